From an optimization exercise on the open Yosys and OpenROAD flow, aimed at small area, a short achievable clock period and few clock cycles per item; shortcuts taken in it are not production practice.
In this exercise RTL edits were held to simulation tests only and were not proved equivalent to the original.
Runs are listed by start time; runs that overlapped did not see each other's results, and the first one shown may already differ from the original design.
Not every run is shown, and edits may drop behaviour that the tests do not exercise.
Power and IR drop assume default switching activity.

$ cat flow/config.mk
export PLATFORM = sky130hd
export DESIGN_NAME = double_ended_queue_unit
export DESIGN_NICKNAME = double_ended_queue_unit
export VERILOG_FILES = /design/flow/design.v
export SDC_FILE = /design/flow/constraint.sdc
export NUM_CORES = 4
export LEC_CHECK = 0
export CAP_MARGIN = 20
export CORE_MARGIN = 2
export CORE_UTILIZATION = 40
export SLEW_MARGIN = 20
$ cat flow/constraint.sdc
create_clock -name core_clock -period 5.0 [get_ports {clk}]
set_input_delay 1.0000 -clock core_clock [delete_from_list [all_inputs] [get_ports {clk}]]
set_output_delay 1.0000 -clock core_clock [all_outputs]
set_load 0.01 [all_outputs]
$ cat flow/design.v
package deq_pkg;
  localparam int DEQ_DEPTH = 16;
  localparam int WORD_W    = 32;
  typedef enum logic [1:0] {
    OP_PUSH_FRONT = 2'd0,
    OP_PUSH_BACK  = 2'd1,
    OP_POP_FRONT  = 2'd2,
    OP_POP_BACK   = 2'd3
  } deq_op_t;
  typedef enum logic [1:0] {
    ST_DONE  = 2'd0,
    ST_EMPTY = 2'd1,
    ST_FULL  = 2'd2
  } deq_status_t;
  typedef struct packed {
    logic                     add_front;
    logic                     add_back;
    logic                     take_front;
    logic                     take_back;
    logic signed [WORD_W-1:0] word;
  } cell_ctrl_t;
endpackage
module deq_cell (
  input  logic                              clk,
  input  logic                              rst_n,
  input  deq_pkg::cell_ctrl_t               ctrl,
  input  logic                              left_valid,
  input  logic signed [deq_pkg::WORD_W-1:0] left_data,
  input  logic                              right_valid,
  input  logic signed [deq_pkg::WORD_W-1:0] right_data,
  output logic                              valid,
  output logic signed [deq_pkg::WORD_W-1:0] data,
  output logic signed [deq_pkg::WORD_W-1:0] back_data
);
  logic                     valid_r, valid_nxt;
  logic signed [deq_pkg::WORD_W-1:0] data_r, data_nxt;
  logic                     is_last;
  logic                     is_free_tail;
  assign is_last      = valid_r && !right_valid;
  assign is_free_tail = left_valid && !valid_r;
  always_comb begin
    valid_nxt = valid_r;
    data_nxt  = data_r;
    if (ctrl.add_front) begin
      valid_nxt = left_valid;
      data_nxt  = left_data;
    end else if (ctrl.take_front) begin
      valid_nxt = right_valid;
      data_nxt  = right_data;
    end else if (ctrl.add_back && is_free_tail) begin
      valid_nxt = 1'b1;
      data_nxt  = ctrl.word;
    end else if (ctrl.take_back && is_last) begin
      valid_nxt = 1'b0;
    end
  end
  always_ff @(posedge clk) begin
    if (!rst_n) begin
      valid_r <= 1'b0;
    end else begin
      valid_r <= valid_nxt;
    end
  end
  always_ff @(posedge clk) begin
    data_r <= data_nxt;
  end
  assign valid     = valid_r;
  assign data      = data_r;
  assign back_data = is_last ? data_r : '0;
endmodule
module double_ended_queue_unit #(
  parameter int DEPTH = deq_pkg::DEQ_DEPTH,
  parameter int CNT_W = $clog2(DEPTH + 1)
) (
  input  logic                              clk,
  input  logic                              rst_n,
  input  logic                              in_valid,
  output logic                              in_ready,
  input  logic [1:0]                        in_func,
  input  logic signed [deq_pkg::WORD_W-1:0] in_value,
  output logic                              out_valid,
  input  logic                              out_ready,
  output logic signed [deq_pkg::WORD_W-1:0] out_popped,
  output logic [1:0]                        out_status,
  output logic [CNT_W-1:0]                  out_occupancy
);
  logic [DEPTH-1:0]         valid_vec;
  logic signed [deq_pkg::WORD_W-1:0] data_arr [DEPTH];
  logic signed [deq_pkg::WORD_W-1:0] back_arr [DEPTH];
  logic signed [deq_pkg::WORD_W-1:0] back_word;
  deq_pkg::cell_ctrl_t               ctrl;
  logic [CNT_W-1:0]         cnt_r, cnt_nxt;
  logic                     out_valid_r;
  logic signed [deq_pkg::WORD_W-1:0] popped_r, popped_nxt;
  deq_pkg::deq_status_t              status_r, status_nxt;
  logic [CNT_W-1:0]         occ_r;
  deq_pkg::deq_op_t op;
  logic    accept;
  logic    full;
  logic    empty;
  assign op       = deq_pkg::deq_op_t'(in_func);
  assign in_ready = !out_valid_r || out_ready;
  assign accept   = in_valid && in_ready;
  assign full     = valid_vec[DEPTH-1];
  assign empty    = !valid_vec[0];
  genvar g;
  generate
    for (g = 0; g < DEPTH; g++) begin : g_cell
      logic                     lv, rv;
      logic signed [deq_pkg::WORD_W-1:0] ld, rd;
      if (g == 0) begin : g_first
        assign lv = 1'b1;
        assign ld = in_value;
      end else begin : g_mid
        assign lv = valid_vec[g-1];
        assign ld = data_arr[g-1];
      end
      if (g == DEPTH - 1) begin : g_last
        assign rv = 1'b0;
        assign rd = '0;
      end else begin : g_body
        assign rv = valid_vec[g+1];
        assign rd = data_arr[g+1];
      end
      deq_cell u_cell (
        .clk         (clk),
        .rst_n       (rst_n),
        .ctrl        (ctrl),
        .left_valid  (lv),
        .left_data   (ld),
        .right_valid (rv),
        .right_data  (rd),
        .valid       (valid_vec[g]),
        .data        (data_arr[g]),
        .back_data   (back_arr[g])
      );
    end
  endgenerate
  always_comb begin
    back_word = '0;
    for (int i = 0; i < DEPTH; i++) begin
      back_word = back_word | back_arr[i];
    end
  end
  always_comb begin
    ctrl       = '0;
    ctrl.word  = in_value;
    popped_nxt = '0;
    status_nxt = deq_pkg::ST_DONE;
    cnt_nxt    = cnt_r;
    unique case (op)
      deq_pkg::OP_PUSH_FRONT, deq_pkg::OP_PUSH_BACK: begin
        if (full) begin
          status_nxt = deq_pkg::ST_FULL;
        end else begin
          ctrl.add_front = accept && (op == deq_pkg::OP_PUSH_FRONT);
          ctrl.add_back  = accept && (op == deq_pkg::OP_PUSH_BACK);
          cnt_nxt        = cnt_r + CNT_W'(1);
        end
      end
      deq_pkg::OP_POP_FRONT, deq_pkg::OP_POP_BACK: begin
        if (empty) begin
          popped_nxt = '1;
          status_nxt = deq_pkg::ST_EMPTY;
        end else begin
          ctrl.take_front = accept && (op == deq_pkg::OP_POP_FRONT);
          ctrl.take_back  = accept && (op == deq_pkg::OP_POP_BACK);
          popped_nxt      = (op == deq_pkg::OP_POP_FRONT) ? data_arr[0] : back_word;
          cnt_nxt         = cnt_r - CNT_W'(1);
        end
      end
      default: ;
    endcase
  end
  always_ff @(posedge clk) begin
    if (!rst_n) begin
      cnt_r       <= '0;
      out_valid_r <= 1'b0;
    end else begin
      if (accept) begin
        cnt_r       <= cnt_nxt;
        out_valid_r <= 1'b1;
      end else if (out_ready) begin
        out_valid_r <= 1'b0;
      end
    end
  end
  always_ff @(posedge clk) begin
    if (accept) begin
      popped_r <= popped_nxt;
      status_r <= status_nxt;
      occ_r    <= cnt_nxt;
    end
  end
  assign out_valid     = out_valid_r;
  assign out_popped    = popped_r;
  assign out_status    = status_r;
  assign out_occupancy = occ_r;
endmodule
$ cat flow/run.sh
#!/bin/bash
# synth_recipe.tcl (not shown) runs the flow's synth.tcl, then flattens the netlist and writes it again
# the make line also repeats each setting of config.mk as NAME=value (left out here)
make -C /OpenROAD-flow-scripts/flow DESIGN_CONFIG=/design/flow/config.mk WORK_HOME=/design/flow/orfs CLKGATE_MAP_FILE= SYNTH_SCRIPT=/design/flow/synth_recipe.tcl finish
==> impl_results.md, run 1 <==
* Post-Syn Area per Cell at 13.6 sq um
* Post-Layout Cell Count at 2998
* Crit path time final at 3.57 ns
* Crit end category: flop
* Setup WS pre-CTS at 0.870 ns
* Total GRT Usage at 0.278
* First-pass GRT wire length at 146 mm
* WL final at 101 mm
* GR Overflow Total at 0
* Period utilisation layout at 0.714
* Final core occ at 0.465
* Die area at 71700 sq um
* I/O Buffers at 78
* Min setup slack post-route at 1.43 ns
* Async SR Flop Fraction at 0
* Top FF cell, synth: edfxtp_1
* Placed insts at 2877
* Crit. path cell count at 6
* 1st-iter DRT viols at 3806
* Critical Path Slowest Stage Cell: o21ai_4
* Critical path class: primary input to flop
* WP data required at 5.27 ns
* Arrival time worst endpoint at 3.84 ns
* Number of synthesized flops with an enable pin at 551
* Post-synth cell types at 53
* Die Span Y at 268 um
* CTS max path bufs at 3
* Syn-to-layout area delta at 14.7%
* Final Max Tran Viols at 0
* Drc violations at 0
* WP buf/inv at 3
* Hold Crit Class: flop to flop
* Vias per inst at 7.33
* Vias in the first global route at 20800
* Yosys reg bits at 573
* Synthesized area at 27800 sq um
* Ys Warns at 4
* Achievable Freq at 280 MHz
* Type of origin of the critical path: primary input
* Cell Rows at 96
* Via count at 22000
* Clk slew on worst S/H paths at 0.06 ns
* CTS tree: done
* Max-cap check violation count at 0
* Clock Sinks at 573
* Critical Path Fanout Max at 19
* Floorplan core area at 68700 sq um
* Final Skew at 0.0374 ns
* Final Hold Fails at 0
* Syn Inst Count at 2048
* Global placement routability congestion at 0.864
* RSZ-0062 raised after global routing: false
* Fillers at 6054
* Total CTS buffers at 66
* R2r worst-path depth at 4
* Sequential area share after synthesis at 0.610
* Slew headroom at 0.302
* Syn Nets at 2088
* Post-DRT Antenna Nets at 0
* Hold_buf cts at 0
* Avg WL per Cell at 33.8 um
* # resized after CTS at 0
* Clk Latency, worst-skew pair at 0.61 ns
* Status: complete, no violations
* Largest stage delay, worst path at 1.05 ns
* Initial core utilization at 0.405
* CTS root buf: clkbuf_16
* Leakage at 10.8 nW
* Top-Level Pins at 79
* Initial antenna violation count at 5
* Setup TNS at 0 ns
* Measured slew at the worst slew-check pin at 1.04 ns
* Final setup violation count at 0
* Setup bufs post-CTS at 0
* Area after DPL at 29800 sq um
* H-tree depth at 3
* HPWL Detailed at 56.5 mm
* Worst path cell trace: clkdlybuf4s50_1 > nor2b_4 > inv_2 > nand3_2 > o21ai_4 > buf_4
* PD cells at 375 nW/um^2
* Worst IR drop on VDD at 0.204 mV
* Critical path's top delay family: buffers and inverters
* Die X-Extent at 268 um
* Hold Crit Depth at 2
* TritonRoute pass-1 iters at 8
* Share of cells above drive strength 1 at 0.116
* Post-route cell area at 31900 sq um
* Largest net degree at the start of global routing at 136
* Final nets at 2054
kinds of logic (layout without fill, tap and decap cells):
family	after synthesis	in the layout	share of synthesized area
AOI/OAI and AO/OA	866	866	0.275
DFF	573	573	0.610
and+or+nand+nor	321	321	0.0677
buffers and inverters	281	298	0.0446
xor gates and xnor gates	5	5	0.00157
adders and majority gates	2	2	0.000898
other	0	2	0
cells in the final DEF, fill, tap and decap left out, drive strengths merged, types with 3 or more instances in the layout:
| master | n |
|---|---|
| nor4 | 5 |
| edfxtp | 551 |
| a221oi | 18 |
| clkdlybuf4s50 | 77 |
| o21ai | 60 |
| a21oi | 28 |
| a21o | 32 |
| a222oi | 14 |
| o221a | 19 |
| nor3 | 3 |
| xnor2 | 4 |
| a221o | 449 |
| inv | 14 |
| a31oi | 32 |
| and4 | 13 |
| nor2 | 25 |
| nor2b | 18 |
| nand2 | 119 |
| clkinv | 23 |
| and2 | 4 |
| clkbuf | 90 |
| nand3 | 7 |
| and3 | 49 |
| and3b | 63 |
| nand3b | 3 |
| nand4 | 6 |
| dfxtp | 22 |
| a2111oi | 39 |
| a32o | 9 |
| buf | 89 |
| a22o | 75 |
| a22oi | 81 |
| bufinv | 4 |
final cells by class:
cell class,instances,area (sq um),share of cell area
flip-flops and latches,573,17000,0.532
clock inverters,29,238,0.00745
inverters,13,48.8,0.00153
multi-input cells,1194,9920,0.311
repair buffers,166,1720,0.0539
clock buffers,90,1850,0.0579
diodes,2,5.00,0.000157
well taps,931,1160,0.0365
synth_stat cells, types with 10 or more instances:
cell type	number	share of area
o221a_2	19	0.0077
nand2_1	119	0.016
dfxtp_1	22	0.016
nor2b_1	17	0.0038
a22oi_1	81	0.022
a2111oi_0	39	0.012
a221oi_1	18	0.0057
nor2_1	25	0.0034
o21ai_0	60	0.011
and4_1	13	0.0041
edfxtp_1	551	0.59
a31oi_1	32	0.0072
a221o_1	449	0.16
clkbuf_1	149	0.020
and3_1	46	0.010
a21oi_1	28	0.0050
and3b_1	63	0.020
inv_1	10	0.0013
a22o_1	75	0.024
a21o_1	32	0.0086
a222oi_1	14	0.0050
buf_2	104	0.019
per-stage QoR:
step | hold WS [ns] | power [mW]
global route | 0.556 | 12.3
finish | 0.520 | 12.0
floorplan | 0.478 | 6.64
detailed placement | 0.514 | 7.24
CTS | 0.522 | 12.0
global placement | 0.501 | 7.21
state kept, by name, indices dropped and copies added, names as in the netlist:
name,flops
status_r,2
out_valid_r,1
popped_r,32
g_cell.u_cell.data_r,512
cnt_r,5
occ_r,5
g_cell.u_cell.valid_r,16
report_power, final:
| part | switching [mW] | leakage [nW] | total, mW | internal, mW |
|---|---|---|---|---|
| clock | 1.98 | 1.02 | 4.78 | 2.79 |
| combinational | 0.866 | 4.46 | 1.40 | 0.535 |
| sequential | 0.197 | 5.28 | 5.79 | 5.60 |
final timing paths:
| check | from | slack (ns) | to |
|---|---|---|---|
| max | out_ready | 1.43 | g_cell[6].u_cell.data_r[1] |
| min | cnt_r[1] | 0.52 | cnt_r[1] |
| max reg2reg | g_cell[4].u_cell.valid_r | 1.53 | g_cell[5].u_cell.data_r[31] |
| min reg2reg | cnt_r[1] | 0.52 | cnt_r[1] |
worst reg2reg max path, delay by kind of cell, from the launching register on:
kind	cells	cell delay (ns)
and+or+nand+nor	2	1.09
DFF	1	0.84
AOI/OAI and AO/OA	1	0.58
buffers and inverters	1	0.54
metal layers:
layer	track usage	share of wire
met1	0.390	0.39
met2	0.410	0.43
met3	0.0668	0.13
met4	0.123	0.048
met5	0	0
Testbench counts, summed over its fixed seeds: cycles 24,008, items 24,000.
==> inputs of run 2 (changes only) <==
==> flow/design.v (replaced) <==
package deq_pkg;
  localparam int DEQ_DEPTH = 16;
  localparam int WORD_W    = 32;
  typedef enum logic [1:0] {
    OP_PUSH_FRONT = 2'd0,
    OP_PUSH_BACK  = 2'd1,
    OP_POP_FRONT  = 2'd2,
    OP_POP_BACK   = 2'd3
  } deq_op_t;
  typedef enum logic [1:0] {
    ST_DONE  = 2'd0,
    ST_EMPTY = 2'd1,
    ST_FULL  = 2'd2
  } deq_status_t;
  typedef struct packed {
    logic                     add_front;
    logic                     add_back;
    logic                     take_front;
    logic                     take_back;
    logic signed [WORD_W-1:0] word;
  } cell_ctrl_t;
endpackage
module deq_cell (
  input  logic                              clk,
  input  logic                              we,
  input  logic signed [deq_pkg::WORD_W-1:0] wdata,
  output logic signed [deq_pkg::WORD_W-1:0] data
);
  always_ff @(posedge clk) begin
    if (we) data <= wdata;
  end
endmodule
module double_ended_queue_unit #(
  parameter int DEPTH = deq_pkg::DEQ_DEPTH,
  parameter int CNT_W = $clog2(DEPTH + 1)
) (
  input  logic                              clk,
  input  logic                              rst_n,
  input  logic                              in_valid,
  output logic                              in_ready,
  input  logic [1:0]                        in_func,
  input  logic signed [deq_pkg::WORD_W-1:0] in_value,
  output logic                              out_valid,
  input  logic                              out_ready,
  output logic signed [deq_pkg::WORD_W-1:0] out_popped,
  output logic [1:0]                        out_status,
  output logic [CNT_W-1:0]                  out_occupancy
);
  localparam int PTR_W = $clog2(DEPTH);
  localparam int W     = deq_pkg::WORD_W;
  logic [CNT_W-1:0] cnt_r;
  logic [PTR_W-1:0] hd_r, bk_r;
  logic [DEPTH-1:0] hd_oh, bk_oh;
  logic             full, empty;
  logic             out_valid_r;
  logic [W-1:0]     popped_r;
  logic [1:0]       status_r;
  logic [CNT_W-1:0] occ_r;
  logic             sk_valid_r;
  logic [PTR_W-1:0] sk_addr_r;
  logic             sk_pop_r, sk_empty_r;
  logic [1:0]       sk_status_r;
  logic [CNT_W-1:0] sk_occ_r;
  logic             accept, is_push, is_pop, do_push, do_pop, f_back;
  logic [1:0]       status_nxt;
  logic [CNT_W-1:0] occ_nxt;
  logic             out_free;
  logic [W-1:0]     mem [DEPTH];
  logic [DEPTH-1:0] we, rsel;
  logic [W-1:0]     rword;
  assign full   = cnt_r[CNT_W-1];
  assign empty  = (cnt_r == '0);
  assign in_ready = !sk_valid_r;
  assign accept   = in_valid && !sk_valid_r;
  assign f_back   = in_func[0];
  assign is_push  = !in_func[1];
  assign is_pop   = in_func[1];
  assign do_push  = accept && is_push && !full;
  assign do_pop   = accept && is_pop && !empty;
  assign out_free = !out_valid_r || out_ready;
  always_comb begin
    hd_oh = '0;
    bk_oh = '0;
    hd_oh[hd_r] = 1'b1;
    bk_oh[bk_r] = 1'b1;
  end
  genvar g;
  generate
    for (g = 0; g < DEPTH; g++) begin : g_word
      assign we[g] = do_push && (f_back ? bk_oh[(g + DEPTH - 1) % DEPTH]
                                        : hd_oh[(g + 1) % DEPTH]);
      deq_cell u_cell (
        .clk   (clk),
        .we    (we[g]),
        .wdata (in_value),
        .data  (mem[g])
      );
    end
  endgenerate
  logic [DEPTH-1:0] sk_oh;
  always_comb begin
    sk_oh = '0;
    sk_oh[sk_addr_r] = 1'b1;
  end
  assign rsel = sk_valid_r ? sk_oh : (f_back ? bk_oh : hd_oh);
  always_comb begin
    rword = '0;
    for (int i = 0; i < DEPTH; i++) begin
      rword = rword | (mem[i] & {W{rsel[i]}});
    end
  end
  always_comb begin
    status_nxt = deq_pkg::ST_DONE;
    occ_nxt    = cnt_r;
    if (is_push) begin
      if (full) status_nxt = deq_pkg::ST_FULL;
      else      occ_nxt    = cnt_r + CNT_W'(1);
    end else begin
      if (empty) status_nxt = deq_pkg::ST_EMPTY;
      else       occ_nxt    = cnt_r - CNT_W'(1);
    end
  end
  always_ff @(posedge clk) begin
    if (!rst_n) begin
      cnt_r <= '0;
      hd_r  <= '0;
      bk_r  <= PTR_W'(DEPTH - 1);
    end else if (accept) begin
      cnt_r <= occ_nxt;
      if (do_push && !f_back) hd_r <= hd_r - PTR_W'(1);
      if (do_pop  && !f_back) hd_r <= hd_r + PTR_W'(1);
      if (do_push &&  f_back) bk_r <= bk_r + PTR_W'(1);
      if (do_pop  &&  f_back) bk_r <= bk_r - PTR_W'(1);
    end
  end
  logic m_pop, m_empty;
  assign m_pop   = sk_valid_r ? sk_pop_r   : is_pop;
  assign m_empty = sk_valid_r ? sk_empty_r : empty;
  always_ff @(posedge clk) begin
    if (!rst_n) begin
      out_valid_r <= 1'b0;
      sk_valid_r  <= 1'b0;
    end else begin
      if (out_free) out_valid_r <= sk_valid_r || accept;
      if (sk_valid_r) begin
        if (out_free) sk_valid_r <= 1'b0;
      end else begin
        sk_valid_r <= accept && !out_free;
      end
    end
  end
  always_ff @(posedge clk) begin
    if (out_free) begin
      popped_r <= {W{m_pop}} & ({W{m_empty}} | rword);
      status_r <= sk_valid_r ? sk_status_r : status_nxt;
      occ_r    <= sk_valid_r ? sk_occ_r    : occ_nxt;
    end
  end
  always_ff @(posedge clk) begin
    if (!sk_valid_r) begin
      sk_addr_r   <= f_back ? bk_r : hd_r;
      sk_pop_r    <= is_pop;
      sk_empty_r  <= empty;
      sk_status_r <= status_nxt;
      sk_occ_r    <= occ_nxt;
    end
  end
  assign out_valid     = out_valid_r;
  assign out_popped    = popped_r;
  assign out_status    = status_r;
  assign out_occupancy = occ_r;
endmodule
==> impl_results.md, run 2 <==
* Synth cell count leaders: 555 x edfxtp_1, 149 x nand2_1, 89 x clkbuf_1
* Initial antenna violation count at 2 (-3)
* Hold Crit Class: flop to flop
* WP data required at 5.46 ns (+0.19 ns)
* RR Startpoint: bk_r[0]
* First-pass GRT wire length at 133 mm (-8.9%)
* Final Max Tran Viols at 0 (unchanged)
* Clk slew on worst S/H paths at 0.06 ns (about the same)
* Arrival time worst endpoint at 4.82 ns (+0.98 ns)
* Worst IR drop on VDD at 0.238 mV (+17%)
* Crit path time final at 4.35 ns (+0.779 ns)
* Ys Warns at 3 (-1)
* Final setup violation count at 0 (unchanged)
* Flop2flop setup slack at 0.65 ns (-0.88 ns)
* Total CTS buffers at 60 (-9.1%)
* Final nets at 2032 (-1.1%)
* Cell with the most instances after synthesis: edfxtp_1
* H-tree depth at 2 (-1)
* Vias in the first global route at 19100 (-8.2%)
* Avg WL per Cell at 32.2 um (-4.8%)
* Critical path class: flop to flop
* Syn Nets at 1939 (-7.1%)
* Period utilisation layout at 0.870 (+0.156)
* Most frequent cell on the critical path: a31oi_1
* # resized after CTS at 0 (unchanged)
* Drc violations at 0 (unchanged)
* RR Endpoint: popped_r[0]
* Final Hold Fails at 0 (unchanged)
* GR Overflow Total at 0 (unchanged)
* Total GRT Usage at 0.274 (-0.00372)
* Sequential area share after synthesis at 0.664 (+0.0542)
* Setup TNS at 0 ns (unchanged)
* CTS max path bufs at 3 (unchanged)
* Slew headroom at 0.199 (-0.102)
* Hold Crit Depth at 2 (unchanged)
* Die Span Y at 258 um (-3.7%)
* Critical path's top delay family: compound AO/OA/AOI/OAI gates
* Initial core utilization at 0.403 (-0.00265)
* WP buf/inv at 2 (-1)
* Post-Syn Area per Cell at 13.7 sq um (+0.94%)
* Die X-Extent at 258 um (-3.7%)
* Synthesized area at 25800 sq um (-7.3%)
* Max reg flops at 512 (unchanged)
* Yosys reg bits at 579 (+1.0%)
* Number of synthesized flops with an enable pin at 555 (+0.73%)
* Status: complete, no violations
* Achievable Freq at 230 MHz (-18%)
* TritonRoute pass-1 iters at 9 (+1)
* CTS root buf: clkbuf_16
* Type of origin of the critical path: flop
* Clk Latency, worst-skew pair at 0.63 ns (+0.02 ns)
* WL final at 92.9 mm (-8.4%)
* HP Start: sk_occ_r[4]
* Floorplan core area at 64100 sq um (-6.7%)
* Setup bufs post-CTS at 0 (unchanged)
* Global placement routability congestion at 0.936 (+8.4%)
* Biggest register: g_word.u_cell.data
* Async SR Flop Fraction at 0 (unchanged)
* Hold_buf cts at 0 (unchanged)
* Syn Inst Count at 1881 (-8.2%)
* Measured slew at the worst slew-check pin at 1.20 ns (+0.157 ns)
* Critical Path Fanout Max at 17 (-2)
* Share of the synthesized area in the top cell type at 0.646 (+0.0514)
* Die area at 66600 sq um (-7.2%)
* Worst path cell trace: inv_1 > ha_1 > nand2b_1 > o21ai_1 > a31oi_1 > a31oi_4 > buf_4 > a22oi_1 > and3_1 > a31oi_1
* HPWL Detailed at 55.6 mm (-1.5%)
* Vias per inst at 6.79 (-7.3%)
* I/O Buffers at 78 (unchanged)
* Hold Path Sink: sk_occ_r[4]
* Crit end category: flop
* Largest cells by area after synthesis: edfxtp_1 65%, a22o_1 2.8%, a22oi_1 2.4%, nand2_1 2.2%, dfxtp_1 1.9%
* Post-synth cell types at 86 (+62%)
* Top FF cell, synth: edfxtp_1
* Commonest non-fill, non-tap cell in the layout: edfxtp_1
* Post-DRT Antenna Nets at 0 (unchanged)
* RSZ-0062 raised after global routing: false
* Area leader, netlist: edfxtp_1
* Power, Total at 12.0 mW (about the same)
* Critical Path Slowest Stage Cell: a31oi_4
* CTS tree: done
* Max-cap check violation count at 0 (unchanged)
* PD cells at 396 nW/um^2 (+5.5%)
* Final Skew at 0.0256 ns (-0.0118 ns)
* Largest registers: g_word.u_cell.data (512), popped_r (32)
* Cell Rows at 93 (-3.1%)
* R2r worst-path depth at 10 (+6)
* CP Launch Point: bk_r[0]
* Top-Level Pins at 79 (unchanged)
* Syn-to-layout area delta at 17.2%
* Most frequent cells in the layout: 555 x edfxtp_1, 148 x nand2_1, 84 x a22oi_1, 84 x a22o_1, 81 x buf_4
* Via count at 19600 (-11%)
* Leakage at 9.92 nW (-7.8%)
* Largest net degree at the start of global routing at 42 (-69%)
* Share of cells above drive strength 1 at 0.128 (+0.0116)
* Largest stage delay, worst path at 0.76 ns (-0.29 ns)
* 1st-iter DRT viols at 3460 (-9.1%)
* Clock Sinks at 579 (+1.0%)
-- run 2: area by class of cell --
cell class / instances / area, sq um
Fill cell: 5512 / 33900
Sequential cell: 579 / 17100
Multi-Input combinational cell: 1131 / 8230
Clock buffer: 74 / 1680
Timing Repair Buffer: 170 / 1610
Tap cell: 855 / 1070
Clock inverter: 40 / 389
Inverter: 32 / 121
Antenna cell: 2 / 5.00
-- run 2: worst max-delay path by stage --
stage	end	slack, ns	cells past startpoint
2_1_floorplan	g_word[9].u_cell.data[0]	0.88	7
6_report	popped_r[0]	0.65	10
3_3_place_gp	popped_r[5]	0.74	8
3_5_place_dp	g_word[3].u_cell.data[21]	0.54	6
4_1_cts	popped_r[0]	0.75	10
5_1_grt	popped_r[12]	0.38	10
-- run 2: worst reg2reg max path: stages (launching register included) --
cell and delay (ns):
dfxtp_1 0.44, inv_1 0.23, ha_1 0.56, nand2b_1 0.27, o21ai_1 0.59, a31oi_1 0.38, a31oi_4 0.76, buf_4 0.43
a22oi_1 0.15, and3_1 0.21, a31oi_1 0.18
-- run 2: metal layers --
layer	share of wire	wire length [um]	vias up	GRT usage
met5	0	0	-	0
met4	0.059	5460	0	0.139
met3	0.14	12900	348	0.0706
met2	0.43	39500	1655	0.406
met1	0.38	35000	9569	0.374
li1	-	-	8004	-
-- run 2: kinds of logic (layout without fill, tap and decap cells) --
group           Yosys count  after routing  synth area share
compound gates          677            677             0.207
flops                   579            579             0.664
simple gates            409            409            0.0813
buf+inv                 171            316            0.0277
fa+ha+maj                20             20            0.0103
mux                      13             13           0.00519
xor+xnor                 12             12           0.00407
other cells               0              2                 0
-- run 2: where the power goes --
group	internal, mW	switching (mW)
combinational	0.651	1.03
clock	2.74	1.90
sequential	5.52	0.130
-- run 2: metrics by stage --
stage	setup WS [ns]	hold slack, ns	instances	util	instance area [sq um]
finish	0.649	0.463	2883	0.472	30300
global route	0.385	0.493	2882	0.472	30200
detailed placement	0.537	0.456	2767	0.439	28200
CTS	0.746	0.471	2881	0.472	30200
global placement	0.739	0.442	2767	0.439	28200
floorplan	0.877	0.427	1881	-	25800
Testbench counts for the RTL of run 2, summed over its fixed seeds: cycles 24,008, items 24,000.
==> inputs of run 3 (changes only) <==
==> flow/design.v (replaced) <==
package deq_pkg;
  localparam int DEQ_DEPTH = 16;
  localparam int WORD_W    = 32;
  typedef enum logic [1:0] {
    OP_PUSH_FRONT = 2'd0,
    OP_PUSH_BACK  = 2'd1,
    OP_POP_FRONT  = 2'd2,
    OP_POP_BACK   = 2'd3
  } deq_op_t;
  typedef enum logic [1:0] {
    ST_DONE  = 2'd0,
    ST_EMPTY = 2'd1,
    ST_FULL  = 2'd2
  } deq_status_t;
  typedef struct packed {
    logic                     add_front;
    logic                     add_back;
    logic                     take_front;
    logic                     take_back;
    logic signed [WORD_W-1:0] word;
  } cell_ctrl_t;
endpackage
module deq_cell (
  input  logic                              clk,
  input  logic                              we,
  input  logic signed [deq_pkg::WORD_W-1:0] wdata,
  output logic signed [deq_pkg::WORD_W-1:0] data
);
  always_ff @(posedge clk) begin
    if (we) data <= wdata;
  end
endmodule
module double_ended_queue_unit #(
  parameter int DEPTH = deq_pkg::DEQ_DEPTH,
  parameter int CNT_W = $clog2(DEPTH + 1)
) (
  input  logic                              clk,
  input  logic                              rst_n,
  input  logic                              in_valid,
  output logic                              in_ready,
  input  logic [1:0]                        in_func,
  input  logic signed [deq_pkg::WORD_W-1:0] in_value,
  output logic                              out_valid,
  input  logic                              out_ready,
  output logic signed [deq_pkg::WORD_W-1:0] out_popped,
  output logic [1:0]                        out_status,
  output logic [CNT_W-1:0]                  out_occupancy
);
  localparam int PTR_W = DEPTH / 2;   
  localparam int W     = deq_pkg::WORD_W;
  logic [CNT_W-1:0] cnt_r;
  logic             full_r, empty_r;
  logic [PTR_W-1:0] hd_r, bk_r;
  logic [DEPTH-1:0] hd_oh, bk_oh;
  logic             out_valid_r;
  logic [W-1:0]     popped_r;
  logic [1:0]       status_r;
  logic [CNT_W-1:0] occ_r;
  logic             sk_valid_r, in_ready_r;
  logic             sk_rdf_r, sk_rdb_r, sk_pe_r;
  logic [1:0]       sk_status_r;
  logic [CNT_W-1:0] sk_occ_r;
  logic             accept, wr_f, wr_b, rd_f, rd_b, mv_f, mv_b, pop_empty;
  logic [1:0]       status_nxt;
  logic [CNT_W-1:0] occ_nxt;
  logic             out_free;
  logic [W-1:0]     mem [DEPTH];
  logic [DEPTH-1:0] we, rsel;
  logic [W-1:0]     rword;
  assign in_ready  = in_ready_r;
  assign accept    = in_valid && !sk_valid_r;
  assign out_free  = !out_valid_r || out_ready;
  assign wr_f      = accept && !in_func[1] && !in_func[0] && !full_r;
  assign wr_b      = accept && !in_func[1] &&  in_func[0] && !full_r;
  assign rd_f      = sk_valid_r ? sk_rdf_r : (in_func[1] && !in_func[0] && !empty_r);
  assign rd_b      = sk_valid_r ? sk_rdb_r : (in_func[1] &&  in_func[0] && !empty_r);
  assign pop_empty = sk_valid_r ? sk_pe_r  : (in_func[1] && empty_r);
  assign mv_f      = out_free && (sk_valid_r || accept) && rd_f;
  assign mv_b      = out_free && (sk_valid_r || accept) && rd_b;
  function automatic logic [DEPTH-1:0] jdec(input logic [PTR_W-1:0] j);
    jdec[0]     = !j[PTR_W-1] && !j[0];
    jdec[PTR_W] =  j[PTR_W-1] &&  j[0];
    for (int k = 1; k < PTR_W; k++) begin
      jdec[k]         =  j[k-1] && !j[k];
      jdec[PTR_W + k] = !j[k-1] &&  j[k];
    end
  endfunction
  function automatic logic [PTR_W-1:0] jinc(input logic [PTR_W-1:0] j);
    jinc = {j[PTR_W-2:0], !j[PTR_W-1]};
  endfunction
  function automatic logic [PTR_W-1:0] jdecr(input logic [PTR_W-1:0] j);
    jdecr = {!j[0], j[PTR_W-1:1]};
  endfunction
  assign hd_oh = jdec(hd_r);
  assign bk_oh = jdec(bk_r);
  genvar g;
  generate
    for (g = 0; g < DEPTH; g++) begin : g_word
      assign we[g]   = (wr_f && hd_oh[(g + 1) % DEPTH]) ||
                       (wr_b && bk_oh[(g + DEPTH - 1) % DEPTH]);
      assign rsel[g] = (rd_f && hd_oh[g]) || (rd_b && bk_oh[g]);
      deq_cell u_cell (
        .clk   (clk),
        .we    (we[g]),
        .wdata (in_value),
        .data  (mem[g])
      );
    end
  endgenerate
  always_comb begin
    rword = {W{pop_empty}};
    for (int i = 0; i < DEPTH; i++) begin
      rword = rword | (mem[i] & {W{rsel[i]}});
    end
  end
  always_comb begin
    status_nxt = deq_pkg::ST_DONE;
    occ_nxt    = cnt_r;
    if (!in_func[1]) begin
      if (full_r) status_nxt = deq_pkg::ST_FULL;
      else        occ_nxt    = cnt_r + CNT_W'(1);
    end else begin
      if (empty_r) status_nxt = deq_pkg::ST_EMPTY;
      else         occ_nxt    = cnt_r - CNT_W'(1);
    end
  end
  always_ff @(posedge clk) begin
    if (!rst_n) begin
      cnt_r   <= '0;
      full_r  <= 1'b0;
      empty_r <= 1'b1;
      hd_r    <= '0;                         
      bk_r    <= PTR_W'(1) << (PTR_W - 1);   
    end else begin
      if (accept) begin
        cnt_r   <= occ_nxt;
        full_r  <= (occ_nxt == CNT_W'(DEPTH));
        empty_r <= (occ_nxt == '0);
      end
      if (wr_f) hd_r <= jdecr(hd_r);
      if (mv_f) hd_r <= jinc(hd_r);
      if (wr_b) bk_r <= jinc(bk_r);
      if (mv_b) bk_r <= jdecr(bk_r);
    end
  end
  always_ff @(posedge clk) begin
    if (!rst_n) begin
      out_valid_r <= 1'b0;
      sk_valid_r  <= 1'b0;
      in_ready_r  <= 1'b1;
    end else begin
      if (out_free) out_valid_r <= sk_valid_r || accept;
      if (sk_valid_r) begin
        if (out_free) begin
          sk_valid_r <= 1'b0;
          in_ready_r <= 1'b1;
        end
      end else begin
        sk_valid_r <= accept && !out_free;
        in_ready_r <= !(accept && !out_free);
      end
    end
  end
  always_ff @(posedge clk) begin
    if (out_free) begin
      popped_r <= rword;
      status_r <= sk_valid_r ? sk_status_r : status_nxt;
      occ_r    <= sk_valid_r ? sk_occ_r    : occ_nxt;
    end
  end
  always_ff @(posedge clk) begin
    if (!sk_valid_r) begin
      sk_rdf_r    <= rd_f;
      sk_rdb_r    <= rd_b;
      sk_pe_r     <= pop_empty;
      sk_status_r <= status_nxt;
      sk_occ_r    <= occ_nxt;
    end
  end
  assign out_valid     = out_valid_r;
  assign out_popped    = popped_r;
  assign out_status    = status_r;
  assign out_occupancy = occ_r;
endmodule
--- a/flow/config.mk
+++ b/flow/config.mk
@@ -9,3 +9,4 @@
 export CORE_MARGIN = 2
 export CORE_UTILIZATION = 40
+export SETUP_SLACK_MARGIN = 2.5
 export SLEW_MARGIN = 20
==> impl_results.md, run 3 <==
* Initial antenna violation count at 5 (+3)
* Status: complete, no violations
* Initial core utilization at 0.404 (+0.00108)
* Post-synth cell types at 63 (-27%)
* Global placement routability congestion at 0.831 (-11%)
* Drc violations at 0 (unchanged)
* Largest stage delay, worst path at 0.57 ns (-0.19 ns)
* TritonRoute pass-1 iters at 6 (-3)
* R2r worst-path depth at 11 (+1)
* Cell with the most instances after synthesis: edfxtp_1
* Final Hold Fails at 0 (unchanged)
* Syn Inst Count at 1228 (-35%)
* Slew headroom at 0.424 (+0.224)
* Hold Crit Class: flop to flop
* Setup TNS at 0 ns (unchanged)
* Top FF cell, synth: edfxtp_1
* Post-DRT Antenna Nets at 0 (unchanged)
* Worst path cell trace: buf_8 > or4b_4 > and2_4 > buf_12 > buf_12 > o22ai_4 > buf_6 > clkbuf_16 > buf_6 > buf_12 > a222oi_1 > nand4_1
* Biggest register: g_word.u_cell.data
* Vias per inst at 6.12 (-9.8%)
* Syn Nets at 1268 (-35%)
* H-tree depth at 2 (unchanged)
* Final hold slack at 0.442 ns (-0.0211 ns)
* Crit end category: flop
* Share of the synthesized area in the top cell type at 0.766 (+0.120)
* Synthesized area at 21700 sq um (-16%)
* Commonest non-fill, non-tap cell in the layout: edfxtp_1
* Vias in the first global route at 12700 (-34%)
* Area leader, netlist: edfxtp_1
* Floorplan core area at 53800 sq um (-16%)
* Final nets at 1455 (-28%)
* Hold Crit Depth at 2 (unchanged)
* WP data required at 5.48 ns (+0.02 ns)
* Synth cell count leaders: 554 x edfxtp_1, 101 x a22oi_1, 57 x a222oi_1
* RSZ-0062 raised after global routing: true
* Share of cells above drive strength 1 at 0.207 (+0.0787)
* Yosys reg bits at 587 (+1.4%)
* WL final at 63.3 mm (-32%)
* Measured slew at the worst slew-check pin at 0.861 ns (-0.340 ns)
* Fillers at 4356 (-21%)
* CTS max path bufs at 3 (unchanged)
* Sequential area share after synthesis at 0.796 (+0.132)
* 1st-iter DRT viols at 1952 (-44%)
* Crit path time final at 2.61 ns (-1.74 ns)
* HPWL Detailed at 30.5 mm (-45%)
* Clk slew on worst S/H paths at 0.06 ns (about the same)
* First-pass GRT wire length at 89.0 mm (-33%)
* Avg WL per Cell at 29.3 um (-9.0%)
* Leakage at 8.69 nW (-12%)
* Max-cap check violation count at 0 (unchanged)
* Total CTS buffers at 57 (-5.0%)
* Die X-Extent at 237 um (-8.1%)
* Die area at 56200 sq um (-16%)
* Largest cells by area after synthesis: edfxtp_1 77%, a22oi_1 3.5%, dfxtp_1 3.0%, a222oi_1 2.6%, a221oi_1 1.9%
* Critical path class: primary input to flop
* Final Skew at 0.0224 ns (-0.00317 ns)
* CTS tree: done
* Syn-to-layout area delta at 24.7%
* Most frequent cell on the critical path: buf_12
* Max reg flops at 512 (unchanged)
* Number of synthesized flops with an enable pin at 554 (-0.18%)
* Worst IR drop on VDD at 0.262 mV (+9.9%)
* Top-Level Pins at 79 (unchanged)
* Die Span Y at 237 um (-8.1%)
* Async SR Flop Fraction at 0 (unchanged)
* Total GRT Usage at 0.219 (-0.0554)
* Period utilisation layout at 0.522 (-0.349)
* Arrival time worst endpoint at 3.09 ns (-1.73 ns)
* Type of origin of the critical path: primary input
* Clock Sinks at 587 (+1.4%)
* Critical Path Fanout Max at 6 (-11)
* Critical Path Slowest Stage Cell: or4b_4
* Clk Latency, worst-skew pair at 0.63 ns (about the same)
* Final setup violation count at 0 (unchanged)
* Largest registers: g_word.u_cell.data (512), popped_r (32)
* Post-Syn Area per Cell at 17.7 sq um (+29%)
* I/O Buffers at 78 (unchanged)
* GR Overflow Total at 0 (unchanged)
* Most frequent cells in the layout: 554 x edfxtp_1, 94 x a22oi_1, 62 x clkbuf_16
* Largest net degree at the start of global routing at 33 (-21%)
* Final Max Tran Viols at 0 (unchanged)
* Ys Warns at 3 (unchanged)
* PD cells at 383 nW/um^2 (-3.1%)
* Achievable Freq at 383 MHz (+67%)
* Cell Rows at 85 (-8.6%)
* CTS root buf: clkbuf_16
* Via count at 13200 (-32%)
-- run 3: stage by stage --
step           cells  total power [mW]  setup slack [ns]   util  instance area, sq um
2_1_floorplan   1228              5.92              1.78      -                 22300
3_3_place_gp    1966              6.21             0.901  0.442                 23800
3_5_place_dp    1966              6.22             0.913  0.442                 23800
4_1_cts         2121              10.4              2.45  0.492                 26500
5_1_grt         2160              10.7              2.38  0.504                 27100
6_report        2161              10.4              2.39  0.504                 27100
-- run 3: final cells by class --
| type | count | area [sq um] | share of cell area |
|---|---|---|---|
| inverters | 15 | 56.3 | 0.00208 |
| diodes | 3 | 7.51 | 0.000277 |
| clock buffers | 66 | 1460 | 0.0539 |
| clock inverters | 40 | 363 | 0.0134 |
| flip-flops and latches | 587 | 17300 | 0.639 |
| well taps | 696 | 871 | 0.0321 |
| repair buffers | 196 | 2370 | 0.0873 |
| multi-input cells | 558 | 4670 | 0.172 |
-- run 3: layer usage --
layer | GRT usage | up-vias | wire [um]
met5 | 0 | - | 23
met1 | 0.308 | 6786 | 25700
met3 | 0.0427 | 111 | 6360
met2 | 0.343 | 738 | 29400
met4 | 0.0753 | 4 | 1850
li1 | - | 5590 | -
-- run 3: repair_timing --
item / CTS / global route
hold buffers: 0 / 0
setup buffers: 38 / 31
gates resized for setup: 123 / 57
gates cloned: 11 / 6
endpoints found under the setup margin: 591 / 413
pin swaps: 16 / 46
-- run 3: worst paths after layout --
kind | start | to | slack (ns)
worst max-delay path | in_func[0] | popped_r[19] | 2.39
worst min-delay path | in_ready_r | in_ready_r | 0.44
worst max register to register | sk_valid_r | popped_r[19] | 2.45
worst min register to register | in_ready_r | in_ready_r | 0.44
-- run 3: kinds of logic (layout without fill, tap and decap cells) --
| logic type | count (synthesis) | in the layout | share of synthesized area |
|---|---|---|---|
| fa+ha+maj | 2 | 2 | 0.00115 |
| mux | 6 | 6 | 0.00288 |
| xor+xnor | 5 | 5 | 0.00202 |
| flops | 587 | 587 | 0.796 |
| simple gates | 209 | 214 | 0.0512 |
| other cells | 0 | 3 | 0 |
| buf+inv | 92 | 317 | 0.0206 |
| compound gates | 327 | 331 | 0.126 |
-- run 3: power breakdown --
part           switching (mW)  internal [mW]
combinational           0.342          0.237
sequential             0.0687           5.51
clock                    1.83           2.40
-- run 3: worst max-delay path, delay by kind of cell --
| kind | cells | cell delay (ns) |
|---|---|---|
| buffers and inverters | 7 | 0.89 |
| and+or+nand+nor | 3 | 0.87 |
| AOI/OAI and AO/OA | 2 | 0.32 |
Testbench counts for the RTL of run 3, summed over its fixed seeds: cycles 24,008, items 24,000.
==> inputs of run 4 (changes only) <==
==> flow/flow/run.sh (new file) <==
#!/bin/bash
# Standard layout, with the port buffers made from buf_2 cells instead of the
# cell buffer_ports picks by itself.
cp standard.sh standard_sh_copy.txt
export BUFFER_PORTS_ARGS="-buffer_cell sky130_fd_sc_hd__buf_2"
bash standard.sh > standard.log 2>&1
==> flow/standard.sh (new file) <==
#!/bin/bash
# synth_recipe.tcl (not shown) runs the flow's synth.tcl, then flattens the netlist and writes it again
# the make line also repeats each setting of config.mk as NAME=value (left out here)
make -C /OpenROAD-flow-scripts/flow DESIGN_CONFIG=/design/flow/config.mk WORK_HOME=/design/flow/orfs CLKGATE_MAP_FILE= SYNTH_SCRIPT=/design/flow/synth_recipe.tcl "${@:-finish}"
removed: flow/run.sh
==> impl_results.md, run 4 <==
* Biggest register: g_word.u_cell.data
* Avg WL per Cell at 29.7 um (+1.3%)
* WL final at 64.2 mm (+1.4%)
* Die X-Extent at 237 um (unchanged)
* Async SR Flop Fraction at 0 (unchanged)
* I/O Buffers at 78 (unchanged)
* Combinational power share at 0.054 (-0.002)
* WP buf/inv at 5 (-2)
* Syn Nets at 1268 (unchanged)
* Crit end category: flop
* RSZ-0062 raised after global routing: true
* Largest cells by area after synthesis: edfxtp_1 77%, a22oi_1 3.5%, dfxtp_1 3.0%, a222oi_1 2.6%, a221oi_1 1.9%
* Hold Crit Class: flop to flop
* Max reg flops at 512 (unchanged)
* Synth cell count leaders: 554 x edfxtp_1, 101 x a22oi_1, 57 x a222oi_1
* Share of cells above drive strength 1 at 0.268 (+0.0615)
* Total CTS buffers at 55 (-3.5%)
* Internal at 7.87 mW (-3.4%)
* Leakage at 8.57 nW (-1.5%)
* Worst path cell trace: buf_12 > or4b_4 > and2_4 > buf_4 > buf_6 > buf_4 > o32ai_4 > buf_8 > a222oi_1 > nand4_1
* Largest registers: g_word.u_cell.data (512), popped_r (32)
* Post-Syn Area per Cell at 17.7 sq um (unchanged)
* Cell Rows at 85 (unchanged)
* Syn-to-layout area delta at 22.6%
* Critical Path Fanout Max at 13 (+7)
* Power, Total at 10.1 mW (-2.8%)
* GR Overflow Total at 0 (unchanged)
* Largest net degree at the start of global routing at 43 (+30%)
* Crit path time final at 2.66 ns (+0.0569 ns)
* H-tree depth at 2 (unchanged)
* Vias in the first global route at 13000 (+2.2%)
* PD cells at 379 nW/um^2 (-1.0%)
* Largest stage delay, worst path at 0.49 ns (-0.08 ns)
* Sw Share at 0.221 (+0.00503)
* Period utilisation layout at 0.533 (+0.0114)
* Ys Warns at 3 (unchanged)
* Syn Inst Count at 1228 (unchanged)
* TritonRoute pass-1 iters at 9 (+3)
* Sequential area share after synthesis at 0.796 (unchanged)
* Die Span Y at 237 um (unchanged)
* Clk Latency, worst-skew pair at 0.63 ns (about the same)
* Via count at 13400 (+0.94%)
* Critical Path Slowest Stage Cell: a222oi_1
* Setup TNS at 0 ns (unchanged)
* Floorplan core area at 53800 sq um (unchanged)
* Measured slew at the worst slew-check pin at 0.927 ns (+0.0660 ns)
* Post-synth cell types at 63 (unchanged)
* Critical path's top delay family: simple AND/OR/NAND/NOR gates
* Total GRT Usage at 0.223 (+0.00381)
* Most frequent cells in the layout: 554 x edfxtp_1, 90 x a22oi_1, 78 x buf_2
* Global placement routability congestion at 0.887 (+6.7%)
* Die area at 56200 sq um (unchanged)
* Synthesized area at 21700 sq um (unchanged)
* Achievable Freq at 375 MHz (-2.1%)
* Clk slew on worst S/H paths at 0.06 ns (about the same)
* Final Hold Fails at 0 (unchanged)
* Final setup violation count at 0 (unchanged)
* Sequential share of power at 0.552 (+0.015)
* Max-cap check violation count at 0 (unchanged)
* 1st-iter DRT viols at 1885 (-3.4%)
* Number of synthesized flops with an enable pin at 554 (unchanged)
* First-pass GRT wire length at 90.8 mm (+2.0%)
* WP data required at 5.29 ns (-0.19 ns)
* Type of origin of the critical path: primary input
* Final Max Tran Viols at 0 (unchanged)
* Final Skew at 0.0289 ns (+0.00645 ns)
* Vias per inst at 6.18 (+0.89%)
* Clock network power share at 0.394 (-0.013)
* Final nets at 1464 (+0.62%)
* Initial core utilization at 0.404 (unchanged)
* CTS max path bufs at 3 (unchanged)
* Status: complete, no violations
* Worst IR drop on VDD at 0.332 mV (+27%)
* HPWL Detailed at 31.9 mm (+4.5%)
* Top FF cell, synth: edfxtp_1
* Top-Level Pins at 79 (unchanged)
* Post-DRT Antenna Nets at 0 (unchanged)
* ANT cells at 0 (-3)
* Switch Pwr at 2.23 mW (-0.49%)
* Slew headroom at 0.382 (-0.0418)
* Commonest non-fill, non-tap cell in the layout: edfxtp_1
* Share of the synthesized area in the top cell type at 0.766 (unchanged)
* Cell with the most instances after synthesis: edfxtp_1
* Area leader, netlist: edfxtp_1
* Most frequent cell on the critical path: buf_4
* Yosys reg bits at 587 (unchanged)
* Drc violations at 0 (unchanged)
* Clock Sinks at 587 (unchanged)
* Initial antenna violation count at 2 (-3)
* CTS tree: done
* Critical path class: primary input to flop
* Area after DPL at 23300 sq um (-1.9%)
* Arrival time worst endpoint at 2.95 ns (-0.14 ns)
* Post-route cell area at 26600 sq um (-1.7%)
* CTS root buf: clkbuf_16
==> run 4: cell families after synthesis <==
kind of cell	share of synthesized area
xor gates and xnor gates	0.00202
adders and majority gates	0.00115
AOI/OAI and AO/OA	0.126
DFF	0.796
buffers and inverters	0.0206
muxes	0.00288
and+or+nand+nor	0.0512
==> run 4: worst min-delay path, delay by kind of cell, from the launching register on <==
kind | cells | cell delay, ns
AND/OR/NAND/NOR | 2 | 0.09
flip-flops | 1 | 0.31
==> run 4: timing repair <==
item | in CTS | in global routing
setup buffers | 63 | 17
gates resized for setup | 75 | 49
endpoints found under the setup margin | 546 | 62
pin swaps | 28 | 41
cloned | 13 | 4
hold buffers | 0 | 0
==> run 4: power groups by stage <==
| stage | Clock (mW) | Combinational, mW | Sequential, mW |
|---|---|---|---|
| finish | 3.98 | 0.547 | 5.58 |
| floorplan | 0 | 0.245 | 5.67 |
| global placement | 0 | 0.465 | 5.68 |
| CTS | 4.03 | 0.525 | 5.58 |
| global route | 4.20 | 0.582 | 5.59 |
| detailed placement | 0 | 0.476 | 5.68 |
==> run 4: worst paths after layout <==
kind	from	end	slack (ns)	depth (start not counted)
max	in_func[1]	popped_r[18]	2.34	10
min	in_ready_r	in_ready_r	0.44	2
max reg2reg	sk_valid_r	popped_r[8]	2.43	12
min reg2reg	in_ready_r	in_ready_r	0.44	2
==> run 4: metal layers <==
layer	up-vias	part of all wire	GRT usage
met5	-	0.00048	0
li1	5595	-	-
met2	719	0.47	0.364
met3	143	0.093	0.0458
met4	4	0.031	0.0690
met1	6892	0.41	0.302
==> run 4: final cells by class <==
cell class                      count  area [sq um]
Tap cell                          696           871
Inverter                           15          56.3
Clock buffer                       68          1450
Fill cell                        4372         27200
Clock inverter                     31           236
Timing Repair Buffer              209          2020
Multi-Input combinational cell    556          4680
Sequential cell                   587         17300
==> run 4: stage by stage <==
| step | utilization | hold slack, ns | setup slack [ns] | std cells |
|---|---|---|---|---|
| 3_5_place_dp | 0.433 | 0.435 | 1.29 | 1966 |
| 4_1_cts | 0.486 | 0.444 | 2.38 | 2141 |
| 2_1_floorplan | - | 0.431 | 1.78 | 1228 |
| 6_report | 0.495 | 0.441 | 2.34 | 2162 |
| 5_1_grt | 0.495 | 0.497 | 2.38 | 2162 |
| 3_3_place_gp | 0.433 | 0.435 | 1.35 | 1966 |
==> inputs of run 5 (changes only) <==
--- a/flow/design.v
+++ b/flow/design.v
@@ -53,29 +53,32 @@
   logic [PTR_W-1:0] hd_r, bk_r;
   logic [DEPTH-1:0] hd_oh, bk_oh;
+  logic             a_valid_r;
+  logic [DEPTH-1:0] a_sel_r;   
+  logic             a_pe_r;
+  logic [1:0]       a_status_r;
+  logic [CNT_W-1:0] a_occ_r;
+  logic             s_valid_r, in_ready_r;
+  logic [W-1:0]     s_popped_r;
+  logic [1:0]       s_status_r;
+  logic [CNT_W-1:0] s_occ_r;
   logic             out_valid_r;
   logic [W-1:0]     popped_r;
   logic [1:0]       status_r;
   logic [CNT_W-1:0] occ_r;
-  logic             sk_valid_r, in_ready_r;
-  logic             sk_rdf_r, sk_rdb_r, sk_pe_r;
-  logic [1:0]       sk_status_r;
-  logic [CNT_W-1:0] sk_occ_r;
-  logic             accept, wr_f, wr_b, rd_f, rd_b, mv_f, mv_b, pop_empty;
+  logic             accept, wr_en, wr_f, wr_b, pop_f, pop_b;
   logic [1:0]       status_nxt;
   logic [CNT_W-1:0] occ_nxt;
-  logic             out_free;
+  logic             out_free, a_to_s;
   logic [W-1:0]     mem [DEPTH];
-  logic [DEPTH-1:0] we, rsel;
-  logic [W-1:0]     rword;
-  assign in_ready  = in_ready_r;
-  assign accept    = in_valid && !sk_valid_r;
-  assign out_free  = !out_valid_r || out_ready;
-  assign wr_f      = accept && !in_func[1] && !in_func[0] && !full_r;
-  assign wr_b      = accept && !in_func[1] &&  in_func[0] && !full_r;
-  assign rd_f      = sk_valid_r ? sk_rdf_r : (in_func[1] && !in_func[0] && !empty_r);
-  assign rd_b      = sk_valid_r ? sk_rdb_r : (in_func[1] &&  in_func[0] && !empty_r);
-  assign pop_empty = sk_valid_r ? sk_pe_r  : (in_func[1] && empty_r);
-  assign mv_f      = out_free && (sk_valid_r || accept) && rd_f;
-  assign mv_b      = out_free && (sk_valid_r || accept) && rd_b;
+  logic [DEPTH-1:0] we;
+  logic [W-1:0]     a_word;
+  assign in_ready = in_ready_r;
+  assign accept   = in_valid && in_ready_r;   
+  assign out_free = !out_valid_r || out_ready;
+  assign wr_en    = accept && !in_func[1];
+  assign wr_f     = wr_en && !in_func[0] && !full_r;
+  assign wr_b     = wr_en &&  in_func[0] && !full_r;
+  assign pop_f    = accept && in_func[1] && !in_func[0] && !empty_r;
+  assign pop_b    = accept && in_func[1] &&  in_func[0] && !empty_r;
   function automatic logic [DEPTH-1:0] jdec(input logic [PTR_W-1:0] j);
     jdec[0]     = !j[PTR_W-1] && !j[0];
@@ -97,7 +100,8 @@
   generate
     for (g = 0; g < DEPTH; g++) begin : g_word
-      assign we[g]   = (wr_f && hd_oh[(g + 1) % DEPTH]) ||
-                       (wr_b && bk_oh[(g + DEPTH - 1) % DEPTH]);
-      assign rsel[g] = (rd_f && hd_oh[g]) || (rd_b && bk_oh[g]);
+      logic pre_f, post_b;
+      assign pre_f   = hd_oh[(g + 1) % DEPTH];
+      assign post_b  = bk_oh[(g + DEPTH - 1) % DEPTH];
+      assign we[g]   = wr_en && !full_r && (in_func[0] ? post_b : pre_f);
       deq_cell u_cell (
         .clk   (clk),
@@ -109,7 +113,7 @@
   endgenerate
   always_comb begin
-    rword = {W{pop_empty}};
+    a_word = {W{a_pe_r}};
     for (int i = 0; i < DEPTH; i++) begin
-      rword = rword | (mem[i] & {W{rsel[i]}});
+      a_word = a_word | (mem[i] & {W{a_sel_r[i]}});
     end
   end
@@ -138,42 +142,58 @@
         empty_r <= (occ_nxt == '0);
       end
-      if (wr_f) hd_r <= jdecr(hd_r);
-      if (mv_f) hd_r <= jinc(hd_r);
-      if (wr_b) bk_r <= jinc(bk_r);
-      if (mv_b) bk_r <= jdecr(bk_r);
-    end
-  end
+      if (wr_f)  hd_r <= jdecr(hd_r);
+      if (pop_f) hd_r <= jinc(hd_r);
+      if (wr_b)  bk_r <= jinc(bk_r);
+      if (pop_b) bk_r <= jdecr(bk_r);
+    end
+  end
+  assign a_to_s = !out_free && a_valid_r && accept;
   always_ff @(posedge clk) begin
     if (!rst_n) begin
+      a_valid_r   <= 1'b0;
+      s_valid_r   <= 1'b0;
+      in_ready_r  <= 1'b1;
       out_valid_r <= 1'b0;
-      sk_valid_r  <= 1'b0;
-      in_ready_r  <= 1'b1;
     end else begin
-      if (out_free) out_valid_r <= sk_valid_r || accept;
-      if (sk_valid_r) begin
+      if (s_valid_r) begin
         if (out_free) begin
-          sk_valid_r <= 1'b0;
-          in_ready_r <= 1'b1;
+          out_valid_r <= 1'b1;
+          s_valid_r   <= a_valid_r;
+          in_ready_r  <= !a_valid_r;
+          a_valid_r   <= 1'b0;
+        end
+      end else if (out_free) begin
+        out_valid_r <= a_valid_r;
+        a_valid_r   <= accept;
+      end else if (a_valid_r) begin
+        if (accept) begin
+          s_valid_r  <= 1'b1;
+          in_ready_r <= 1'b0;
         end
       end else begin
-        sk_valid_r <= accept && !out_free;
-        in_ready_r <= !(accept && !out_free);
+        a_valid_r <= accept;
       end
     end
   end
   always_ff @(posedge clk) begin
+    if (accept) begin
+      a_sel_r    <= ({DEPTH{pop_f}} & hd_oh) | ({DEPTH{pop_b}} & bk_oh);
+      a_pe_r     <= in_func[1] && empty_r;
+      a_status_r <= status_nxt;
+      a_occ_r    <= occ_nxt;
+    end
+  end
+  always_ff @(posedge clk) begin
+    if (a_to_s || (s_valid_r && out_free)) begin
+      s_popped_r <= a_word;
+      s_status_r <= a_status_r;
+      s_occ_r    <= a_occ_r;
+    end
+  end
+  always_ff @(posedge clk) begin
     if (out_free) begin
-      popped_r <= rword;
-      status_r <= sk_valid_r ? sk_status_r : status_nxt;
-      occ_r    <= sk_valid_r ? sk_occ_r    : occ_nxt;
-    end
-  end
-  always_ff @(posedge clk) begin
-    if (!sk_valid_r) begin
-      sk_rdf_r    <= rd_f;
-      sk_rdb_r    <= rd_b;
-      sk_pe_r     <= pop_empty;
-      sk_status_r <= status_nxt;
-      sk_occ_r    <= occ_nxt;
+      popped_r <= s_valid_r ? s_popped_r : a_word;
+      status_r <= s_valid_r ? s_status_r : a_status_r;
+      occ_r    <= s_valid_r ? s_occ_r    : a_occ_r;
     end
   end
==> flow/flow/run.sh (replaced) <==
#!/bin/bash
# The standard layout (standard.sh, all ORFS steps), except that the port
# buffers are buf_2 cells instead of the cell buffer_ports picks by itself.
# make's output goes to standard.log; each ORFS step logs under orfs/logs/.
set -euo pipefail
export BUFFER_PORTS_ARGS="-buffer_cell sky130_fd_sc_hd__buf_2"
bash standard.sh > standard.log 2>&1
--- a/flow/config.mk
+++ b/flow/config.mk
@@ -9,4 +9,4 @@
 export CORE_MARGIN = 2
 export CORE_UTILIZATION = 40
-export SETUP_SLACK_MARGIN = 2.5
+export SETUP_SLACK_MARGIN = 3.0
 export SLEW_MARGIN = 20
==> impl_results.md, run 5 <==
* Status: complete, no violations
* Post-DRT Antenna Nets at 0 (unchanged)
* Post-synthesis adder-cell area fraction at 0.00107 (-0.0000842)
* Clock Sinks at 641 (+9.2%)
* Total GRT Usage at 0.209 (-0.0133)
* Global placement routability congestion at 0.843 (-4.9%)
* Post-route cell area at 28800 sq um (+8.3%)
* Most frequent cells in the layout: 614 x edfxtp_1, 161 x a22oi_1, 72 x buf_2
* Final Skew at 0.0195 ns (-0.00941 ns)
* Final setup violation count at 0 (unchanged)
* Post-Layout Cell Count at 2304 (+6.6%)
* Sequential area share after synthesis at 0.810 (+0.0135)
* Area after DPL at 25200 sq um (+7.9%)
* Area leader, netlist: edfxtp_1
* Cell with the most instances after synthesis: edfxtp_1
* Xor/xnor share of the synthesized area at 0.00224 (+0.000226)
* Commonest non-fill, non-tap cell in the layout: edfxtp_1
* CTS max path bufs at 3 (unchanged)
* Arrival time worst endpoint at 2.66 ns (-0.29 ns)
* Largest cells by area after synthesis: edfxtp_1 79%, a22oi_1 6.1%, dfxtp_1 2.3%, mux2_2 1.9%, a2111o_1 1.5%
* Setup TNS at 0 ns (unchanged)
* Crit path time final at 2.27 ns (-0.390 ns)
* Critical Path Fanout Max at 13 (unchanged)
* Largest family of logic cells by synthesized area: compound AO/OA/AOI/OAI gates
* Die Span Y at 246 um (+3.8%)
* Initial core utilization at 0.406 (+0.00177)
* Syn-to-layout area delta at 23.0%
* Fillers at 4635 (+6.0%)
* Hold Crit Class: flop to flop
* Setup WS pre-CTS at 1.27 ns (-0.0251 ns)
* Final core occ at 0.499 (+0.00404)
* Worst IR drop on VDD at 0.253 mV (-24%)
* Final nets at 1529 (+4.4%)
* Ys Warns at 3 (unchanged)
* Met2 Routed Length at 31.6 mm (+4.7%)
* Die area at 60600 sq um (+7.7%)
* Number of synthesized flops with an enable pin at 614 (+11%)
* CP endpoint: popped_r[10]
* ANT cells at 0 (unchanged)
* Clk Latency, worst-skew pair at 0.65 ns (+0.02 ns)
* Drc violations at 0 (unchanged)
* R2r worst-path depth at 5 (-7)
* Syn Inst Count at 1302 (+6.0%)
* Share of cells above drive strength 1 at 0.272 (+0.00353)
* RR Startpoint: a_sel_r[6]
* 1st-iter DRT viols at 1596 (-15%)
* Critical path class: flop to flop
* Vias in the first global route at 13600 (+4.8%)
* Top-Level Pins at 79 (unchanged)
* Area occupied by multi-input gates at 4640 sq um (-0.91%)
* Post-synthesis compound-gate area fraction at 0.110 (-0.0159)
* RR Endpoint: popped_r[10]
* Synthesized area at 23400 sq um (+7.9%)
* Syn Nets at 1342 (+5.8%)
* Achievable Freq at 440 MHz (+17%)
* Simple-Gate Fraction of Synth Area at 0.0399 (-0.0113)
* Reg area at 19000 sq um (+9.7%)
* CTS tree: done
* WP data required at 5.39 ns (+0.10 ns)
* Max-cap check violation count at 0 (unchanged)
* Clk slew on worst S/H paths at 0.06 ns (about the same)
* Biggest register: g_word.u_cell.data
* RSZ-0062 raised after global routing: true
* H-tree depth at 2 (unchanged)
* Type of origin of the critical path: flop
* Final Max Tran Viols at 0 (unchanged)
* Min setup slack post-route at 2.73 ns (+0.390 ns)
* Floorplan core area at 57800 sq um (+7.4%)
* Max reg flops at 512 (unchanged)
* Avg WL per Cell at 28.3 um (-4.8%)
* Measured slew at the worst slew-check pin at 0.821 ns (-0.106 ns)
* Initial antenna violation count at 0 (-2)
* Mux cell area share after synthesis at 0.0192 (+0.0163)
* Slew headroom at 0.452 (+0.0704)
* Async SR Flop Fraction at 0 (unchanged)
* First-pass GRT wire length at 92.2 mm (+1.6%)
* Flop2flop setup slack at 2.73 ns (+0.30 ns)
* Final Hold Fails at 0 (unchanged)
* Final hold slack at 0.458 ns (+0.0173 ns)
* Met1 WL at 26.1 mm (+0.24%)
* Top sig layer: met4
* Yosys reg bits at 641 (+9.2%)
* Cell Rows at 88 (+3.5%)
* Power, Total at 11.2 mW (+11%)
* Via count at 13700 (+2.6%)
* Leakage at 9.10 nW (+6.2%)
* Die X-Extent at 246 um (+3.8%)
* Post-Syn Area per Cell at 18.0 sq um (+1.8%)
* Top FF cell, synth: edfxtp_1
* Crit end category: flop
* Period utilisation layout at 0.455 (-0.0780)
* CP Launch Point: a_sel_r[6]
* GR Overflow Total at 0 (unchanged)
* TritonRoute pass-1 iters at 5 (-4)
* Share of the synthesized area in the top cell type at 0.787 (+0.0209)
* I/O Buffers at 78 (unchanged)
* HPWL Detailed at 32.0 mm (+0.41%)
* Vias per inst at 5.95 (-3.7%)
* Total CTS buffers at 60 (+9.1%)
* PD cells at 390 nW/um^2 (+2.8%)
* WL final at 65.2 mm (+1.5%)
* Placed insts at 2105 (+7.1%)
* Largest registers: g_word.u_cell.data (512), popped_r (32), s_popped_r (32)
* Synth cell count leaders: 614 x edfxtp_1, 192 x a22oi_1, 65 x clkbuf_1
* CTS root buf: clkbuf_16
* Post-synth cell types at 46 (-27%)
* Largest net degree at the start of global routing at 43 (unchanged)
* Met3 routed WL at 5.22 mm (-13%)
run 5: changes by cell type after synthesis, sizes merged, moves of 25 or more:
cell	delta
a22oi	+91
edfxtp	+60
a221oi	-44
clkbuf	+42
buf	-39
mux2	+37
a2111o	+32
a222oi	-25
run 5: critical path, stage by stage, from the launching register on:
cell and delay [ns]:
edfxtp_1 0.45, buf_12 0.20, a222oi_1 0.52, nand3_1 0.17, a2111o_1 0.40, mux2_2 0.27
run 5: layer usage:
layer,global-route usage,vias to the layer above
li1,-,5823
met5,0,-
met3,0.0320,106
met1,0.282,7079
met4,0.0838,0
met2,0.341,694
run 5: timing repair:
item                       in CTS  in global routing
hold buffers                    0                  0
setup endpoints to repair     618                587
gates cloned                    8                  8
setup buffers                  53                 18
pin swaps                      39                 45
gates resized for setup       103                 62
run 5: power breakdown:
group / switching (mW) / total [mW] / internal, mW
Clock: 2.04 / 4.73 / 2.70
Combinational: 0.347 / 0.527 / 0.180
Sequential: 0.0395 / 5.99 / 5.95
Total: 2.42 / 11.2 / 8.83
run 5: worst min-delay path by stage:
| stage | startpoint | to | slack (ns) | cells after the start |
|---|---|---|---|---|
| finish | a_occ_r[1] | s_occ_r[1] | 0.46 | 0 |
| global route | a_occ_r[1] | s_occ_r[1] | 0.48 | 0 |
| CTS | a_occ_r[1] | s_occ_r[1] | 0.46 | 0 |
| detailed placement | a_occ_r[4] | s_occ_r[4] | 0.44 | 0 |
| global placement | a_status_r[1] | s_status_r[1] | 0.44 | 0 |
| floorplan | a_occ_r[0] | s_occ_r[0] | 0.42 | 0 |
run 5: cell type report:
class / count / area share
flip-flops and latches: 641 / 0.658
multi-input cells: 563 / 0.161
repair buffers: 202 / 0.0728
clock buffers: 68 / 0.0535
well taps: 765 / 0.0332
clock inverters: 44 / 0.0177
inverters: 20 / 0.00330
repair inverters: 1 / 0.000304
run 5: cells by family after synthesis:
kind of cell	after synthesis
flip-flops	641
XOR/XNOR	6
multiplexers	40
AO/OA/AOI/OAI	323
buffers and inverters	100
AND/OR/NAND/NOR	190
adder cells (fa/ha/maj)	2
Testbench counts for the RTL of run 5, summed over its fixed seeds: cycles 24,016, items 24,000.
==> inputs of run 6 (changes only) <==
--- a/flow/design.v
+++ b/flow/design.v
@@ -53,32 +53,35 @@
   logic [PTR_W-1:0] hd_r, bk_r;
   logic [DEPTH-1:0] hd_oh, bk_oh;
-  logic             a_valid_r;
-  logic [DEPTH-1:0] a_sel_r;   
-  logic             a_pe_r;
-  logic [1:0]       a_status_r;
-  logic [CNT_W-1:0] a_occ_r;
-  logic             s_valid_r, in_ready_r;
-  logic [W-1:0]     s_popped_r;
-  logic [1:0]       s_status_r;
-  logic [CNT_W-1:0] s_occ_r;
+  logic             a1_valid_r;
+  logic [DEPTH-1:0] a1_sel_r;
+  logic             a1_pe_r;
+  logic [1:0]       a1_status_r;
+  logic [CNT_W-1:0] a1_occ_r;
+  logic             a2_valid_r, in_ready_r;
+  logic             a2_rdf_r, a2_rdb_r, a2_pe_r;
+  logic [1:0]       a2_status_r;
+  logic [CNT_W-1:0] a2_occ_r;
+  logic             w_valid_r, w_blk_r, w_back_r;
+  logic [W-1:0]     w_data_r;
   logic             out_valid_r;
   logic [W-1:0]     popped_r;
   logic [1:0]       status_r;
   logic [CNT_W-1:0] occ_r;
-  logic             accept, wr_en, wr_f, wr_b, pop_f, pop_b;
+  logic             accept, push_ok, pop_f, pop_b;
+  logic [DEPTH-1:0] new_sel, a2_sel;
   logic [1:0]       status_nxt;
   logic [CNT_W-1:0] occ_nxt;
-  logic             out_free, a_to_s;
+  logic             out_free, a1_go, w_write;
   logic [W-1:0]     mem [DEPTH];
   logic [DEPTH-1:0] we;
-  logic [W-1:0]     a_word;
+  logic [W-1:0]     a1_word;
   assign in_ready = in_ready_r;
   assign accept   = in_valid && in_ready_r;   
   assign out_free = !out_valid_r || out_ready;
-  assign wr_en    = accept && !in_func[1];
-  assign wr_f     = wr_en && !in_func[0] && !full_r;
-  assign wr_b     = wr_en &&  in_func[0] && !full_r;
+  assign a1_go    = out_free && a1_valid_r;
+  assign push_ok  = accept && !in_func[1] && !full_r;
   assign pop_f    = accept && in_func[1] && !in_func[0] && !empty_r;
   assign pop_b    = accept && in_func[1] &&  in_func[0] && !empty_r;
+  assign w_write  = w_valid_r && !w_blk_r;
   function automatic logic [DEPTH-1:0] jdec(input logic [PTR_W-1:0] j);
     jdec[0]     = !j[PTR_W-1] && !j[0];
@@ -100,20 +103,20 @@
   generate
     for (g = 0; g < DEPTH; g++) begin : g_word
-      logic pre_f, post_b;
-      assign pre_f   = hd_oh[(g + 1) % DEPTH];
-      assign post_b  = bk_oh[(g + DEPTH - 1) % DEPTH];
-      assign we[g]   = wr_en && !full_r && (in_func[0] ? post_b : pre_f);
+      assign we[g]     = w_write && (w_back_r ? bk_oh[g] : hd_oh[g]);
+      assign a2_sel[g] = (a2_rdf_r && hd_oh[(g + 1) % DEPTH]) ||
+                         (a2_rdb_r && bk_oh[(g + DEPTH - 1) % DEPTH]);
       deq_cell u_cell (
         .clk   (clk),
         .we    (we[g]),
-        .wdata (in_value),
+        .wdata (w_data_r),
         .data  (mem[g])
       );
     end
   endgenerate
+  assign new_sel = ({DEPTH{pop_f}} & hd_oh) | ({DEPTH{pop_b}} & bk_oh);
   always_comb begin
-    a_word = {W{a_pe_r}};
+    a1_word = {W{a1_pe_r}};
     for (int i = 0; i < DEPTH; i++) begin
-      a_word = a_word | (mem[i] & {W{a_sel_r[i]}});
+      a1_word = a1_word | (mem[i] & {W{a1_sel_r[i]}});
     end
   end
@@ -142,58 +145,77 @@
         empty_r <= (occ_nxt == '0);
       end
-      if (wr_f)  hd_r <= jdecr(hd_r);
-      if (pop_f) hd_r <= jinc(hd_r);
-      if (wr_b)  bk_r <= jinc(bk_r);
-      if (pop_b) bk_r <= jdecr(bk_r);
-    end
-  end
-  assign a_to_s = !out_free && a_valid_r && accept;
+      if (push_ok && !in_func[0]) hd_r <= jdecr(hd_r);
+      if (pop_f)                  hd_r <= jinc(hd_r);
+      if (push_ok &&  in_func[0]) bk_r <= jinc(bk_r);
+      if (pop_b)                  bk_r <= jdecr(bk_r);
+    end
+  end
   always_ff @(posedge clk) begin
     if (!rst_n) begin
-      a_valid_r   <= 1'b0;
-      s_valid_r   <= 1'b0;
+      a1_valid_r  <= 1'b0;
+      a2_valid_r  <= 1'b0;
       in_ready_r  <= 1'b1;
       out_valid_r <= 1'b0;
     end else begin
-      if (s_valid_r) begin
-        if (out_free) begin
-          out_valid_r <= 1'b1;
-          s_valid_r   <= a_valid_r;
-          in_ready_r  <= !a_valid_r;
-          a_valid_r   <= 1'b0;
-        end
-      end else if (out_free) begin
-        out_valid_r <= a_valid_r;
-        a_valid_r   <= accept;
-      end else if (a_valid_r) begin
-        if (accept) begin
-          s_valid_r  <= 1'b1;
-          in_ready_r <= 1'b0;
-        end
-      end else begin
-        a_valid_r <= accept;
+      if (out_free) out_valid_r <= a1_valid_r;
+      if (a1_go) begin
+        a1_valid_r <= a2_valid_r || accept;
+        a2_valid_r <= 1'b0;
+        in_ready_r <= 1'b1;
+      end else if (accept) begin
+        a1_valid_r <= 1'b1;
+        a2_valid_r <= a1_valid_r;
+        in_ready_r <= !a1_valid_r;
       end
     end
   end
   always_ff @(posedge clk) begin
-    if (accept) begin
-      a_sel_r    <= ({DEPTH{pop_f}} & hd_oh) | ({DEPTH{pop_b}} & bk_oh);
-      a_pe_r     <= in_func[1] && empty_r;
-      a_status_r <= status_nxt;
-      a_occ_r    <= occ_nxt;
-    end
-  end
-  always_ff @(posedge clk) begin
-    if (a_to_s || (s_valid_r && out_free)) begin
-      s_popped_r <= a_word;
-      s_status_r <= a_status_r;
-      s_occ_r    <= a_occ_r;
+    if (a1_go && a2_valid_r) begin
+      a1_sel_r    <= a2_sel;
+      a1_pe_r     <= a2_pe_r;
+      a1_status_r <= a2_status_r;
+      a1_occ_r    <= a2_occ_r;
+    end else if (a1_go || !a1_valid_r) begin
+      a1_sel_r    <= new_sel;
+      a1_pe_r     <= in_func[1] && empty_r;
+      a1_status_r <= status_nxt;
+      a1_occ_r    <= occ_nxt;
+    end
+  end
+  always_ff @(posedge clk) begin
+    if (!a2_valid_r) begin
+      a2_rdf_r    <= pop_f;
+      a2_rdb_r    <= pop_b;
+      a2_pe_r     <= in_func[1] && empty_r;
+      a2_status_r <= status_nxt;
+      a2_occ_r    <= occ_nxt;
     end
   end
   always_ff @(posedge clk) begin
     if (out_free) begin
-      popped_r <= s_valid_r ? s_popped_r : a_word;
-      status_r <= s_valid_r ? s_status_r : a_status_r;
-      occ_r    <= s_valid_r ? s_occ_r    : a_occ_r;
+      popped_r <= a1_word;
+      status_r <= a1_status_r;
+      occ_r    <= a1_occ_r;
+    end
+  end
+  always_ff @(posedge clk) begin
+    if (!rst_n) begin
+      w_valid_r <= 1'b0;
+      w_blk_r   <= 1'b0;
+    end else begin
+      if (push_ok) begin
+        w_valid_r <= 1'b1;
+        w_blk_r   <= a1_valid_r && !a1_go && (a1_sel_r != '0);
+      end else if (w_write) begin
+        w_valid_r <= 1'b0;
+      end else if (a1_go) begin
+        w_blk_r   <= 1'b0;
+      end
+    end
+  end
+  always_ff @(posedge clk) begin
+    if (!w_blk_r) begin
+      w_data_r <= in_value;
+      w_back_r <= in_func[0];
     end
   end
--- a/flow/config.mk
+++ b/flow/config.mk
@@ -9,4 +9,6 @@
 export CORE_MARGIN = 2
 export CORE_UTILIZATION = 40
+export CTS_CLUSTER_DIAMETER = 60
+export CTS_CLUSTER_SIZE = 25
 export SETUP_SLACK_MARGIN = 3.0
 export SLEW_MARGIN = 20
==> impl_results.md, run 6 <==
* RR Endpoint: g_word[3].u_cell.data[11]
* Hold_buf cts at 0 (unchanged)
* Largest net degree at the start of global routing at 40 (-7.0%)
* Final Max Tran Viols at 0 (unchanged)
* Avg WL per Cell at 27.4 um (-3.3%)
* Number of synthesized flops with an enable pin at 616 (+0.33%)
* Clock Sinks at 645 (+0.62%)
* Clk slew on worst S/H paths at 0.08 ns (+0.02 ns)
* Final core occ at 0.460 (-0.0386)
* Measured slew at the worst slew-check pin at 0.726 ns (-0.0945 ns)
* Critical Path Fanout Max at 1 (-12)
* Biggest register: g_word.u_cell.data
* WL final at 60.7 mm (-6.8%)
* Post-Syn Area per Cell at 17.9 sq um (-0.47%)
* Syn Nets at 1358 (+1.2%)
* Placed insts at 2113 (+0.38%)
* Share of the synthesized area in the top cell type at 0.783 (-0.00337)
* Final nets at 1456 (-4.8%)
* Die area at 61000 sq um (+0.75%)
* Post-Layout Cell Count at 2220 (-3.6%)
* Final Hold Fails at 0 (unchanged)
* Critical path class: flop to primary output
* Largest family of logic cells by synthesized area: compound AO/OA/AOI/OAI gates
* Share of cells above drive strength 1 at 0.189 (-0.0822)
* CTS tree: done
* Final setup violation count at 0 (unchanged)
* Flop2flop setup slack at 3.01 ns (+0.28 ns)
* Simple-Gate Fraction of Synth Area at 0.0448 (+0.00494)
* Global placement routability congestion at 0.772 (-8.5%)
* Top FF cell, synth: edfxtp_1
* Synth cell count leaders: 616 x edfxtp_1, 206 x a22oi_1, 80 x clkbuf_1
* Leakage at 8.67 nW (-4.7%)
* Die Span Y at 247 um (+0.37%)
* WP data required at 4.00 ns (-1.39 ns)
* I/O Buffers at 78 (unchanged)
* Crit path time final at 2.15 ns (-0.129 ns)
* Total CTS buffers at 42 (-30%)
* TritonRoute pass-1 iters at 6 (+1)
* Sequential area share after synthesis at 0.808 (-0.00185)
* Final Skew at 0.0376 ns (+0.0181 ns)
* Syn Inst Count at 1318 (+1.2%)
* Arrival time worst endpoint at 1.15 ns (-1.51 ns)
* Largest registers: g_word.u_cell.data (512), popped_r (32), w_data_r (32)
* Post-synthesis adder-cell area fraction at 0.00106 (-0.00000803)
* Status: complete, no violations
* Synthesized area at 23600 sq um (+0.76%)
* PD cells at 391 nW/um^2 (+0.35%)
* Largest stage delay, worst path at 0.42 ns (-0.10 ns)
* Initial core utilization at 0.402 (-0.00305)
* GR Overflow Total at 0 (unchanged)
* Floorplan core area at 58700 sq um (+1.5%)
* Yosys reg bits at 645 (+0.62%)
* Hold Path Sink: occ_r[4]
* Worst path cell trace: buf_2
* Largest cells by area after synthesis: edfxtp_1 78%, a22oi_1 6.5%, dfxtp_1 2.5%, a222oi_1 1.7%, a2111o_1 1.5%
* H-tree depth at 2 (unchanged)
* 1st-iter DRT viols at 1544 (-3.3%)
* Commonest non-fill, non-tap cell in the layout: edfxtp_1
* Post-synth cell types at 53 (+15%)
* Async SR Flop Fraction at 0 (unchanged)
* Total GRT Usage at 0.200 (-0.00949)
* Most frequent cells in the layout: 616 x edfxtp_1, 206 x a22oi_1, 74 x buf_2
* Post-synthesis compound-gate area fraction at 0.117 (+0.00664)
* Achievable Freq at 466 MHz (+6.0%)
* Worst IR drop on VDD at 0.309 mV (+22%)
* Max reg flops at 512 (unchanged)
* HPWL Detailed at 31.3 mm (-2.3%)
* CTS max path bufs at 3 (unchanged)
* First-pass GRT wire length at 88.7 mm (-3.8%)
* Period utilisation layout at 0.429 (-0.0258)
* Initial antenna violation count at 0 (unchanged)
* WP buf/inv at 1 (unchanged)
* Syn-to-layout area delta at 14.4%
* Critical Path Slowest Stage Cell: edfxtp_1
* Power, Total at 10.6 mW (-6.0%)
* Die X-Extent at 247 um (+0.37%)
* Type of origin of the critical path: flop
* Vias in the first global route at 13100 (-3.5%)
* Drc violations at 0 (unchanged)
* Clk Latency, worst-skew pair at 0.59 ns (-0.06 ns)
* RR Startpoint: hd_r[2]
* Mux cell area share after synthesis at 0.00969 (-0.00947)
* Crit end category: primary output
* Slew headroom at 0.516 (+0.0636)
* Post-DRT Antenna Nets at 0 (unchanged)
* Critical path's top delay family: flip-flops
* Hold Crit Depth at 0 (unchanged)
* Setup WS pre-CTS at 2.33 ns (+1.07 ns)
* Cell with the most instances after synthesis: edfxtp_1
* HP Start: a1_occ_r[4]
* Area leader, netlist: edfxtp_1
* RSZ-0062 raised after global routing: true
* Cell Rows at 89 (+1.1%)
* Max-cap check violation count at 0 (unchanged)
* Min setup slack post-route at 2.85 ns (+0.129 ns)
* Xor/xnor share of the synthesized area at 0.00185 (-0.000388)
* ANT cells at 0 (unchanged)
* Top-Level Pins at 79 (unchanged)
* CTS root buf: clkbuf_16
* Setup TNS at 0 ns (unchanged)
* Via count at 13200 (-3.6%)
* Ys Warns at 3 (unchanged)
* Hold Crit Class: flop to flop
* R2r worst-path depth at 4 (-1)
* Vias per inst at 5.95 (about the same)
-- run 6: cell families after synthesis --
| group | after synthesis |
|---|---|
| DFF | 645 |
| AOI/OAI and AO/OA | 342 |
| and+or+nand+nor | 199 |
| buffers and inverters | 103 |
| muxes | 22 |
| xor gates and xnor gates | 5 |
| adders and majority gates | 2 |
-- run 6: per-stage QoR --
stage	area (sq um)	hold slack, ns
finish	27000	0.424
global route	27000	0.435
CTS	26900	0.429
detailed placement	25100	0.409
global placement	25100	0.415
floorplan	23900	0.400
-- run 6: how the worst max path moves through the flow --
stage	start	to	slack [ns]	cells after the start
final	status_r[0]	out_status[0]	2.85	1
after global routing	status_r[0]	out_status[0]	2.81	1
after CTS	status_r[0]	out_status[0]	2.82	1
after detailed placement	w_back_r	g_word[4].u_cell.data[15]	2.33	3
after global placement	w_back_r	g_word[11].u_cell.data[31]	2.20	3
after floorplan	out_ready	a1_occ_r[0]	2.32	6
-- run 6: cell type report --
type	instances	area, sq um
Fill cell	4950	31700
Sequential cell	645	19100
Multi-Input combinational cell	574	4400
Clock buffer	45	1080
Timing Repair Buffer	143	1030
Tap cell	773	967
Clock inverter	30	399
Inverter	10	47.5
-- run 6: power breakdown --
| group | leakage [nW] | internal [mW] | switching, mW | total [mW] |
|---|---|---|---|---|
| combinational | 1.98 | 0.228 | 0.380 | 0.608 |
| sequential | 5.97 | 6.07 | 0.111 | 6.18 |
| clock | 0.716 | 1.80 | 1.98 | 3.79 |
-- run 6: per-layer routing --
layer  vias to the layer above  global-route usage  part of all wire  wire length [um]
met2                       626               0.323              0.48             29200
met4                         0              0.0532             0.020              1190
li1                       5697                   -                 -                 -
met3                        78              0.0306             0.079              4770
met5                         -                   0                 0                 0
met1                      6808               0.283              0.42             25500
-- run 6: repair_timing --
item / 4_1_cts / 5_1_grt
gates cloned: 4 / 0
resized for setup: 13 / 23
setup endpoints to repair: 544 / 218
pin swaps: 11 / 5
setup buffers: 26 / 2
Testbench counts for the RTL of run 6, summed over its fixed seeds: cycles 24,016, items 24,000.
==> inputs of run 7 (changes only) <==
--- a/flow/config.mk
+++ b/flow/config.mk
@@ -8,7 +8,8 @@
 export CAP_MARGIN = 20
 export CORE_MARGIN = 2
-export CORE_UTILIZATION = 40
+export CORE_UTILIZATION = 65
 export CTS_CLUSTER_DIAMETER = 60
 export CTS_CLUSTER_SIZE = 25
+export PLACE_DENSITY = 0.75
 export SETUP_SLACK_MARGIN = 3.0
 export SLEW_MARGIN = 20
==> impl_results.md, run 7 <==
* Largest registers: g_word.u_cell.data (512), popped_r (32), w_data_r (32)
* CTS root buf: clkbuf_16
* Synthesized area at 23600 sq um (unchanged)
* Hold_buf cts at 0 (unchanged)
* First-pass GRT wire length at 83.2 mm (-6.2%)
* CP Launch Point: popped_r[19]
* Total GRT Usage at 0.300 (+0.0998)
* Die Span Y at 195 um (-21%)
* HPWL Detailed at 28.9 mm (-7.6%)
* WL final at 56.2 mm (-7.4%)
* Top-Level Pins at 79 (unchanged)
* Initial core utilization at 0.662 (+0.260)
* Global placement routability congestion at 0.865 (+12%)
* Met3 routed WL at 6.33 mm (+33%)
* Syn Inst Count at 1318 (unchanged)
* Total CTS buffers at 38 (-9.5%)
* WP data required at 4.00 ns (about the same)
* Cell Rows at 69 (-22%)
* Vias in the first global route at 13400 (+2.1%)
* Share of the synthesized area in the top cell type at 0.783 (unchanged)
* Hold Crit Class: flop to flop
* Largest stage delay, worst path at 0.41 ns (about the same)
* Top sig layer: met4
* Final hold slack at 0.429 ns (+0.00457 ns)
* Avg WL per Cell at 29.4 um (+7.3%)
* PD cells at 380 nW/um^2 (-2.9%)
* CTS tree: done
* Area occupied by multi-input gates at 4390 sq um (about the same)
* Yosys reg bits at 645 (unchanged)
* Ys Warns at 3 (unchanged)
* Async SR Flop Fraction at 0 (unchanged)
* Sequential area share after synthesis at 0.808 (unchanged)
* Post-synth cell types at 53 (unchanged)
* TritonRoute pass-1 iters at 6 (unchanged)
* Critical path's top delay family: flip-flops
* Crit end category: primary output
* Initial antenna violation count at 0 (unchanged)
* I/O Buffers at 78 (unchanged)
* Max-cap check violation count at 0 (unchanged)
* Type of origin of the critical path: flop
* Arrival time worst endpoint at 1.12 ns (-0.03 ns)
* Via count at 13400 (+1.3%)
* Setup TNS at 0 ns (unchanged)
* Final Max Tran Viols at 0 (unchanged)
* Worst IR drop on VDD at 0.271 mV (-12%)
* Area leader, netlist: edfxtp_1
* Clk slew on worst S/H paths at 0.09 ns (about the same)
* Number of synthesized flops with an enable pin at 616 (unchanged)
* HP Start: a1_occ_r[0]
* Critical path class: flop to primary output
* Cell with the most instances after synthesis: edfxtp_1
* Synth cell count leaders: 616 x edfxtp_1, 206 x a22oi_1, 80 x clkbuf_1
* Final Skew at 0.0386 ns (+0.00101 ns)
* Final nets at 1469 (+0.89%)
* Share of cells above drive strength 1 at 0.191 (+0.00171)
* Biggest register: g_word.u_cell.data
* CTS max path bufs at 3 (unchanged)
* Fillers at 2046 (-59%)
* Met2 Routed Length at 26.9 mm (-8.1%)
* Post-Syn Area per Cell at 17.9 sq um (unchanged)
* RR Startpoint: hd_r[7]
* Final Hold Fails at 0 (unchanged)
* H-tree depth at 2 (unchanged)
* Measured slew at the worst slew-check pin at 0.870 ns (+0.144 ns)
* Vias per inst at 6.98 (+17%)
* Post-DRT Antenna Nets at 0 (unchanged)
* Clock Sinks at 645 (unchanged)
* Achievable Freq at 471 MHz (+1.1%)
* Met1 WL at 21.4 mm (-16%)
* Slew headroom at 0.403 (-0.113)
* Reg area at 19100 sq um (about the same)
* Drc violations at 0 (unchanged)
* Most frequent cells in the layout: 616 x edfxtp_1, 206 x a22oi_1, 76 x buf_2
* Commonest non-fill, non-tap cell in the layout: edfxtp_1
* ANT cells at 0 (unchanged)
* Syn-to-layout area delta at 13.0%
* Largest net degree at the start of global routing at 40 (unchanged)
* Period utilisation layout at 0.424 (-0.00469)
* Die area at 37900 sq um (-38%)
* Top FF cell, synth: edfxtp_1
* Clk Latency, worst-skew pair at 0.59 ns (about the same)
* Flop2flop setup slack at 3.00 ns (about the same)
* 1st-iter DRT viols at 1890 (+22%)
* Crit path time final at 2.12 ns (-0.0234 ns)
* Critical Path Fanout Max at 1 (unchanged)
* Status: complete, no violations
* Die X-Extent at 195 um (-21%)
* Syn Nets at 1358 (unchanged)
* GR Overflow Total at 0 (unchanged)
* Floorplan core area at 35700 sq um (-39%)
* Max reg flops at 512 (unchanged)
* Leakage at 8.69 nW (+0.23%)
* Final setup violation count at 0 (unchanged)
* Largest cells by area after synthesis: edfxtp_1 78%, a22oi_1 6.5%, dfxtp_1 2.5%, a222oi_1 1.7%, a2111o_1 1.5%
* Worst path cell trace: buf_2
* Critical Path Slowest Stage Cell: edfxtp_1
* WP buf/inv at 1 (unchanged)
* RSZ-0062 raised after global routing: true
-- run 7: cell counts after synthesis --
No cell type changed its count.
-- run 7: report_power, final --
group	internal, mW	switching, mW
clock network	1.57	1.78
logic	0.236	0.373
registers	6.07	0.111
total	7.87	2.27
-- run 7: final timing paths --
check	endpoint	cells past startpoint
worst min register to register	occ_r[0]	0
worst max register to register	g_word[15].u_cell.data[18]	4
worst max-delay path	out_popped[19]	1
worst min-delay path	occ_r[0]	0
-- run 7: final cells by class --
| type | count | area share |
|---|---|---|
| Clock inverter | 23 | 0.00933 |
| Sequential cell | 645 | 0.715 |
| Clock buffer | 43 | 0.0375 |
| Timing Repair Buffer | 159 | 0.0499 |
| Multi-Input combinational cell | 574 | 0.165 |
| Tap cell | 461 | 0.0216 |
| Timing Repair inverter | 1 | 0.000281 |
| Inverter | 10 | 0.00188 |
-- run 7: logic make-up (layout without fill, tap and decap cells) --
group,count (synthesis),after routing,share of synthesized area
xor+xnor,5,5,0.00185
flops,645,645,0.808
simple gates,199,203,0.0448
compound gates,342,342,0.117
mux,22,22,0.00969
fa+ha+maj,2,2,0.00106
buf+inv,103,236,0.0180
-- run 7: timing repair --
action | 4_1_cts | 5_1_grt
cloned | 5 | 1
gates resized for setup | 11 | 27
setup buffers | 38 | 9
pin swaps | 16 | 6
setup endpoints to repair | 595 | 274
-- run 7: metal layers --
layer,GRT usage,vias up
met1,0.421,6644
met3,0.0602,112
met5,0,-
met2,0.483,921
li1,-,5701
met4,0.0943,0
-- run 7: through the flow --
stage	instances	cell area (sq um)	setup slack, ns	utilization	power [mW]
after global placement	1793	24600	2.00	0.690	6.85
after detailed placement	1797	24700	1.90	0.693	6.87
after global routing	1916	26700	2.83	0.749	10.4
after CTS	1906	26500	2.85	0.742	10.1
after floorplan	1318	23900	2.32	-	6.61
final	1916	26700	2.88	0.749	10.1
==> inputs of run 8 (changes only) <==
==> flow/flow/run.sh (replaced) <==
#!/bin/bash
set -euo pipefail
export BUFFER_PORTS_ARGS="-buffer_cell sky130_fd_sc_hd__buf_2"
export CTS_ARGS="-sink_clustering_enable -repair_clock_nets -sink_clustering_size 25 -sink_clustering_max_diameter 60 -dont_use_dummy_load"
bash standard.sh > standard.log 2>&1
==> impl_results.md, run 8 <==
* Status: complete, no violations
* Cell with the most instances after synthesis: edfxtp_1
* Sequential area share after synthesis at 0.808 (unchanged)
* Floorplan core area at 35700 sq um (unchanged)
* Type of origin of the critical path: flop
* Period utilisation layout at 0.422 (-0.00193)
* Post-DRT Antenna Nets at 0 (unchanged)
* Synth cell count leaders: 616 x edfxtp_1, 206 x a22oi_1, 80 x clkbuf_1
* Sequential share of power at 0.636 (+0.027)
* Syn Inst Count at 1318 (unchanged)
* Clock network power share at 0.301 (-0.030)
* PD cells at 368 nW/um^2 (-3.3%)
* Async SR Flop Fraction at 0 (unchanged)
* Largest cells by area after synthesis: edfxtp_1 78%, a22oi_1 6.5%, dfxtp_1 2.5%, a222oi_1 1.7%, a2111o_1 1.5%
* Switch Pwr at 2.06 mW (-9.3%)
* Biggest register: g_word.u_cell.data
* First-pass GRT wire length at 83.3 mm (about the same)
* Leakage at 8.56 nW (-1.5%)
* WL final at 56.7 mm (+0.87%)
* Initial core utilization at 0.662 (unchanged)
* Worst path cell trace: buf_2
* Critical path's top delay family: flip-flops
* Fillers at 2099 (+2.6%)
* Share of the synthesized area in the top cell type at 0.783 (unchanged)
* Setup TNS at 0 ns (unchanged)
* Crit path time final at 2.11 ns (-0.00965 ns)
* Syn Nets at 1358 (unchanged)
* Largest registers: g_word.u_cell.data (512), popped_r (32), w_data_r (32)
* Via count at 13400 (+0.42%)
* I/O Buffers at 78 (unchanged)
* H-tree depth at 2 (unchanged)
* TritonRoute pass-1 iters at 8 (+2)
* Most frequent cells in the layout: 616 x edfxtp_1, 206 x a22oi_1, 76 x buf_2
* Synthesized area at 23600 sq um (unchanged)
* CTS tree: done
* RSZ-0062 raised after global routing: true
* Sw Share at 0.212 (-0.0119)
* Vias per inst at 7.12 (+1.9%)
* ANT cells at 0 (unchanged)
* Number of synthesized flops with an enable pin at 616 (unchanged)
* WP data required at 4.00 ns (about the same)
* Vias in the first global route at 13300 (-0.76%)
* Final Max Tran Viols at 0 (unchanged)
* Max reg flops at 512 (unchanged)
* Clk slew on worst S/H paths at 0.09 ns (about the same)
* Commonest non-fill, non-tap cell in the layout: edfxtp_1
* Final Skew at 0.0610 ns (+0.0224 ns)
* Achievable Freq at 473 MHz (+0.46%)
* Yosys reg bits at 645 (unchanged)
* Post-synth cell types at 53 (unchanged)
* Max-cap check violation count at 0 (unchanged)
* Total GRT Usage at 0.301 (+0.00132)
* Final Hold Fails at 0 (unchanged)
* Hold Crit Class: flop to flop
* Clock Sinks at 645 (unchanged)
* Slew headroom at 0.377 (-0.0265)
* Die area at 37900 sq um (unchanged)
* 1st-iter DRT viols at 1829 (-3.2%)
* Total CTS buffers at 38 (unchanged)
* Clk Latency, worst-skew pair at 0.58 ns (about the same)
* Final setup violation count at 0 (unchanged)
* Drc violations at 0 (unchanged)
* Final hold slack at 0.429 ns (-0.0000930 ns)
* Worst IR drop on VDD at 0.224 mV (-17%)
* Measured slew at the worst slew-check pin at 0.909 ns (+0.0386 ns)
* Initial antenna violation count at 0 (unchanged)
* Die X-Extent at 195 um (unchanged)
* GR Overflow Total at 0 (unchanged)
* Top-Level Pins at 79 (unchanged)
* Critical path class: flop to primary output
* Top FF cell, synth: edfxtp_1
* Combinational power share at 0.062 (+0.002)
* Arrival time worst endpoint at 1.11 ns (about the same)
* Syn-to-layout area delta at 11.9%
* WP buf/inv at 1 (unchanged)
* Largest net degree at the start of global routing at 40 (unchanged)
* Avg WL per Cell at 30.1 um (+2.4%)
* Crit end category: primary output
* Cell Rows at 69 (unchanged)
* Area leader, netlist: edfxtp_1
* Ys Warns at 3 (unchanged)
* CTS root buf: clkbuf_16
* Critical Path Slowest Stage Cell: edfxtp_1
* Share of cells above drive strength 1 at 0.179 (-0.0124)
* HPWL Detailed at 28.9 mm (unchanged)
* Global placement routability congestion at 0.865 (unchanged)
* Critical Path Fanout Max at 1 (unchanged)
* Hold_buf cts at 0 (unchanged)
* Internal at 7.66 mW (-2.7%)
* Final nets at 1469 (unchanged)
* Largest stage delay, worst path at 0.40 ns (about the same)
* Die Span Y at 195 um (unchanged)
* Post-Syn Area per Cell at 17.9 sq um (unchanged)
* CTS max path bufs at 3 (unchanged)
## run 8: metal layers
metal,wire [um],GRT usage
met3,6250,0.0623
met4,1770,0.0892
met1,21600,0.422
met2,27200,0.487
met5,0,0
## run 8: worst paths after layout
| kind | endpoint | cells after the start | slack, ns | start |
|---|---|---|---|---|
| setup / recovery | out_popped[11] | 1 | 2.89 | popped_r[11] |
| hold / removal | occ_r[0] | 0 | 0.43 | a1_occ_r[0] |
| setup reg to reg | g_word[9].u_cell.data[4] | 4 | 3.06 | hd_r[0] |
| hold reg to reg | occ_r[0] | 0 | 0.43 | a1_occ_r[0] |
## run 8: per-stage QoR
stage | power, mW | cells | utilization | area, sq um | setup slack (ns)
detailed placement | 6.87 | 1797 | 0.693 | 24700 | 1.90
finish | 9.71 | 1888 | 0.741 | 26400 | 2.89
CTS | 9.70 | 1876 | 0.735 | 26200 | 2.88
global route | 9.97 | 1888 | 0.741 | 26400 | 2.85
global placement | 6.85 | 1793 | 0.690 | 24600 | 2.00
floorplan | 6.61 | 1318 | - | 23900 | 2.32
## run 8: power groups by stage
stage	Sequential (mW)	Combinational, mW	Clock, mW
2_1_floorplan	6.30	0.316	0
3_3_place_gp	6.30	0.548	0
3_5_place_dp	6.31	0.559	0
4_1_cts	6.18	0.591	2.93
5_1_grt	6.20	0.650	3.11
6_report	6.18	0.607	2.93
## run 8: area by class of cell
type / instances / area (sq um) / area share
repair inverters: 1 / 7.51 / 0.000284
flip-flops and latches: 645 / 19100 / 0.722
repair buffers: 158 / 1370 / 0.0518
well taps: 461 / 577 / 0.0218
clock buffers: 38 / 951 / 0.0360
multi-input cells: 575 / 4390 / 0.166
inverters: 10 / 50.0 / 0.00189
## run 8: kinds of logic after synthesis
kind of cell	after synthesis	synth area share
mux	22	0.00969
fa+ha+maj	2	0.00106
xor+xnor	5	0.00185
simple gates	199	0.0448
flops	645	0.808
compound gates	342	0.117
buf+inv	103	0.0180
## run 8: what timing repair did
action / 4_1_cts / 5_1_grt
setup endpoints to repair: 595 / 217
gates resized for setup: 15 / 18
gates cloned: 5 / 2
setup buffers: 36 / 10
pin swaps: 12 / 8
==> inputs of run 9 (changes only) <==
--- a/flow/config.mk
+++ b/flow/config.mk
@@ -12,4 +12,4 @@
 export CTS_CLUSTER_SIZE = 25
 export PLACE_DENSITY = 0.75
-export SETUP_SLACK_MARGIN = 3.0
+export SETUP_SLACK_MARGIN = 3.3
 export SLEW_MARGIN = 20
==> impl_results.md, run 9 <==
* Status: complete, no violations
* RSZ-0062 raised after global routing: true
* Top-Level Pins at 79 (unchanged)
* PD cells at 339 nW/um^2 (-7.6%)
* Post-synth cell types at 53 (unchanged)
* Yosys reg bits at 645 (unchanged)
* Final nets at 1616 (+10%)
* R2r worst-path depth at 5 (+1)
* Clk slew on worst S/H paths at 0.08 ns (about the same)
* Hold Crit Class: flop to flop
* Number of synthesized flops with an enable pin at 616 (unchanged)
* Critical Path Fanout Max at 1 (unchanged)
* Global placement routability congestion at 0.855 (-1.1%)
* Setup TNS at 0 ns (unchanged)
* Arrival time worst endpoint at 1.14 ns (+0.03 ns)
* Share of cells above drive strength 1 at 0.334 (+0.155)
* Final hold slack at 0.437 ns (+0.00797 ns)
* Post-DRT Antenna Nets at 0 (unchanged)
* CTS root buf: clkbuf_16
* Final setup violation count at 0 (unchanged)
* Cell Rows at 69 (unchanged)
* Post-Layout Cell Count at 2036 (+7.8%)
* Most frequent cells in the layout: 616 x edfxtp_1, 161 x a22oi_1, 73 x buf_2
* Die area at 37900 sq um (unchanged)
* Worst path cell trace: buf_2
* Commonest non-fill, non-tap cell in the layout: edfxtp_1
* Share of the synthesized area in the top cell type at 0.783 (unchanged)
* Synth cell count leaders: 616 x edfxtp_1, 206 x a22oi_1, 80 x clkbuf_1
* Syn Nets at 1358 (unchanged)
* Worst IR drop on VDD at 0.312 mV (+40%)
* Setup WS pre-CTS at 2.16 ns (+0.265 ns)
* Type of origin of the critical path: flop
* Top FF cell, synth: edfxtp_1
* RR Startpoint: a1_sel_r[3]
* Total GRT Usage at 0.344 (+0.0427)
* CTS max path bufs at 3 (unchanged)
* Cell with the most instances after synthesis: edfxtp_1
* Die Span Y at 195 um (unchanged)
* Initial antenna violation count at 2 (+2)
* Crit end category: primary output
* Min setup slack post-route at 2.86 ns (-0.0304 ns)
* Crit path time final at 2.14 ns (+0.0304 ns)
* CTS tree: done
* Crit. path cell count at 1 (unchanged)
* Power, Total at 10.1 mW (+4.3%)
* Largest cells by area after synthesis: edfxtp_1 78%, a22oi_1 6.5%, dfxtp_1 2.5%, a222oi_1 1.7%, a2111o_1 1.5%
* Largest registers: g_word.u_cell.data (512), popped_r (32), w_data_r (32)
* Critical path class: flop to primary output
* WP data required at 4.00 ns (about the same)
* Syn Inst Count at 1318 (unchanged)
* Final Hold Fails at 0 (unchanged)
* H-tree depth at 2 (unchanged)
* Die X-Extent at 195 um (unchanged)
* Combinational power share at 0.084 (+0.022)
* Placed insts at 1800 (+0.17%)
* Post-route cell area at 29800 sq um (+13%)
* Critical path's top delay family: flip-flops
* Clock network power share at 0.303 (+0.002)
* Sequential area share after synthesis at 0.808 (unchanged)
* Ys Warns at 3 (unchanged)
* Via count at 15900 (+19%)
* First-pass GRT wire length at 94.2 mm (+13%)
* Floorplan core area at 35700 sq um (unchanged)
* Internal at 7.83 mW (+2.2%)
* Clock Sinks at 645 (unchanged)
* Flop2flop setup slack at 2.88 ns (-0.18 ns)
* Total CTS buffers at 39 (+2.6%)
* TritonRoute pass-1 iters at 8 (unchanged)
* Largest net degree at the start of global routing at 40 (unchanged)
* Final core occ at 0.837 (+0.0957)
* Measured slew at the worst slew-check pin at 0.724 ns (-0.185 ns)
* Async SR Flop Fraction at 0 (unchanged)
* 1st-iter DRT viols at 2930 (+60%)
* HP Start: a1_occ_r[1]
* Vias per inst at 7.82 (+10%)
* Period utilisation layout at 0.429 (+0.00609)
* Sequential share of power at 0.613 (-0.023)
* Slew headroom at 0.516 (+0.139)
* Largest stage delay, worst path at 0.43 ns (+0.03 ns)
* Final Skew at 0.0747 ns (+0.0137 ns)
* Hold Crit Depth at 0 (unchanged)
* Final Max Tran Viols at 0 (unchanged)
* Leakage at 9.92 nW (+16%)
* Clk Latency, worst-skew pair at 0.58 ns (about the same)
* Syn-to-layout area delta at 26.3%
* Achievable Freq at 467 MHz (-1.4%)
* Max-cap check violation count at 0 (unchanged)
* Area after DPL at 24800 sq um (+0.51%)
* Post-Syn Area per Cell at 17.9 sq um (unchanged)
* Vias in the first global route at 14200 (+7.1%)
* Area leader, netlist: edfxtp_1
* RR Endpoint: popped_r[6]
* I/O Buffers at 78 (unchanged)
* Drc violations at 0 (unchanged)
* Biggest register: g_word.u_cell.data
* Switch Pwr at 2.30 mW (+12%)
* Synthesized area at 23600 sq um (unchanged)
* Sw Share at 0.227 (+0.0155)
* Max reg flops at 512 (unchanged)
* WP buf/inv at 1 (unchanged)
* Hold Path Sink: occ_r[1]
* HPWL Detailed at 29.9 mm (+3.3%)
* Avg WL per Cell at 38.9 um (+29%)
* WL final at 79.1 mm (+39%)
* Hold_buf cts at 0 (unchanged)
* GR Overflow Total at 0 (unchanged)
* Initial core utilization at 0.662 (unchanged)
* Critical Path Slowest Stage Cell: edfxtp_1
==> run 9: cell counts after synthesis <==
No cell type changed its count.
==> run 9: per-layer routing <==
metal / global-route usage / share of wire / vias to the layer above / routed length, um
li1: - / - / 5988 / -
met4: 0.126 / 0.070 / 2 / 5560
met1: 0.479 / 0.31 / 7794 / 24700
met5: 0 / 0.00011 / - / 9
met2: 0.546 / 0.46 / 1703 / 36100
met3: 0.0731 / 0.16 / 442 / 12800
==> run 9: cells by family (layout without fill, tap and decap cells) <==
family | after synthesis | in the layout | synth area share
other cells | 0 | 1 | 0
mux | 22 | 22 | 0.00969
xor+xnor | 5 | 5 | 0.00185
simple gates | 199 | 201 | 0.0448
compound gates | 342 | 342 | 0.117
fa+ha+maj | 2 | 2 | 0.00106
buf+inv | 103 | 357 | 0.0180
flops | 645 | 645 | 0.808
==> run 9: repair_timing <==
item | 4_1_cts | 5_1_grt
pin swaps | 60 | 88
gates resized for setup | 189 | 148
setup endpoints to repair | 686 | 610
gates cloned | 19 | 34
setup buffers | 95 | 48
==> run 9: power groups by stage <==
stage,logic (mW),clock network [mW],registers (mW)
2_1_floorplan,0.321,0,6.30
3_3_place_gp,0.550,0,6.31
5_1_grt,0.876,3.22,6.22
4_1_cts,0.708,2.95,6.19
6_report,0.853,3.07,6.21
3_5_place_dp,0.559,0,6.32
==> run 9: how the worst max path moves through the flow <==
stage          slack [ns]                         end         start
6_report             2.86            out_occupancy[3]      occ_r[3]
3_3_place_gp         2.12  g_word[10].u_cell.data[17]       w_blk_r
4_1_cts              2.90              out_popped[13]  popped_r[13]
5_1_grt              2.85            out_occupancy[3]      occ_r[3]
3_5_place_dp         2.16   g_word[11].u_cell.data[7]       w_blk_r
2_1_floorplan        2.32                 a1_occ_r[0]     out_ready
==> run 9: final cells by class <==
class	count	area, sq um
sequential	645	19100
clock buffer	39	976
fill	1428	5810
timing repair buffer	307	4030
multi-input combinational	572	5090
tap	461	577
inverter	10	53.8
timing repair inverter	1	7.51
antenna	1	2.50
==> inputs of run 10 (changes only) <==
--- a/flow/config.mk
+++ b/flow/config.mk
@@ -8,8 +8,8 @@
 export CAP_MARGIN = 20
 export CORE_MARGIN = 2
-export CORE_UTILIZATION = 65
+export CORE_UTILIZATION = 75
 export CTS_CLUSTER_DIAMETER = 60
 export CTS_CLUSTER_SIZE = 25
-export PLACE_DENSITY = 0.75
-export SETUP_SLACK_MARGIN = 3.3
+export PLACE_DENSITY = 0.85
+export SETUP_SLACK_MARGIN = 3.0
 export SLEW_MARGIN = 20
==> impl_results.md, run 10 <==
* Worst IR drop on VDD at 0.367 mV (+17%)
* Final Hold Fails at 0 (unchanged)
* Critical path's top delay family: buffers and inverters
* Placed insts at 1732 (-3.8%)
* Post-Syn Area per Cell at 17.9 sq um (unchanged)
* Vias in the first global route at 14300 (+0.32%)
* Avg WL per Cell at 36.0 um (-7.3%)
* Crit end category: flop
* Worst path cell trace: buf_2 > nor2b_4 > clkinvlp_4 > buf_12 > nand2_4 > nor2_4 > buf_12 > a221oi_1 > a21oi_1
* Sequential area share after synthesis at 0.808 (unchanged)
* Synth cell count leaders: 616 x edfxtp_1, 206 x a22oi_1, 80 x clkbuf_1
* WP buf/inv at 4 (+3)
* H-tree depth at 2 (unchanged)
* WL final at 65.7 mm (-17%)
* Crit path time final at 2.26 ns (+0.114 ns)
* 1st-iter DRT viols at 2812 (-4.0%)
* Flop2flop setup slack at 2.87 ns (about the same)
* Area leader, netlist: edfxtp_1
* Critical Path Fanout Max at 10 (+9)
* Hold Crit Class: flop to flop
* PD cells at 368 nW/um^2 (+8.5%)
* Leakage at 8.63 nW (-13%)
* CP endpoint: a1_sel_r[13]
* Vias per inst at 7.99 (+2.2%)
* Async SR Flop Fraction at 0 (unchanged)
* Share of cells above drive strength 1 at 0.188 (-0.145)
* Total CTS buffers at 36 (-7.7%)
* Yosys reg bits at 645 (unchanged)
* WP data required at 5.27 ns (+1.27 ns)
* RR Endpoint: g_word[1].u_cell.data[20]
* Syn Nets at 1358 (unchanged)
* Final nets at 1471 (-9.0%)
* Measured slew at the worst slew-check pin at 0.754 ns (+0.0298 ns)
* Die Span Y at 181 um (-6.8%)
* Met2 Routed Length at 31.0 mm (-14%)
* Critical Path Slowest Stage Cell: a221oi_1
* Biggest register: g_word.u_cell.data
* CTS max path bufs at 3 (unchanged)
* Most frequent cell on the critical path: buf_12
* Commonest non-fill, non-tap cell in the layout: edfxtp_1
* Max reg flops at 512 (unchanged)
* Most frequent cells in the layout: 616 x edfxtp_1, 205 x a22oi_1, 74 x buf_2
* Post-Layout Cell Count at 1825 (-10%)
* HPWL Detailed at 30.5 mm (+2.1%)
* GR Overflow Total at 0 (unchanged)
* I/O Buffers at 78 (unchanged)
* First-pass GRT wire length at 89.2 mm (-5.3%)
* Post-DRT Antenna Nets at 0 (unchanged)
* Initial core utilization at 0.766 (+0.104)
* Max-cap check violation count at 0 (unchanged)
* Final Max Tran Viols at 0 (unchanged)
* Arrival time worst endpoint at 2.53 ns (+1.39 ns)
* Ys Warns at 3 (unchanged)
* Final setup violation count at 0 (unchanged)
* Achievable Freq at 443 MHz (-5.1%)
* Slew headroom at 0.483 (-0.0332)
* Syn Inst Count at 1318 (unchanged)
* CP Launch Point: out_ready
* Fillers at 1174 (-18%)
* Drc violations at 0 (unchanged)
* Top-Level Pins at 79 (unchanged)
* Power, Total at 9.75 mW (-3.8%)
* Share of the synthesized area in the top cell type at 0.783 (unchanged)
* Clock Sinks at 645 (unchanged)
* Top sig layer: met4
* Met3 routed WL at 10.3 mm (-19%)
* Synthesized area at 23600 sq um (unchanged)
* Total GRT Usage at 0.376 (+0.0320)
* TritonRoute pass-1 iters at 6 (-2)
* Floorplan core area at 30800 sq um (-14%)
* RR Startpoint: bk_r[0]
* Final Skew at 0.0488 ns (-0.0259 ns)
* Largest cells by area after synthesis: edfxtp_1 78%, a22oi_1 6.5%, dfxtp_1 2.5%, a222oi_1 1.7%, a2111o_1 1.5%
* CTS tree: done
* RSZ-0062 raised after global routing: true
* Type of origin of the critical path: primary input
* R2r worst-path depth at 5 (unchanged)
* Via count at 14600 (-8.4%)
* Die area at 32900 sq um (-13%)
* Syn-to-layout area delta at 12.1%
* Cell Rows at 64 (-7.2%)
* Post-synth cell types at 53 (unchanged)
* Largest stage delay, worst path at 0.36 ns (-0.07 ns)
* Hold_buf cts at 0 (unchanged)
* Initial antenna violation count at 1 (-1)
* Crit. path cell count at 9 (+8)
* Global placement routability congestion at 0.872 (+1.9%)
* Met1 WL at 20.5 mm (-17%)
* Number of synthesized flops with an enable pin at 616 (unchanged)
* Top FF cell, synth: edfxtp_1
* Die X-Extent at 181 um (-6.8%)
* Largest registers: g_word.u_cell.data (512), popped_r (32), w_data_r (32)
* Clk slew on worst S/H paths at 0.09 ns (about the same)
* Setup TNS at 0 ns (unchanged)
* Period utilisation layout at 0.451 (+0.0229)
* Critical path class: primary input to flop
* ANT cells at 0 (-1)
* Clk Latency, worst-skew pair at 0.56 ns (-0.02 ns)
* Largest net degree at the start of global routing at 36 (-10%)
* Status: complete, no violations
* Cell with the most instances after synthesis: edfxtp_1
* CTS root buf: clkbuf_16
## run 10: layout make-up
type	count	area [sq um]	share of cell area
clock buffer	36	901	0.0340
inverter	10	50.0	0.00189
multi-input combinational	574	4470	0.169
sequential	645	19100	0.721
tap	396	495	0.0187
timing repair buffer	163	1460	0.0550
timing repair inverter	1	7.51	0.000284
## run 10: how the worst min path moves through the flow
stage	depth (start not counted)	slack, ns	to	from
CTS	0	0.42	occ_r[3]	a1_occ_r[3]
global route	0	0.46	occ_r[2]	a1_occ_r[2]
finish	0	0.43	occ_r[2]	a1_occ_r[2]
global placement	0	0.40	occ_r[2]	a1_occ_r[2]
floorplan	0	0.40	occ_r[0]	a1_occ_r[0]
detailed placement	0	0.40	occ_r[3]	a1_occ_r[3]
## run 10: power breakdown
part	internal, mW	leakage, nW	switching, mW
sequential	6.07	5.97	0.132
clock	1.29	0.444	1.60
combinational	0.243	2.22	0.413
total	7.60	8.63	2.14
## run 10: repair_timing
item	in CTS	in global routing
setup buffers	32	13
gates resized for setup	19	36
pin swaps	15	12
endpoints found under the setup margin	610	209
cloned	5	6
hold endpoints to repair	0	0
## run 10: cell families (layout without fill, tap and decap cells)
family                   count (synthesis)  in the layout  share of synthesized area
adder cells (fa/ha/maj)                  2              2                    0.00106
buffers and inverters                  103            210                     0.0180
AND/OR/NAND/NOR                        199            203                     0.0448
multiplexers                            22             22                    0.00969
flip-flops                             645            645                      0.808
AO/OA/AOI/OAI                          342            342                      0.117
XOR/XNOR                                 5              5                    0.00185
## run 10: worst register-to-register path: stages, from the launching register on
cell,delay [ns]
dfxtp_1,0.53
inv_1,0.13
nor2_1,0.39
mux2i_1,0.38
nor2_4,0.28
buf_12,0.18
## run 10: routing by layer
| metal | vias up | global-route usage |
|---|---|---|
| li1 | 5677 | - |
| met3 | 318 | 0.0888 |
| met1 | 6961 | 0.507 |
| met4 | 0 | 0.165 |
| met2 | 1631 | 0.600 |
| met5 | - | 0 |
## run 10: metrics by stage
stage               area [sq um]  hold slack, ns  setup slack, ns  utilization
global placement           24500           0.403             1.84        0.796
finish                     26500           0.432             2.74        0.858
CTS                        26000           0.423             2.83        0.844
detailed placement         24600           0.405             1.72        0.799
floorplan                  23900           0.400             2.32            -
global route               26500           0.459             2.76        0.858
==> inputs of run 11 (changes only) <==
--- a/flow/design.v
+++ b/flow/design.v
@@ -61,5 +61,4 @@
   logic             a2_rdf_r, a2_rdb_r, a2_pe_r;
   logic [1:0]       a2_status_r;
-  logic [CNT_W-1:0] a2_occ_r;
   logic             w_valid_r, w_blk_r, w_back_r;
   logic [W-1:0]     w_data_r;
@@ -175,5 +174,5 @@
       a1_pe_r     <= a2_pe_r;
       a1_status_r <= a2_status_r;
-      a1_occ_r    <= a2_occ_r;
+      a1_occ_r    <= cnt_r;
     end else if (a1_go || !a1_valid_r) begin
       a1_sel_r    <= new_sel;
@@ -189,5 +188,4 @@
       a2_pe_r     <= in_func[1] && empty_r;
       a2_status_r <= status_nxt;
-      a2_occ_r    <= occ_nxt;
     end
   end
--- a/flow/config.mk
+++ b/flow/config.mk
@@ -8,8 +8,8 @@
 export CAP_MARGIN = 20
 export CORE_MARGIN = 2
-export CORE_UTILIZATION = 75
+export CORE_UTILIZATION = 65
 export CTS_CLUSTER_DIAMETER = 60
 export CTS_CLUSTER_SIZE = 25
-export PLACE_DENSITY = 0.85
+export PLACE_DENSITY = 0.75
 export SETUP_SLACK_MARGIN = 3.0
 export SLEW_MARGIN = 20
==> impl_results.md, run 11 <==
* Status: complete, no violations
* Final Max Tran Viols at 0 (unchanged)
* Sw Share at 0.212 (-0.00788)
* Total GRT Usage at 0.308 (-0.0676)
* Sequential share of power at 0.641 (+0.005)
* 1st-iter DRT viols at 2193 (-22%)
* Global placement routability congestion at 0.853 (-2.1%)
* Avg WL per Cell at 31.0 um (-14%)
* Cell with the most instances after synthesis: edfxtp_1
* Initial core utilization at 0.659 (-0.108)
* Clock Sinks at 640 (-0.78%)
* Hold Crit Class: flop to flop
* Final Hold Fails at 0 (unchanged)
* Internal at 7.53 mW (-0.90%)
* Area leader, netlist: edfxtp_1
* Share of cells above drive strength 1 at 0.192 (+0.00388)
* Measured slew at the worst slew-check pin at 0.846 ns (+0.0917 ns)
* Post-route cell area at 26300 sq um (-0.55%)
* Met3 global-route usage at 0.0584 (-0.0304)
* Leakage at 8.59 nW (-0.48%)
* Async SR Flop Fraction at 0 (unchanged)
* H-tree depth at 2 (unchanged)
* Reg area at 18900 sq um (-0.75%)
* Synth cell count leaders: 611 x edfxtp_1, 206 x a22oi_1, 88 x clkbuf_1
* Crit path time final at 2.11 ns (-0.150 ns)
* Period utilisation layout at 0.421 (-0.0299)
* Syn-to-layout area delta at 12.4%
* Synthesized area at 23400 sq um (-0.84%)
* Via count at 13700 (-5.9%)
* Power, Total at 9.56 mW (-1.9%)
* ANT cells at 0 (unchanged)
* Floorplan core area at 35600 sq um (+15%)
* Top FF cell, synth: edfxtp_1
* Arrival time worst endpoint at 1.11 ns (-1.42 ns)
* Placed insts at 1797 (+3.8%)
* Worst path cell trace: buf_2
* Critical path class: flop to primary output
* Sequential area share after synthesis at 0.808 (about the same)
* CTS max path bufs at 3 (unchanged)
* Crit end category: primary output
* Clock network power share at 0.295 (about the same)
* Worst IR drop on VDD at 0.309 mV (-16%)
* Hold_buf cts at 0 (unchanged)
* Largest stage delay, worst path at 0.42 ns (+0.06 ns)
* Drc violations at 0 (unchanged)
* Syn Inst Count at 1317 (-0.076%)
* Critical Path Slowest Stage Cell: edfxtp_1
* Fillers at 2066 (+76%)
* Post-Syn Area per Cell at 17.8 sq um (-0.76%)
* Final Skew at 0.0523 ns (+0.00345 ns)
* PD cells at 363 nW/um^2 (-1.4%)
* I/O Buffers at 78 (unchanged)
* Max-cap check violation count at 0 (unchanged)
* M2 GR Usage at 0.483 (-0.116)
* Critical Path Fanout Max at 1 (-9)
* Syn Nets at 1357 (-0.074%)
* Switch Pwr at 2.03 mW (-5.4%)
* Slew headroom at 0.436 (-0.0473)
* Commonest non-fill, non-tap cell in the layout: edfxtp_1
* Max reg flops at 512 (unchanged)
* RSZ-0062 raised after global routing: true
* Final setup violation count at 0 (unchanged)
* WP data required at 4.00 ns (-1.27 ns)
* Clk slew on worst S/H paths at 0.10 ns (about the same)
* GR Util met1 at 0.445 (-0.0622)
* Achievable Freq at 475 MHz (+7.1%)
* WL final at 59.1 mm (-10%)
* CTS root buf: clkbuf_16
* Yosys reg bits at 640 (-0.78%)
* WP buf/inv at 1 (-3)
* Vias in the first global route at 13200 (-7.4%)
* Die X-Extent at 194 um (+6.8%)
* First-pass GRT wire length at 85.1 mm (-4.6%)
* Final hold slack at 0.443 ns (+0.0101 ns)
* Largest cells by area after synthesis: edfxtp_1 78%, a22oi_1 6.6%, dfxtp_1 2.5%, a222oi_1 1.7%, a2111o_1 1.5%
* Post-Layout Cell Count at 1908 (+4.5%)
* Largest registers: g_word.u_cell.data (512), popped_r (32), w_data_r (32)
* Initial antenna violation count at 0 (-1)
* Vias per inst at 7.20 (-10%)
* Cell Rows at 69 (+7.8%)
* Post-synth cell types at 48 (-9.4%)
* Largest net degree at the start of global routing at 34 (-5.6%)
* Top-Level Pins at 79 (unchanged)
* Ys Warns at 3 (unchanged)
* Most frequent cells in the layout: 611 x edfxtp_1, 206 x a22oi_1, 77 x buf_4
* Area occupied by multi-input gates at 4450 sq um (-0.56%)
* Final nets at 1489 (+1.2%)
* HPWL Detailed at 29.7 mm (-2.5%)
* Clk Latency, worst-skew pair at 0.56 ns (about the same)
* Type of origin of the critical path: flop
* Post-DRT Antenna Nets at 0 (unchanged)
* Critical path's top delay family: flip-flops
* Area after DPL at 24600 sq um (-0.13%)
* Number of synthesized flops with an enable pin at 611 (-0.81%)
* CTS tree: done
* Combinational power share at 0.064 (-0.003)
* Setup TNS at 0 ns (unchanged)
* Die Span Y at 194 um (+6.8%)
* TritonRoute pass-1 iters at 7 (+1)
* Biggest register: g_word.u_cell.data
* Die area at 37600 sq um (+14%)
* GR Overflow Total at 0 (unchanged)
* Share of the synthesized area in the top cell type at 0.783 (about the same)
* Total CTS buffers at 36 (unchanged)
* Most Crowded Layer GR: met2
[run 11: cell types whose count changed after synthesis, sizes merged, moves of 5 or more]
cell    before  now
buf         12    5
clkbuf      81   88
edfxtp     616  611
mux2         7    2
nand3       35   40
nor2        38   44
nor2b       36   30
[run 11: per-stage QoR]
stage,setup WS [ns],util
after floorplan,2.39,-
after global placement,1.94,0.689
after detailed placement,1.83,0.691
after CTS,2.72,0.729
after global routing,2.86,0.740
final,2.89,0.740
[run 11: final timing paths]
check	from	end	slack (ns)	cells past startpoint
max	popped_r[11]	out_popped[11]	2.89	1
min reg2reg	a1_occ_r[1]	occ_r[1]	0.44	0
min	a1_occ_r[1]	occ_r[1]	0.44	0
max reg2reg	bk_r[7]	g_word[15].u_cell.data[11]	2.99	5
[run 11: cell type report]
cell class | count | area share
sequential | 640 | 0.720
multi-input combinational | 583 | 0.169
timing repair buffer | 177 | 0.0531
clock buffer | 36 | 0.0342
tap | 461 | 0.0219
inverter | 10 | 0.00190
timing repair inverter | 1 | 0.000285
[run 11: per-layer routing]
layer	share of wire	vias up
met2	0.46	985
met3	0.13	152
li1	-	5719
met5	0	-
met4	0.039	0
met1	0.37	6876
[run 11: logic make-up (layout without fill, tap and decap cells)]
| kind of cell | after synthesis | after routing | synth area share |
|---|---|---|---|
| fa+ha+maj | 2 | 2 | 0.00107 |
| compound gates | 343 | 343 | 0.118 |
| xor+xnor | 9 | 9 | 0.00337 |
| buf+inv | 103 | 224 | 0.0170 |
| simple gates | 204 | 213 | 0.0452 |
| mux | 16 | 16 | 0.00694 |
| flops | 640 | 640 | 0.808 |
[run 11: power by group through the flow]
stage	clock, mW	sequential, mW	combinational (mW)
2_1_floorplan	0	6.24	0.318
3_3_place_gp	0	6.25	0.546
3_5_place_dp	0	6.26	0.558
4_1_cts	2.83	6.13	0.588
5_1_grt	3.02	6.15	0.646
6_report	2.82	6.13	0.609
[run 11: timing repair]
action	4_1_cts	5_1_grt
setup buffers	33	31
endpoints found under the setup margin	590	236
gates resized for setup	17	16
cloned	10	0
pin swaps	15	19
[run 11: worst reg2reg max path, delay by kind of cell, from the launching register on]
kind                   cells  cell delay [ns]
and+or+nand+nor            2             0.58
muxes                      1             0.30
DFF                        1             0.50
buffers and inverters      2             0.33
Testbench counts for the RTL of run 11, summed over its fixed seeds: cycles 24,016, items 24,000.
==> inputs of run 12 (changes only) <==
--- a/flow/config.mk
+++ b/flow/config.mk
@@ -12,4 +12,4 @@
 export CTS_CLUSTER_SIZE = 25
 export PLACE_DENSITY = 0.75
-export SETUP_SLACK_MARGIN = 3.0
+export SETUP_SLACK_MARGIN = 2.85
 export SLEW_MARGIN = 20
==> impl_results.md, run 12 <==
* Status: complete, no violations
* WP data required at 4.00 ns (about the same)
* Simple-Gate Fraction of Synth Area at 0.0452 (unchanged)
* Drc violations at 0 (unchanged)
* Min setup slack post-route at 2.86 ns (-0.0317 ns)
* Hold Crit Class: flop to flop
* Total GRT Usage at 0.311 (+0.00249)
* First-pass GRT wire length at 86.0 mm (+1.1%)
* Number of synthesized flops with an enable pin at 611 (unchanged)
* Cell Rows at 69 (unchanged)
* Syn-to-layout area delta at 10.7%
* Post-DRT Antenna Nets at 0 (unchanged)
* Cell with the most instances after synthesis: edfxtp_1
* Initial antenna violation count at 0 (unchanged)
* Final Hold Fails at 0 (unchanged)
* Leakage at 8.41 nW (-2.1%)
* ANT cells at 0 (unchanged)
* Total CTS buffers at 37 (+2.8%)
* Largest stage delay, worst path at 0.43 ns (about the same)
* Area leader, netlist: edfxtp_1
* 1st-iter DRT viols at 1863 (-15%)
* Crit end category: primary output
* HPWL Detailed at 29.4 mm (-1.1%)
* Post-synthesis compound-gate area fraction at 0.118 (unchanged)
* Avg WL per Cell at 31.0 um (about the same)
* Measured slew at the worst slew-check pin at 0.824 ns (-0.0220 ns)
* Post-Syn Area per Cell at 17.8 sq um (unchanged)
* Most frequent cells in the layout: 611 x edfxtp_1, 206 x a22oi_1, 78 x buf_2
* Clk Latency, worst-skew pair at 0.56 ns (about the same)
* Type of origin of the critical path: flop
* Die Span Y at 194 um (unchanged)
* Share of the synthesized area in the top cell type at 0.783 (unchanged)
* Top-Level Pins at 79 (unchanged)
* H-tree depth at 2 (unchanged)
* Biggest register: g_word.u_cell.data
* Critical path's top delay family: flip-flops
* Post-route cell area at 25900 sq um (-1.5%)
* Final setup violation count at 0 (unchanged)
* Final nets at 1460 (-1.9%)
* Post-synthesis adder-cell area fraction at 0.00107 (unchanged)
* Period utilisation layout at 0.428 (+0.00634)
* Die X-Extent at 194 um (unchanged)
* Clk slew on worst S/H paths at 0.09 ns (about the same)
* RSZ-0062 raised after global routing: true
* Critical path class: flop to primary output
* Post-synth cell types at 48 (unchanged)
* Share of cells above drive strength 1 at 0.169 (-0.0236)
* Die area at 37600 sq um (unchanged)
* Synthesized area at 23400 sq um (unchanged)
* Synth cell count leaders: 611 x edfxtp_1, 206 x a22oi_1, 88 x clkbuf_1
* Critical Path Fanout Max at 1 (unchanged)
* PD cells at 369 nW/um^2 (+1.6%)
* Floorplan core area at 35600 sq um (unchanged)
* Vias per inst at 7.25 (+0.77%)
* Power, Total at 9.57 mW (+0.11%)
* Xor/xnor share of the synthesized area at 0.00337 (unchanged)
* Async SR Flop Fraction at 0 (unchanged)
* Setup TNS at 0 ns (unchanged)
* I/O Buffers at 78 (unchanged)
* Mux cell area share after synthesis at 0.00694 (unchanged)
* Fillers at 2129 (+3.0%)
* Worst IR drop on VDD at 0.290 mV (-6.4%)
* Vias in the first global route at 13500 (+2.4%)
* Clock Sinks at 640 (unchanged)
* Final Skew at 0.0479 ns (-0.00431 ns)
* Largest cells by area after synthesis: edfxtp_1 78%, a22oi_1 6.6%, dfxtp_1 2.5%, a222oi_1 1.7%, a2111o_1 1.5%
* Largest net degree at the start of global routing at 35 (+2.9%)
* Crit path time final at 2.14 ns (+0.0317 ns)
* Largest registers: g_word.u_cell.data (512), popped_r (32), w_data_r (32)
* Syn Inst Count at 1317 (unchanged)
* Top FF cell, synth: edfxtp_1
* CTS tree: done
* Max-cap check violation count at 0 (unchanged)
* CTS root buf: clkbuf_16
* Largest family of logic cells by synthesized area: compound AO/OA/AOI/OAI gates
* GR Overflow Total at 0 (unchanged)
* Arrival time worst endpoint at 1.14 ns (+0.03 ns)
* Commonest non-fill, non-tap cell in the layout: edfxtp_1
* Max reg flops at 512 (unchanged)
* Achievable Freq at 467 MHz (-1.5%)
* TritonRoute pass-1 iters at 6 (-1)
* Initial core utilization at 0.659 (unchanged)
* Critical Path Slowest Stage Cell: edfxtp_1
* Final Max Tran Viols at 0 (unchanged)
* Ys Warns at 3 (unchanged)
* Global placement routability congestion at 0.868 (+1.8%)
* CTS max path bufs at 3 (unchanged)
* Sequential area share after synthesis at 0.808 (unchanged)
* Final core occ at 0.729 (-0.0109)
* Area after DPL at 24500 sq um (-0.41%)
* Slew headroom at 0.450 (+0.0147)
* Worst path cell trace: buf_2
* Syn Nets at 1357 (unchanged)
* Setup WS pre-CTS at 1.68 ns (-0.152 ns)
* Via count at 13600 (-0.76%)
* Yosys reg bits at 640 (unchanged)
* WP buf/inv at 1 (unchanged)
* WL final at 58.3 mm (-1.4%)
==> run 12: final timing paths <==
check,from,end,slack [ns],cells past startpoint
setup / recovery,popped_r[2],out_popped[2],2.86,1
hold reg to reg,a1_occ_r[0],occ_r[0],0.43,0
setup reg to reg,cnt_r[0],empty_r,2.88,7
hold / removal,a1_occ_r[0],occ_r[0],0.43,0
==> run 12: per-stage QoR <==
| step | hold WS [ns] | instances |
|---|---|---|
| after detailed placement | 0.407 | 1798 |
| after global routing | 0.441 | 1879 |
| final | 0.428 | 1879 |
| after global placement | 0.406 | 1798 |
| after floorplan | 0.400 | 1317 |
| after CTS | 0.428 | 1876 |
==> run 12: area by class of cell <==
class                      instances  area, sq um  share of cell area
sequential                       640        18900               0.730
multi-input combinational        582         4410               0.170
timing repair buffer             149         1040              0.0400
clock buffer                      37          926              0.0357
tap                              461          577              0.0222
inverter                          10         47.5             0.00183
==> run 12: what timing repair did <==
action	in CTS	in global routing
hold buffers	0	0
gates resized for setup	18	10
setup endpoints to repair	545	245
setup buffers	34	1
pin swaps	12	3
gates cloned	7	1
==> run 12: logic make-up after synthesis <==
family                     Yosys count
AOI/OAI and AO/OA                  343
xor gates and xnor gates             9
adders and majority gates            2
buffers and inverters              103
DFF                                640
muxes                               16
and+or+nand+nor                    204
==> run 12: per-layer routing <==
metal | up-vias | share of wire | global-route usage
met5 | - | 0 | 0
met4 | 0 | 0.031 | 0.101
met3 | 139 | 0.13 | 0.0645
met2 | 1053 | 0.47 | 0.484
met1 | 6778 | 0.37 | 0.449
li1 | 5657 | - | -
==> run 12: report_power, final <==
part / switching, mW / leakage (nW) / internal (mW)
Combinational: 0.368 / 2.04 / 0.222
Clock: 1.53 / 0.456 / 1.32
Sequential: 0.116 / 5.92 / 6.01
==> inputs of run 13 (changes only) <==
--- a/flow/config.mk
+++ b/flow/config.mk
@@ -8,8 +8,8 @@
 export CAP_MARGIN = 20
 export CORE_MARGIN = 2
-export CORE_UTILIZATION = 65
+export CORE_UTILIZATION = 60
 export CTS_CLUSTER_DIAMETER = 60
 export CTS_CLUSTER_SIZE = 25
-export PLACE_DENSITY = 0.75
-export SETUP_SLACK_MARGIN = 2.85
+export PLACE_DENSITY = 0.7
+export SETUP_SLACK_MARGIN = 2.9
 export SLEW_MARGIN = 20
==> impl_results.md, run 13 <==
* Hold Crit Class: flop to flop
* Largest stage delay, worst path at 0.43 ns (about the same)
* 1st-iter DRT viols at 1772 (-4.9%)
* Final Hold Fails at 0 (unchanged)
* Vias per inst at 6.86 (-5.4%)
* Max reg flops at 512 (unchanged)
* Hold_buf cts at 0 (unchanged)
* Combinational power share at 0.060 (-0.002)
* Final nets at 1462 (+0.14%)
* Share of cells above drive strength 1 at 0.174 (+0.00540)
* First-pass GRT wire length at 83.6 mm (-2.8%)
* Synth cell count leaders: 611 x edfxtp_1, 206 x a22oi_1, 88 x clkbuf_1
* Number of synthesized flops with an enable pin at 611 (unchanged)
* Type of origin of the critical path: flop
* Post-DRT Antenna Nets at 0 (unchanged)
* ANT cells at 0 (unchanged)
* GR Overflow Total at 0 (unchanged)
* Async SR Flop Fraction at 0 (unchanged)
* Share of the synthesized area in the top cell type at 0.783 (unchanged)
* Die X-Extent at 202 um (+4.0%)
* Slew headroom at 0.364 (-0.0859)
* Syn-to-layout area delta at 11.2%
* Most frequent cells in the layout: 611 x edfxtp_1, 206 x a22oi_1, 78 x buf_2
* WL final at 57.3 mm (-1.7%)
* H-tree depth at 2 (unchanged)
* Period utilisation layout at 0.431 (+0.00297)
* Max-cap check violation count at 0 (unchanged)
* CTS max path bufs at 3 (unchanged)
* Floorplan core area at 38600 sq um (+8.4%)
* Final setup violation count at 0 (unchanged)
* Yosys reg bits at 640 (unchanged)
* Top-Level Pins at 79 (unchanged)
* WP buf/inv at 1 (unchanged)
* TritonRoute pass-1 iters at 6 (unchanged)
* Synthesized area at 23400 sq um (unchanged)
* Critical path class: flop to primary output
* CTS tree: done
* Avg WL per Cell at 29.6 um (-4.7%)
* PD cells at 368 nW/um^2 (-0.33%)
* Cell Rows at 72 (+4.3%)
* Achievable Freq at 464 MHz (-0.69%)
* Switch Pwr at 2.03 mW (+0.63%)
* Critical Path Slowest Stage Cell: edfxtp_1
* I/O Buffers at 78 (unchanged)
* Worst path cell trace: buf_2
* Fillers at 2553 (+20%)
* Post-Syn Area per Cell at 17.8 sq um (unchanged)
* Internal at 7.56 mW (about the same)
* Clock Sinks at 640 (unchanged)
* Ys Warns at 3 (unchanged)
* Clk Latency, worst-skew pair at 0.55 ns (about the same)
* Critical path's top delay family: flip-flops
* Commonest non-fill, non-tap cell in the layout: edfxtp_1
* Sequential share of power at 0.640 (about the same)
* Vias in the first global route at 12800 (-5.2%)
* Die Span Y at 202 um (+4.0%)
* Clk slew on worst S/H paths at 0.10 ns (about the same)
* Final Skew at 0.0371 ns (-0.0108 ns)
* Setup TNS at 0 ns (unchanged)
* Crit path time final at 2.15 ns (+0.0149 ns)
* Initial antenna violation count at 0 (unchanged)
* Worst IR drop on VDD at 0.181 mV (-37%)
* Drc violations at 0 (unchanged)
* Largest cells by area after synthesis: edfxtp_1 78%, a22oi_1 6.6%, dfxtp_1 2.5%, a222oi_1 1.7%, a2111o_1 1.5%
* Total CTS buffers at 37 (unchanged)
* Status: complete, no violations
* CTS root buf: clkbuf_16
* Final Max Tran Viols at 0 (unchanged)
* Area leader, netlist: edfxtp_1
* Clock network power share at 0.299 (about the same)
* Syn Inst Count at 1317 (unchanged)
* Critical Path Fanout Max at 1 (unchanged)
* Total GRT Usage at 0.282 (-0.0282)
* Cell with the most instances after synthesis: edfxtp_1
* RSZ-0062 raised after global routing: true
* Initial core utilization at 0.607 (-0.0510)
* Die area at 40600 sq um (+8.2%)
* HPWL Detailed at 29.9 mm (+1.7%)
* Biggest register: g_word.u_cell.data
* Sequential area share after synthesis at 0.808 (unchanged)
* WP data required at 4.00 ns (about the same)
* Top FF cell, synth: edfxtp_1
* Final core occ at 0.676 (-0.0534)
* Post-synth cell types at 48 (unchanged)
* Leakage at 8.44 nW (+0.40%)
* Crit end category: primary output
* Global placement routability congestion at 0.851 (-2.0%)
* Largest net degree at the start of global routing at 34 (-2.9%)
* Sw Share at 0.212 (+0.00103)
* Largest registers: g_word.u_cell.data (512), popped_r (32), w_data_r (32)
* Syn Nets at 1357 (unchanged)
* Measured slew at the worst slew-check pin at 0.927 ns (+0.103 ns)
* Arrival time worst endpoint at 1.15 ns (about the same)
* Via count at 13300 (-2.4%)
run 13: cell count changes in the layout (fill, tap and decap cells not counted), sizes merged:
| cell | change |
|---|---|
| buf | +3 |
| a21oi | -1 |
| nand2 | -1 |
| nor2 | +1 |
run 13: cells by family (layout without fill, tap and decap cells):
family | after synthesis | in the layout | synth area share
AOI/OAI and AO/OA | 343 | 343 | 0.118
adders and majority gates | 2 | 2 | 0.00107
buffers and inverters | 103 | 199 | 0.0170
DFF | 640 | 640 | 0.808
and+or+nand+nor | 204 | 211 | 0.0452
xor gates and xnor gates | 9 | 9 | 0.00337
muxes | 16 | 16 | 0.00694
run 13: metal layers:
layer	GRT usage	wire length, um	vias to the layer above
met2	0.441	26800	781
met5	0	0	-
li1	-	-	5646
met1	0.415	22900	6768
met4	0.0785	1520	0
met3	0.0526	6090	101
run 13: final timing paths:
kind	cells after the start	startpoint	endpoint	slack, ns
worst max register to register	4	hd_r[3]	g_word[4].u_cell.data[28]	2.92
worst min-delay path	0	a1_occ_r[2]	occ_r[2]	0.39
worst min register to register	0	a1_occ_r[2]	occ_r[2]	0.39
worst max-delay path	1	popped_r[1]	out_popped[1]	2.85
run 13: cell type report:
| class | instances | area (sq um) | share of cell area |
|---|---|---|---|
| sequential | 640 | 18900 | 0.727 |
| multi-input combinational | 581 | 4400 | 0.169 |
| clock buffer | 37 | 926 | 0.0355 |
| inverter | 10 | 47.5 | 0.00182 |
| timing repair buffer | 152 | 1100 | 0.0422 |
| tap | 518 | 648 | 0.0249 |
run 13: timing repair:
action / CTS / global route
setup buffers: 29 / 6
cloned: 7 / 0
resized for setup: 7 / 10
pin swaps: 15 / 4
setup endpoints to repair: 523 / 152
run 13: power by group through the flow:
| stage | Clock (mW) | Combinational, mW | Sequential, mW |
|---|---|---|---|
| floorplan | 0 | 0.314 | 6.24 |
| CTS | 2.92 | 0.573 | 6.13 |
| detailed placement | 0 | 0.552 | 6.26 |
| finish | 2.87 | 0.578 | 6.14 |
| global placement | 0 | 0.543 | 6.26 |
| global route | 3.09 | 0.617 | 6.16 |
run 13: through the flow:
| stage | worst slack, ns | power [mW] | hold WS [ns] | cell area [sq um] | std cells |
|---|---|---|---|---|---|
| after floorplan | 2.39 | 6.55 | 0.400 | 23700 | 1317 |
| after global placement | 2.09 | 6.80 | 0.410 | 24600 | 1853 |
| after detailed placement | 2.05 | 6.81 | 0.411 | 24700 | 1858 |
| after CTS | 2.62 | 9.62 | 0.394 | 25900 | 1931 |
| after global routing | 2.80 | 9.86 | 0.390 | 26100 | 1938 |
| final | 2.85 | 9.58 | 0.390 | 26100 | 1938 |
==> inputs of run 14 (changes only) <==
==> flow/flow/run.sh (replaced) <==
#!/bin/bash
set -euo pipefail
export BUFFER_PORTS_ARGS="-buffer_cell sky130_fd_sc_hd__buf_2"
export CTS_ARGS="-sink_clustering_enable -repair_clock_nets -sink_clustering_size 32 -sink_clustering_max_diameter 70 -dont_use_dummy_load"
bash standard.sh > standard.log 2>&1
--- a/flow/config.mk
+++ b/flow/config.mk
@@ -8,8 +8,8 @@
 export CAP_MARGIN = 20
 export CORE_MARGIN = 2
-export CORE_UTILIZATION = 60
-export CTS_CLUSTER_DIAMETER = 60
-export CTS_CLUSTER_SIZE = 25
-export PLACE_DENSITY = 0.7
-export SETUP_SLACK_MARGIN = 2.9
+export CORE_UTILIZATION = 55
+export CTS_CLUSTER_DIAMETER = 70
+export CTS_CLUSTER_SIZE = 32
+export PLACE_DENSITY = 0.65
+export SETUP_SLACK_MARGIN = 3.0
 export SLEW_MARGIN = 20
==> impl_results.md, run 14 <==
* Hold Crit Depth at 0 (unchanged)
* Post-synth cell types at 48 (unchanged)
* Worst IR drop on VDD at 0.237 mV (+31%)
* Top FF cell, synth: edfxtp_1
* R2r worst-path depth at 3 (-1)
* Clock Sinks at 640 (unchanged)
* Critical path's top delay family: flip-flops
* Sequential area share after synthesis at 0.808 (unchanged)
* Final Hold Fails at 0 (unchanged)
* Hold Crit Class: flop to flop
* HPWL Detailed at 29.8 mm (-0.15%)
* Crit end category: primary output
* Critical path class: flop to primary output
* I/O Buffers at 78 (unchanged)
* Leakage at 8.43 nW (-0.16%)
* Largest net degree at the start of global routing at 34 (unchanged)
* Type of origin of the critical path: flop
* Clk Latency, worst-skew pair at 0.62 ns (+0.07 ns)
* Simple-Gate Fraction of Synth Area at 0.0452 (unchanged)
* Measured slew at the worst slew-check pin at 0.805 ns (-0.122 ns)
* Vias in the first global route at 12600 (-1.6%)
* Mux cell area share after synthesis at 0.00694 (unchanged)
* Largest family of logic cells by synthesized area: compound AO/OA/AOI/OAI gates
* Die Span Y at 210 um (+4.4%)
* Final core occ at 0.622 (-0.0540)
* Share of the synthesized area in the top cell type at 0.783 (unchanged)
* Largest stage delay, worst path at 0.44 ns (about the same)
* TritonRoute pass-1 iters at 6 (unchanged)
* Initial antenna violation count at 0 (unchanged)
* Power, Total at 9.34 mW (-2.5%)
* Syn Inst Count at 1317 (unchanged)
* Top-Level Pins at 79 (unchanged)
* Hold_buf cts at 0 (unchanged)
* Die area at 44300 sq um (+8.9%)
* Clk slew on worst S/H paths at 0.10 ns (about the same)
* Syn Nets at 1357 (unchanged)
* Setup TNS at 0 ns (unchanged)
* Ys Warns at 3 (unchanged)
* Cell Rows at 75 (+4.2%)
* Crit. path cell count at 1 (unchanged)
* H-tree depth at 1 (-1)
* Avg WL per Cell at 29.2 um (-1.4%)
* Post-synthesis compound-gate area fraction at 0.118 (unchanged)
* Largest cells by area after synthesis: edfxtp_1 78%, a22oi_1 6.6%, dfxtp_1 2.5%, a222oi_1 1.7%, a2111o_1 1.5%
* Syn-to-layout area delta at 11.3% (about the same)
* Largest registers: g_word.u_cell.data (512), popped_r (32), w_data_r (32)
* WP buf/inv at 1 (unchanged)
* 1st-iter DRT viols at 1858 (+4.9%)
* Critical Path Fanout Max at 1 (unchanged)
* Max-cap check violation count at 0 (unchanged)
* Total GRT Usage at 0.254 (-0.0286)
* Placed insts at 1877 (+1.0%)
* Hold Path Sink: status_r[1]
* Synth cell count leaders: 611 x edfxtp_1, 206 x a22oi_1, 88 x clkbuf_1
* Floorplan core area at 41900 sq um (+8.8%)
* Final setup violation count at 0 (unchanged)
* Number of synthesized flops with an enable pin at 611 (unchanged)
* Fillers at 2966 (+16%)
* Period utilisation layout at 0.443 (+0.0123)
* PD cells at 358 nW/um^2 (-2.6%)
* Die X-Extent at 210 um (+4.4%)
* Initial core utilization at 0.558 (-0.0491)
* WL final at 57.1 mm (-0.35%)
* Achievable Freq at 451 MHz (-2.8%)
* Biggest register: g_word.u_cell.data
* CTS max path bufs at 3 (unchanged)
* Commonest non-fill, non-tap cell in the layout: edfxtp_1
* Most frequent cells in the layout: 611 x edfxtp_1, 205 x a22oi_1, 76 x buf_2
* RR Endpoint: g_word[4].u_cell.data[0]
* Yosys reg bits at 640 (unchanged)
* First-pass GRT wire length at 82.1 mm (-1.7%)
* Status: complete, no violations
* Slew headroom at 0.463 (+0.0983)
* CTS tree: done
* Post-Syn Area per Cell at 17.8 sq um (unchanged)
* Area leader, netlist: edfxtp_1
* Final nets at 1460 (-0.14%)
* Synthesized area at 23400 sq um (unchanged)
* HP Start: a1_status_r[1]
* Vias per inst at 6.69 (-2.5%)
* Arrival time worst endpoint at 1.22 ns (+0.07 ns)
* Worst path cell trace: buf_2
* Post-DRT Antenna Nets at 0 (unchanged)
* CP Launch Point: popped_r[0]
* Flop2flop setup slack at 3.05 ns (+0.13 ns)
* RR Startpoint: hd_r[3]
* Final Max Tran Viols at 0 (unchanged)
* Global placement routability congestion at 0.827 (-2.8%)
* Cell with the most instances after synthesis: edfxtp_1
* CTS root buf: clkbuf_16
* Final Skew at 0.0394 ns (+0.00226 ns)
* Crit path time final at 2.22 ns (+0.0616 ns)
* RSZ-0062 raised after global routing: true
* WP data required at 4.00 ns (about the same)
* Post-synthesis adder-cell area fraction at 0.00107 (unchanged)
* GR Overflow Total at 0 (unchanged)
* Max reg flops at 512 (unchanged)
* Xor/xnor share of the synthesized area at 0.00337 (unchanged)
* Share of cells above drive strength 1 at 0.178 (+0.00377)
* Via count at 13100 (-1.5%)
* Total CTS buffers at 31 (-16%)
* Drc violations at 0 (unchanged)
* Post-Layout Cell Count at 1958 (+1.0%)
* Critical Path Slowest Stage Cell: edfxtp_1
* Async SR Flop Fraction at 0 (unchanged)
==> run 14: cell counts after synthesis <==
Identical to the previous run, type by type.
==> run 14: final cells by class <==
type | count | area [sq um] | share of cell area
timing repair buffer | 159 | 1240 | 0.0477
antenna | 1 | 2.50 | 0.0000960
tap | 539 | 674 | 0.0259
clock buffer | 31 | 776 | 0.0297
sequential | 640 | 18900 | 0.726
multi-input combinational | 578 | 4390 | 0.168
inverter | 10 | 50.0 | 0.00192
==> run 14: stage by stage <==
| stage | hold slack [ns] | worst slack (ns) | cell area [sq um] |
|---|---|---|---|
| CTS | 0.393 | 2.76 | 25800 |
| finish | 0.390 | 2.78 | 26100 |
| global route | 0.400 | 2.73 | 26100 |
| detailed placement | 0.406 | 2.06 | 24700 |
| floorplan | 0.400 | 2.39 | 23800 |
| global placement | 0.408 | 2.11 | 24600 |
==> run 14: timing repair <==
action,in CTS,in global routing
pin swaps,16,6
setup buffers,24,19
gates cloned,4,2
resized for setup,21,19
setup endpoints to repair,595,145
==> run 14: power breakdown <==
group          leakage (nW)  switching [mW]  internal (mW)
Combinational          2.13           0.369          0.240
Sequential             5.92           0.115           6.01
Clock                 0.382            1.50           1.10
==> run 14: kinds of logic after synthesis <==
kind of cell | count (synthesis)
flip-flops | 640
AO/OA/AOI/OAI | 343
AND/OR/NAND/NOR | 204
buffers and inverters | 103
multiplexers | 16
XOR/XNOR | 9
adder cells (fa/ha/maj) | 2
==> run 14: how the worst max path moves through the flow <==
stage | to | slack, ns
2_1_floorplan | a1_pe_r | 2.39
3_3_place_gp | a1_pe_r | 2.11
3_5_place_dp | a1_pe_r | 2.06
4_1_cts | out_popped[0] | 2.76
5_1_grt | out_popped[0] | 2.73
6_report | out_popped[0] | 2.78
==> run 14: routing by layer <==
| layer | up-vias | routed length [um] | GRT usage |
|---|---|---|---|
| li1 | 5644 | - | - |
| met5 | - | 0 | 0 |
| met1 | 6720 | 23500 | 0.373 |
| met2 | 649 | 26900 | 0.400 |
| met4 | 0 | 1240 | 0.0633 |
| met3 | 81 | 5470 | 0.0451 |

[separate check: timing with driven ports]
In the flow no input, the clock included, has a driving cell. The finished layouts below were timed again as built, in two steps.
Step 1: set_driving_cell puts a clkbuf_16 on clk and a buf_2 on each other input, an assumption about the parent block.
Step 2 adds t to the input delays and takes it off the output delays; t is the mean of the earliest and latest rising clock arrival at the registers after step 1. Input paths then give back, and output paths get back, about the clock's delay inside the block.
Three values: no drivers, after step 1, after step 2; two values: the first two.
run | t, ns | setup WS [ns] | worst setup path after step 2 | clock arrival spread, ns | pins driven straight from the clock port
run 1 | 0.661 | 1.429 / 1.462 / 0.801 | input to register | 0.039 / 0.039 | 1
run 2 | 0.680 | 0.649 / 0.649 / 0.358 | input to register | 0.027 / 0.027 | 1
run 3 | 0.673 | 2.392 / 2.357 / 1.718 | input to register | 0.024 / 0.024 | 1
run 4 | 0.672 | 2.335 / 2.341 / 1.669 | input to register | 0.039 / 0.039 | 1
run 5 | 0.699 | 2.726 / 2.726 / 2.338 | input to register | 0.022 / 0.022 | 1
run 6 | 0.635 | 2.855 / 2.794 / 2.491 | input to register | 0.041 / 0.041 | 1
run 7 | 0.619 | 2.878 / 2.824 / 2.462 | input to register | 0.039 / 0.039 | 1
run 8 | 0.601 | 2.888 / 2.837 / 2.527 | input to register | 0.062 / 0.061 | 1
run 9 | 0.603 | 2.857 / 2.801 / 2.517 | input to register | 0.078 / 0.078 | 1
run 10 | 0.592 | 2.743 / 2.775 / 2.183 | input to register | 0.049 / 0.050 | 1
run 11 | 0.589 | 2.893 / 2.837 / 2.468 | input to register | 0.052 / 0.052 | 1
run 12 | 0.587 | 2.861 / 2.812 / 2.483 | input to register | 0.048 / 0.048 | 1
run 13 | 0.591 | 2.846 / 2.791 / 2.483 | input to register | 0.042 / 0.042 | 1
run 14 | 0.657 | 2.784 / 2.729 / 2.424 | input to register | 0.042 / 0.042 | 1
After both steps setup and hold are still met in every run listed. The setup slack of run 3, which loses most, moves by -0.035 ns with the drivers and by -0.674 ns with both steps.
